This design comes from an exercise in tuning for small area on the open sky130 flow, not from production work. RTL that was checked went through simulation tests only; none was proved equivalent to the original. Order is by start time. A run may have started before the one above it ended, and the first run may already hold edits. Not every run is shown, and edits may drop behaviour that the tests do not exercise. For runs 3, 4, 6 and 7, only the layout was checked, not whether the RTL still works. Power figures rest on the tool's default switching activity, not on a simulated workload.

## flow/constraint.sdc

```tcl
create_clock -name core_clock -period 7.0 [get_ports {clock}]
set_input_delay 1.4000 -clock core_clock [delete_from_list [all_inputs] [get_ports {clock}]]
set_output_delay 1.4000 -clock core_clock [all_outputs]
set_load 0.01 [all_outputs]
```

## flow/config.mk

```make
export PLATFORM = sky130hd
export DESIGN_NAME = xmodem_checksum_receiver
export DESIGN_NICKNAME = xmodem_checksum_receiver
export VERILOG_FILES = /design/flow/design.v
export SDC_FILE = /design/flow/constraint.sdc
export NUM_CORES = 4
export LEC_CHECK = 0
export CAP_MARGIN = 20
export CORE_MARGIN = 2
export CORE_UTILIZATION = 40
export SLEW_MARGIN = 20
```

## flow/design.v

```verilog
package xcr_pkg;
   localparam int unsigned ADDR_BITS     = 20;
   localparam int unsigned PAYLOAD_BYTES = 128;
   localparam int unsigned HEADER_BYTES  = 2;
   localparam logic [7:0]  CHECKSUM_POS  = 8'(HEADER_BYTES + PAYLOAD_BYTES);
   localparam logic [1:0] OP_START = 2'd0;
   localparam logic [1:0] OP_BYTE  = 2'd1;
   localparam logic [1:0] OP_TICK  = 2'd2;
   localparam logic [1:0] OP_WRITE = 2'd3;
   localparam logic [7:0] CH_SOH = 8'h01;
   localparam logic [7:0] CH_EOT = 8'h04;
   localparam logic [7:0] CH_ACK = 8'h06;
   localparam logic [7:0] CH_NAK = 8'h15;
   localparam logic [7:0] CH_CAN = 8'h18;
   localparam logic [1:0] ST_OK        = 2'd0;
   localparam logic [1:0] ST_TIMEOUT   = 2'd1;
   localparam logic [1:0] ST_COMMS     = 2'd2;
   localparam logic [1:0] ST_PROG_FAIL = 2'd3;
   localparam logic [1:0] REG_BASE_ADDRESS  = 2'd0;
   localparam logic [1:0] REG_RETRY_LIMIT   = 2'd1;
   localparam logic [1:0] REG_PREAMBLE_WAIT = 2'd2;
   localparam logic [1:0] REG_BYTE_WAIT     = 2'd3;
   localparam int unsigned QUEUE_DEPTH = 4;
   localparam int unsigned QPTR_BITS   = $clog2(QUEUE_DEPTH);
   localparam int unsigned QCNT_BITS   = $clog2(QUEUE_DEPTH + 1);
   typedef enum logic [4:0] {
      MODE_IDLE  = 5'b00001,
      MODE_WAIT  = 5'b00010,
      MODE_BLOCK = 5'b00100,
      MODE_WRITE = 5'b01000,
      MODE_DONE  = 5'b10000
   } mode_type;
   typedef struct packed {
      logic [7:0]  retry_limit;
      logic [15:0] preamble_wait_ticks;
      logic [15:0] byte_wait_ticks;
   } cfg_type;
   typedef struct packed {
      logic                 tx_valid;
      logic [7:0]           tx_byte;
      logic                 data_valid;
      logic [7:0]           data_byte;
      logic [6:0]           data_index;
      logic                 commit;
      logic [ADDR_BITS-1:0] commit_address;
      logic                 done_res;
      logic [1:0]           status;
      logic                 last;
   } rsp_type;
   localparam int unsigned RSP_BITS = 1 + 8 + 1 + 8 + 7 + 1 + ADDR_BITS + 1 + 2 + 1;
   typedef struct packed {
      rsp_type    res0;
      rsp_type    res1;
      logic [1:0] count;
   } step_out_type;
endpackage
import xcr_pkg::*;
module xcr_align
#(
   parameter int unsigned FLASH_BLOCK_BYTES = 1024
) (
   input  logic                 clock,
   input  logic                 reset,
   input  logic                 load,
   input  logic [ADDR_BITS-1:0] load_value,
   output logic                 busy,
   output logic [ADDR_BITS-1:0] aligned
);
   localparam int unsigned     SHIFT      = ADDR_BITS + $clog2(FLASH_BLOCK_BYTES);
   localparam int unsigned     PW         = 2 * ADDR_BITS + 1;
   localparam longint unsigned RECIP_WIDE =
      ((64'd1 << SHIFT) + 64'(FLASH_BLOCK_BYTES) - 64'd1) / 64'(FLASH_BLOCK_BYTES);
   localparam logic [ADDR_BITS:0]   RECIP   = (ADDR_BITS+1)'(RECIP_WIDE);
   localparam logic [ADDR_BITS-1:0] DIVISOR = ADDR_BITS'(FLASH_BLOCK_BYTES);
   logic                 pending_ff;
   logic [ADDR_BITS-1:0] quot_ff;
   logic [ADDR_BITS-1:0] aligned_ff;
   logic [PW-1:0]        product;
   logic [ADDR_BITS-1:0] quot_in;
   always_comb begin
      product = PW'(load_value) * PW'(RECIP);
      quot_in = ADDR_BITS'(product >> SHIFT);
   end
   always_ff @(posedge clock) begin
      if (reset) begin
         pending_ff <= 1'b0;
         aligned_ff <= '0;
      end else if (load) begin
         pending_ff <= 1'b1;
         quot_ff    <= quot_in;
      end else if (pending_ff) begin
         pending_ff <= 1'b0;
         aligned_ff <= quot_ff * DIVISOR;
      end
   end
   assign busy    = pending_ff;
   assign aligned = aligned_ff;
endmodule
import xcr_pkg::*;
module xcr_outq
(
   input  logic         clock,
   input  logic         reset,
   input  xcr_pkg::step_out_type step_out,
   output logic         space_ok,
   output logic         out_valid,
   input  logic         out_ready,
   output xcr_pkg::rsp_type      out_word
);
   logic [RSP_BITS-1:0]  mem_ff [QUEUE_DEPTH];
   logic [QPTR_BITS-1:0] wr_ptr_ff, wr_ptr_in;
   logic [QPTR_BITS-1:0] rd_ptr_ff, rd_ptr_in;
   logic [QCNT_BITS-1:0] cnt_ff,    cnt_in;
   logic                 pop;
   assign pop       = out_valid && out_ready;
   assign out_valid = (cnt_ff != '0);
   assign out_word  = mem_ff[rd_ptr_ff];
   assign space_ok  = (cnt_ff <= QCNT_BITS'(QUEUE_DEPTH - 2));
   always_comb begin
      wr_ptr_in = wr_ptr_ff + QPTR_BITS'(step_out.count);
      rd_ptr_in = rd_ptr_ff + QPTR_BITS'(pop);
      cnt_in    = cnt_ff + QCNT_BITS'(step_out.count) - QCNT_BITS'(pop);
   end
   always_ff @(posedge clock) begin
      if (step_out.count != 2'd0) begin
         mem_ff[wr_ptr_ff] <= step_out.res0;
      end
      if (step_out.count == 2'd2) begin
         mem_ff[wr_ptr_ff + QPTR_BITS'(1)] <= step_out.res1;
      end
   end
   always_ff @(posedge clock) begin
      if (reset) begin
         wr_ptr_ff <= '0;
         rd_ptr_ff <= '0;
         cnt_ff    <= '0;
      end else begin
         wr_ptr_ff <= wr_ptr_in;
         rd_ptr_ff <= rd_ptr_in;
         cnt_ff    <= cnt_in;
      end
   end
endmodule
import xcr_pkg::*;
module xcr_ctrl
(
   input  logic                 clock,
   input  logic                 reset,
   input  logic                 fire,
   input  logic [1:0]           opcode,
   input  logic [7:0]           rx_byte,
   input  logic                 write_ok,
   input  xcr_pkg::cfg_type              cfg,
   input  logic [ADDR_BITS-1:0] base_aligned,
   output xcr_pkg::step_out_type         step_out
);
   xcr_pkg::mode_type             mode_ff,        mode_in;
   logic [7:0]           retries_ff,     retries_in;
   logic [15:0]          tick_ff,        tick_in;
   logic [7:0]           byte_pos_ff,    byte_pos_in;
   logic [7:0]           next_block_ff,  next_block_in;
   logic [7:0]           got_block_ff,   got_block_in;
   logic [7:0]           got_inv_ff,     got_inv_in;
   logic [7:0]           sum_ff,         sum_in;
   logic [ADDR_BITS-1:0] waddr_ff,       waddr_in;
   logic                 first_wait_ff,  first_wait_in;
   xcr_pkg::rsp_type     res0, res1;
   logic [1:0]  count;
   logic [16:0] tick_inc;
   logic [7:0]  retries_dec;
   logic        block_ok;
   always_comb begin
      mode_in       = mode_ff;
      retries_in    = retries_ff;
      tick_in       = tick_ff;
      byte_pos_in   = byte_pos_ff;
      next_block_in = next_block_ff;
      got_block_in  = got_block_ff;
      got_inv_in    = got_inv_ff;
      sum_in        = sum_ff;
      waddr_in      = waddr_ff;
      first_wait_in = first_wait_ff;
      res0          = '0;
      res1          = '0;
      count         = 2'd0;
      tick_inc    = {1'b0, tick_ff} + 17'd1;
      retries_dec = (retries_ff != 8'd0) ? retries_ff - 8'd1 : 8'd0;
      block_ok    = (got_block_ff == next_block_ff) && (got_inv_ff == ~got_block_ff)
                    && (rx_byte == sum_ff);
      if (fire) begin
         unique case (opcode)
            OP_START: begin
               waddr_in      = base_aligned;
               next_block_in = 8'd1;
               first_wait_in = 1'b1;
               byte_pos_in   = 8'd0;
               sum_in        = 8'd0;
               got_block_in  = 8'd0;
               got_inv_in    = 8'd0;
               tick_in       = 16'd0;
               retries_in    = cfg.retry_limit;
               count         = 2'd1;
               if (cfg.retry_limit == 8'd0) begin
                  mode_in = MODE_DONE;
                  res0          = '0;
                  res0.done_res = 1'b1;
                  res0.status   = ST_TIMEOUT;
               end else begin
                  mode_in = MODE_WAIT;
                  res0          = '0;
                  res0.tx_valid = 1'b1;
                  res0.tx_byte  = CH_NAK;
               end
            end
            OP_BYTE: begin
               if (mode_ff == MODE_WAIT) begin
                  first_wait_in = 1'b0;
                  if (rx_byte == CH_SOH) begin
                     mode_in     = MODE_BLOCK;
                     byte_pos_in = 8'd0;
                     sum_in      = 8'd0;
                     tick_in     = 16'd0;
                  end else if (rx_byte == CH_EOT) begin
                     mode_in = MODE_DONE;
                     res0          = '0;
                     res0.tx_valid = 1'b1;
                     res0.tx_byte  = CH_ACK;
                     res1          = '0;
                     res1.done_res = 1'b1;
                     res1.status   = ST_OK;
                     count   = 2'd2;
                  end else begin
                     mode_in = MODE_DONE;
                     res0          = '0;
                     res0.done_res = 1'b1;
                     res0.status   = ST_COMMS;
                     count   = 2'd1;
                  end
               end else if (mode_ff == MODE_BLOCK) begin
                  tick_in = 16'd0;
                  if (byte_pos_ff == 8'd0) begin
                     got_block_in = rx_byte;
                     byte_pos_in  = byte_pos_ff + 8'd1;
                  end else if (byte_pos_ff == 8'd1) begin
                     got_inv_in  = rx_byte;
                     byte_pos_in = byte_pos_ff + 8'd1;
                  end else if (byte_pos_ff < CHECKSUM_POS) begin
                     res0.data_valid = 1'b1;
                     res0.data_byte  = rx_byte;
                     res0.data_index = 7'(byte_pos_ff - 8'(HEADER_BYTES));
                     count           = 2'd1;
                     sum_in          = sum_ff + rx_byte;
                     byte_pos_in     = byte_pos_ff + 8'd1;
                  end else if (block_ok) begin
                     res0.commit         = 1'b1;
                     res0.commit_address = waddr_ff;
                     count               = 2'd1;
                     mode_in             = MODE_WRITE;
                  end else begin
                     res0          = '0;
                     res0.tx_valid = 1'b1;
                     res0.tx_byte  = CH_NAK;
                     retries_in = cfg.retry_limit;
                     tick_in    = 16'd0;
                     if (cfg.retry_limit == 8'd0) begin
                        mode_in = MODE_DONE;
                        res1          = '0;
                        res1.done_res = 1'b1;
                        res1.status   = ST_TIMEOUT;
                        count   = 2'd2;
                     end else begin
                        mode_in = MODE_WAIT;
                        count   = 2'd1;
                     end
                  end
               end
            end
            OP_TICK: begin
               if (mode_ff == MODE_WAIT) begin
                  if (tick_inc >= {1'b0, cfg.preamble_wait_ticks}) begin
                     tick_in    = 16'd0;
                     retries_in = retries_dec;
                     if (retries_dec == 8'd0) begin
                        mode_in = MODE_DONE;
                        res0          = '0;
                        res0.done_res = 1'b1;
                        res0.status   = ST_TIMEOUT;
                        count   = 2'd1;
                     end else if (first_wait_ff) begin
                        res0          = '0;
                        res0.tx_valid = 1'b1;
                        res0.tx_byte  = CH_NAK;
                        count = 2'd1;
                     end
                  end else begin
                     tick_in = tick_inc[15:0];
                  end
               end else if (mode_ff == MODE_BLOCK) begin
                  if (tick_inc >= {1'b0, cfg.byte_wait_ticks}) begin
                     res0          = '0;
                     res0.tx_valid = 1'b1;
                     res0.tx_byte  = CH_NAK;
                     retries_in = cfg.retry_limit;
                     tick_in    = 16'd0;
                     if (cfg.retry_limit == 8'd0) begin
                        mode_in = MODE_DONE;
                        res1          = '0;
                        res1.done_res = 1'b1;
                        res1.status   = ST_TIMEOUT;
                        count   = 2'd2;
                     end else begin
                        mode_in = MODE_WAIT;
                        count   = 2'd1;
                     end
                  end else begin
                     tick_in = tick_inc[15:0];
                  end
               end
            end
            OP_WRITE: begin
               if (mode_ff == MODE_WRITE) begin
                  if (write_ok) begin
                     waddr_in      = waddr_ff + ADDR_BITS'(PAYLOAD_BYTES);
                     next_block_in = next_block_ff + 8'd1;
                     res0          = '0;
                     res0.tx_valid = 1'b1;
                     res0.tx_byte  = CH_ACK;
                     retries_in    = cfg.retry_limit;
                     tick_in       = 16'd0;
                     if (cfg.retry_limit == 8'd0) begin
                        mode_in = MODE_DONE;
                        res1          = '0;
                        res1.done_res = 1'b1;
                        res1.status   = ST_TIMEOUT;
                        count   = 2'd2;
                     end else begin
                        mode_in = MODE_WAIT;
                        count   = 2'd1;
                     end
                  end else begin
                     mode_in       = MODE_DONE;
                     res0          = '0;
                     res0.tx_valid = 1'b1;
                     res0.tx_byte  = CH_NAK;
                     res1          = '0;
                     res1.tx_valid = 1'b1;
                     res1.tx_byte  = CH_CAN;
                     res1.done_res = 1'b1;
                     res1.status   = ST_PROG_FAIL;
                     count         = 2'd2;
                  end
               end
            end
         endcase
      end
      if (count == 2'd2) begin
         res1.last = 1'b1;
      end else if (count == 2'd1) begin
         res0.last = 1'b1;
      end
   end
   always_ff @(posedge clock) begin
      if (reset) begin
         mode_ff       <= MODE_IDLE;
         retries_ff    <= 8'd0;
         tick_ff       <= 16'd0;
         byte_pos_ff   <= 8'd0;
         next_block_ff <= 8'd1;
         got_block_ff  <= 8'd0;
         got_inv_ff    <= 8'd0;
         sum_ff        <= 8'd0;
         waddr_ff      <= '0;
         first_wait_ff <= 1'b1;
      end else begin
         mode_ff       <= mode_in;
         retries_ff    <= retries_in;
         tick_ff       <= tick_in;
         byte_pos_ff   <= byte_pos_in;
         next_block_ff <= next_block_in;
         got_block_ff  <= got_block_in;
         got_inv_ff    <= got_inv_in;
         sum_ff        <= sum_in;
         waddr_ff      <= waddr_in;
         first_wait_ff <= first_wait_in;
      end
   end
   assign step_out.res0  = res0;
   assign step_out.res1  = res1;
   assign step_out.count = count;
endmodule
import xcr_pkg::*;
module xmodem_checksum_receiver
#(
   parameter int unsigned FLASH_BLOCK_BYTES = 1024
) (
   input  logic        clock,
   input  logic        reset,
   input  logic        req_tvalid,
   output logic        req_tready,
   input  logic [15:0] req_tdata,    
   input  logic [1:0]  req_tuser,    
   output logic        rsp_tvalid,
   input  logic        rsp_tready,
   output logic [47:0] rsp_tdata,    
   output logic [3:0]  rsp_tuser,    
   output logic        rsp_tlast,
   input  logic        csr_psel,
   input  logic        csr_penable,
   input  logic        csr_pwrite,
   input  logic [3:0]  csr_paddr,
   input  logic [31:0] csr_pwdata,
   output logic [31:0] csr_prdata,
   output logic        csr_pready
);
   logic [ADDR_BITS-1:0] base_address_ff;
   logic [7:0]           retry_limit_ff;
   logic [15:0]          preamble_wait_ff;
   logic [15:0]          byte_wait_ff;
   logic                 csr_write;
   logic [1:0]           reg_index;
   logic                 base_load;
   logic                 align_busy;
   logic [ADDR_BITS-1:0] base_aligned;
   logic                 space_ok;
   logic                 req_fire;
   xcr_pkg::cfg_type              cfg;
   xcr_pkg::step_out_type         step_out;
   xcr_pkg::rsp_type              head;
   assign csr_pready = 1'b1;
   assign csr_write  = csr_psel && csr_penable && csr_pwrite;
   assign reg_index  = csr_paddr[3:2];
   assign base_load  = csr_write && (reg_index == REG_BASE_ADDRESS);
   always_ff @(posedge clock) begin
      if (reset) begin
         base_address_ff  <= '0;
         retry_limit_ff   <= 8'd10;
         preamble_wait_ff <= 16'd5000;
         byte_wait_ff     <= 16'd1000;
      end else if (csr_write) begin
         unique case (reg_index)
            REG_BASE_ADDRESS:  base_address_ff  <= csr_pwdata[ADDR_BITS-1:0];
            REG_RETRY_LIMIT:   retry_limit_ff   <= csr_pwdata[7:0];
            REG_PREAMBLE_WAIT: preamble_wait_ff <= csr_pwdata[15:0];
            REG_BYTE_WAIT:     byte_wait_ff     <= csr_pwdata[15:0];
         endcase
      end
   end
   always_comb begin
      unique case (reg_index)
         REG_BASE_ADDRESS:  csr_prdata = {{(32-ADDR_BITS){1'b0}}, base_address_ff};
         REG_RETRY_LIMIT:   csr_prdata = {24'd0, retry_limit_ff};
         REG_PREAMBLE_WAIT: csr_prdata = {16'd0, preamble_wait_ff};
         REG_BYTE_WAIT:     csr_prdata = {16'd0, byte_wait_ff};
      endcase
   end
   assign cfg.retry_limit         = retry_limit_ff;
   assign cfg.preamble_wait_ticks = preamble_wait_ff;
   assign cfg.byte_wait_ticks     = byte_wait_ff;
   xcr_align #(
      .FLASH_BLOCK_BYTES(FLASH_BLOCK_BYTES)
   ) u_align (
      .clock      (clock),
      .reset      (reset),
      .load       (base_load),
      .load_value (csr_pwdata[ADDR_BITS-1:0]),
      .busy       (align_busy),
      .aligned    (base_aligned)
   );
   assign req_tready = space_ok && !align_busy;
   assign req_fire   = req_tvalid && req_tready;
   xcr_ctrl u_ctrl (
      .clock        (clock),
      .reset        (reset),
      .fire         (req_fire),
      .opcode       (req_tuser),
      .rx_byte      (req_tdata[7:0]),
      .write_ok     (req_tdata[8]),
      .cfg          (cfg),
      .base_aligned (base_aligned),
      .step_out     (step_out)
   );
   xcr_outq u_outq (
      .clock     (clock),
      .reset     (reset),
      .step_out  (step_out),
      .space_ok  (space_ok),
      .out_valid (rsp_tvalid),
      .out_ready (rsp_tready),
      .out_word  (head)
   );
   assign rsp_tdata = {3'd0, head.status, head.commit_address, head.data_index,
                       head.data_byte, head.tx_byte};
   assign rsp_tuser = {head.done_res, head.commit, head.data_valid, head.tx_valid};
   assign rsp_tlast = head.last;
endmodule
```

## flow/run.sh

```bash
#!/bin/bash
# synth_recipe.tcl (not shown) runs the flow's synth.tcl, then flattens the netlist and writes it again
# the make line also repeats each setting of config.mk as NAME=value (left out here)
make -C /OpenROAD-flow-scripts/flow DESIGN_CONFIG=/design/flow/config.mk WORK_HOME=/design/flow/orfs CLKGATE_MAP_FILE= SYNTH_SCRIPT=/design/flow/synth_recipe.tcl finish
```

==> metrics.md, run 1 <==
| Metric | Value |
|---|---|
| Via Count | `13300` |
| Clock Tree Buf Depth | `3` |
| Sum Neg Setup Slack | `0 ps` |
| PnR worst setup slack | `1420 ps` |
| Finished Cell Area | `19200 sq um` |
| Initial antenna violation count | `0` |
| Core area | `40800 sq um` |
| GRT Total Usage | `20.2%` |
| EDFF count, synth | `34` |
| Crit. End Element | `register` |
| DR vias/cell | `5.49` |
| Place WS | `1090 ps` |
| Final Skew | `24.5 ps` |
| Final period utilization | `79.7%` |
| CTS tree | `built` |
| Diodes inserted | `0` |
| Outcome | `no timing/DRC/antenna violations` |
| Slew @ Worst Pin | `1110 ps` |
| Cts hold-fix bufs | `0` |
| Initial Util | `40.6%` |
| Post-synth cell types | `82` |
| Mapped Area | `16600 sq um` |
| # setup viols final | `0` |
| FP Rows | `74` |
| Commonest non-fill, non-tap cell in the layout | `nand2_1` |
| Ys flop type | `dfxtp_1` |
| Power per cell area | `241 nW/um^2` |
| Kind of critical path | `register to register` |
| Post-CTS sizing | `0` |
| Worst Path Max Fanout | `6` |
| Crit-path cells | `ha_1 -> nand3_1 -> nor2_1 -> nand3_1 -> nor2_1 -> xor2_1 -> ha_1 -> nand4_1 -> nor4_1 -> a41o_1 -> or3_1 -> nor4b_1 -> o31ai_1 -> ha_1 -> fa_1 -> xnor2_1 -> xnor2_1 -> nor2_1` |
| CP Data Arrival Time | `5970 ps` |
| Fin. Hold Viols | `0` |
| Min-delay worst type | `register to register` |
| Fmax | `179 MHz` |
| Die Y | `208 um` |
| Global-route wire length before repair | `71400 um` |
| Post-synthesis sequential area ratio | `42.5%` |
| Placed cell area | `17900 sq um` |
| Layout cell share with drive strength beyond 1 | `9.31%` |
| CTS clk-pin slew, worst paths | `60 ps` |
| Startpoint types | `register` |
| Worst vdd ir | `0.000148 V` |
| DRT Wirelength | `44200 um` |
| Vias in the first global route | `13100` |
| Syn avg cell area | `9.17 sq um` |
| Yosys warns | `4` |
| CTS buffer count | `39` |
| Slowest CP cell | `nor4b_1` |
| H-tree levels | `2` |
| RSZ-0062 raised after global routing | `no` |
| Layout overhead on the synthesized area | `15.8%` |
| Grt ovf | `0` |
| Max-cap violations | `0` |
| Postcts setup bufs | `0` |
| Fin crit period | `5580 ps` |
| I/O pins | `149` |
| Pwr Total | `4.62 mW` |
| Pin count of the biggest net entering global routing | `69` |
| Final Wtd Congestion | `0.891` |
| IO buf count | `108` |
| Post-Synthesis Cells | `1809` |
| CP max stage delay | `620 ps` |
| DP HPWL | `30600 um` |
| Max transition margin | `25.6%` |
| Fin nets | `1980` |
| Die X | `208 um` |
| Initial drt markers | `915` |
| Static Leakage | `7.35 nW` |
| Antenna Nets Post-Route | `0` |
| DR pass1 iterations | `5` |
| Yosys reg bits | `335` |
| Die area | `43100 sq um` |
| FILL cells | `3868` |
| Commonest non-fill, non-tap cells in the layout | `nand2_1 (323), dfxtp_1 (299), nor2_1 (156)` |
| Clock sink count | `335` |
| CTS Root Cell | `clkbuf_16` |
| Asr flop ratio synth | `0%` |
| Final Slew Violations | `0` |
| WL/cell | `18.2 um` |
| DRC viols | `0` |
| Required time worst endpoint | `7390 ps` |
| Clock Latency Late Sink | `550 ps` |
[power by group]
part / internal, mW / switching, mW / leakage (nW)
registers: 1.98 / 0.0602 / 2.75
logic: 0.259 / 0.317 / 3.96
clock network: 1.20 / 0.811 / 0.638
[kinds of logic after synthesis]
group                      synth area share [%]
muxes                                      10.2
and+or+nand+nor                            18.5
AOI/OAI and AO/OA                          16.1
other                                    0.0453
buffers and inverters                      5.58
adders and majority gates                  4.54
xor gates and xnor gates                   2.48
DFF                                        42.5
[per-layer routing]
layer	track usage, %	wire [um]
met1	28.2	20600
met2	32.9	20600
met3	2.98	2070
met4	5.07	859
met5	0	0
[per-stage QoR]
stage	std cells	util [%]	hold WS (ps)
3_3_place_gp	2349	43.8	431
5_1_grt	2423	47.0	465
4_1_cts	2422	47.0	450
6_report	2423	47.0	447
2_1_floorplan	1826	-	421
3_5_place_dp	2350	43.8	440
[cell usage after synthesis, drive strengths merged, types with 4 or more instances]
library cell | number | share of area, %
or4 | 5 | 0.25
o22ai | 10 | 0.38
dfxtp | 301 | 36
and3b | 4 | 0.21
nand3 | 33 | 1.0
a21oi | 107 | 3.2
xor2 | 25 | 1.3
and2 | 18 | 0.68
a22oi | 30 | 1.4
o311ai | 4 | 0.21
nor3 | 22 | 0.69
nand2b | 10 | 0.38
xnor2 | 22 | 1.2
a22o | 64 | 3.4
inv | 56 | 1.3
nand3b | 6 | 0.27
edfxtp | 34 | 6.2
nor2 | 156 | 3.5
nand4 | 17 | 0.64
nor4 | 14 | 0.82
clkbuf | 86 | 1.9
nor3b | 11 | 0.53
nor2b | 13 | 0.49
mux4 | 49 | 6.7
a211oi | 18 | 0.94
buf | 54 | 2.3
o21ai | 72 | 2.3
mux2i | 56 | 3.4
a211o | 4 | 0.21
or2 | 9 | 0.34
or3 | 7 | 0.26
a21o | 20 | 0.91
and3 | 16 | 0.60
nand2 | 323 | 7.3
o211ai | 17 | 0.77
o2bb2ai | 6 | 0.32
ha | 57 | 4.3
[cell type report]
class / instances / area, sq um / share of cell area (%)
Multi-Input combinational cell: 1294 / 8690 / 45.3
Tap cell: 532 / 666 / 3.47
Inverter: 57 / 214 / 1.11
Clock inverter: 16 / 126 / 0.658
Clock buffer: 56 / 1160 / 6.05
Timing Repair Buffer: 133 / 1280 / 6.68
Sequential cell: 335 / 7050 / 36.7
[state kept, by name, indices dropped and copies added (netlist names), 5 cells and up]
name                  cells
u_align.aligned_ff       10
u_ctrl.tick_ff           16
u_ctrl.mode_ff            5
u_align.quot_ff          10
u_ctrl.retries_ff         8
preamble_wait_ff         16
u_ctrl.got_block_ff       8
byte_wait_ff             16
u_ctrl.next_block_ff      8
u_ctrl.byte_pos_ff        8
base_address_ff          20
u_outq.mem_ff           164
u_ctrl.waddr_ff          13
u_ctrl.got_inv_ff         8
retry_limit_ff            8
u_ctrl.sum_ff             8
[worst paths after layout]
path              depth (start not counted)                    from                      to  slack [ps]
setup / recovery                         18       u_ctrl.tick_ff[0]        u_outq.cnt_ff[2]        1420
hold / removal                            2  u_align.aligned_ff[18]  u_align.aligned_ff[18]         450
setup reg to reg                         18       u_ctrl.tick_ff[0]        u_outq.cnt_ff[2]        1420
hold reg to reg                           2  u_align.aligned_ff[18]  u_align.aligned_ff[18]         450
[worst max-delay path: cells and delay by family, from the launching register on]
family | cells | cell delay, ps
flops | 1 | 450
xor+xnor | 3 | 700
simple gates | 9 | 2410
fa+ha+maj | 4 | 1330
compound gates | 2 | 570
==> run 2, diff against run 1 <==
==> flow/design.v (replaced) <==
package xcr_pkg;
   localparam int unsigned ADDR_BITS     = 20;
   localparam int unsigned PAYLOAD_BYTES = 128;
   localparam int unsigned HEADER_BYTES  = 2;
   localparam logic [7:0]  CHECKSUM_POS  = 8'(HEADER_BYTES + PAYLOAD_BYTES);
   localparam logic [1:0] OP_START = 2'd0;
   localparam logic [1:0] OP_BYTE  = 2'd1;
   localparam logic [1:0] OP_TICK  = 2'd2;
   localparam logic [1:0] OP_WRITE = 2'd3;
   localparam logic [7:0] CH_SOH = 8'h01;
   localparam logic [7:0] CH_EOT = 8'h04;
   localparam logic [7:0] CH_ACK = 8'h06;
   localparam logic [7:0] CH_NAK = 8'h15;
   localparam logic [7:0] CH_CAN = 8'h18;
   localparam logic [1:0] ST_OK        = 2'd0;
   localparam logic [1:0] ST_TIMEOUT   = 2'd1;
   localparam logic [1:0] ST_COMMS     = 2'd2;
   localparam logic [1:0] ST_PROG_FAIL = 2'd3;
   localparam logic [1:0] REG_BASE_ADDRESS  = 2'd0;
   localparam logic [1:0] REG_RETRY_LIMIT   = 2'd1;
   localparam logic [1:0] REG_PREAMBLE_WAIT = 2'd2;
   localparam logic [1:0] REG_BYTE_WAIT     = 2'd3;
   localparam int unsigned QUEUE_DEPTH = 4;
   localparam int unsigned QPTR_BITS   = $clog2(QUEUE_DEPTH);
   localparam int unsigned QCNT_BITS   = $clog2(QUEUE_DEPTH + 1);
   typedef enum logic [4:0] {
      MODE_IDLE  = 5'b00001,
      MODE_WAIT  = 5'b00010,
      MODE_BLOCK = 5'b00100,
      MODE_WRITE = 5'b01000,
      MODE_DONE  = 5'b10000
   } mode_type;
   typedef struct packed {
      logic [7:0]  retry_limit;
      logic [15:0] preamble_wait_ticks;
      logic [15:0] byte_wait_ticks;
   } cfg_type;
   typedef struct packed {
      logic                 tx_valid;
      logic [7:0]           tx_byte;
      logic                 data_valid;
      logic [7:0]           data_byte;
      logic [6:0]           data_index;
      logic                 commit;
      logic [ADDR_BITS-1:0] commit_address;
      logic                 done_res;
      logic [1:0]           status;
      logic                 last;
   } rsp_type;
   localparam int unsigned RSP_BITS = 1 + 8 + 1 + 8 + 7 + 1 + ADDR_BITS + 1 + 2 + 1;
   typedef struct packed {
      rsp_type    res0;
      rsp_type    res1;
      logic [1:0] count;
   } step_out_type;
endpackage
import xcr_pkg::*;
module xmodem_checksum_receiver
#(
   parameter int unsigned FLASH_BLOCK_BYTES = 1024
) (
   input  logic        clock,
   input  logic        reset,
   input  logic        req_tvalid,
   output logic        req_tready,
   input  logic [15:0] req_tdata,
   input  logic [1:0]  req_tuser,
   output logic        rsp_tvalid,
   input  logic        rsp_tready,
   output logic [47:0] rsp_tdata,
   output logic [3:0]  rsp_tuser,
   output logic        rsp_tlast,
   input  logic        csr_psel,
   input  logic        csr_penable,
   input  logic        csr_pwrite,
   input  logic [3:0]  csr_paddr,
   input  logic [31:0] csr_pwdata,
   output logic [31:0] csr_prdata,
   output logic        csr_pready
);
   logic [19:0] base_address_ff;
   logic [7:0]  retry_limit_ff;
   logic [15:0] preamble_wait_ff;
   logic [15:0] byte_wait_ff;
   logic        align_busy_ff;
   logic        csr_write;
   logic [1:0]  reg_index;
   assign csr_pready = 1'b1;
   assign csr_write  = csr_psel && csr_penable && csr_pwrite;
   assign reg_index  = csr_paddr[3:2];
   always_ff @(posedge clock) begin
      if (reset) begin
         base_address_ff  <= '0;
         retry_limit_ff   <= 8'd10;
         preamble_wait_ff <= 16'd5000;
         byte_wait_ff     <= 16'd1000;
      end else if (csr_write) begin
         case (reg_index)
            2'd0: base_address_ff  <= csr_pwdata[19:0];
            2'd1: retry_limit_ff   <= csr_pwdata[7:0];
            2'd2: preamble_wait_ff <= csr_pwdata[15:0];
            2'd3: byte_wait_ff     <= csr_pwdata[15:0];
         endcase
      end
   end
   always_ff @(posedge clock) begin
      align_busy_ff <= !reset && csr_write && (reg_index == 2'd0);
   end
   always_comb begin
      case (reg_index)
         2'd0: csr_prdata = {12'd0, base_address_ff};
         2'd1: csr_prdata = {24'd0, retry_limit_ff};
         2'd2: csr_prdata = {16'd0, preamble_wait_ff};
         default: csr_prdata = {16'd0, byte_wait_ff};
      endcase
   end
   localparam logic [3:0] K_DATA   = 4'b0000;
   localparam logic [3:0] K_COMMIT = 4'b0001;
   localparam logic [3:0] K_NAK    = 4'b0100;   
   localparam logic [3:0] K_NAK_M  = 4'b0101;   
   localparam logic [3:0] K_ACK    = 4'b0110;   
   localparam logic [3:0] K_ACK_M  = 4'b0111;   
   localparam logic [3:0] K_OK     = 4'b1000;
   localparam logic [3:0] K_TO     = 4'b1001;
   localparam logic [3:0] K_COMMS  = 4'b1010;
   localparam logic [3:0] K_CANPF  = 4'b1011;
   localparam logic [1:0] M_IDLE  = 2'd0;    
   localparam logic [1:0] M_WAIT  = 2'd1;
   localparam logic [1:0] M_BLOCK = 2'd2;
   localparam logic [1:0] M_WRITE = 2'd3;
   logic [1:0]  mode_ff,   mode_in;
   logic [7:0]  pos_ff,    pos_in;      
   logic        hdr_ok_ff, hdr_ok_in;
   logic [7:0]  sum_ff,    sum_in;
   logic [15:0] tick_ff,   tick_in;     
   logic [7:0]  retries_ff, retries_in;
   logic        first_ff,  first_in;
   logic [7:0]  nb_ff,     nb_in;       
   logic [9:0]  wa_ff,     wa_in;       
   logic [4:0]  ca_ff;                  
   logic        fire;
   logic [7:0]  rx;
   logic        limit_zero;
   logic        expire;
   logic [2:0]  wa_lo;
   logic [1:0]  count;
   logic [3:0]  k0, k1;
   logic        push_commit;
   assign rx         = req_tdata[7:0];
   assign limit_zero = (retry_limit_ff == 8'd0);
   assign expire     = tick_ff >= ((mode_ff == M_WAIT) ? preamble_wait_ff : byte_wait_ff);
   assign wa_lo      = nb_ff[2:0] - 3'd1;
   always_comb begin
      mode_in    = mode_ff;
      pos_in     = pos_ff;
      hdr_ok_in  = hdr_ok_ff;
      sum_in     = sum_ff;
      tick_in    = tick_ff;
      retries_in = retries_ff;
      first_in   = first_ff;
      nb_in      = nb_ff;
      wa_in      = wa_ff;
      count      = 2'd0;
      k0         = K_DATA;
      k1         = K_TO;
      push_commit = 1'b0;
      if (fire) begin
         case (req_tuser)
            OP_START: begin
               wa_in      = base_address_ff[19:10];
               nb_in      = 8'd1;
               first_in   = 1'b1;
               tick_in    = 16'd1;
               retries_in = retry_limit_ff;
               count      = 2'd1;
               if (limit_zero) begin
                  mode_in = M_IDLE;
                  k0      = K_TO;
               end else begin
                  mode_in = M_WAIT;
                  k0      = K_NAK;
               end
            end
            OP_BYTE: begin
               if (mode_ff == M_WAIT) begin
                  first_in = 1'b0;
                  if (rx == CH_SOH) begin
                     mode_in = M_BLOCK;
                     pos_in  = 8'hFE;
                     sum_in  = 8'd0;
                     tick_in = 16'd1;
                  end else if (rx == CH_EOT) begin
                     mode_in = M_IDLE;
                     k0      = K_ACK_M;
                     k1      = K_OK;
                     count   = 2'd2;
                  end else begin
                     mode_in = M_IDLE;
                     k0      = K_COMMS;
                     count   = 2'd1;
                  end
               end else if (mode_ff == M_BLOCK) begin
                  tick_in = 16'd1;
                  if (pos_ff[7] && pos_ff[6]) begin
                     hdr_ok_in = (rx == (nb_ff ^ {8{pos_ff[0]}})) && (hdr_ok_ff || !pos_ff[0]);
                     pos_in    = pos_ff + 8'd1;
                  end else if (!pos_ff[7]) begin
                     k0     = K_DATA;
                     count  = 2'd1;
                     sum_in = sum_ff + rx;
                     pos_in = pos_ff + 8'd1;
                  end else if (hdr_ok_ff && (rx == sum_ff)) begin
                     k0          = K_COMMIT;
                     count       = 2'd1;
                     push_commit = 1'b1;
                     mode_in     = M_WRITE;
                  end else begin
                     retries_in = retry_limit_ff;
                     if (limit_zero) begin
                        mode_in = M_IDLE;
                        k0      = K_NAK_M;
                        k1      = K_TO;
                        count   = 2'd2;
                     end else begin
                        mode_in = M_WAIT;
                        k0      = K_NAK;
                        count   = 2'd1;
                     end
                  end
               end
            end
            OP_TICK: begin
               if (expire) begin
                  tick_in = 16'd1;
               end else begin
                  tick_in = tick_ff + 16'd1;
               end
               if (mode_ff == M_WAIT) begin
                  if (expire) begin
                     retries_in = retries_ff - 8'd1;
                     if (retries_ff == 8'd1) begin
                        mode_in = M_IDLE;
                        k0      = K_TO;
                        count   = 2'd1;
                     end else if (first_ff) begin
                        k0      = K_NAK;
                        count   = 2'd1;
                     end
                  end
               end else if (mode_ff == M_BLOCK) begin
                  if (expire) begin
                     retries_in = retry_limit_ff;
                     if (limit_zero) begin
                        mode_in = M_IDLE;
                        k0      = K_NAK_M;
                        k1      = K_TO;
                        count   = 2'd2;
                     end else begin
                        mode_in = M_WAIT;
                        k0      = K_NAK;
                        count   = 2'd1;
                     end
                  end
               end
            end
            OP_WRITE: begin
               if (mode_ff == M_WRITE) begin
                  if (req_tdata[8]) begin
                     nb_in      = nb_ff + 8'd1;
                     wa_in      = wa_ff + {9'd0, (wa_lo == 3'd7)};
                     retries_in = retry_limit_ff;
                     tick_in    = 16'd1;
                     if (limit_zero) begin
                        mode_in = M_IDLE;
                        k0      = K_ACK_M;
                        k1      = K_TO;
                        count   = 2'd2;
                     end else begin
                        mode_in = M_WAIT;
                        k0      = K_ACK;
                        count   = 2'd1;
                     end
                  end else begin
                     mode_in = M_IDLE;
                     k0      = K_NAK_M;
                     k1      = K_CANPF;
                     count   = 2'd2;
                  end
               end
            end
         endcase
      end
   end
   always_ff @(posedge clock) begin
      if (reset) begin
         mode_ff <= M_IDLE;
      end else begin
         mode_ff <= mode_in;
      end
      pos_ff     <= pos_in;
      hdr_ok_ff  <= hdr_ok_in;
      sum_ff     <= sum_in;
      tick_ff    <= tick_in;
      retries_ff <= retries_in;
      first_ff   <= first_in;
      nb_ff      <= nb_in;
      wa_ff      <= wa_in;
      if (push_commit) begin
         ca_ff <= wa_ff[9:5];
      end
   end
   logic [3:0] kind_ff [4];
   logic [7:0] pay_ff  [4];
   logic [1:0] rd_ff;
   logic [2:0] cnt_ff;
   logic [6:0] idx_ff;
   logic [1:0] wr0, wr1;
   logic [7:0] pay_in;
   logic       pop;
   logic [3:0] hk;
   logic [7:0] hp;
   assign rsp_tvalid = (cnt_ff != 3'd0);
   assign req_tready = !cnt_ff[2] && !(cnt_ff[1] && cnt_ff[0]) && !align_busy_ff;
   assign fire       = req_tvalid && req_tready;
   assign pop        = rsp_tvalid && rsp_tready;
   assign wr0        = rd_ff + cnt_ff[1:0];
   assign wr1        = wr0 + 2'd1;
   assign pay_in     = push_commit ? {wa_ff[4:0], wa_lo} : rx;
   always_ff @(posedge clock) begin
      for (int i = 0; i < 4; i++) begin
         if (count != 2'd0 && wr0 == 2'(i)) begin
            kind_ff[i] <= k0;
            pay_ff[i]  <= pay_in;
         end else if (count[1] && wr1 == 2'(i)) begin
            kind_ff[i] <= k1;
         end
      end
   end
   always_ff @(posedge clock) begin
      if (reset) begin
         cnt_ff <= 3'd0;
      end else begin
         cnt_ff <= cnt_ff + {1'b0, count} - {2'd0, pop};
      end
      rd_ff <= rd_ff + {1'b0, pop};
      if (pop) begin
         idx_ff <= (hk == K_DATA) ? idx_ff + 7'd1 : 7'd0;
      end
   end
   assign hk = kind_ff[rd_ff];
   assign hp = pay_ff[rd_ff];
   logic is_data, is_commit, is_tx, is_nak, is_ack, is_can, is_done;
   assign is_data   = !hk[3] && !hk[2] && !hk[0];
   assign is_commit = !hk[3] && !hk[2] &&  hk[0];
   assign is_done   = hk[3];
   assign is_nak    = !hk[3] &&  hk[2] && !hk[1];
   assign is_ack    = !hk[3] &&  hk[2] &&  hk[1];
   assign is_can    = hk[3] && hk[1] && hk[0];
   assign is_tx     = is_nak || is_ack || is_can;
   assign rsp_tdata = {3'd0,
                       hk[3] & hk[1], hk[3] & hk[0],                  
                       is_commit ? {ca_ff, hp} : 13'd0, 7'd0,         
                       is_data ? idx_ff : 7'd0,                       
                       is_data ? hp : 8'd0,                           
                       3'd0, is_nak | is_can, is_can, is_nak | is_ack, is_ack, is_nak};
   assign rsp_tuser = {is_done, is_commit, is_data, is_tx};
   assign rsp_tlast = !(!hk[3] && hk[2] && hk[0]);
endmodule
==> metrics.md, run 2 <==
| Metric | Value |
|---|---|
| Vias in the first global route | `7415` |
| DRC viols | `0` |
| Clock sink count | `188` |
| Kind of critical path | `input port to register` |
| Crit. Startpoint | `req_tdata[5]` |
| DR vias/cell | `5.25` |
| Postcts setup bufs | `0` |
| Power per cell area | `259 nW/um^2` |
| GRT Total Usage | `17.9%` |
| Initial antenna violation count | `0` |
| Antenna Nets Post-Route | `0` |
| Grt ovf | `0` |
| Syn avg cell area | `10.1 sq um` |
| H-tree levels | `4` |
| Yosys warns | `3` |
| Commonest non-fill, non-tap cells in the layout | `nand2_1 (161), edfxtp_1 (120), clkdlybuf4s50_1 (100)` |
| Initial drt markers | `474` |
| Largest regs | `pay_ff x32, base_address_ff x20` |
| Final Skew | `17.9 ps` |
| Pwr Total | `3.17 mW` |
| FP Rows | `59` |
| Layout overhead on the synthesized area | `17.0%` |
| Post-synthesis sequential area ratio | `47.5%` |
| Final Slew Violations | `0` |
| Yosys top cell by area | `edfxtp_1` |
| Global-route wire length before repair | `39500 um` |
| FF-to-FF path depth | `15` |
| R2R setup slack | `2090 ps` |
| Mapped Area | `10500 sq um` |
| Core area | `25800 sq um` |
| Share of Yosys cell area claimed by the top area cell type | `34.5%` |
| Die X | `166 um` |
| Worst vdd ir | `0.000203 V` |
| Critical Path End | `cnt_ff[2]` |
| CTS buffer count | `17` |
| Post-CTS sizing | `0` |
| Top cells by count, synth | `nand2_1 (161), edfxtp_1 (120), a21oi_1 (77), nor2_1 (77), dfxtp_1 (68)` |
| CTS Root Cell | `clkbuf_16` |
| Static Leakage | `4.45 nW` |
| # setup viols final | `0` |
| Max-cap violations | `0` |
| Asr flop ratio synth | `0%` |
| Reg with most FFs | `pay_ff` |
| Cts hold-fix bufs | `0` |
| Diodes inserted | `0` |
| Finished Cell Area | `12200 sq um` |
| CP Data Arrival Time | `5370 ps` |
| Pin count of the biggest net entering global routing | `54` |
| Worst Path Max Fanout | `9` |
| WL/cell | `16.8 um` |
| RSZ-0062 raised after global routing | `no` |
| R2R Path Start | `mode_ff[1]` |
| Via Count | `7697` |
| IO buf count | `101` |
| Post-Synthesis Cells | `1039` |
| Outcome | `no timing/DRC/antenna violations` |
| Fmax | `197 MHz` |
| Fin nets | `1227` |
| Initial Util | `40.5%` |
| Hold_ws | `459 ps` |
| Top cells by area, synth | `edfxtp_1 (34%), dfxtp_1 (13%), nand2_1 (5.8%)` |
| Fin cells | `1465` |
| Ys flop type | `edfxtp_1` |
| Sum Neg Setup Slack | `0 ps` |
| Die area | `27400 sq um` |
| Min-delay worst type | `register to register` |
| Max transition margin | `28.9%` |
| Placed cell area | `11700 sq um` |
| Slew @ Worst Pin | `1060 ps` |
| EDFF count, synth | `120` |
| Placed Cells | `1433` |
| Crit. End Element | `register` |
| Final period utilization | `72.4%` |
| Post-synth cell types | `56` |
| Max FFs per register | `32` |
| DP HPWL | `17300 um` |
| Clock Tree Buf Depth | `2` |
| FF-to-FF End | `cnt_ff[2]` |
| Required time worst endpoint | `7310 ps` |
| Commonest non-fill, non-tap cell in the layout | `nand2_1` |
| Most common cell in the netlist | `nand2_1` |
| Clock Latency Late Sink | `450 ps` |
| Final Wtd Congestion | `0.844` |
| CTS tree | `built` |
| Startpoint types | `input port` |
| DR pass1 iterations | `5` |
| Yosys reg bits | `188` |
| DRT Wirelength | `24500 um` |
| Die Y | `166 um` |
| Layout cell share with drive strength beyond 1 | `7.70%` |
| Fin. Hold Viols | `0` |
| I/O pins | `149` |
| CTS clk-pin slew, worst paths | `70 ps` |
| Fin crit period | `5070 ps` |
run 2: report_power, final:
part	leakage, nW	total (mW)	switching, mW	internal [mW]
registers	1.65	1.38	0.0938	1.28
logic	2.52	0.841	0.438	0.403
clock network	0.279	0.956	0.480	0.477
run 2: layout make-up:
class,instances,area [sq um]
Tap cell,335,419
Inverter,35,131
Clock buffer,18,429
Sequential cell,188,4960
Clock inverter,14,146
Fill cell,2428,13600
Multi-Input combinational cell,763,5060
Timing Repair Buffer,112,1090
run 2: cell families (layout without fill, tap and decap cells):
logic type      count (synthesis)  after routing  share of synthesized area [%]
compound gates                151            151                           9.14
mux                            62             62                           8.46
flops                         188            188                           47.5
fa+ha+maj                      49             49                           6.01
buf+inv                       112            179                           5.21
other cells                     2             26                         0.0718
simple gates                  413            413                           18.4
xor+xnor                       62             62                           5.19
run 2: worst min path at each step:
stage	start	depth (start not counted)	to	slack [ps]
3_3_place_gp	base_address_ff[9]	2	base_address_ff[9]	440
6_report	base_address_ff[0]	2	base_address_ff[0]	460
2_1_floorplan	base_address_ff[0]	2	base_address_ff[0]	430
4_1_cts	base_address_ff[4]	2	base_address_ff[4]	460
5_1_grt	base_address_ff[4]	2	base_address_ff[4]	490
3_5_place_dp	base_address_ff[4]	2	base_address_ff[4]	450
run 2: layer usage:
layer | up-vias | track usage (%) | share of wire [%]
met1 | 3697 | 24.5 | 47
met5 | - | 0 | 0
li1 | 3763 | - | -
met2 | 221 | 29.4 | 47
met3 | 16 | 3.18 | 5.2
met4 | 0 | 4.73 | 1.1
run 2: per-stage QoR:
step / worst slack [ps] / util (%)
5_1_grt: 1690 / 47.4
3_5_place_dp: 1500 / 45.1
3_3_place_gp: 1570 / 45.1
6_report: 1930 / 47.4
2_1_floorplan: 2040 / -
4_1_cts: 1790 / 47.4
run 2: worst max-delay path, cell delays in order:
cell             delay (ps)
clkdlybuf4s50_1         530
ha_1                    410
nor4b_1                 540
nand3_1                 250
nand4_1                 170
a311oi_1                100
a31oi_1                 770
ha_1                    410
fa_1                    430
xnor2_1                 170
xnor2_1                 130
nor2_1                   50
==> run 3, diff against run 2 <==
--- a/flow/design.v
+++ b/flow/design.v
@@ -310,44 +310,75 @@
       end
    end
-   logic [3:0] kind_ff [4];
-   logic [7:0] pay_ff  [4];
-   logic [1:0] rd_ff;
+   logic [3:0] ev_ff  [3];
+   logic [7:0] pay_ff [3];
+   logic [1:0] rd_ff, wr, rd_nx;
+   logic [1:0] ne_ff;
+   logic       half_ff;
    logic [2:0] cnt_ff;
    logic [6:0] idx_ff;
-   logic [1:0] wr0, wr1;
    logic [7:0] pay_in;
-   logic       pop;
-   logic [3:0] hk;
+   logic [3:0] ev_in;
+   logic       pop, pop_ev, pair;
+   logic [3:0] he, hk;
    logic [7:0] hp;
+   always_comb begin
+      ev_in = k0;
+      if (count == 2'd2) begin
+         ev_in = {2'b11, k0[1], k0[1] ? k1[0] : k1[1]};
+      end
+   end
    assign rsp_tvalid = (cnt_ff != 3'd0);
    assign req_tready = !cnt_ff[2] && !(cnt_ff[1] && cnt_ff[0]) && !align_busy_ff;
    assign fire       = req_tvalid && req_tready;
    assign pop        = rsp_tvalid && rsp_tready;
-   assign wr0        = rd_ff + cnt_ff[1:0];
-   assign wr1        = wr0 + 2'd1;
    assign pay_in     = push_commit ? {wa_ff[4:0], wa_lo} : rx;
+   always_comb begin
+      case ({rd_ff, ne_ff})
+         4'b00_00, 4'b01_10, 4'b10_01: wr = 2'd0;
+         4'b00_01, 4'b01_00, 4'b10_10: wr = 2'd1;
+         default:                      wr = 2'd2;
+      endcase
+      case (rd_ff)
+         2'd0:    rd_nx = 2'd1;
+         2'd1:    rd_nx = 2'd2;
+         default: rd_nx = 2'd0;
+      endcase
+   end
    always_ff @(posedge clock) begin
-      for (int i = 0; i < 4; i++) begin
-         if (count != 2'd0 && wr0 == 2'(i)) begin
-            kind_ff[i] <= k0;
-            pay_ff[i]  <= pay_in;
-         end else if (count[1] && wr1 == 2'(i)) begin
-            kind_ff[i] <= k1;
+      for (int i = 0; i < 3; i++) begin
+         if (count != 2'd0 && wr == 2'(i)) begin
+            ev_ff[i]  <= ev_in;
+            pay_ff[i] <= pay_in;
          end
       end
    end
+   assign he     = ev_ff[rd_ff];
+   assign hp     = pay_ff[rd_ff];
+   assign pair   = he[3] && he[2];
+   assign pop_ev = pop && !(pair && !half_ff);
+   always_comb begin
+      hk = he;
+      if (pair) begin
+         if (!half_ff) hk = {2'b01, he[1], 1'b1};
+         else if (he[1]) hk = {3'b100, he[0]};
+         else hk = {2'b10, he[0], 1'b1};
+      end
+   end
    always_ff @(posedge clock) begin
       if (reset) begin
-         cnt_ff <= 3'd0;
+         cnt_ff  <= 3'd0;
+         ne_ff   <= 2'd0;
+         half_ff <= 1'b0;
+         rd_ff   <= 2'd0;
       end else begin
-         cnt_ff <= cnt_ff + {1'b0, count} - {2'd0, pop};
+         cnt_ff  <= cnt_ff + {1'b0, count} - {2'd0, pop};
+         ne_ff   <= ne_ff + {1'b0, count != 2'd0} - {1'b0, pop_ev};
+         if (pop) half_ff <= !pop_ev;
+         if (pop_ev) rd_ff <= rd_nx;
       end
-      rd_ff <= rd_ff + {1'b0, pop};
       if (pop) begin
          idx_ff <= (hk == K_DATA) ? idx_ff + 7'd1 : 7'd0;
       end
    end
-   assign hk = kind_ff[rd_ff];
-   assign hp = pay_ff[rd_ff];
    logic is_data, is_commit, is_tx, is_nak, is_ack, is_can, is_done;
    assign is_data   = !hk[3] && !hk[2] && !hk[0];
--- a/flow/config.mk
+++ b/flow/config.mk
@@ -9,3 +9,6 @@
 export CORE_MARGIN = 2
 export CORE_UTILIZATION = 40
+export CTS_BUF_LIST = sky130_fd_sc_hd__clkbuf_8
+export CTS_CLUSTER_DIAMETER = 100
+export CTS_CLUSTER_SIZE = 30
 export SLEW_MARGIN = 20
==> metrics.md, run 3 <==
| Metric | Value |
|---|---|
| Outcome | `no timing/DRC/antenna violations` |
| Most common cell in the netlist | `nand2_1` |
| Fmax | `194 MHz` |
| Pin count of the biggest net entering global routing | `73` |
| Hold Crit Depth | `2` |
| DR pass1 iterations | `5` |
| Slowest CP cell | `clkdlybuf4s50_1` |
| Final Slew Violations | `0` |
| Die area | `26700 sq um` |
| Required time worst endpoint | `5600 ps` |
| CTS clk-pin slew, worst paths | `110 ps` |
| Asr flop ratio synth | `0%` |
| Min-delay worst type | `register to register` |
| Worst vdd ir | `0.000181 V` |
| FF-to-FF path depth | `15` |
| Mapped Area | `10200 sq um` |
| FF-to-FF End | `cnt_ff[2]` |
| Syn avg cell area | `9.56 sq um` |
| Die X | `163 um` |
| Post-synth cell types | `67` |
| Initial Util | `40.5%` |
| Postcts setup bufs | `0` |
| DRT Wirelength | `22700 um` |
| CP Data Arrival Time | `3750 ps` |
| Die Y | `163 um` |
| Max-cap violations | `0` |
| Share of Yosys cell area claimed by the top area cell type | `31.9%` |
| IO buf count | `101` |
| GRT Total Usage | `17.0%` |
| Crit. End Element | `output pin` |
| I/O pins | `149` |
| Yosys reg bits | `179` |
| Place WS | `1850 ps` |
| Fin. Hold Viols | `0` |
| WL/cell | `15.3 um` |
| Fin crit period | `5150 ps` |
| Post-Synthesis Cells | `1064` |
| Delay-heaviest family, CP | `buffers and inverters` |
| Fin cells | `1478` |
| CTS tree | `built` |
| Final Wtd Congestion | `0.820` |
| Post-synthesis sequential area ratio | `45.9%` |
| Placed Cells | `1446` |
| Antenna Nets Post-Route | `0` |
| Slew @ Worst Pin | `1130 ps` |
| Worst path bufs/invs | `2` |
| Clock sink count | `179` |
| Largest regs | `pay_ff x24, base_address_ff x20` |
| Post-CTS sizing | `0` |
| WHS Endpoint | `base_address_ff[3]` |
| RSZ-0062 raised after global routing | `no` |
| Layout cell share with drive strength beyond 1 | `7.75%` |
| Clock Latency Late Sink | `470 ps` |
| Yosys warns | `3` |
| DP HPWL | `16000 um` |
| Kind of critical path | `input port to output pin` |
| # setup viols final | `0` |
| Via Count | `7524` |
| Final Skew | `21.3 ps` |
| Initial drt markers | `489` |
| FP Rows | `58` |
| Sum Neg Setup Slack | `0 ps` |
| Initial antenna violation count | `0` |
| Layout overhead on the synthesized area | `15.2%` |
| Cell mode on critical path | `clkdlybuf4s50_1` |
| Hold path start | `base_address_ff[3]` |
| Commonest non-fill, non-tap cell in the layout | `nand2_1` |
| PnR worst setup slack | `1850 ps` |
| CP max stage delay | `1220 ps` |
| Final period utilization | `73.6%` |
| Ys flop type | `edfxtp_1` |
| Power per cell area | `242 nW/um^2` |
| Reg with most FFs | `pay_ff` |
| EDFF count, synth | `108` |
| Diodes inserted | `0` |
| DR vias/cell | `5.09` |
| Core area | `25100 sq um` |
| Top cells by count, synth | `nand2_1 (169), edfxtp_1 (108), nor2_1 (93)` |
| Commonest non-fill, non-tap cells in the layout | `nand2_1 (169), edfxtp_1 (108), clkdlybuf4s50_1 (100)` |
| Clock Tree Buf Depth | `2` |
| Max FFs per register | `24` |
| Static Leakage | `4.31 nW` |
| Max transition margin | `24.5%` |
| R2R setup slack | `2390 ps` |
| Top cells by area, synth | `edfxtp_1 (32%), dfxtp_1 (14%), nand2_1 (6.2%)` |
| Yosys top cell by area | `edfxtp_1` |
| Crit-path cells | `clkdlybuf4s50_1 -> mux4_2 -> clkdlybuf4s50_1` |
| Cts hold-fix bufs | `0` |
| Worst Path Max Fanout | `23` |
| Vias in the first global route | `7071` |
| CTS buffer count | `17` |
| CTS Root Cell | `clkbuf_8` |
| H-tree levels | `4` |
| Startpoint types | `input port` |
| Fin nets | `1248` |
| DRC viols | `0` |
| Pwr Total | `2.83 mW` |
| Global-route wire length before repair | `36000 um` |
| R2R Path Start | `mode_ff[1]` |
| Grt ovf | `0` |
-- run 3: cell count changes after synthesis, sizes merged, moves of 11 or more --
cell / delta
mux4: -12
nand3: -11
edfxtp: -12
and3: -12
nor2: +17
a22oi: +12
and2: -13
-- run 3: layout make-up --
type / count / area (sq um)
inverters: 38 / 143
multi-input cells: 787 / 5010
repair buffers: 112 / 1090
fillers: 2412 / 13400
well taps: 330 / 413
clock inverters: 15 / 158
clock buffers: 17 / 234
flip-flops and latches: 179 / 4660
-- run 3: cell families (layout without fill, tap and decap cells) --
family                     after synthesis  in the layout  share of synthesized area (%)
and+or+nand+nor                        416            416                           19.1
AOI/OAI and AO/OA                      181            181                           11.1
DFF                                    179            179                           45.9
buffers and inverters                  122            182                           5.81
xor gates and xnor gates                61             61                           5.25
adders and majority gates               52             52                           6.54
muxes                                   51             51                           6.22
other                                    2             26                         0.0738
-- run 3: metrics by stage --
stage          hold WS, ps  area, sq um  utilization [%]
2_1_floorplan          433        10300                -
3_3_place_gp           440        11300             45.1
3_5_place_dp           447        11300             45.1
4_1_cts                462        11700             46.7
5_1_grt                484        11700             46.7
6_report               462        11700             46.7
-- run 3: report_power, final --
part	internal, mW	leakage [nW]	switching (mW)
Sequential	1.22	1.57	0.0666
Combinational	0.390	2.54	0.454
Clock	0.273	0.203	0.435
Total	1.88	4.31	0.955
-- run 3: tightest hold or removal path, stage by stage (launching register included) --
cell,delay [ps]
dfxtp_1,330
nand2_1,50
a21oi_1,50
-- run 3: worst max path at each step --
stage / startpoint / to / slack, ps / depth (start not counted)
after floorplan: mode_ff[1] / cnt_ff[2] / 2740 / 17
after global placement: csr_paddr[2] / csr_prdata[7] / 1840 / 3
after detailed placement: csr_paddr[2] / csr_prdata[7] / 1850 / 3
after CTS: rd_ff[0] / rsp_tdata[13] / 1840 / 6
after global routing: rd_ff[0] / rsp_tdata[4] / 1660 / 10
final: csr_paddr[2] / csr_prdata[7] / 1850 / 3
-- run 3: layer usage --
metal	GRT usage [%]	wire, um	share of wire, %	vias to the layer above
met3	3.17	1070	4.7	11
met5	0	0	0	-
met1	23.3	10800	48	3519
li1	-	-	-	3809
met4	4.27	170	0.75	0
met2	27.8	10600	47	185
==> run 4, diff against run 3 <==
--- a/flow/config.mk
+++ b/flow/config.mk
@@ -9,6 +9,6 @@
 export CORE_MARGIN = 2
 export CORE_UTILIZATION = 40
-export CTS_BUF_LIST = sky130_fd_sc_hd__clkbuf_8
-export CTS_CLUSTER_DIAMETER = 100
-export CTS_CLUSTER_SIZE = 30
+export CTS_BUF_LIST = sky130_fd_sc_hd__clkbuf_16 sky130_fd_sc_hd__clkbuf_8
+export CTS_CLUSTER_DIAMETER = 200
+export CTS_CLUSTER_SIZE = 60
 export SLEW_MARGIN = 20
==> metrics.md, run 4 <==
| Metric | Value |
|---|---|
| Outcome | `no timing/DRC/antenna violations` |
| CTS Root Cell | `clkbuf_16` |
| Global-route wire length before repair | `36000 um` |
| Post-Synthesis Cells | `1064` |
| DRC viols | `0` |
| Fin nets | `1248` |
| DR pass1 iterations | `5` |
| Grt ovf | `0` |
| Mapped Area | `10200 sq um` |
| CTS clk-pin slew, worst paths | `80 ps` |
| H-tree levels | `4` |
| R2R Path Start | `mode_ff[1]` |
| Commonest non-fill, non-tap cell in the layout | `nand2_1` |
| Final Slew Violations | `0` |
| Fin crit period | `5160 ps` |
| Final period utilization | `73.7%` |
| Max transition margin | `24.2%` |
| Kind of critical path | `input port to output pin` |
| Yosys reg bits | `179` |
| Top cells by area, synth | `edfxtp_1 (32%), dfxtp_1 (14%), nand2_1 (6.2%)` |
| Fmax | `194 MHz` |
| FF-to-FF End | `cnt_ff[2]` |
| Vias in the first global route | `7083` |
| Layout cell share with drive strength beyond 1 | `7.75%` |
| Clock Tree Buf Depth | `2` |
| Finished Cell Area | `11900 sq um` |
| Crit. Startpoint | `csr_paddr[2]` |
| CTS tree | `built` |
| Post-synthesis sequential area ratio | `45.9%` |
| CP Data Arrival Time | `3760 ps` |
| Hold_ws | `456 ps` |
| Post-CTS sizing | `0` |
| Commonest non-fill, non-tap cells in the layout | `nand2_1 (169), edfxtp_1 (108), clkdlybuf4s50_1 (100)` |
| DP HPWL | `16000 um` |
| Clock sink count | `179` |
| Die X | `163 um` |
| Switching Power | `0.986 mW` |
| Asr flop ratio synth | `0%` |
| Slew @ Worst Pin | `1130 ps` |
| EDFF count, synth | `108` |
| Layout overhead on the synthesized area | `17.1%` |
| Required time worst endpoint | `5600 ps` |
| Static Leakage | `4.40 nW` |
| RSZ-0062 raised after global routing | `no` |
| WL/cell | `15.3 um` |
| Clock Latency Late Sink | `440 ps` |
| I/O pins | `149` |
| Reg with most FFs | `pay_ff` |
| Comb power frac | `27.4%` |
| Crit. End Element | `output pin` |
| IO buf count | `101` |
| Yosys top cell by area | `edfxtp_1` |
| Max FFs per register | `24` |
| Die area | `26700 sq um` |
| Largest regs | `pay_ff x24, base_address_ff x20` |
| Via Count | `7516` |
| Most common cell in the netlist | `nand2_1` |
| Min-delay worst type | `register to register` |
| DRT Wirelength | `22700 um` |
| DR vias/cell | `5.09` |
| Internal power | `2.09 mW` |
| Clock Power Share | `30.8%` |
| Final Skew | `13.6 ps` |
| Ys flop type | `edfxtp_1` |
| Power per cell area | `258 nW/um^2` |
| Critical Path End | `csr_prdata[7]` |
| Post-synth cell types | `67` |
| Sum Neg Setup Slack | `0 ps` |
| Initial Util | `40.5%` |
| FP Rows | `58` |
| CTS buffer count | `17` |
| Initial antenna violation count | `0` |
| Diodes inserted | `0` |
| Worst vdd ir | `0.000182 V` |
| Startpoint types | `input port` |
| FF-to-FF path depth | `15` |
| Pin count of the biggest net entering global routing | `73` |
| Share of Yosys cell area claimed by the top area cell type | `31.9%` |
| Die Y | `163 um` |
| Postcts setup bufs | `0` |
| # setup viols final | `0` |
| GRT Total Usage | `17.0%` |
| Yosys warns | `3` |
| Top cells by count, synth | `nand2_1 (169), edfxtp_1 (108), nor2_1 (93)` |
| Worst Path Max Fanout | `23` |
| Fin cells | `1478` |
| R2R setup slack | `2410 ps` |
| Seq pwr share | `41.7%` |
| Syn avg cell area | `9.56 sq um` |
| Final Wtd Congestion | `0.820` |
| Max-cap violations | `0` |
| Pwr Total | `3.07 mW` |
| Hold path start | `base_address_ff[3]` |
| Placed cell area | `11300 sq um` |
| Placed Cells | `1446` |
| Initial drt markers | `492` |
| Cts hold-fix bufs | `0` |
| Fin. Hold Viols | `0` |
| Net Sw Frac | `32.1%` |
| Antenna Nets Post-Route | `0` |
| Core area | `25100 sq um` |
## run 4: per-stage QoR
step	setup WS, ps	utilization [%]
3_5_place_dp	1850	45.1
5_1_grt	1720	47.4
4_1_cts	1840	47.4
3_3_place_gp	1840	45.1
6_report	1840	47.4
2_1_floorplan	2740	-
## run 4: how the worst min path moves through the flow
stage | cells after the start | endpoint | slack, ps
detailed placement | 2 | base_address_ff[6] | 450
finish | 2 | base_address_ff[3] | 460
CTS | 2 | base_address_ff[6] | 460
global route | 2 | base_address_ff[7] | 480
floorplan | 2 | base_address_ff[0] | 430
global placement | 2 | base_address_ff[6] | 440
## run 4: worst max-delay path: stages
cell and delay [ps]:
clkdlybuf4s50_1 1220, mux4_2 630, clkdlybuf4s50_1 510
## run 4: layout make-up
cell class | instances | area [sq um]
multi-input cells | 787 | 5010
fillers | 2381 | 13200
repair buffers | 112 | 1090
well taps | 330 | 413
clock inverters | 15 | 158
clock buffers | 17 | 425
flip-flops and latches | 179 | 4660
inverters | 38 | 143
## run 4: cells by family after synthesis
logic type | after synthesis | share of synthesized area [%]
AO/OA/AOI/OAI | 181 | 11.1
flip-flops | 179 | 45.9
multiplexers | 51 | 6.22
AND/OR/NAND/NOR | 416 | 19.1
buffers and inverters | 122 | 5.81
adder cells (fa/ha/maj) | 52 | 6.54
other | 2 | 0.0738
XOR/XNOR | 61 | 5.25
## run 4: power by group through the flow
stage / combinational [mW] / sequential (mW) / clock [mW]
2_1_floorplan: 0.575 / 1.28 / 0
3_3_place_gp: 0.840 / 1.30 / 0
3_5_place_dp: 0.851 / 1.31 / 0
4_1_cts: 0.854 / 1.28 / 0.973
5_1_grt: 0.943 / 1.29 / 1.01
6_report: 0.844 / 1.28 / 0.948
## run 4: layer usage
layer	track usage, %	part of all wire [%]	up-vias
li1	-	-	3806
met1	23.1	47	3494
met2	28.0	46	201
met3	3.17	5.5	15
met4	4.51	0.88	0
met5	0	0	-
==> run 5, diff against run 4 <==
==> flow/design.v (replaced) <==
package xcr_pkg;
   localparam int unsigned ADDR_BITS     = 20;
   localparam int unsigned PAYLOAD_BYTES = 128;
   localparam int unsigned HEADER_BYTES  = 2;
   localparam logic [7:0]  CHECKSUM_POS  = 8'(HEADER_BYTES + PAYLOAD_BYTES);
   localparam logic [1:0] OP_START = 2'd0;
   localparam logic [1:0] OP_BYTE  = 2'd1;
   localparam logic [1:0] OP_TICK  = 2'd2;
   localparam logic [1:0] OP_WRITE = 2'd3;
   localparam logic [7:0] CH_SOH = 8'h01;
   localparam logic [7:0] CH_EOT = 8'h04;
   localparam logic [7:0] CH_ACK = 8'h06;
   localparam logic [7:0] CH_NAK = 8'h15;
   localparam logic [7:0] CH_CAN = 8'h18;
   localparam logic [1:0] ST_OK        = 2'd0;
   localparam logic [1:0] ST_TIMEOUT   = 2'd1;
   localparam logic [1:0] ST_COMMS     = 2'd2;
   localparam logic [1:0] ST_PROG_FAIL = 2'd3;
   localparam logic [1:0] REG_BASE_ADDRESS  = 2'd0;
   localparam logic [1:0] REG_RETRY_LIMIT   = 2'd1;
   localparam logic [1:0] REG_PREAMBLE_WAIT = 2'd2;
   localparam logic [1:0] REG_BYTE_WAIT     = 2'd3;
   localparam int unsigned QUEUE_DEPTH = 4;
   localparam int unsigned QPTR_BITS   = $clog2(QUEUE_DEPTH);
   localparam int unsigned QCNT_BITS   = $clog2(QUEUE_DEPTH + 1);
   typedef enum logic [4:0] {
      MODE_IDLE  = 5'b00001,
      MODE_WAIT  = 5'b00010,
      MODE_BLOCK = 5'b00100,
      MODE_WRITE = 5'b01000,
      MODE_DONE  = 5'b10000
   } mode_type;
   typedef struct packed {
      logic [7:0]  retry_limit;
      logic [15:0] preamble_wait_ticks;
      logic [15:0] byte_wait_ticks;
   } cfg_type;
   typedef struct packed {
      logic                 tx_valid;
      logic [7:0]           tx_byte;
      logic                 data_valid;
      logic [7:0]           data_byte;
      logic [6:0]           data_index;
      logic                 commit;
      logic [ADDR_BITS-1:0] commit_address;
      logic                 done_res;
      logic [1:0]           status;
      logic                 last;
   } rsp_type;
   localparam int unsigned RSP_BITS = 1 + 8 + 1 + 8 + 7 + 1 + ADDR_BITS + 1 + 2 + 1;
   typedef struct packed {
      rsp_type    res0;
      rsp_type    res1;
      logic [1:0] count;
   } step_out_type;
endpackage
import xcr_pkg::*;
module xmodem_checksum_receiver
#(
   parameter int unsigned FLASH_BLOCK_BYTES = 1024
) (
   input  logic        clock,
   input  logic        reset,
   input  logic        req_tvalid,
   output logic        req_tready,
   input  logic [15:0] req_tdata,
   input  logic [1:0]  req_tuser,
   output logic        rsp_tvalid,
   input  logic        rsp_tready,
   output logic [47:0] rsp_tdata,
   output logic [3:0]  rsp_tuser,
   output logic        rsp_tlast,
   input  logic        csr_psel,
   input  logic        csr_penable,
   input  logic        csr_pwrite,
   input  logic [3:0]  csr_paddr,
   input  logic [31:0] csr_pwdata,
   output logic [31:0] csr_prdata,
   output logic        csr_pready
);
   logic [19:0] base_address_ff;
   logic [7:0]  retry_limit_ff;
   logic [15:0] preamble_wait_ff;
   logic [15:0] byte_wait_ff;
   logic        align_busy_ff;
   logic        csr_write;
   logic [1:0]  reg_index;
   assign csr_pready = 1'b1;
   assign csr_write  = csr_psel && csr_penable && csr_pwrite;
   assign reg_index  = csr_paddr[3:2];
   always_ff @(posedge clock) begin
      if (reset) begin
         base_address_ff  <= '0;
         retry_limit_ff   <= 8'd10;
         preamble_wait_ff <= 16'd5000;
         byte_wait_ff     <= 16'd1000;
      end else if (csr_write) begin
         case (reg_index)
            2'd0: base_address_ff  <= csr_pwdata[19:0];
            2'd1: retry_limit_ff   <= csr_pwdata[7:0];
            2'd2: preamble_wait_ff <= csr_pwdata[15:0];
            2'd3: byte_wait_ff     <= csr_pwdata[15:0];
         endcase
      end
   end
   always_ff @(posedge clock) begin
      align_busy_ff <= !reset && csr_write && (reg_index == 2'd0);
   end
   always_comb begin
      case (reg_index)
         2'd0: csr_prdata = {12'd0, base_address_ff};
         2'd1: csr_prdata = {24'd0, retry_limit_ff};
         2'd2: csr_prdata = {16'd0, preamble_wait_ff};
         default: csr_prdata = {16'd0, byte_wait_ff};
      endcase
   end
   localparam logic [1:0] M_IDLE  = 2'd0;    
   localparam logic [1:0] M_WAIT  = 2'd1;
   localparam logic [1:0] M_BLOCK = 2'd2;
   localparam logic [1:0] M_WRITE = 2'd3;
   localparam logic [1:0] E_DATA   = 2'b00;
   localparam logic [1:0] E_COMMIT = 2'b01;
   localparam logic [1:0] E_SINGLE = 2'b10;   
   localparam logic [1:0] E_PAIR   = 2'b11;   
   logic [1:0]  mode_ff;
   logic [7:0]  pos_ff;       
   logic        flag_ff;      
   logic [7:0]  acc_ff;       
   logic [15:0] tick_ff;      
   logic [7:0]  nb_ff;        
   logic [9:0]  wa_ff;        
   logic [4:0]  ca_ff;        
   logic        fire;
   logic [7:0]  rx;
   logic        is_wait, is_block, is_write;
   logic        op_start, op_byte, op_tick, op_write;
   logic        limit_zero, expire, csum_pos, hdr_pos, ok_block;
   logic [15:0] wsel;
   logic [16:0] gec;
   logic [2:0]  wa_lo;
   logic [7:0]  acc_sum;
   logic        push;
   logic [1:0]  ev_kind;
   logic [1:0]  ev_code;
   assign rx         = req_tdata[7:0];
   assign is_wait    = (mode_ff == M_WAIT);
   assign is_block   = (mode_ff == M_BLOCK);
   assign is_write   = (mode_ff == M_WRITE);
   assign op_start   = fire && (req_tuser == OP_START);
   assign op_byte    = fire && (req_tuser == OP_BYTE);
   assign op_tick    = fire && (req_tuser == OP_TICK);
   assign op_write   = fire && (req_tuser == OP_WRITE);
   assign limit_zero = (retry_limit_ff == 8'd0);
   assign hdr_pos    = pos_ff[7] && pos_ff[6];
   assign csum_pos   = pos_ff[7] && !pos_ff[6];
   assign ok_block   = flag_ff && (rx == acc_ff);
   assign wa_lo      = nb_ff[2:0] - 3'd1;
   assign acc_sum    = acc_ff + (rx | {8{is_wait}});
   assign wsel = is_wait ? preamble_wait_ff : byte_wait_ff;
   always_comb begin
      gec[0] = 1'b1;
      for (int i = 0; i < 16; i++) begin
         gec[i+1] = (tick_ff[i] & ~wsel[i]) | ((tick_ff[i] | ~wsel[i]) & gec[i]);
      end
   end
   assign expire = gec[16];
   always_comb begin
      push    = 1'b0;
      ev_kind = E_SINGLE;
      ev_code = 2'b00;
      if (op_start) begin
         push    = 1'b1;
         ev_code = limit_zero ? 2'b10 : 2'b00;
      end
      if (op_byte && is_wait && rx != CH_SOH) begin
         push = 1'b1;
         if (rx == CH_EOT) begin
            ev_kind = E_PAIR;
            ev_code = 2'b10;
         end else begin
            ev_code = 2'b11;
         end
      end
      if (op_byte && is_block && !hdr_pos) begin
         push = 1'b1;
         if (!pos_ff[7]) begin
            ev_kind = E_DATA;
         end else if (ok_block) begin
            ev_kind = E_COMMIT;
         end else begin
            ev_kind = limit_zero ? E_PAIR : E_SINGLE;
            ev_code = 2'b00;
         end
      end
      if (op_tick && expire && is_block) begin
         push    = 1'b1;
         ev_kind = limit_zero ? E_PAIR : E_SINGLE;
         ev_code = 2'b00;
      end
      if (op_tick && expire && is_wait) begin
         if (acc_ff == 8'd1) begin
            push    = 1'b1;
            ev_code = 2'b10;
         end else if (flag_ff) begin
            push    = 1'b1;
            ev_code = 2'b00;
         end
      end
      if (op_write && is_write) begin
         push = 1'b1;
         if (req_tdata[8]) begin
            ev_kind = limit_zero ? E_PAIR : E_SINGLE;
            ev_code = limit_zero ? 2'b11 : 2'b01;
         end else begin
            ev_kind = E_PAIR;
            ev_code = 2'b01;
         end
      end
   end
   always_ff @(posedge clock) begin
      if (reset) begin
         mode_ff <= M_IDLE;
      end else if (op_start) begin
         mode_ff <= limit_zero ? M_IDLE : M_WAIT;
      end else if (op_byte && is_wait) begin
         mode_ff <= (rx == CH_SOH) ? M_BLOCK : M_IDLE;
      end else if ((op_byte && is_block && csum_pos && !ok_block) || (op_tick && expire && is_block)
                   || (op_write && is_write && req_tdata[8])) begin
         mode_ff <= limit_zero ? M_IDLE : M_WAIT;
      end else if (op_byte && is_block && csum_pos) begin
         mode_ff <= M_WRITE;
      end else if ((op_tick && expire && is_wait && acc_ff == 8'd1) || (op_write && is_write)) begin
         mode_ff <= M_IDLE;
      end
      if (op_byte) begin
         pos_ff <= is_block ? pos_ff + 8'd1 : 8'hFE;
      end
      if (op_start) begin
         flag_ff <= 1'b1;
      end else if (op_byte && is_block && hdr_pos) begin
         flag_ff <= (rx == (nb_ff ^ {8{pos_ff[0]}})) && (flag_ff || !pos_ff[0]);
      end else if ((op_byte && is_block && csum_pos) || (op_tick && expire && is_block) || (op_write && is_write)) begin
         flag_ff <= 1'b0;
      end
      if (op_start || (op_byte && is_block && csum_pos) || (op_tick && expire && is_block)
          || (op_write && is_write)) begin
         acc_ff <= retry_limit_ff;
      end else if (op_byte && is_wait) begin
         acc_ff <= 8'd0;
      end else if ((op_byte && is_block && !pos_ff[7]) || (op_tick && expire && is_wait)) begin
         acc_ff <= acc_sum;
      end
      if (op_start || op_byte || is_write || (op_tick && expire)) begin
         tick_ff <= 16'd1;
      end else if (op_tick) begin
         tick_ff <= tick_ff + 16'd1;
      end
      if (op_start) begin
         nb_ff <= 8'd1;
         wa_ff <= base_address_ff[19:10];
      end else if (op_write && is_write && req_tdata[8]) begin
         nb_ff <= nb_ff + 8'd1;
         wa_ff <= wa_ff + {9'd0, (nb_ff[2:0] == 3'd0)};
      end
      if (op_byte && is_block && csum_pos) begin
         ca_ff <= wa_ff[9:5];
      end
   end
   logic [1:0] kind_ff [3];
   logic [7:0] pay_ff  [3];
   logic [2:0] rd_ff, wr_ff;     
   logic [2:0] cnt_ff;           
   logic       half_ff;
   logic [6:0] idx_ff;
   logic [7:0] pay_in;
   logic       pop, pop_ev, pair;
   logic [1:0] hkind;
   logic [7:0] hp;
   assign rsp_tvalid = (cnt_ff != 3'd0);
   assign req_tready = !cnt_ff[2] && !(cnt_ff[1] && cnt_ff[0]) && !align_busy_ff;
   assign fire       = req_tvalid && req_tready;
   assign pop        = rsp_tvalid && rsp_tready;
   always_comb begin
      pay_in = rx;
      if (ev_kind == E_COMMIT) begin
         pay_in = {wa_ff[4:0], wa_lo};
      end else if (ev_kind[1]) begin
         pay_in[1:0] = ev_code;
      end
   end
   always_ff @(posedge clock) begin
      for (int i = 0; i < 3; i++) begin
         if (push && wr_ff[i]) begin
            kind_ff[i] <= ev_kind;
            pay_ff[i]  <= pay_in;
         end
      end
   end
   always_comb begin
      hkind = 2'b00;
      hp    = 8'd0;
      for (int i = 0; i < 3; i++) begin
         hkind = hkind | (kind_ff[i] & {2{rd_ff[i]}});
         hp    = hp    | (pay_ff[i]  & {8{rd_ff[i]}});
      end
   end
   assign pair   = (hkind == E_PAIR);
   assign pop_ev = pop && !(pair && !half_ff);
   always_ff @(posedge clock) begin
      if (reset) begin
         cnt_ff  <= 3'd0;
         half_ff <= 1'b0;
         rd_ff   <= 3'b001;
         wr_ff   <= 3'b001;
      end else begin
         cnt_ff <= cnt_ff + {1'b0, push && (ev_kind == E_PAIR), push && (ev_kind != E_PAIR)}
                   - {2'd0, pop};
         if (pop) half_ff <= !pop_ev;
         if (pop_ev) rd_ff <= {rd_ff[1:0], rd_ff[2]};
         if (push) wr_ff <= {wr_ff[1:0], wr_ff[2]};
      end
   end
   logic w_data, w_commit, w_nak, w_ack, w_to, w_comms, w_canpf, w_ok, w_more;
   always_comb begin
      w_data   = (hkind == E_DATA);
      w_commit = (hkind == E_COMMIT);
      w_more   = pair && !half_ff;
      w_nak    = (hkind == E_SINGLE && hp[1:0] == 2'b00) || (w_more && !hp[1]);
      w_ack    = (hkind == E_SINGLE && hp[1:0] == 2'b01) || (w_more &&  hp[1]);
      w_comms  = (hkind == E_SINGLE && hp[1:0] == 2'b11);
      w_to     = (hkind == E_SINGLE && hp[1:0] == 2'b10) || (pair && half_ff && (hp[1] == hp[0]));
      w_ok     = pair && half_ff &&  hp[1] && !hp[0];
      w_canpf  = pair && half_ff && !hp[1] &&  hp[0];
   end
   always_ff @(posedge clock) begin
      if (pop) begin
         idx_ff <= w_data ? idx_ff + 7'd1 : 7'd0;
      end
   end
   assign rsp_tdata = {3'd0,
                       w_comms | w_canpf, w_to | w_canpf,            
                       w_commit ? {ca_ff, hp} : 13'd0, 7'd0,         
                       w_data ? idx_ff : 7'd0,                       
                       w_data ? hp : 8'd0,                           
                       3'd0, w_nak | w_canpf, w_canpf, w_nak | w_ack, w_ack, w_nak};
   assign rsp_tuser = {w_to | w_ok | w_comms | w_canpf, w_commit, w_data, w_nak | w_ack | w_canpf};
   assign rsp_tlast = !w_more;
endmodule
--- a/flow/config.mk
+++ b/flow/config.mk
@@ -9,6 +9,6 @@
 export CORE_MARGIN = 2
 export CORE_UTILIZATION = 40
-export CTS_BUF_LIST = sky130_fd_sc_hd__clkbuf_16 sky130_fd_sc_hd__clkbuf_8
-export CTS_CLUSTER_DIAMETER = 200
-export CTS_CLUSTER_SIZE = 60
+export CTS_BUF_LIST = sky130_fd_sc_hd__clkbuf_8
+export CTS_CLUSTER_DIAMETER = 100
+export CTS_CLUSTER_SIZE = 30
 export SLEW_MARGIN = 20
==> metrics.md, run 5 <==
| Metric | Value |
|---|---|
| Final period utilization | `72.7%` |
| CTS buffer count | `17` |
| EDFF count, synth | `68` |
| Grt ovf | `0` |
| Die X | `155 um` |
| Static Leakage | `3.92 nW` |
| Min-delay worst type | `register to register` |
| Fin crit period | `5090 ps` |
| Die Y | `155 um` |
| FF-to-FF path depth | `16` |
| CTS clk-pin slew, worst paths | `80 ps` |
| Reg with most FFs | `pay_ff` |
| Clock Power Share | `30.9%` |
| Fin nets | `1162` |
| Clock Tree Buf Depth | `2` |
| Ys flop type | `dfxtp_1` |
| CTS tree | `built` |
| Cell mode on critical path | `clkdlybuf4s50_1` |
| DP HPWL | `15900 um` |
| DR pass1 iterations | `5` |
| Max FFs per register | `24` |
| Worst path bufs/invs | `3` |
| Fin. Hold Viols | `0` |
| Fmax | `196 MHz` |
| Worst Path Max Fanout | `13` |
| Delay-heaviest family, CP | `buffers and inverters` |
| Critical Path End | `csr_prdata[10]` |
| Post-Synthesis Cells | `1003` |
| WL met1 | `10200 um` |
| DR vias/cell | `5.21` |
| Cts hold-fix bufs | `0` |
| Clock sink count | `166` |
| Postcts setup bufs | `0` |
| Max transition margin | `33.0%` |
| Slew @ Worst Pin | `1000 ps` |
| Startpoint types | `input port` |
| Diodes inserted | `0` |
| Pin count of the biggest net entering global routing | `60` |
| Switching Power | `0.656 mW` |
| Global-route wire length before repair | `35900 um` |
| Vias in the first global route | `6865` |
| Yosys reg bits | `166` |
| Max layer used | `met4` |
| H-tree levels | `4` |
| Asr flop ratio synth | `0%` |
| Core area | `22400 sq um` |
| Largest regs | `pay_ff x24, base_address_ff x20` |
| DRC viols | `0` |
| Layout cell share with drive strength beyond 1 | `6.61%` |
| FP Rows | `55` |
| Commonest non-fill, non-tap cell in the layout | `nand2_1` |
| CP Data Arrival Time | `3690 ps` |
| Max-cap violations | `0` |
| Yosys top cell by area | `edfxtp_1` |
| WL/cell | `15.9 um` |
| Antenna Nets Post-Route | `0` |
| Final Skew | `17.5 ps` |
| IO buf count | `101` |
| Sum Neg Setup Slack | `0 ps` |
| Initial Util | `40.4%` |
| Outcome | `no timing/DRC/antenna violations` |
| Initial antenna violation count | `0` |
| Commonest non-fill, non-tap cells in the layout | `nand2_1 (195), clkdlybuf4s50_1 (100), dfxtp_1 (98)` |
| Required time worst endpoint | `5600 ps` |
| Share of Yosys cell area claimed by the top area cell type | `22.5%` |
| Top cells by area, synth | `edfxtp_1 (23%), dfxtp_1 (22%), nand2_1 (8.1%)` |
| Die area | `23900 sq um` |
| GRT Total Usage | `18.7%` |
| R2R setup slack | `2400 ps` |
| Power per cell area | `221 nW/um^2` |
| RSZ-0062 raised after global routing | `no` |
| I/O pins | `149` |
| Finished Core Util | `47.1%` |
| Met3 wire length | `889 um` |
| R2R Path Start | `mode_ff[1]` |
| Clock Latency Late Sink | `450 ps` |
| Net Sw Frac | `28.2%` |
| Internal power | `1.67 mW` |
| Syn avg cell area | `9.04 sq um` |
| Yosys warns | `3` |
| Post-synthesis sequential area ratio | `44.2%` |
| WP depth | `5` |
| FF-to-FF End | `cnt_ff[2]` |
| Slowest CP cell | `clkdlybuf4s50_1` |
| Worst vdd ir | `0.000109 V` |
| Crit. End Element | `output pin` |
| Top cells by count, synth | `nand2_1 (195), dfxtp_1 (98), nor2_1 (97)` |
| Mapped Area | `9060 sq um` |
| DRT Wirelength | `21900 um` |
| Post-synth cell types | `76` |
| DR WL met2 | `10500 um` |
| # setup viols final | `0` |
| Final Slew Violations | `0` |
| Comb power frac | `21.0%` |
| Crit-path cells | `clkdlybuf4s50_1 -> buf_4 -> mux2_2 -> a22o_1 -> clkdlybuf4s50_1` |
| Post-CTS sizing | `0` |
| Kind of critical path | `input port to output pin` |
| Seq pwr share | `48.2%` |
| Most common cell in the netlist | `nand2_1` |
| Initial drt markers | `425` |
| CTS Root Cell | `clkbuf_8` |
| Crit. Startpoint | `csr_paddr[2]` |
| Layout overhead on the synthesized area | `16.6%` |
| CP max stage delay | `920 ps` |
| Final Wtd Congestion | `0.815` |
| Via Count | `7168` |
[run 5: changes by cell type in the layout (fill, tap and decap cells not counted), moves of 10 or more]
cell / previous run / this run
and2_1: 23 / 12
nor2b_1: 15 / 4
nand2_1: 169 / 195
xnor2_1: 29 / 41
nand3b_1: 11 / 1
dfxtp_1: 71 / 98
clkbuf_16: 17 / 0
clkbuf_8: 0 / 20
edfxtp_1: 108 / 68
a21oi_1: 81 / 62
ha_1: 49 / 22
[run 5: kinds of logic after synthesis]
kind of cell,Yosys count,share of synthesized area (%)
and+or+nand+nor,427,21.2
DFF,166,44.2
AOI/OAI and AO/OA,161,11.7
buffers and inverters,108,6.07
xor gates and xnor gates,64,6.18
muxes,51,7.08
adders and majority gates,24,3.48
other,2,0.0829
[run 5: cell type report]
class                           count  area [sq um]
Timing Repair Buffer              110          1070
Tap cell                          285           357
Fill cell                        2172         11900
Clock inverter                     12           140
Sequential cell                   166          4000
Inverter                           29           109
Clock buffer                       20           275
Multi-Input combinational cell    753          4610
[run 5: worst register-to-register path, cell delays in order, from the launching register on]
cell and delay (ps):
dfxtp_1 620, nand2b_1 820, mux2i_1 430, o22ai_1 150, nor3_1 230, a21oi_1 150
o211ai_1 320, nand2_1 170, a311o_1 320, ha_1 280, inv_1 60, ha_1 130
inv_1 50, fa_1 370, xnor2_1 190, xnor2_1 140, nor2_1 50
[run 5: stage by stage]
step / cells / cell area (sq um) / total power [mW] / hold WS [ps] / setup slack [ps]
after global placement: 1343 / 10200 / 1.63 / 440 / 1780
final: 1375 / 10600 / 2.33 / 457 / 1910
after CTS: 1375 / 10600 / 2.35 / 460 / 1880
after global routing: 1375 / 10600 / 2.45 / 484 / 1760
after floorplan: 1027 / 9150 / 1.46 / 428 / 2760
after detailed placement: 1343 / 10200 / 1.64 / 448 / 1740
[run 5: metal layers]
layer	vias to the layer above	GRT usage, %
met5	-	0
met4	0	5.16
met3	24	3.75
met2	171	30.9
met1	3394	25.2
li1	3579	-
[run 5: worst min-delay path by stage]
stage	startpoint	slack, ps	cells past startpoint	to
after floorplan	wr_ff[0]	430	1	wr_ff[0]
after global placement	base_address_ff[7]	440	2	base_address_ff[7]
after detailed placement	base_address_ff[5]	450	2	base_address_ff[5]
after CTS	base_address_ff[7]	460	2	base_address_ff[7]
after global routing	base_address_ff[5]	480	2	base_address_ff[5]
final	base_address_ff[7]	460	2	base_address_ff[7]
[run 5: power groups by stage]
stage / clock (mW) / combinational (mW) / sequential [mW]
CTS: 0.735 / 0.495 / 1.12
floorplan: 0 / 0.339 / 1.12
finish: 0.719 / 0.489 / 1.12
detailed placement: 0 / 0.493 / 1.15
global route: 0.770 / 0.549 / 1.13
global placement: 0 / 0.485 / 1.14
==> run 6, diff against run 5 <==
--- a/flow/design.v
+++ b/flow/design.v
@@ -239,5 +239,5 @@
          flag_ff <= 1'b1;
       end else if (op_byte && is_block && hdr_pos) begin
-         flag_ff <= (rx == (nb_ff ^ {8{pos_ff[0]}})) && (flag_ff || !pos_ff[0]);
+         flag_ff <= pos_ff[0] ? (flag_ff && acc_sum == 8'd0) : (rx == nb_ff);
       end else if ((op_byte && is_block && csum_pos) || (op_tick && expire && is_block) || (op_write && is_write)) begin
          flag_ff <= 1'b0;
@@ -247,6 +247,6 @@
          acc_ff <= retry_limit_ff;
       end else if (op_byte && is_wait) begin
-         acc_ff <= 8'd0;
-      end else if ((op_byte && is_block && !pos_ff[7]) || (op_tick && expire && is_wait)) begin
+         acc_ff <= 8'd1;
+      end else if ((op_byte && is_block && !csum_pos) || (op_tick && expire && is_wait)) begin
          acc_ff <= acc_sum;
       end
==> metrics.md, run 6 <==
| Metric | Value |
|---|---|
| CP Data Arrival Time | `3600 ps` |
| WL/cell | `16.2 um` |
| WHS Endpoint | `base_address_ff[0]` |
| Mapped Area | `8950 sq um` |
| Static Leakage | `3.84 nW` |
| Post-synth cell types | `65` |
| IO buf count | `101` |
| Share of Yosys cell area claimed by the top area cell type | `22.8%` |
| Top cells by count, synth | `nand2_1 (169), dfxtp_1 (98), nor2_1 (85)` |
| Ys flop type | `dfxtp_1` |
| Fin cells | `1327` |
| Outcome | `no timing/DRC/antenna violations` |
| Top cells by area, synth | `edfxtp_1 (23%), dfxtp_1 (22%), nand2_1 (7.1%)` |
| Layout cell share with drive strength beyond 1 | `7.64%` |
| FF-to-FF End | `cnt_ff[2]` |
| Crit-path cells | `clkdlybuf4s50_1 -> buf_4 -> nor2_1 -> a22o_1 -> clkdlybuf4s50_1` |
| Required time worst endpoint | `5600 ps` |
| Clock sink count | `166` |
| R2R Path Start | `mode_ff[1]` |
| Asr flop ratio synth | `0%` |
| Final Skew | `14.9 ps` |
| CTS buffer count | `17` |
| CTS clk-pin slew, worst paths | `80 ps` |
| Slowest CP cell | `nor2_1` |
| Cts hold-fix bufs | `0` |
| Postcts setup bufs | `0` |
| FP Rows | `54` |
| Diodes inserted | `0` |
| Post-synthesis sequential area ratio | `44.7%` |
| EDFF count, synth | `68` |
| Vias in the first global route | `6567` |
| DR pass1 iterations | `7` |
| Hold Crit Depth | `2` |
| Min-delay worst type | `register to register` |
| Commonest non-fill, non-tap cell in the layout | `nand2_1` |
| Grt ovf | `0` |
| Final Wtd Congestion | `0.803` |
| CTS Root Cell | `clkbuf_8` |
| Final Slew Violations | `0` |
| FF+latch area | `4000 sq um` |
| Core area | `21900 sq um` |
| DR vias/cell | `5.25` |
| Initial antenna violation count | `0` |
| Antenna Nets Post-Route | `0` |
| Worst Path Max Fanout | `21` |
| Yosys warns | `3` |
| FF-to-FF path depth | `15` |
| Die area | `23600 sq um` |
| H-tree levels | `4` |
| Cell mode on critical path | `clkdlybuf4s50_1` |
| Initial Util | `40.9%` |
| Post-Synthesis Cells | `960` |
| Final period utilization | `71.4%` |
| Fin. Hold Viols | `0` |
| Sum Neg Setup Slack | `0 ps` |
| I/O pins | `149` |
| Clock Latency Late Sink | `460 ps` |
| FILL cells | `2114` |
| Yosys top cell by area | `edfxtp_1` |
| Reg with most FFs | `pay_ff` |
| Crit. End Element | `output pin` |
| Hold path start | `base_address_ff[0]` |
| Placed Cells | `1295` |
| R2R setup slack | `2420 ps` |
| Die Y | `154 um` |
| Startpoint types | `input port` |
| Power per cell area | `232 nW/um^2` |
| Initial drt markers | `371` |
| Slew @ Worst Pin | `1100 ps` |
| Layout overhead on the synthesized area | `16.6%` |
| Worst vdd ir | `0.000112 V` |
| Kind of critical path | `input port to output pin` |
| Yosys reg bits | `166` |
| RSZ-0062 raised after global routing | `no` |
| Area of the multi-input gates | `4510 sq um` |
| GRT Total Usage | `18.5%` |
| CTS tree | `built` |
| Max-cap violations | `0` |
| Fmax | `200 MHz` |
| Global-route wire length before repair | `35000 um` |
| Fin nets | `1119` |
| Syn avg cell area | `9.33 sq um` |
| Commonest non-fill, non-tap cells in the layout | `nand2_1 (169), clkdlybuf4s50_1 (100), dfxtp_1 (98)` |
| Die X | `154 um` |
| Pin count of the biggest net entering global routing | `74` |
| CP max stage delay | `710 ps` |
| DRT Wirelength | `21500 um` |
| Max transition margin | `26.7%` |
| Largest regs | `pay_ff x24, base_address_ff x20` |
| # setup viols final | `0` |
| DP HPWL | `15500 um` |
| Post-CTS sizing | `0` |
| Clock Tree Buf Depth | `2` |
| Most common cell in the netlist | `nand2_1` |
| DRC viols | `0` |
| Max FFs per register | `24` |
| Via Count | `6972` |
| Fin crit period | `5000 ps` |
run 6: worst max-delay path: cells and delay by family:
kind	cells	cell delay, ps
AND/OR/NAND/NOR	1	710
AO/OA/AOI/OAI	1	290
buffers and inverters	3	1180
run 6: report_power, final:
part	switching [mW]	internal [mW]
Combinational	0.304	0.282
Sequential	0.0606	1.07
Clock	0.354	0.348
run 6: metrics by stage:
step / hold slack [ps] / setup WS [ps] / area [sq um] / util, % / total power, mW
floorplan: 433 / 2620 / 9040 / - / 1.53
global placement: 440 / 1620 / 10000 / 45.9 / 1.74
detailed placement: 447 / 1560 / 10000 / 45.9 / 1.74
CTS: 460 / 1950 / 10400 / 47.7 / 2.44
global route: 483 / 1690 / 10400 / 47.7 / 2.55
finish: 454 / 2000 / 10400 / 47.7 / 2.42
run 6: layer usage:
layer / part of all wire [%] / wire, um / global-route usage [%] / vias up
met5: 0 / 0 / 0 / -
met3: 4.8 / 1030 / 3.61 / 14
li1: - / - / - / 3434
met2: 48 / 10300 / 30.7 / 170
met4: 1.1 / 231 / 4.50 / 0
met1: 46 / 9940 / 24.9 / 3354
run 6: worst max-delay path by stage:
stage                  from        endpoint  slack, ps  cells after the start
4_1_cts        csr_paddr[3]  csr_prdata[11]       1950                      5
3_5_place_dp     req_tvalid       cnt_ff[2]       1560                     19
6_report       csr_paddr[3]  csr_prdata[11]       2000                      5
3_3_place_gp     req_tvalid       cnt_ff[2]       1620                     17
2_1_floorplan    req_tvalid       cnt_ff[2]       2620                     16
5_1_grt          req_tvalid       cnt_ff[2]       1690                     19
run 6: final cells by class:
cell class,instances,share of cell area [%]
flip-flops and latches,166,38.3
inverters,32,1.15
clock inverters,15,1.56
repair buffers,109,10.2
multi-input cells,708,43.1
well taps,280,3.35
clock buffers,17,2.24
run 6: cell families after synthesis:
family	synth area share, %
compound gates	11.4
xor+xnor	6.16
fa+ha+maj	3.75
buf+inv	6.08
flops	44.7
mux	7.69
other cells	0.0839
simple gates	20.1
==> run 7, diff against run 6 <==
==> flow/flow/run.sh (new file) <==
#!/bin/bash
# Own flow: the standard layout (standard.sh) with an area-oriented ABC
# mapping in synthesis and a clock tree built from clkbuf_8 without dummy
# loads. Each tool's output goes to standard.log in the work folder.
set -euo pipefail
W=$(pwd)
export MY_ABC_SCRIPT=$W/flow/area.abc
CTS="-sink_clustering_enable -repair_clock_nets -sink_clustering_size 30 -sink_clustering_max_diameter 100 -buf_list sky130_fd_sc_hd__clkbuf_8 -dont_use_dummy_load"
bash standard.sh SYNTH_SCRIPT=$W/flow/synth.tcl "CTS_ARGS=$CTS" finish > $W/standard.log 2>&1
==> flow/flow/area.abc (new file) <==
strash
dch -f
amap
==> flow/flow/synth.tcl (new file) <==
# The standard synthesis script (synth_recipe.tcl), with one change: the
# ABC call that maps the combinational logic uses the script named by
# MY_ABC_SCRIPT (area-oriented mapping). Everything before ABC, including
# flip-flop mapping and naming, is the standard synthesis.
proc synth {args} { yosys synth -nofsm -noshare {*}$args }
proc abc {args} {
  set i [lsearch -exact $args -script]
  if {$i >= 0 && [info exists ::env(MY_ABC_SCRIPT)]} {
    lset args [expr {$i + 1}] $::env(MY_ABC_SCRIPT)
  }
  yosys abc {*}$args
}
source $::env(SCRIPTS_DIR)/synth.tcl
# left out here: clear keep_hierarchy, flatten, clean up, hide names made inside functions, write 1_2_yosys.v
==> flow/standard.sh (new file) <==
#!/bin/bash
# synth_recipe.tcl (not shown) runs the flow's synth.tcl, then flattens the netlist and writes it again
# the make line also repeats each setting of config.mk as NAME=value (left out here)
make -C /OpenROAD-flow-scripts/flow DESIGN_CONFIG=/design/flow/config.mk WORK_HOME=/design/flow/orfs CLKGATE_MAP_FILE= SYNTH_SCRIPT=/design/flow/synth_recipe.tcl "${@:-finish}"
--- a/flow/config.mk
+++ b/flow/config.mk
@@ -9,6 +9,3 @@
 export CORE_MARGIN = 2
 export CORE_UTILIZATION = 40
-export CTS_BUF_LIST = sky130_fd_sc_hd__clkbuf_8
-export CTS_CLUSTER_DIAMETER = 100
-export CTS_CLUSTER_SIZE = 30
 export SLEW_MARGIN = 20
removed: flow/run.sh
==> metrics.md, run 7 <==
| Metric | Value |
|---|---|
| Layout overhead on the synthesized area | `19.1%` |
| Worst path bufs/invs | `8` |
| Min-delay worst type | `register to register` |
| Asr flop ratio synth | `0%` |
| Fin. Hold Viols | `0` |
| Via Count | `7223` |
| Postcts setup bufs | `0` |
| CP max stage delay | `520 ps` |
| Syn avg cell area | `8.79 sq um` |
| Diodes inserted | `0` |
| Die area | `21800 sq um` |
| PnR worst setup slack | `881 ps` |
| Final Skew | `25.3 ps` |
| Kind of critical path | `register to register` |
| Grt ovf | `0` |
| DRT Wirelength | `21700 um` |
| FILL cells | `2023` |
| Outcome | `no timing/DRC/antenna violations` |
| GRT Total Usage | `20.0%` |
| FF+latch area | `4000 sq um` |
| # setup viols final | `0` |
| Initial drt markers | `667` |
| Delay-heaviest family, CP | `simple AND/OR/NAND/NOR gates` |
| Power per cell area | `221 nW/um^2` |
| Post-Synthesis Cells | `937` |
| Final period utilization | `87.4%` |
| EDFF count, synth | `68` |
| Cts hold-fix bufs | `0` |
| CP Data Arrival Time | `6440 ps` |
| Mapped Area | `8240 sq um` |
| Vias in the first global route | `6556` |
| Layout cell share with drive strength beyond 1 | `3.29%` |
| Placed Cells | `1316` |
| Pwr Total | `2.17 mW` |
| Fin cells | `1334` |
| Initial antenna violation count | `0` |
| Seq pwr share | `51.6%` |
| Clock Latency Late Sink | `450 ps` |
| Post-synthesis sequential area ratio | `48.6%` |
| Max FFs per register | `24` |
| Die X | `148 um` |
| Top cells by area, synth | `edfxtp_1 (25%), dfxtp_1 (24%), nor2_1 (7.8%)` |
| CTS clk-pin slew, worst paths | `90 ps` |
| H-tree levels | `4` |
| Commonest non-fill, non-tap cell in the layout | `nor2_1` |
| Ys flop type | `dfxtp_1` |
| Die Y | `148 um` |
| Clock sink count | `166` |
| Area of the multi-input gates | `3670 sq um` |
| Static Leakage | `3.36 nW` |
| Switching Power | `0.641 mW` |
| Finished Cell Area | `9810 sq um` |
| Yosys top cell by area | `edfxtp_1` |
| Fmax | `163 MHz` |
| CTS tree | `built` |
| I/O pins | `149` |
| Yosys reg bits | `166` |
| Worst Path Max Fanout | `26` |
| Initial Util | `40.7%` |
| CTS Root Cell | `clkbuf_8` |
| Startpoint types | `register` |
| Internal power | `1.53 mW` |
| WL/cell | `16.2 um` |
| Core area | `20200 sq um` |
| Post-synth cell types | `46` |
| DRC viols | `0` |
| Final Slew Violations | `0` |
| Place WS | `744 ps` |
| Slew @ Worst Pin | `977 ps` |
| Largest regs | `pay_ff x24, base_address_ff x20` |
| Fin nets | `1151` |
| Global-route wire length before repair | `34500 um` |
| Placed cell area | `9570 sq um` |
| Comb power frac | `24.8%` |
| Sum Neg Setup Slack | `0 ps` |
| Crit. End Element | `register` |
| Antenna Nets Post-Route | `0` |
| Commonest non-fill, non-tap cells in the layout | `nor2_1 (171), clkinv_1 (112), clkdlybuf4s50_1 (100)` |
| Top cells by count, synth | `nor2_1 (172), clkinv_1 (112), dfxtp_1 (98)` |
| FP Rows | `52` |
| DR pass1 iterations | `7` |
| Reg with most FFs | `pay_ff` |
| Net Sw Frac | `29.6%` |
| Final Wtd Congestion | `0.894` |
| Max transition margin | `34.8%` |
| Yosys warns | `3` |
| Clock Tree Buf Depth | `2` |
| Share of Yosys cell area claimed by the top area cell type | `24.8%` |
| Required time worst endpoint | `7320 ps` |
| IO buf count | `101` |
| Clock Power Share | `23.5%` |
| CTS buffer count | `17` |
| DP HPWL | `15600 um` |
| RSZ-0062 raised after global routing | `no` |
| Slowest CP cell | `nor4_1` |
| Pin count of the biggest net entering global routing | `53` |
| Max-cap violations | `0` |
| Worst vdd ir | `0.000115 V` |
| DR vias/cell | `5.41` |
| Cell mode on critical path | `nor2_1` |
| Most common cell in the netlist | `nor2_1` |
| Fin crit period | `6120 ps` |
==> run 7: cell count changes in the layout (fill, tap and decap cells not counted), sizes merged, moves of 36 or more <==
cell | previous run | this run
clkinv | 8 | 112
xnor2 | 37 | 1
nor2 | 85 | 172
o21ai | 18 | 57
o22ai | 5 | 50
nand2 | 169 | 64
==> run 7: worst paths after layout <==
check                                     start               to  slack (ps)  depth (start not counted)
worst max-delay path                 mode_ff[0]        cnt_ff[2]         880                         46
worst min-delay path            byte_wait_ff[2]  byte_wait_ff[2]         460                          2
worst max register to register       mode_ff[0]        cnt_ff[2]         880                         46
worst min register to register  byte_wait_ff[2]  byte_wait_ff[2]         460                          2
==> run 7: routing by layer <==
layer / wire length (um) / GRT usage (%) / part of all wire (%) / vias up
li1: - / - / - / 3628
met1: 9620 / 25.9 / 44 / 3324
met2: 10400 / 34.4 / 48 / 244
met3: 1210 / 3.02 / 5.6 / 27
met4: 391 / 6.30 / 1.8 / 0
met5: 0 / 0 / 0 / -
==> run 7: through the flow <==
stage | util (%) | hold slack [ps]
after global placement | 47.3 | 443
after global routing | 48.5 | 492
after floorplan | - | 431
after CTS | 48.4 | 460
final | 48.5 | 457
after detailed placement | 47.3 | 445
==> run 7: cell type report <==
type / instances / area share [%]
flip-flops and latches: 166 / 40.8
multi-input cells: 652 / 37.5
repair buffers: 117 / 11.6
inverters: 112 / 4.29
well taps: 270 / 3.44
clock buffers: 17 / 2.39
==> run 7: cells by family after synthesis <==
logic type	count (synthesis)	share of synthesized area, %
AO/OA/AOI/OAI	277	22.5
XOR/XNOR	1	0.106
adder cells (fa/ha/maj)	24	3.83
buffers and inverters	143	7.93
flip-flops	166	48.6
other	2	0.0912
AND/OR/NAND/NOR	324	16.9
==> run 7: timing repair <==
item | in CTS | in global routing
setup endpoints to repair | 0 | 7
hold endpoints to repair | 0 | 0
resized for setup | 0 | 1
==> run 7: power groups by stage <==
stage | Combinational [mW] | Sequential, mW | Clock, mW
after detailed placement | 0.542 | 1.14 | 0
final | 0.539 | 1.12 | 0.510
after global routing | 0.603 | 1.13 | 0.562
after floorplan | 0.336 | 1.12 | 0
after global placement | 0.537 | 1.14 | 0
after CTS | 0.544 | 1.12 | 0.531
==> run 7: worst register-to-register path: cells and delay by family, from the launching register on <==
kind                     cells  cell delay, ps
adder cells (fa/ha/maj)      3             780
AO/OA/AOI/OAI               19            1780
buffers and inverters        8            1030
flip-flops                   1             310
AND/OR/NAND/NOR             16            2140
==> run 8, diff against run 7 <==
--- a/flow/design.v
+++ b/flow/design.v
@@ -152,6 +152,6 @@
    assign op_write   = fire && (req_tuser == OP_WRITE);
    assign limit_zero = (retry_limit_ff == 8'd0);
-   assign hdr_pos    = pos_ff[7] && pos_ff[6];
-   assign csum_pos   = pos_ff[7] && !pos_ff[6];
+   assign hdr_pos    = pos_ff[7] && pos_ff[6] && !pos_ff[4] && !pos_ff[1] && !pos_ff[0];
+   assign csum_pos   = !pos_ff[6] && pos_ff[5] && pos_ff[4] && pos_ff[3] && !pos_ff[1] && pos_ff[0];
    assign ok_block   = flag_ff && (rx == acc_ff);
    assign wa_lo      = nb_ff[2:0] - 3'd1;
@@ -184,5 +184,5 @@
       if (op_byte && is_block && !hdr_pos) begin
          push = 1'b1;
-         if (!pos_ff[7]) begin
+         if (!csum_pos) begin
             ev_kind = E_DATA;
          end else if (ok_block) begin
@@ -234,10 +234,10 @@
       end
       if (op_byte) begin
-         pos_ff <= is_block ? pos_ff + 8'd1 : 8'hFE;
+         pos_ff <= is_block ? {pos_ff[6:0], pos_ff[7] ^ pos_ff[2]} : 8'hE4;
       end
       if (op_start) begin
          flag_ff <= 1'b1;
       end else if (op_byte && is_block && hdr_pos) begin
-         flag_ff <= pos_ff[0] ? (flag_ff && acc_sum == 8'd0) : (rx == nb_ff);
+         flag_ff <= !pos_ff[5] ? (flag_ff && acc_sum == 8'd0) : (rx == nb_ff);
       end else if ((op_byte && is_block && csum_pos) || (op_tick && expire && is_block) || (op_write && is_write)) begin
          flag_ff <= 1'b0;
==> metrics.md, run 8 <==
| Metric | Value |
|---|---|
| Outcome | `no timing/DRC/antenna violations` |
| Postcts setup bufs | `0` |
| Initial Util | `40.5%` |
| FP Rows | `52` |
| CP Data Arrival Time | `6470 ps` |
| Sum Neg Setup Slack | `0 ps` |
| Min-delay worst type | `register to register` |
| Area share of fa/ha/maj cells after synthesis | `3.70%` |
| CTS tree | `built` |
| Crit. End Element | `register` |
| Clock Latency Late Sink | `450 ps` |
| FF-to-FF End | `cnt_ff[1]` |
| Static Leakage | `3.31 nW` |
| Cell mode on critical path | `nor2_1` |
| Initial antenna violation count | `0` |
| Final Slew Violations | `0` |
| Syn avg cell area | `8.79 sq um` |
| Max-cap violations | `0` |
| Simple-gate portion of the synthesized area | `16.6%` |
| Most common cell in the netlist | `nor2_1` |
| Fin nets | `1140` |
| DRC viols | `0` |
| Hold path start | `base_address_ff[16]` |
| Startpoint types | `register` |
| Slew @ Worst Pin | `1030 ps` |
| DR vias/cell | `5.42` |
| I/O pins | `149` |
| Diodes inserted | `0` |
| Global-route wire length before repair | `34500 um` |
| Xor-xnor portion of the synthesized cell area | `0%` |
| Yosys top cell by area | `edfxtp_1` |
| # setup viols final | `0` |
| Via Count | `7173` |
| Reg with most FFs | `pay_ff` |
| Power per cell area | `235 nW/um^2` |
| Largest regs | `pay_ff x24, base_address_ff x20` |
| DR pass1 iterations | `8` |
| Max FFs per register | `24` |
| Post-Synthesis Cells | `930` |
| Place WS | `685 ps` |
| CTS clk-pin slew, worst paths | `80 ps` |
| DP HPWL | `15300 um` |
| Worst Path Max Fanout | `19` |
| GRT Total Usage | `19.9%` |
| Clock Tree Buf Depth | `2` |
| RSZ-0062 raised after global routing | `no` |
| Yosys reg bits | `166` |
| Die area | `21600 sq um` |
| Commonest non-fill, non-tap cell in the layout | `nor2_1` |
| FF-to-FF path depth | `46` |
| WL/cell | `15.8 um` |
| Fin. Hold Viols | `0` |
| Post-synth cell types | `41` |
| Max transition margin | `29.4%` |
| WHS Endpoint | `base_address_ff[16]` |
| Die X | `147 um` |
| Yosys warns | `3` |
| H-tree levels | `4` |
| Grt ovf | `0` |
| Clock sink count | `166` |
| Mapped Area | `8170 sq um` |
| IO buf count | `101` |
| Final Wtd Congestion | `0.843` |
| CP max stage delay | `450 ps` |
| Post-synthesis sequential area ratio | `49.0%` |
| Layout overhead on the synthesized area | `18.8%` |
| Top cells by count, synth | `nor2_1 (172), clkinv_1 (120), dfxtp_1 (98)` |
| EDFF count, synth | `68` |
| Ys flop type | `dfxtp_1` |
| R2R Path Start | `mode_ff[0]` |
| Fin crit period | `6150 ps` |
| Largest family of logic cells by synthesized area | `compound AO/OA/AOI/OAI gates` |
| Slowest CP cell | `a2111oi_1` |
| PnR worst setup slack | `854 ps` |
| Top cells by area, synth | `edfxtp_1 (25%), dfxtp_1 (24%), nor2_1 (7.9%)` |
| CTS buffer count | `17` |
| Pin count of the biggest net entering global routing | `50` |
| Vias in the first global route | `6687` |
| Layout cell share with drive strength beyond 1 | `3.04%` |
| Asr flop ratio synth | `0%` |
| Fmax | `163 MHz` |
| DRT Wirelength | `21000 um` |
| Antenna Nets Post-Route | `0` |
| Commonest non-fill, non-tap cells in the layout | `nor2_1 (172), clkinv_1 (119), clkdlybuf4s50_1 (100)` |
| Mux cell area share after synthesis | `0%` |
| Required time worst endpoint | `7320 ps` |
| Worst vdd ir | `0.000123 V` |
| Final Skew | `19.5 ps` |
| Hold Crit Depth | `2` |
| Initial drt markers | `691` |
| Post-synthesis compound-gate area fraction | `22.3%` |
| R2R setup slack | `850 ps` |
| Kind of critical path | `register to register` |
| Die Y | `147 um` |
| Share of Yosys cell area claimed by the top area cell type | `25.0%` |
| Final period utilization | `87.8%` |
| Core area | `20200 sq um` |
| CTS Root Cell | `clkbuf_8` |
==> run 8: repair_timing <==
item                                   CTS  global route
hold buffers                             0             0
resized for setup                        0             3
endpoints found under the hold margin    0             0
setup endpoints to repair                0             2
==> run 8: how the worst max path moves through the flow <==
stage | start | to | slack (ps) | depth (start not counted)
6_report | mode_ff[0] | cnt_ff[1] | 850 | 46
2_1_floorplan | mode_ff[0] | cnt_ff[1] | 60 | 44
5_1_grt | mode_ff[0] | cnt_ff[2] | 50 | 46
3_3_place_gp | mode_ff[0] | cnt_ff[1] | 710 | 46
4_1_cts | mode_ff[0] | cnt_ff[1] | 640 | 45
3_5_place_dp | mode_ff[0] | cnt_ff[2] | 690 | 45
==> run 8: layer usage <==
layer	wire length [um]	track usage, %	vias up
met5	0	0	-
met3	1200	3.76	27
met2	9420	31.1	246
met1	10100	28.2	3326
li1	-	-	3574
met4	276	5.87	0
==> run 8: cells by family after synthesis <==
kind of cell | Yosys count
flops | 166
fa+ha+maj | 23
other cells | 2
compound gates | 271
buf+inv | 151
simple gates | 317
==> run 8: final cells by class <==
class,count,area (sq um)
Multi-Input combinational cell,637,3580
Inverter,120,450
Tap cell,270,338
Fill cell,2009,10500
Sequential cell,166,4000
Clock buffer,17,234
Timing Repair Buffer,114,1110
==> run 8: worst max-delay path: cells and delay by family, from the launching register on <==
kind	cells	cell delay (ps)
adders and majority gates	3	760
AOI/OAI and AO/OA	20	2890
buffers and inverters	7	820
and+or+nand+nor	16	1200
DFF	1	350
==> run 8: where the power goes <==
group | total [mW] | switching [mW] | internal [mW]
clock | 0.520 | 0.306 | 0.215
sequential | 1.14 | 0.0601 | 1.08
combinational | 0.619 | 0.335 | 0.284
total | 2.28 | 0.701 | 1.58
==> run 8: through the flow <==
step / std cells / total power, mW / hold WS, ps / utilization [%] / area, sq um
floorplan: 954 / 1.52 / 431 / - / 8260
global placement: 1307 / 1.78 / 446 / 47.0 / 9470
finish: 1324 / 2.28 / 460 / 48.1 / 9710
CTS: 1324 / 2.30 / 465 / 48.1 / 9710
detailed placement: 1307 / 1.78 / 454 / 47.0 / 9470
global route: 1324 / 2.42 / 495 / 48.1 / 9710
==> run 9, diff against run 8 <==
==> flow/flow/run.sh (replaced) <==
#!/bin/bash
# Own flow: the standard layout (standard.sh) with
#  - an area-oriented ABC mapping in synthesis (flow/synth.tcl, flow/area.abc);
#  - the smallest buffer cell (buf_1) as the port buffer of every input and
#    output port;
#  - one tie cell per constant value instead of one per constant output;
#  - a clock tree built from clkbuf_8 without dummy loads.
# make's output goes to standard.log in the work folder; ORFS keeps each
# step's full log under orfs/logs/.
set -euo pipefail
W=$(pwd)
export MY_ABC_SCRIPT=$W/flow/area.abc
CTS="-sink_clustering_enable -repair_clock_nets -sink_clustering_size 30 -sink_clustering_max_diameter 100 -buf_list sky130_fd_sc_hd__clkbuf_8 -dont_use_dummy_load"
bash standard.sh SYNTH_SCRIPT=$W/flow/synth.tcl "CTS_ARGS=$CTS" \
  "BUFFER_PORTS_ARGS=-buffer_cell sky130_fd_sc_hd__buf_1" SKIP_REPAIR_TIE_FANOUT=1 finish > $W/standard.log 2>&1
==> metrics.md, run 9 <==
| Metric | Value |
|---|---|
| CTS Root Cell | `clkbuf_8` |
| Max FFs per register | `24` |
| Final period utilization | `87.0%` |
| Final Wtd Congestion | `0.813` |
| RSZ-0062 raised after global routing | `no` |
| Commonest non-fill, non-tap cell in the layout | `nor2_1` |
| # setup viols final | `0` |
| CTS buffer count | `17` |
| Final Slew Violations | `0` |
| EDFF count, synth | `68` |
| Sum Neg Setup Slack | `0 ps` |
| Die Y | `147 um` |
| Max-cap violations | `0` |
| Share of Yosys cell area claimed by the top area cell type | `25.0%` |
| Reg with most FFs | `pay_ff` |
| Yosys warns | `3` |
| DR vias/cell | `5.43` |
| Crit. End Element | `register` |
| Die X | `147 um` |
| Most common cell in the netlist | `nor2_1` |
| DP HPWL | `14900 um` |
| Post-Synthesis Cells | `930` |
| Post-synthesis sequential area ratio | `49.0%` |
| Pin count of the biggest net entering global routing | `50` |
| Layout cell share with drive strength beyond 1 | `3.49%` |
| Post-synth cell types | `41` |
| WL/cell | `15.7 um` |
| Worst Path Max Fanout | `19` |
| GRT Total Usage | `19.1%` |
| Mapped Area | `8170 sq um` |
| Ys flop type | `dfxtp_1` |
| Startpoint types | `register` |
| Power per cell area | `241 nW/um^2` |
| Cell mode on critical path | `nor2_1` |
| Fin. Hold Viols | `0` |
| Largest regs | `pay_ff x24, base_address_ff x20` |
| Asr flop ratio synth | `0%` |
| Clock Latency Late Sink | `460 ps` |
| Commonest non-fill, non-tap cells in the layout | `nor2_1 (172), clkinv_1 (119), buf_1 (100)` |
| Top cells by count, synth | `nor2_1 (172), clkinv_1 (120), dfxtp_1 (98)` |
| Fmax | `164 MHz` |
| Kind of critical path | `register to register` |
| Slew @ Worst Pin | `1030 ps` |
| Layout overhead on the synthesized area | `10.3%` |
| Fin crit period | `6090 ps` |
| CTS tree | `built` |
| Diodes inserted | `0` |
| FP Rows | `52` |
| Antenna Nets Post-Route | `0` |
| Initial antenna violation count | `0` |
| Cts hold-fix bufs | `0` |
| Fin nets | `1117` |
| Yosys reg bits | `166` |
| Die area | `21600 sq um` |
| IO buf count | `101` |
| DR pass1 iterations | `6` |
| Grt ovf | `0` |
| Outcome | `no timing/DRC/antenna violations` |
| Clock Tree Buf Depth | `2` |
| I/O pins | `149` |
| DRC viols | `0` |
| Static Leakage | `2.99 nW` |
| Max transition margin | `31.0%` |
| CP max stage delay | `570 ps` |
| Initial Util | `40.5%` |
| H-tree levels | `4` |
| Min-delay worst type | `register to register` |
| Top cells by area, synth | `edfxtp_1 (25%), dfxtp_1 (24%), nor2_1 (7.9%)` |
| Required time worst endpoint | `7020 ps` |
| DRT Wirelength | `20400 um` |
| Syn avg cell area | `8.79 sq um` |
| Slowest CP cell | `o2111ai_1` |
| Clock sink count | `166` |
| CP Data Arrival Time | `6110 ps` |
| Global-route wire length before repair | `33100 um` |
| Yosys top cell by area | `edfxtp_1` |
| Pwr Total | `2.17 mW` |
| Core area | `20200 sq um` |
| Via Count | `7070` |
| Final Skew | `37.3 ps` |
| CTS clk-pin slew, worst paths | `70 ps` |
| Worst vdd ir | `0.000107 V` |
| Initial drt markers | `621` |
| Vias in the first global route | `6463` |
-- run 9: cell count changes in the layout (fill, tap and decap cells not counted), sizes merged --
| cell | previous run | this run |
|---|---|---|
| buf | 14 | 114 |
| clkdlybuf4s50 | 100 | 0 |
| conb | 26 | 2 |
| clkbuf | 17 | 18 |
| clkinvlp | 0 | 1 |
| inv | 1 | 0 |
-- run 9: logic make-up after synthesis --
kind of cell               count (synthesis)  synth area share, %
adders and majority gates                 23                 3.70
and+or+nand+nor                          317                 16.6
other                                      2               0.0919
buffers and inverters                    151                 8.36
DFF                                      166                 49.0
AOI/OAI and AO/OA                        271                 22.3
-- run 9: cell type report --
cell class,instances,area [sq um]
clock buffers,17,234
repair buffers,115,489
multi-input cells,613,3500
fillers,2067,11200
flip-flops and latches,166,4000
inverters,120,454
well taps,270,338
-- run 9: worst paths after layout --
| check | end | depth (start not counted) | slack [ps] | from |
|---|---|---|---|---|
| worst max register to register | acc_ff[6] | 38 | 910 | mode_ff[0] |
| worst min register to register | byte_wait_ff[2] | 2 | 460 | byte_wait_ff[2] |
| worst max-delay path | acc_ff[6] | 38 | 910 | mode_ff[0] |
| worst min-delay path | byte_wait_ff[2] | 2 | 460 | byte_wait_ff[2] |
-- run 9: layer usage --
layer / track usage [%] / up-vias / share of wire (%)
li1: - / 3566 / -
met1: 26.7 / 3266 / 48
met2: 30.6 / 217 / 45
met3: 3.54 / 21 / 5.6
met4: 5.53 / 0 / 1.5
met5: 0 / - / 0
-- run 9: worst max-delay path: cells and delay by family (launching register included) --
family,cells,cell delay (ps)
buf+inv,3,430
simple gates,15,1940
flops,1,350
compound gates,20,2970
-- run 9: timing repair --
| action | 4_1_cts | 5_1_grt |
|---|---|---|
| gates resized for setup | 0 | 3 |
| setup endpoints to repair | 0 | 10 |
| setup buffers | 0 | 2 |
-- run 9: through the flow --
stage          util [%]  instance area [sq um]  std cells  setup WS [ps]  hold slack [ps]
2_1_floorplan         -                   8170        930           64.8              431
3_3_place_gp       43.4                   8750       1282            774              450
3_5_place_dp       43.4                   8750       1282            802              456
4_1_cts            44.6                   8990       1299            811              468
5_1_grt            44.7                   9020       1301           25.1              485
6_report           44.7                   9020       1301            909              464
-- run 9: report_power, final --
part	internal, mW	switching, mW
sequential	1.08	0.0604
clock	0.214	0.296
combinational	0.187	0.336
total	1.48	0.692
==> run 10, diff against run 9 <==
--- a/flow/design.v
+++ b/flow/design.v
@@ -156,5 +156,29 @@
    assign ok_block   = flag_ff && (rx == acc_ff);
    assign wa_lo      = nb_ff[2:0] - 3'd1;
-   assign acc_sum    = acc_ff + (rx | {8{is_wait}});
+   logic [7:0] acc_op;
+   assign acc_op = rx | {8{is_wait}};
+   always_comb begin
+      logic c;
+      c = 1'b0;
+      for (int i = 0; i < 8; i++) begin
+         acc_sum[i] = acc_ff[i] ^ acc_op[i] ^ c;
+         c = (acc_ff[i] & acc_op[i]) | (c & (acc_ff[i] ^ acc_op[i]));
+      end
+   end
+   logic [15:0] tick_inc;
+   logic [7:0]  nb_inc;
+   logic [9:0]  wa_inc;
+   logic [6:0]  idx_inc;
+   always_comb begin
+      logic c;
+      c = 1'b1;
+      for (int i = 0; i < 16; i++) begin tick_inc[i] = tick_ff[i] ^ c; c = c & tick_ff[i]; end
+      c = 1'b1;
+      for (int i = 0; i < 8; i++) begin nb_inc[i] = nb_ff[i] ^ c; c = c & nb_ff[i]; end
+      c = (nb_ff[2:0] == 3'd0);
+      for (int i = 0; i < 10; i++) begin wa_inc[i] = wa_ff[i] ^ c; c = c & wa_ff[i]; end
+      c = 1'b1;
+      for (int i = 0; i < 7; i++) begin idx_inc[i] = idx_ff[i] ^ c; c = c & idx_ff[i]; end
+   end
    assign wsel = is_wait ? preamble_wait_ff : byte_wait_ff;
    always_comb begin
@@ -254,5 +278,5 @@
          tick_ff <= 16'd1;
       end else if (op_tick) begin
-         tick_ff <= tick_ff + 16'd1;
+         tick_ff <= tick_inc;
       end
       if (op_start) begin
@@ -260,6 +284,6 @@
          wa_ff <= base_address_ff[19:10];
       end else if (op_write && is_write && req_tdata[8]) begin
-         nb_ff <= nb_ff + 8'd1;
-         wa_ff <= wa_ff + {9'd0, (nb_ff[2:0] == 3'd0)};
+         nb_ff <= nb_inc;
+         wa_ff <= wa_inc;
       end
       if (op_byte && is_block && csum_pos) begin
@@ -269,5 +293,5 @@
    logic [1:0] kind_ff [3];
    logic [7:0] pay_ff  [3];
-   logic [2:0] rd_ff, wr_ff;     
+   logic [1:0] rd_ff, wr_ff;     
    logic [2:0] cnt_ff;           
    logic       half_ff;
@@ -291,5 +315,5 @@
    always_ff @(posedge clock) begin
       for (int i = 0; i < 3; i++) begin
-         if (push && wr_ff[i]) begin
+         if (push && wr_ff == 2'(i)) begin
             kind_ff[i] <= ev_kind;
             pay_ff[i]  <= pay_in;
@@ -301,6 +325,6 @@
       hp    = 8'd0;
       for (int i = 0; i < 3; i++) begin
-         hkind = hkind | (kind_ff[i] & {2{rd_ff[i]}});
-         hp    = hp    | (pay_ff[i]  & {8{rd_ff[i]}});
+         hkind = hkind | (kind_ff[i] & {2{rd_ff == 2'(i)}});
+         hp    = hp    | (pay_ff[i]  & {8{rd_ff == 2'(i)}});
       end
    end
@@ -311,12 +335,12 @@
          cnt_ff  <= 3'd0;
          half_ff <= 1'b0;
-         rd_ff   <= 3'b001;
-         wr_ff   <= 3'b001;
+         rd_ff   <= 2'd0;
+         wr_ff   <= 2'd0;
       end else begin
          cnt_ff <= cnt_ff + {1'b0, push && (ev_kind == E_PAIR), push && (ev_kind != E_PAIR)}
                    - {2'd0, pop};
          if (pop) half_ff <= !pop_ev;
-         if (pop_ev) rd_ff <= {rd_ff[1:0], rd_ff[2]};
-         if (push) wr_ff <= {wr_ff[1:0], wr_ff[2]};
+         if (pop_ev) rd_ff <= rd_ff[1] ? 2'd0 : rd_ff + 2'd1;
+         if (push) wr_ff <= wr_ff[1] ? 2'd0 : wr_ff + 2'd1;
       end
    end
@@ -335,5 +359,5 @@
    always_ff @(posedge clock) begin
       if (pop) begin
-         idx_ff <= w_data ? idx_ff + 7'd1 : 7'd0;
+         idx_ff <= w_data ? idx_inc : 7'd0;
       end
    end
==> metrics.md, run 10 <==
| Metric | Value |
|---|---|
| Place WS | `638 ps` |
| Min-delay worst type | `register to register` |
| Commonest non-fill, non-tap cell in the layout | `nor2_1` |
| Finished Cell Area | `8970 sq um` |
| Worst Path Max Fanout | `7` |
| CTS tree | `built` |
| Final Wtd Congestion | `0.889` |
| Switching Power | `0.770 mW` |
| Die Y | `147 um` |
| Asr flop ratio synth | `0%` |
| Slew @ Worst Pin | `981 ps` |
| FILL cells | `2035` |
| Internal power | `1.55 mW` |
| WL/cell | `16.5 um` |
| Yosys reg bits | `164` |
| Max transition margin | `34.3%` |
| Die area | `21500 sq um` |
| Diodes inserted | `0` |
| Clock sink count | `164` |
| CP Data Arrival Time | `6460 ps` |
| Fin crit period | `6150 ps` |
| Clock Power Share | `22.1%` |
| Initial antenna violation count | `0` |
| Pin count of the biggest net entering global routing | `48` |
| Mapped Area | `8130 sq um` |
| IO buf count | `101` |
| Final period utilization | `87.8%` |
| Comb power frac | `27.5%` |
| CTS buffer count | `17` |
| Vias in the first global route | `6340` |
| Via Count | `6750` |
| Required time worst endpoint | `7310 ps` |
| H-tree levels | `4` |
| Commonest non-fill, non-tap cells in the layout | `nor2_1 (145), clkinv_1 (100), buf_1 (100)` |
| Top cells by area, synth | `edfxtp_1 (25%), dfxtp_1 (24%), ha_1 (6.8%)` |
| Post-synth cell types | `43` |
| Slowest CP cell | `a2111oi_0` |
| # setup viols final | `0` |
| Fin nets | `1084` |
| Post-synthesis sequential area ratio | `48.8%` |
| Kind of critical path | `register to register` |
| Final Slew Violations | `0` |
| Outcome | `no timing/DRC/antenna violations` |
| Largest regs | `pay_ff x24, base_address_ff x20` |
| Max FFs per register | `24` |
| FP Rows | `52` |
| Placed cell area | `8730 sq um` |
| CP max stage delay | `460 ps` |
| Layout cell share with drive strength beyond 1 | `3.61%` |
| Reg with most FFs | `pay_ff` |
| DR vias/cell | `5.44` |
| Die X | `147 um` |
| Static Leakage | `3.18 nW` |
| Top cells by count, synth | `nor2_1 (146), clkinv_1 (100), dfxtp_1 (96)` |
| Crit. End Element | `register` |
| Initial drt markers | `451` |
| Startpoint types | `register` |
| Cell mode on critical path | `nor2_1` |
| Max-cap violations | `0` |
| Yosys top cell by area | `edfxtp_1` |
| Post-Synthesis Cells | `869` |
| RSZ-0062 raised after global routing | `no` |
| Clock Tree Buf Depth | `2` |
| Grt ovf | `0` |
| Antenna Nets Post-Route | `0` |
| Power per cell area | `259 nW/um^2` |
| Postcts setup bufs | `0` |
| Clock Latency Late Sink | `450 ps` |
| Most common cell in the netlist | `nor2_1` |
| CTS Root Cell | `clkbuf_8` |
| Seq pwr share | `50.4%` |
| Yosys warns | `3` |
| Ys flop type | `dfxtp_1` |
| EDFF count, synth | `68` |
| GRT Total Usage | `19.2%` |
| I/O pins | `149` |
| Worst vdd ir | `0.000126 V` |
| Core area | `20100 sq um` |
| DRT Wirelength | `20500 um` |
| Final Skew | `23.2 ps` |
| DR pass1 iterations | `5` |
| CTS clk-pin slew, worst paths | `70 ps` |
| Finished Core Util | `44.6%` |
| DP HPWL | `14900 um` |
| DRC viols | `0` |
| PnR worst setup slack | `852 ps` |
| Fin. Hold Viols | `0` |
| Global-route wire length before repair | `33100 um` |
| Fmax | `163 MHz` |
| Initial Util | `40.4%` |
| Syn avg cell area | `9.36 sq um` |
| Pwr Total | `2.33 mW` |
| Sum Neg Setup Slack | `0 ps` |
| Layout overhead on the synthesized area | `10.3%` |
| Net Sw Frac | `33.1%` |
| Share of Yosys cell area claimed by the top area cell type | `25.1%` |
run 10: cell types whose count changed in the layout (fill, tap and decap cells not counted), sizes merged, moves of 9 or more:
cell and change:
nor2b +9, ha +23, clkinv -19, nand2 -14, o22ai +13, nor2 -26, o21ai -15
run 10: timing repair:
item	4_1_cts	5_1_grt
endpoints found under the setup margin	0	1
hold buffers	0	0
resized for setup	0	1
run 10: final timing paths:
kind / from / end / slack, ps / depth (start not counted)
max reg2reg: mode_ff[0] / cnt_ff[2] / 850 / 45
min reg2reg: base_address_ff[19] / base_address_ff[19] / 450 / 2
min: base_address_ff[19] / base_address_ff[19] / 450 / 2
max: mode_ff[0] / cnt_ff[2] / 850 / 45
run 10: power groups by stage:
stage               registers, mW  clock network (mW)  logic (mW)
global placement             1.19                   0       0.636
CTS                          1.17               0.529       0.645
finish                       1.17               0.514       0.639
detailed placement           1.19                   0       0.643
floorplan                    1.17                   0       0.482
global route                 1.19               0.561       0.729
run 10: final cells by class:
type	instances	area, sq um	area share, %
Multi-Input combinational cell	574	3570	39.8
Sequential cell	164	3960	44.2
Inverter	100	375	4.19
Tap cell	270	338	3.77
Clock buffer	17	234	2.61
Timing Repair Buffer	115	485	5.41
run 10: kinds of logic (layout without fill, tap and decap cells):
group / Yosys count / after routing / synth area share [%]
buf+inv: 131 / 232 / 7.48
other cells: 2 / 2 / 0.0924
fa+ha+maj: 51 / 51 / 8.49
flops: 164 / 164 / 48.8
simple gates: 272 / 272 / 14.6
xor+xnor: 1 / 1 / 0.108
compound gates: 248 / 248 / 20.4
run 10: metal layers:
layer,share of wire (%),global-route usage (%)
met2,46,32.0
met5,0,0
met1,47,26.3
met4,0.98,4.22
met3,5.4,3.53
run 10: critical path, delay by kind of cell (launching register included):
family	cells	cell delay [ps]
buf+inv	7	680
compound gates	20	3220
simple gates	15	1090
fa+ha+maj	3	730
flops	1	330
run 10: through the flow:
stage	cells	hold WS, ps
2_1_floorplan	869	428
3_3_place_gp	1223	438
3_5_place_dp	1223	445
4_1_cts	1240	457
5_1_grt	1240	461
6_report	1240	455
==> run 11, diff against run 10 <==
--- a/flow/design.v
+++ b/flow/design.v
@@ -140,4 +140,5 @@
    logic [2:0]  wa_lo;
    logic [7:0]  acc_sum;
+   logic        acc_zero;     
    logic        push;
    logic [1:0]  ev_kind;
@@ -181,4 +182,5 @@
       for (int i = 0; i < 7; i++) begin idx_inc[i] = idx_ff[i] ^ c; c = c & idx_ff[i]; end
    end
+   assign acc_zero = (acc_sum == 8'd0);
    assign wsel = is_wait ? preamble_wait_ff : byte_wait_ff;
    always_comb begin
@@ -223,5 +225,5 @@
       end
       if (op_tick && expire && is_wait) begin
-         if (acc_ff == 8'd1) begin
+         if (acc_zero) begin
             push    = 1'b1;
             ev_code = 2'b10;
@@ -254,5 +256,5 @@
       end else if (op_byte && is_block && csum_pos) begin
          mode_ff <= M_WRITE;
-      end else if ((op_tick && expire && is_wait && acc_ff == 8'd1) || (op_write && is_write)) begin
+      end else if ((op_tick && expire && is_wait && acc_zero) || (op_write && is_write)) begin
          mode_ff <= M_IDLE;
       end
@@ -263,5 +265,5 @@
          flag_ff <= 1'b1;
       end else if (op_byte && is_block && hdr_pos) begin
-         flag_ff <= !pos_ff[5] ? (flag_ff && acc_sum == 8'd0) : (rx == nb_ff);
+         flag_ff <= !pos_ff[5] ? (flag_ff && acc_zero) : (rx == nb_ff);
       end else if ((op_byte && is_block && csum_pos) || (op_tick && expire && is_block) || (op_write && is_write)) begin
          flag_ff <= 1'b0;
==> metrics.md, run 11 <==
| Metric | Value |
|---|---|
| Pin count of the biggest net entering global routing | `49` |
| Net Sw Frac | `33.1%` |
| Layout cell share with drive strength beyond 1 | `4.85%` |
| Grt ovf | `0` |
| Fmax | `156 MHz` |
| Top cells by area, synth | `edfxtp_1 (25%), dfxtp_1 (24%), ha_1 (6.8%)` |
| DRT Wirelength | `20300 um` |
| Via Count | `6646` |
| Fin. Hold Viols | `0` |
| Yosys warns | `3` |
| Worst path bufs/invs | `6` |
| Slew @ Worst Pin | `1010 ps` |
| Most common cell in the netlist | `nor2_1` |
| Post-Synthesis Cells | `857` |
| Internal power | `1.56 mW` |
| Worst vdd ir | `0.000129 V` |
| Comb power frac | `27.3%` |
| Final Slew Violations | `0` |
| Die X | `146 um` |
| CTS tree | `built` |
| Yosys top cell by area | `edfxtp_1` |
| Largest regs | `pay_ff x24, base_address_ff x20` |
| Final Skew | `28.1 ps` |
| Hold path start | `base_address_ff[16]` |
| Hold_ws | `465 ps` |
| Slowest CP cell | `fa_1` |
| Max-cap violations | `0` |
| Final Wtd Congestion | `0.864` |
| CP Data Arrival Time | `6760 ps` |
| Initial antenna violation count | `1` |
| IO buf count | `101` |
| Initial drt markers | `373` |
| Reg with most FFs | `pay_ff` |
| Placed Cells | `1218` |
| Commonest non-fill, non-tap cell in the layout | `nor2_1` |
| GRT Total Usage | `19.0%` |
| Crit. End Element | `register` |
| Syn avg cell area | `9.41 sq um` |
| Ys flop type | `dfxtp_1` |
| Initial Util | `41.0%` |
| Clock Latency Late Sink | `460 ps` |
| DRC viols | `0` |
| Switching Power | `0.769 mW` |
| Commonest non-fill, non-tap cells in the layout | `nor2_1 (141), buf_1 (100), dfxtp_1 (96)` |
| Final period utilization | `91.4%` |
| Max transition margin | `30.7%` |
| Mapped Area | `8060 sq um` |
| Global-route wire length before repair | `32400 um` |
| FP Rows | `51` |
| Seq pwr share | `50.4%` |
| Post-synthesis sequential area ratio | `49.2%` |
| # setup viols final | `0` |
| Min-delay worst type | `register to register` |
| Die area | `21300 sq um` |
| Cell mode on critical path | `fa_1` |
| PnR worst setup slack | `601 ps` |
| Place WS | `-183 ps` |
| Clock Tree Buf Depth | `2` |
| Max FFs per register | `24` |
| Vias in the first global route | `6200` |
| Fin cells | `1236` |
| Outcome | `no timing/DRC/antenna violations` |
| Die Y | `146 um` |
| Startpoint types | `input port` |
| Clock Power Share | `22.3%` |
| Yosys reg bits | `164` |
| Share of Yosys cell area claimed by the top area cell type | `25.3%` |
| Fin nets | `1084` |
| CTS clk-pin slew, worst paths | `80 ps` |
| R2R Path Start | `mode_ff[0]` |
| Delay-heaviest family, CP | `adder cells` |
| DR pass1 iterations | `5` |
| I/O pins | `149` |
| H-tree levels | `4` |
| DR vias/cell | `5.38` |
| EDFF count, synth | `68` |
| Power per cell area | `258 nW/um^2` |
| RSZ-0062 raised after global routing | `no` |
| CTS Root Cell | `clkbuf_8` |
| Antenna Nets Post-Route | `0` |
| Layout overhead on the synthesized area | `11.7%` |
| Fin crit period | `6400 ps` |
| Top cells by count, synth | `nor2_1 (142), dfxtp_1 (96), clkinv_1 (93)` |
| Core area | `19700 sq um` |
| Clock sink count | `164` |
| CP max stage delay | `430 ps` |
| Static Leakage | `3.23 nW` |
| Cts hold-fix bufs | `0` |
| Required time worst endpoint | `7360 ps` |
| Worst Path Max Fanout | `3` |
| CTS buffer count | `17` |
| Crit. Startpoint | `req_tdata[0]` |
| Asr flop ratio synth | `0%` |
| DP HPWL | `14800 um` |
| Kind of critical path | `input port to register` |
| WL/cell | `16.4 um` |
| Pwr Total | `2.33 mW` |
| Post-synth cell types | `40` |
-- run 11: changes by cell type in the layout (fill, tap and decap cells not counted), sizes merged, moves of 4 or more --
cell     delta
nor2        -4
clkinv      -7
buf        +12
a2111oi     +4
-- run 11: layout make-up --
class	instances	area (sq um)
inverters	93	349
repair buffers	127	579
well taps	265	332
fillers	1983	10600
multi-input cells	569	3540
diodes	1	2.50
flip-flops and latches	164	3960
clock buffers	17	234
-- run 11: logic make-up (layout without fill, tap and decap cells) --
group                      after synthesis  after routing  share of synthesized area (%)
AOI/OAI and AO/OA                      246            246                           20.4
buffers and inverters                  124            237                           7.21
and+or+nand+nor                        269            269                           14.5
adders and majority gates               51             51                           8.56
DFF                                    164            164                           49.2
other                                    2              3                         0.0931
xor gates and xnor gates                 1              1                          0.109
-- run 11: tightest hold or removal path, cell delays in order (launching register included) --
cell and delay [ps]:
dfxtp_1 310, clkinv_1 60, a21oi_1 50
-- run 11: path summary, 6_finish.rpt --
kind,to,slack (ps),cells after the start
setup / recovery,cnt_ff[2],600,27
hold / removal,base_address_ff[16],460,2
setup reg to reg,cnt_ff[2],880,29
hold reg to reg,base_address_ff[16],460,2
-- run 11: metal layers --
layer	up-vias	track usage (%)	wire, um	share of wire, %
met1	3102	24.0	9250	46
li1	3340	-	-	-
met5	-	0	0	0
met4	0	4.66	218	1.1
met3	17	4.14	1090	5.4
met2	187	33.0	9740	48
-- run 11: power by group through the flow --
stage	registers [mW]	logic, mW	clock network, mW
after floorplan	1.17	0.467	0
after global placement	1.19	0.621	0
after detailed placement	1.19	0.635	0
after CTS	1.17	0.637	0.534
after global routing	1.19	0.722	0.562
final	1.17	0.635	0.517
-- run 11: through the flow --
step	setup TNS, ps	utilization, %	area, sq um
CTS	0	45.7	8980
detailed placement	-217	44.5	8740
global placement	-105	44.5	8740
global route	0	45.8	9000
finish	0	45.8	9000
floorplan	0	-	8060
-- run 11: repair_timing --
action / CTS / global route
setup buffers: 0 / 0
setup endpoints to repair: 0 / 3
resized for setup: 0 / 6
==> run 12, diff against run 11 <==
--- a/flow/design.v
+++ b/flow/design.v
@@ -296,5 +296,7 @@
    logic [7:0] pay_ff  [3];
    logic [1:0] rd_ff, wr_ff;     
-   logic [2:0] cnt_ff;           
+   logic       full_ff;          
+   logic [1:0] ne;
+   logic       pair_next;
    logic       half_ff;
    logic [6:0] idx_ff;
@@ -303,6 +305,18 @@
    logic [1:0] hkind;
    logic [7:0] hp;
-   assign rsp_tvalid = (cnt_ff != 3'd0);
-   assign req_tready = !cnt_ff[2] && !(cnt_ff[1] && cnt_ff[0]) && !align_busy_ff;
+   always_comb begin
+      case ({wr_ff, rd_ff})
+         4'b01_00, 4'b10_01, 4'b00_10: ne = 2'd1;
+         4'b10_00, 4'b00_01, 4'b01_10: ne = 2'd2;
+         default:                      ne = full_ff ? 2'd3 : 2'd0;
+      endcase
+      case (rd_ff)
+         2'd0:    pair_next = (kind_ff[1] == E_PAIR);
+         2'd1:    pair_next = (kind_ff[2] == E_PAIR);
+         default: pair_next = (kind_ff[0] == E_PAIR);
+      endcase
+   end
+   assign rsp_tvalid = (ne != 2'd0);
+   assign req_tready = !full_ff && !(ne == 2'd2 && (pair_next || (pair && !half_ff))) && !align_busy_ff;
    assign fire       = req_tvalid && req_tready;
    assign pop        = rsp_tvalid && rsp_tready;
@@ -335,11 +349,10 @@
    always_ff @(posedge clock) begin
       if (reset) begin
-         cnt_ff  <= 3'd0;
+         full_ff <= 1'b0;
          half_ff <= 1'b0;
          rd_ff   <= 2'd0;
          wr_ff   <= 2'd0;
       end else begin
-         cnt_ff <= cnt_ff + {1'b0, push && (ev_kind == E_PAIR), push && (ev_kind != E_PAIR)}
-                   - {2'd0, pop};
+         full_ff <= (ne == 2'd2 && push && !pop_ev) || (full_ff && !pop_ev);
          if (pop) half_ff <= !pop_ev;
          if (pop_ev) rd_ff <= rd_ff[1] ? 2'd0 : rd_ff + 2'd1;
==> metrics.md, run 12 <==
| Metric | Value |
|---|---|
| EDFF count, synth | `68` |
| Max-cap violations | `0` |
| I/O pins | `149` |
| Kind of critical path | `register to register` |
| Finished Cell Area | `8870 sq um` |
| Clock Latency Late Sink | `460 ps` |
| Yosys reg bits | `162` |
| DRT Wirelength | `20500 um` |
| DR vias/cell | `5.39` |
| Fin crit period | `5950 ps` |
| Sum Neg Setup Slack | `0 ps` |
| Net Sw Frac | `30.4%` |
| Area of the multi-input gates | `3510 sq um` |
| Via Count | `6645` |
| Commonest non-fill, non-tap cells in the layout | `nor2_1 (151), buf_1 (100), clkinv_1 (98)` |
| Comb power frac | `21.1%` |
| Outcome | `no timing/DRC/antenna violations` |
| Initial drt markers | `519` |
| Layout cell share with drive strength beyond 1 | `3.72%` |
| CP Data Arrival Time | `6150 ps` |
| Postcts setup bufs | `0` |
| Die Y | `146 um` |
| Post-synthesis sequential area ratio | `48.9%` |
| Top cells by area, synth | `edfxtp_1 (25%), dfxtp_1 (23%), nor2_1 (7.1%)` |
| Antenna Nets Post-Route | `0` |
| Die X | `146 um` |
| H-tree levels | `4` |
| Core area | `19600 sq um` |
| Initial Util | `41.0%` |
| Post-synth cell types | `41` |
| Crit. End Element | `register` |
| Delay-heaviest family, CP | `simple AND/OR/NAND/NOR gates` |
| Startpoint types | `register` |
| Initial antenna violation count | `0` |
| Global-route wire length before repair | `33400 um` |
| Commonest non-fill, non-tap cell in the layout | `nor2_1` |
| Final Wtd Congestion | `0.799` |
| Final Skew | `34.1 ps` |
| RSZ-0062 raised after global routing | `no` |
| Reg with most FFs | `pay_ff` |
| Final period utilization | `84.9%` |
| DRC viols | `0` |
| Yosys top cell by area | `edfxtp_1` |
| Largest regs | `pay_ff x24, base_address_ff x20` |
| Mapped Area | `8030 sq um` |
| Pin count of the biggest net entering global routing | `45` |
| Most common cell in the netlist | `nor2_1` |
| Asr flop ratio synth | `0%` |
| CTS buffer count | `17` |
| Ys flop type | `dfxtp_1` |
| Cts hold-fix bufs | `0` |
| DR pass1 iterations | `6` |
| FF+latch area | `3920 sq um` |
| Final Slew Violations | `0` |
| Placed cell area | `8630 sq um` |
| Clock Power Share | `25.7%` |
| Max transition margin | `35.4%` |
| Required time worst endpoint | `7210 ps` |
| Min-delay worst type | `register to register` |
| # setup viols final | `0` |
| Grt ovf | `0` |
| Switching Power | `0.610 mW` |
| Clock sink count | `162` |
| Static Leakage | `3.14 nW` |
| Share of Yosys cell area claimed by the top area cell type | `25.4%` |
| Die area | `21200 sq um` |
| GRT Total Usage | `19.5%` |
| Syn avg cell area | `9.28 sq um` |
| Cell mode on critical path | `nor2_1` |
| Post-Synthesis Cells | `865` |
| Crit-path cells | `clkinv_1 -> nand2_1 -> clkinv_1 -> a222oi_1 -> nor3_1 -> nor2_1 -> nor2_1 -> nor3_1 -> nand2_1 -> nor3_2 -> buf_4 -> clkinv_1 -> nor2_1 -> nand2_1 -> nor2_1 -> o32ai_1 -> nor2_1 -> clkinv_1 -> o21ai_0` |
| Seq pwr share | `53.2%` |
| FP Rows | `51` |
| WL/cell | `16.6 um` |
| Fin. Hold Viols | `0` |
| Slowest CP cell | `a222oi_1` |
| CTS Root Cell | `clkbuf_8` |
| Layout overhead on the synthesized area | `10.5%` |
| Top cells by count, synth | `nor2_1 (151), clkinv_1 (98), dfxtp_1 (94)` |
| Max FFs per register | `24` |
| Power per cell area | `226 nW/um^2` |
| Internal power | `1.40 mW` |
| Fmax | `168 MHz` |
| Yosys warns | `3` |
| CTS clk-pin slew, worst paths | `90 ps` |
| Vias in the first global route | `6263` |
| CTS tree | `built` |
| Post-CTS sizing | `0` |
| Worst Path Max Fanout | `17` |
| CP max stage delay | `930 ps` |
| Clock Tree Buf Depth | `2` |
| FILL cells | `1957` |
| Slew @ Worst Pin | `970 ps` |
| Diodes inserted | `0` |
| DP HPWL | `14600 um` |
| Worst vdd ir | `0.000118 V` |
| IO buf count | `101` |
| Worst path bufs/invs | `5` |
| Fin nets | `1078` |
## run 12: worst paths after layout
path                            startpoint      endpoint  slack, ps  cells after the start
worst min register to register    wa_ff[5]      ca_ff[0]        450                      0
worst max register to register    rd_ff[1]  pay_ff[1][0]       1050                     19
worst max-delay path              rd_ff[1]  pay_ff[1][0]       1050                     19
worst min-delay path              wa_ff[5]      ca_ff[0]        450                      0
## run 12: cell families after synthesis
group | share of synthesized area, %
compound gates | 21.1
xor+xnor | 0.109
fa+ha+maj | 7.89
buf+inv | 7.48
flops | 48.9
other cells | 0.0936
simple gates | 14.4
## run 12: routing by layer
metal  routed length, um  vias to the layer above  GRT usage, %
met2                9800                      167          33.1
met1                9590                     3097          26.1
met5                   0                        -             0
met4                 222                        0          5.00
met3                 841                       22          3.23
li1                    -                     3359             -
## run 12: layout make-up
class | instances | area share (%)
well taps | 265 | 3.74
inverters | 98 | 4.15
flip-flops and latches | 162 | 44.2
multi-input cells | 574 | 39.6
repair buffers | 117 | 5.64
clock buffers | 17 | 2.64
## run 12: power by group through the flow
stage | logic, mW | registers (mW) | clock network (mW)
3_5_place_dp | 0.426 | 1.09 | 0
4_1_cts | 0.428 | 1.07 | 0.531
2_1_floorplan | 0.309 | 1.08 | 0
3_3_place_gp | 0.421 | 1.09 | 0
6_report | 0.424 | 1.07 | 0.515
5_1_grt | 0.484 | 1.08 | 0.564
## run 12: per-stage QoR
| step | cells | utilization [%] | setup slack, ps | power (mW) | hold slack, ps |
|---|---|---|---|---|---|
| floorplan | 865 | - | 1210 | 1.39 | 431 |
| global route | 1233 | 45.3 | 354 | 2.12 | 462 |
| detailed placement | 1216 | 44.1 | 560 | 1.52 | 446 |
| CTS | 1233 | 45.3 | 1010 | 2.03 | 453 |
| finish | 1233 | 45.3 | 1050 | 2.01 | 446 |
| global placement | 1216 | 44.1 | 589 | 1.51 | 442 |

## static timing again, ports no longer ideal
In the flow no input, the clock included, has a driving cell. The finished layouts below were timed again as built, in two steps. Step 1: set_driving_cell puts a clkbuf_16 on clock and a buf_2 on each other input, an assumption about the parent block. Step 2, shift: input delay + t, output delay - t, t = (earliest + latest rising clock arrival at the registers) / 2. This alone moves slack from input paths to output paths. a / b / c = no drivers / after step 1 / after step 2; a / b = the first two.
| run | t, ns | setup WS [ns] | worst hold slack (ns) | cell pins on the clock port's net |
|---|---|---|---|---|
| run 1 | 0.593 | 1.424 / 1.424 / 1.137 | 0.447 / 0.447 / 0.447 | 1 |
| run 2 | 0.489 | 1.934 / 1.947 / 1.474 | 0.459 / 0.459 / 0.459 | 1 |
| run 3 | 0.498 | 1.848 / 1.822 / 1.822 | 0.462 / 0.462 / 0.462 | 1 |
| run 4 | 0.473 | 1.840 / 1.814 / 1.814 | 0.456 / 0.456 / 0.456 | 1 |
| run 5 | 0.479 | 1.909 / 1.886 / 1.744 | 0.457 / 0.457 / 0.457 | 1 |
| run 6 | 0.493 | 2.005 / 1.983 / 1.550 | 0.454 / 0.454 / 0.454 | 1 |
| run 7 | 0.479 | 0.881 / 0.881 / 0.881 | 0.457 / 0.457 / 0.457 | 1 |
| run 8 | 0.484 | 0.854 / 0.854 / 0.854 | 0.460 / 0.460 / 0.460 | 1 |
| run 9 | 0.478 | 0.909 / 0.909 / 0.909 | 0.464 / 0.464 / 0.464 | 1 |
| run 10 | 0.472 | 0.852 / 0.852 / 0.852 | 0.455 / 0.455 / 0.455 | 1 |
| run 11 | 0.486 | 0.601 / 0.622 / 0.136 | 0.465 / 0.465 / 0.465 | 1 |
| run 12 | 0.475 | 1.055 / 1.054 / 0.579 | 0.446 / 0.446 / 0.446 | 1 |
After both steps every run listed still meets setup and hold. The setup slack of run 12, which loses most, moves by -0.001 ns with the drivers and by -0.476 ns with both steps.
